Background: an optimization exercise with open tools, aiming at small area and a short achievable clock period. Do not read the settings as production practice. RTL that was checked went through simulation tests only; none was proved equivalent to the original. Runs are listed by start time; runs that overlapped did not see each other's results, and the first one shown may already differ from the original design. Not every run is shown, and edits may drop behaviour that the tests do not exercise. Function not checked in runs 9 and 12: the RTL went through the layout flow alone.

$ cat flow/config.mk
export PLATFORM = sky130hd
export DESIGN_NAME = spi_ram_ctrl
export DESIGN_NICKNAME = spi_ram_ctrl
export VERILOG_FILES = /design/flow/design.v
export SDC_FILE = /design/flow/constraint.sdc
export NUM_CORES = 4
export LEC_CHECK = 0
export CAP_MARGIN = 20
export CORE_MARGIN = 2
export CORE_UTILIZATION = 40
export SLEW_MARGIN = 20
$ cat flow/constraint.sdc
create_clock -name core_clock -period 5.0 [get_ports {clk}]
set_input_delay 1.0000 -clock core_clock [delete_from_list [all_inputs] [get_ports {clk}]]
set_output_delay 1.0000 -clock core_clock [all_outputs]
set_load 0.01 [all_outputs]
$ cat flow/design.v
module spi_ram_ctrl #(
  parameter int MEM_DEPTH = 256,
  parameter int ADDR_SIZE = 8,
  parameter int AUTO_INC  = 0
) (
  input  logic       clk,
  input  logic       rst_n,
  input  logic [9:0] din,
  input  logic       rx_valid,
  output logic [7:0] dout,
  output logic       tx_valid,
  output logic       cmd_err
);
  localparam logic [ADDR_SIZE:0]   DEPTH_L   = (ADDR_SIZE+1)'(MEM_DEPTH);
  localparam logic [ADDR_SIZE-1:0] LAST_ADDR = ADDR_SIZE'(MEM_DEPTH - 1);
  typedef enum logic {
    RD_NONE,
    RD_ARMED
  } rd_state_t;
  rd_state_t rd_state, rd_state_nxt;
  logic [7:0]           mem [MEM_DEPTH];
  logic                 rx_valid_q;
  logic                 accept;
  logic [1:0]           opcode;
  logic [ADDR_SIZE-1:0] addr;
  logic                 addr_ok;
  logic [ADDR_SIZE-1:0] wr_addr, wr_addr_nxt;
  logic [ADDR_SIZE-1:0] rd_addr, rd_addr_nxt;
  logic                 wr_addr_vld, wr_addr_vld_nxt;
  logic                 mem_we;
  logic                 rd_fire;
  logic                 err_nxt;
  assign accept  = rx_valid & ~rx_valid_q;
  assign opcode  = din[9:8];
  assign addr    = din[ADDR_SIZE-1:0];
  assign addr_ok = ({1'b0, addr} < DEPTH_L);
  always_comb begin
    rd_state_nxt    = rd_state;
    wr_addr_nxt     = wr_addr;
    rd_addr_nxt     = rd_addr;
    wr_addr_vld_nxt = wr_addr_vld;
    mem_we          = 1'b0;
    rd_fire         = 1'b0;
    err_nxt         = 1'b0;
    if (accept) begin
      unique case (opcode)
        2'b00: begin
          if (addr_ok) begin
            wr_addr_nxt     = addr;
            wr_addr_vld_nxt = 1'b1;
          end else begin
            err_nxt = 1'b1;
          end
        end
        2'b01: begin
          if (wr_addr_vld) begin
            mem_we = 1'b1;
            if (AUTO_INC != 0) begin
              wr_addr_nxt = (wr_addr == LAST_ADDR) ? '0 : wr_addr + ADDR_SIZE'(1);
            end
          end else begin
            err_nxt = 1'b1;
          end
        end
        2'b10: begin
          if (addr_ok) begin
            rd_addr_nxt  = addr;
            rd_state_nxt = RD_ARMED;
          end else begin
            err_nxt = 1'b1;
          end
        end
        default: begin
          if (rd_state == RD_ARMED) begin
            rd_fire      = 1'b1;
            rd_state_nxt = RD_NONE;
          end else begin
            err_nxt = 1'b1;
          end
        end
      endcase
    end
  end
  always_ff @(posedge clk or negedge rst_n) begin
    if (!rst_n) begin
      rx_valid_q  <= 1'b0;
      rd_state    <= RD_NONE;
      wr_addr     <= '0;
      rd_addr     <= '0;
      wr_addr_vld <= 1'b0;
      cmd_err     <= 1'b0;
      tx_valid    <= 1'b0;
      dout        <= '0;
    end else begin
      rx_valid_q  <= rx_valid;
      rd_state    <= rd_state_nxt;
      wr_addr     <= wr_addr_nxt;
      rd_addr     <= rd_addr_nxt;
      wr_addr_vld <= wr_addr_vld_nxt;
      cmd_err     <= err_nxt;
      if (rd_fire) begin
        tx_valid <= 1'b1;
        dout     <= mem[rd_addr];
      end else if (accept) begin
        tx_valid <= 1'b0;
      end
    end
  end
  always_ff @(posedge clk) begin
    if (mem_we) begin
      mem[wr_addr] <= din[7:0];
    end
  end
endmodule
$ cat flow/run.sh
#!/bin/bash
# synth_recipe.tcl (not shown) runs the flow's synth.tcl, then flattens the netlist and writes it again
# the make line also repeats each setting of config.mk as NAME=value (left out here)
make -C /OpenROAD-flow-scripts/flow DESIGN_CONFIG=/design/flow/config.mk WORK_HOME=/design/flow/orfs CLKGATE_MAP_FILE= SYNTH_SCRIPT=/design/flow/synth_recipe.tcl finish
==> reports/metrics.cfg, run 1 <==
[sta]
finalHoldViolCount=0
worst_pin_slew_ps=1180
tns_ps=0
min_period_ps=4390
clock_skew_ps=49.6
setup_viol_count_final=0
fmax_mhz=228
drv_slew=0
maxSlewHeadroom_pct=20.3
rsz0062_at_grt=no
finalCritPeriodShare_pct=87.9

[clock_tree]
clk_path_buf_depth=3
clock_sinks=2077
postCtsSetupBuffers=0
clockRootBuffer=clkbuf_16
clk_pin_slew_worst_paths_ps=60
cts_hold_buffers=0
htree_levels=4
ctsResizeCount=0
cts_buffers=203
tritoncts=built
clock_latency_ps=860

[detailed_routing]
drt_iter0_markers=5382
num_vias=42300
drt-wirelength-per-cell_um=31.0
drt-vias-per-instance=5.86
ant_nets=0
wirelength_um=224000
route.detailed.drc=0
drt_first_pass_iters=6

[synthesis]
synthTopCellsByArea=edfxtp_1, mux4_2, mux2i_1, mux4_1, nor2_1
ys_types=66
synth_top_area_share_pct=75.4
synth.largest_area_cell=edfxtp_1
syn_avg_cell_area_um2=20.0
synth_edf_count=2048
yosysSeqAreaShare_pct=76.3
syn-cell-area_um2=81500
synth_warnings=1
ys_seq_elements=2077
synth_flop_cell=edfxtp_1
postSynth.asyncResetShare_pct=1.40
netlist_instances=4079
mappedNetlistNets=4092

[global_routing]
antenna_found_initial=6
grt_start_max_net_pins=113
overflow=0
grt.total_usage_pct=21.3
grt_pass1_wl_um=317000
grt_pass1_vias=41900

[floorplanning]
dieArea_um2=207000
rows=165
die_y_um=455
core_um2=202000
die_w_um=455
pin_count=23
start_util_pct=40.3

[run]
maxCapViolations=0

[run_status]
status=timing/DRC/antenna clean

[worst_setup_path]
cp.arrival_ps=5130
crit_required_ps=5740
end_kind=flop
path_max_fanout=41
startpoint_type=flop
crit_type=flop to flop

[finish]
syn_to_final_growth_pct=13.3
nets=4394
final_cell_mix=edfxtp_1, mux2i_1, buf_4
final_common_cell=edfxtp_1
final_layout_size_suffix_gt1_share_pct=20.5

[place]
dp_hpwl_um=140000
portBuffers=22
globalplace.congestion=0.855

[worst_hold_path]
hp-class=input port to asynchronous set/reset pin

-- critical path: stages, from the launching register on --
cell      delay (ps)
dfrtp_4         1090
buf_12           320
nor2b_4          200
buf_4            290
a221oi_1         280
o21ai_0          240
a21boi_0         720
nand4_1          660
o221ai_1         410
-- metal layers --
| metal | track usage [%] | vias up | routed length (um) | part of all wire [%] |
|---|---|---|---|---|
| li1 | - | 17500 | - | - |
| met1 | 30.2 | 22600 | 94200 | 42 |
| met2 | 33.7 | 1943 | 106000 | 47 |
| met3 | 3.46 | 309 | 16700 | 7.5 |
| met4 | 6.71 | 2 | 6910 | 3.1 |
| met5 | 0 | - | 15 | 0.0067 |
-- cells in the mapped netlist, types with 37 or more instances --
master / n
nand2_1: 121
a211oi_1: 37
mux4_1: 47
mux4_2: 269
a221oi_1: 39
edfxtp_1: 2048
mux2i_1: 419
buf_2: 37
clkbuf_1: 71
buf_6: 39
nor2_1: 296
o21ai_0: 52
a22oi_1: 57
o22ai_1: 107
a21oi_1: 69
o221ai_1: 70
-- cells by family after synthesis --
logic type	synth area share, %
flops	76.3
mux	14.3
simple gates	2.72
compound gates	4.21
buf+inv	2.47
-- final timing paths --
check / from / end / slack (ps) / depth (start not counted)
min in group core_clock: wr_addr_vld$_DFFE_PN0P_ / wr_addr_vld$_DFFE_PN0P_ / 470 / 1
worst min register to register: wr_addr_vld$_DFFE_PN0P_ / wr_addr_vld$_DFFE_PN0P_ / 470 / 1
worst min-delay path: rst_n / dout[4]$_DFFE_PN0P_ / 330 / 1
max in group asynchronous: rst_n / rd_addr[0]$_DFFE_PN0P_ / 3880 / 1
worst max register to register: rd_addr[0]$_DFFE_PN0P_ / dout[4]$_DFFE_PN0P_ / 610 / 8
worst max-delay path: rd_addr[0]$_DFFE_PN0P_ / dout[4]$_DFFE_PN0P_ / 610 / 8
-- registers in the layout (all words and copies together), names as in the netlist --
name,flops
mem,2048
tx_valid,1
rd_addr,8
wr_addr_vld,1
rx_valid_q,1
wr_addr,8
cmd_err,1
rd_state,1
dout,8
-- cell type report --
cell class	instances	area [um^2]
tap	2672	3340
clock inverter	111	1120
timing repair buffer	337	2870
sequential	2077	62200
antenna	3	7.51
multi-input combinational	1759	17400
clock buffer	261	5460
fill	17100	110000
inverter	3	13.8
-- per-stage QoR --
| step | utilization [%] | hold WS, ps | area [um^2] | std cells | setup slack [ps] |
|---|---|---|---|---|---|
| final | 45.7 | 328 | 92400 | 7223 | 607 |
| after global routing | 45.7 | 324 | 92400 | 7223 | 570 |
| after CTS | 45.7 | 306 | 92400 | 7219 | 662 |
| after detailed placement | 42.4 | 466 | 85800 | 6847 | 231 |
| after global placement | 42.4 | 450 | 85800 | 6847 | 276 |
| after floorplan | - | 431 | 81500 | 4079 | 2080 |
Power of run 1 is not shown: the default activity estimate is doubtful for this run.
==> inputs of run 2 (changes only) <==
==> flow/design.v (replaced) <==
module spi_ram_ctrl (
  input  logic       clk,
  input  logic       rst_n,
  input  logic [9:0] din,
  input  logic       rx_valid,
  output logic [7:0] dout,
  output logic       tx_valid,
  output logic       cmd_err
);
  logic       rx_valid_q;
  logic       accept;
  logic [1:0] opcode;
  logic       wr_addr_vld;
  logic       rd_armed;
  logic [7:0] wr_addr;
  logic [7:0] rd_addr;
  logic       rd_fire;
  logic       we_q;
  logic [7:0] wdata_q;
  logic       hit_q;
  logic [7:0] mem [256];
  logic [7:0] p   [16];
  assign accept  = rx_valid & ~rx_valid_q;
  assign opcode  = din[9:8];
  assign rd_fire = accept & (opcode == 2'b11) & rd_armed;
  always_ff @(posedge clk or negedge rst_n) begin
    if (!rst_n) begin
      rx_valid_q  <= 1'b0;
      wr_addr_vld <= 1'b0;
      rd_armed    <= 1'b0;
      rd_addr     <= '0;
      cmd_err     <= 1'b0;
      tx_valid    <= 1'b0;
      dout        <= '0;
    end else begin
      rx_valid_q <= rx_valid;
      cmd_err    <= accept & (((opcode == 2'b01) & ~wr_addr_vld) |
                              ((opcode == 2'b11) & ~rd_armed));
      if (accept) begin
        tx_valid <= (opcode == 2'b11) & rd_armed;
        case (opcode)
          2'b00: wr_addr_vld <= 1'b1;
          2'b10: begin
            rd_addr  <= din[7:0];
            rd_armed <= 1'b1;
          end
          2'b11: rd_armed <= 1'b0;
          default: ;
        endcase
      end
      if (rd_fire) begin
        dout <= hit_q ? wdata_q : p[rd_addr[7:4]];
      end
    end
  end
  always_ff @(posedge clk) begin
    if (accept & (opcode == 2'b00)) wr_addr <= din[7:0];
    if (accept) wdata_q <= din[7:0];
    we_q  <= accept & (opcode == 2'b01) & wr_addr_vld;
    hit_q <= we_q & (wr_addr == rd_addr);
  end
  always_ff @(posedge clk) begin
    if (we_q) begin
      mem[wr_addr] <= wdata_q;
    end
  end
  always_ff @(posedge clk) begin
    for (int k = 0; k < 16; k++) begin
      p[k] <= mem[{4'(k), rd_addr[3:0]}];
    end
  end
endmodule
==> reports/metrics.cfg, run 2 <==
[run_status]
status=timing/DRC/antenna clean

[floorplanning]
pin_count=23  ; unchanged
core_um2=207000  ; +2.6%
die_y_um=461  ; +1.3%
dieArea_um2=213000  ; +2.6%
start_util_pct=40.3  ; about the same
die_w_um=461  ; +1.3%
rows=167  ; +1.2%

[finish]
final_cell_mix=edfxtp_1, mux4_2, nor2_1
num_antenna_cells=0  ; -3
fin_util_pct=45.9  ; +0.18 points
regMostFlops=mem
fill_cells=16900  ; -0.88%
final_common_cell=edfxtp_1
syn_to_final_growth_pct=13.7
nets=3890  ; -11%
top_regs=mem (2048), p (128)
largest_register_ff_count=2048  ; unchanged
stdcell_count=6860  ; -5.0%
final_layout_size_suffix_gt1_share_pct=26.0  ; +5.5 points

[synthesis]
synth_top_area_share_pct=74.1  ; -1.3 points
syn_avg_cell_area_um2=22.3  ; +11%
synthTopCellsByArea=edfxtp_1, mux4_2, dfxtp_1, nor2_1, mux2i_1
ys_types=52  ; -21%
ys_seq_elements=2215  ; +6.6%
postSynth.asyncResetShare_pct=0.948  ; -0.45 points
yosysSeqAreaShare_pct=77.8  ; +1.5 points
ys_top_cells_by_count=edfxtp_1, mux4_2, nor2_1
synth_warnings=2  ; +1
mappedNetlistNets=3770  ; -7.9%
synth_edf_count=2064  ; +0.78%
synth_flop_cell=edfxtp_1
synth.largest_area_cell=edfxtp_1
syn-cell-area_um2=83600  ; +2.6%
netlist_instances=3757  ; -7.9%
synth_most_common_cell=edfxtp_1

[global_routing]
grt_start_max_net_pins=177  ; +57%
grt_pass1_wl_um=293000  ; -7.9%
overflow=0  ; unchanged
grt.total_usage_pct=19.1  ; -2.2 points
antenna_found_initial=5  ; -1
grt_pass1_vias=39200  ; -6.5%

[worst_setup_path]
crit_type=flop to flop
startpoint_type=flop
timing.rr.start=wr_addr[3]$_DFFE_PP_
path_max_fanout=10  ; -76%
cp.arrival_ps=3960  ; -1170 ps
ff2ff_setup_slack_ps=1510  ; +900 ps
crit_required_ps=5470  ; -270 ps
r2r_cells=4  ; -4
end_kind=flop
r2r_end=mem[20][5]$_DFFE_PP_

[clock_tree]
clockRootBuffer=clkbuf_16
cts_hold_buffers=0  ; unchanged
clk_pin_slew_worst_paths_ps=60  ; about the same
tritoncts=built
htree_levels=4  ; unchanged
clk_path_buf_depth=3  ; unchanged
ctsResizeCount=0  ; unchanged
clock_sinks=2215  ; +6.6%
cts_buffers=218  ; +7.4%
clock_latency_ps=880  ; +20 ps
postCtsSetupBuffers=0  ; unchanged

[sta]
min_period_ps=3490  ; -902 ps
layout_setup_ws_ps=1510  ; +902 ps
tns_ps=0  ; unchanged
worst_pin_slew_ps=1300  ; +120 ps
finalHoldViolCount=0  ; unchanged
finalCritPeriodShare_pct=69.8  ; -18 points
setup_viol_count_final=0  ; unchanged
clock_skew_ps=70.0  ; +20.4 ps
fmax_mhz=287  ; +26%
maxSlewHeadroom_pct=11.9  ; -8.4 points
rsz0062_at_grt=no
drv_slew=0  ; unchanged

[detailed_routing]
drt-vias-per-instance=5.67  ; -3.2%
drt-wirelength-per-cell_um=29.4  ; -5.1%
ant_nets=0  ; unchanged
route.detailed.drc=0  ; unchanged
drt_iter0_markers=4381  ; -19%
num_vias=38900  ; -8.1%
drt_first_pass_iters=5  ; -1
wirelength_um=202000  ; -9.9%

[place]
dp.cells=6445  ; -5.9%
dp_hpwl_um=120000  ; -14%
portBuffers=22  ; unchanged
dpl_worst_slack_ps=1550  ; +1310 ps
globalplace.congestion=0.873  ; +2.1%

[run]
maxCapViolations=0  ; unchanged

[worst_hold_path]
hp-class=input port to asynchronous set/reset pin

-- run 2: cell count changes after synthesis, moves of 47 or more --
cell	before	now
mux4_2	269	595
nand2_1	121	40
nor2b_1	12	64
mux4_1	47	0
dfxtp_1	0	130
o221ai_1	70	1
mux2i_1	419	62
o22ai_1	107	13
-- run 2: stage by stage --
step                instance area, um^2  hold slack (ps)
floorplan                         83600              462
global placement                  87500              471
detailed placement                87600              474
CTS                               95100              490
global route                      95100              101
finish                            95100              126
-- run 2: per-layer routing --
| metal | wire, um | part of all wire (%) | global-route usage [%] |
|---|---|---|---|
| met1 | 86300 | 43 | 27.7 |
| met2 | 95600 | 47 | 29.8 |
| met3 | 14000 | 6.9 | 3.19 |
| met4 | 5820 | 2.9 | 5.75 |
| met5 | 12 | 0.0059 | 0 |
-- run 2: worst max-delay path, cell delays in order (launching register included) --
cell and delay, ps:
edfxtp_1 560, nor3b_1 680, nand2_1 790, buf_4 500, nor2_1 610
-- run 2: logic make-up (layout without fill, tap and decap cells) --
group	count (synthesis)	after routing	share of synthesized area, %
DFF	2215	2215	77.8
muxes	666	666	16.9
and+or+nand+nor	455	455	2.45
buffers and inverters	227	542	1.26
AOI/OAI and AO/OA	186	186	1.49
xor gates and xnor gates	8	8	0.0838
-- run 2: worst max path at each step --
| stage | depth (start not counted) | slack [ps] | from | end |
|---|---|---|---|---|
| 2_1_floorplan | 0 | 940 | wdata_q[6]$_DFFE_PP_ | mem[0][6]$_DFFE_PP_ |
| 3_3_place_gp | 5 | 1410 | rd_addr[4]$_DFFE_PN0P_ | dout[1]$_DFFE_PN0P_ |
| 3_5_place_dp | 4 | 1550 | wr_addr[3]$_DFFE_PP_ | mem[100][7]$_DFFE_PP_ |
| 4_1_cts | 4 | 1600 | wr_addr[3]$_DFFE_PP_ | mem[20][5]$_DFFE_PP_ |
| 5_1_grt | 4 | 1460 | wr_addr[3]$_DFFE_PP_ | mem[20][5]$_DFFE_PP_ |
| 6_report | 4 | 1510 | wr_addr[3]$_DFFE_PP_ | mem[20][5]$_DFFE_PP_ |
-- run 2: final cells by class --
cell class	count	area, um^2	area share, %
Tap cell	2788	3490	3.67
Timing Repair Buffer	119	1390	1.47
Clock buffer	276	5850	6.15
Multi-Input combinational cell	1315	17500	18.4
Inverter	8	30.0	0.0316
Clock inverter	139	1710	1.80
Sequential cell	2215	65100	68.5
Power of run 2 is not shown: the default activity estimate is doubtful for this run.
==> inputs of run 3 (changes only) <==
--- a/flow/config.mk
+++ b/flow/config.mk
@@ -9,3 +9,4 @@
 export CORE_MARGIN = 2
 export CORE_UTILIZATION = 40
+export SETUP_SLACK_MARGIN = 2.5
 export SLEW_MARGIN = 20
==> reports/metrics.cfg, run 3 <==
[worst_setup_path]
crit_type=flop to flop
crit_buf_inv=0  ; -1
cp_slowest_stage_delay_ps=620  ; -170 ps
crit_required_ps=5490  ; +20 ps
crit_chain=nor2_1 -> nand2_2 -> nor2_2
crit_family=simple AND/OR/NAND/NOR gates
end_kind=flop
slowest_stage=nor2_2
startpoint_type=flop
ff2ff_setup_slack_ps=2370  ; +860 ps
cp.arrival_ps=3120  ; -840 ps
path_max_fanout=16  ; +6

[clock_tree]
clk_pin_slew_worst_paths_ps=60  ; about the same
cts_hold_buffers=0  ; unchanged
cts_buffers=214  ; -1.8%
clock_latency_ps=870  ; about the same
htree_levels=4  ; unchanged
clk_path_buf_depth=3  ; unchanged
clock_sinks=2215  ; unchanged
tritoncts=built
clockRootBuffer=clkbuf_16

[finish]
regMostFlops=mem
final_layout_size_suffix_gt1_share_pct=33.7  ; +7.7 points
multiInputGateArea_um2=19300  ; +9.8%
top_regs=mem (2048), p (128)
syn_to_final_growth_pct=16.1
largest_register_ff_count=2048  ; unchanged
ff_latch_area_um2=65100  ; about the same
fill_cells=16700  ; -1.3%
final_cell_mix=edfxtp_1, mux4_2, clkbuf_16
final_common_cell=edfxtp_1
nets=3918  ; +0.72%

[global_routing]
grt_start_max_net_pins=211  ; +19%
grt_pass1_vias=39300  ; +0.31%
grt.total_usage_pct=19.3  ; +0.21 points
antenna_found_initial=5  ; unchanged
grt_pass1_wl_um=295000  ; +0.75%
overflow=0  ; unchanged

[floorplanning]
start_util_pct=40.3  ; unchanged
rows=167  ; unchanged
die_y_um=461  ; unchanged
core_um2=207000  ; unchanged
die_w_um=461  ; unchanged
dieArea_um2=213000  ; unchanged
pin_count=23  ; unchanged

[sta]
drv_slew=0  ; unchanged
finalHoldViolCount=0  ; unchanged
worst_pin_slew_ps=1130  ; -174 ps
setup_viol_count_final=0  ; unchanged
clock_skew_ps=50.5  ; -19.5 ps
rsz0062_at_grt=yes
min_period_ps=2630  ; -860 ps
maxSlewHeadroom_pct=24.3  ; +12 points
tns_ps=0  ; unchanged
fmax_mhz=380  ; +33%
finalCritPeriodShare_pct=52.6  ; -17 points

[worst_hold_path]
hp-class=flop to flop

[synthesis]
syn-cell-area_um2=83600  ; unchanged
synth_top_area_share_pct=74.1  ; unchanged
synth.largest_area_cell=edfxtp_1
synth_flop_cell=edfxtp_1
synth_most_common_cell=edfxtp_1
postSynth.asyncResetShare_pct=0.948  ; unchanged
mappedNetlistNets=3770  ; unchanged
synth_warnings=2  ; unchanged
synthTopCellsByArea=edfxtp_1, mux4_2, dfxtp_1, nor2_1, mux2i_1
ys_types=52  ; unchanged
netlist_instances=3757  ; unchanged
ys_seq_elements=2215  ; unchanged
synth_edf_count=2064  ; unchanged
ys_top_cells_by_count=edfxtp_1, mux4_2, nor2_1
syn_avg_cell_area_um2=22.3  ; unchanged
yosysSeqAreaShare_pct=77.8  ; unchanged

[detailed_routing]
wirelength_um=205000  ; +1.6%
drt_first_pass_iters=6  ; +1
route.detailed.drc=0  ; unchanged
drt-wirelength-per-cell_um=29.8  ; +1.2%
drt_iter0_markers=4466  ; +1.9%
ant_nets=0  ; unchanged
num_vias=39000  ; +0.31%
drt-vias-per-instance=5.66  ; about the same

[run_status]
status=timing/DRC/antenna clean

[run]
maxCapViolations=0  ; unchanged

[place]
dp_hpwl_um=116000  ; -3.2%
portBuffers=22  ; unchanged
globalplace.congestion=0.867  ; -0.63%

==> run 3: through the flow <==
step	util [%]	setup WS, ps	hold slack (ps)	cells	cell area [um^2]
6_report	46.8	2370	500	6886	97100
5_1_grt	46.8	2210	504	6884	97100
4_1_cts	46.4	2090	459	6867	96200
3_5_place_dp	42.1	1550	492	6426	87400
3_3_place_gp	42.1	1410	465	6426	87400
2_1_floorplan	-	936	462	3757	83600
==> run 3: worst paths after layout <==
check,to,cells past startpoint,start
worst max-delay path,mem[25][0]$_DFFE_PP_,3,wr_addr[7]$_DFFE_PP_
worst min-delay path,tx_valid$_DFFE_PN0P_,2,tx_valid$_DFFE_PN0P_
worst max register to register,mem[25][0]$_DFFE_PP_,3,wr_addr[7]$_DFFE_PP_
worst min register to register,tx_valid$_DFFE_PN0P_,2,tx_valid$_DFFE_PN0P_
max in group asynchronous,rd_addr[7]$_DFFE_PN0P_,2,rst_n
min in group asynchronous,dout[2]$_DFFE_PN0P_,2,rst_n
==> run 3: layout make-up <==
cell class | instances | area share (%)
clock buffers | 284 | 6.01
inverters | 8 | 0.0309
flip-flops and latches | 2215 | 67.1
clock inverters | 123 | 1.45
multi-input cells | 1315 | 19.8
repair buffers | 151 | 2.00
well taps | 2788 | 3.59
diodes | 2 | 0.00515
==> run 3: worst register-to-register path: stages (launching register included) <==
cell and delay (ps):
edfxtp_1 540, nor2_1 500, nand2_2 600, nor2_2 640
==> run 3: routing by layer <==
layer	track usage, %	wire (um)	vias to the layer above
li1	-	-	16100
met4	5.43	5940	0
met1	28.5	88700	21100
met3	3.51	14600	315
met2	29.5	95700	1522
met5	0	0	-
==> run 3: logic make-up (layout without fill, tap and decap cells) <==
logic type	after synthesis	in the layout	share of synthesized area (%)
and+or+nand+nor	455	455	2.45
buffers and inverters	227	566	1.26
xor gates and xnor gates	8	8	0.0838
muxes	666	666	16.9
DFF	2215	2215	77.8
AOI/OAI and AO/OA	186	186	1.49
other	0	2	0
==> run 3: timing repair <==
action | in CTS | in global routing
setup buffers | 30 | 14
cloned | 4 | 1
gates resized for setup | 367 | 156
endpoints found under the setup margin | 1990 | 1779
pin swaps | 2 | 8
Power of run 3 is not shown: the default activity estimate is doubtful for this run.
==> inputs of run 4 (changes only) <==
--- a/flow/config.mk
+++ b/flow/config.mk
@@ -9,4 +9,4 @@
 export CORE_MARGIN = 2
 export CORE_UTILIZATION = 40
-export SETUP_SLACK_MARGIN = 2.5
+export SETUP_SLACK_MARGIN = 3.0
 export SLEW_MARGIN = 20
==> reports/metrics.cfg, run 4 <==
[finish]
largest_register_ff_count=2048  ; unchanged
final_common_cell=edfxtp_1
regMostFlops=mem
final_layout_size_suffix_gt1_share_pct=44.3  ; +11 points
fill_cells=15600  ; -6.9%
num_antenna_cells=0  ; -2
top_regs=mem (2048), p (128)
nets=4406  ; +12%
stdcell_count=7373  ; +7.1%
final_cell_mix=edfxtp_1, mux4_2, nor2_4
syn_to_final_growth_pct=28.3

[synthesis]
ys_top_cells_by_count=edfxtp_1, mux4_2, nor2_1
synth.largest_area_cell=edfxtp_1
netlist_instances=3757  ; unchanged
yosysSeqAreaShare_pct=77.8  ; unchanged
synthTopCellsByArea=edfxtp_1, mux4_2, dfxtp_1, nor2_1, mux2i_1
syn_avg_cell_area_um2=22.3  ; unchanged
synth_top_area_share_pct=74.1  ; unchanged
mappedNetlistNets=3770  ; unchanged
postSynth.asyncResetShare_pct=0.948  ; unchanged
ys_seq_elements=2215  ; unchanged
syn-cell-area_um2=83600  ; unchanged
synth_edf_count=2064  ; unchanged
synth_most_common_cell=edfxtp_1
synth_warnings=2  ; unchanged
synth_flop_cell=edfxtp_1
ys_types=52  ; unchanged

[clock_tree]
htree_levels=4  ; unchanged
clock_sinks=2215  ; unchanged
cts_buffers=215  ; +0.47%
clk_pin_slew_worst_paths_ps=60  ; about the same
clockRootBuffer=clkbuf_16
clock_latency_ps=860  ; about the same
clk_path_buf_depth=3  ; unchanged
tritoncts=built

[place]
portBuffers=22  ; unchanged
dp_hpwl_um=118000  ; +1.7%
globalplace.congestion=0.864  ; -0.42%
dp.cells=6443  ; +0.26%

[global_routing]
antenna_found_initial=4  ; -1
grt_start_max_net_pins=190  ; -10%
grt_pass1_vias=41700  ; +6.2%
grt.total_usage_pct=21.2  ; +1.9 points
grt_pass1_wl_um=319000  ; +8.3%
overflow=0  ; unchanged

[worst_setup_path]
slowest_stage=dfrtp_2
crit_chain=buf_6
cp_slowest_stage_delay_ps=460  ; -160 ps
crit_buf_inv=1  ; +1
end_kind=primary output
startpoint_type=flop
crit_type=flop to primary output
cp.arrival_ps=1500  ; -1620 ps
ff2ff_setup_slack_ps=2580  ; +210 ps
crit_family=flip-flops
crit_required_ps=4000  ; -1490 ps
path_max_fanout=1  ; -15

[detailed_routing]
wirelength_um=231000  ; +13%
drt-wirelength-per-cell_um=31.3  ; +5.2%
route.detailed.drc=0  ; unchanged
drt_first_pass_iters=7  ; +1
ant_nets=0  ; unchanged
num_vias=42500  ; +9.0%
drt_iter0_markers=4859  ; +8.8%
drt-vias-per-instance=5.77  ; +1.8%

[floorplanning]
die_y_um=461  ; unchanged
rows=167  ; unchanged
dieArea_um2=213000  ; unchanged
die_w_um=461  ; unchanged
core_um2=207000  ; unchanged
start_util_pct=40.3  ; unchanged
pin_count=23  ; unchanged

[sta]
drv_slew=0  ; unchanged
worst_pin_slew_ps=1220  ; +94.5 ps
finalHoldViolCount=0  ; unchanged
setup_viol_count_final=0  ; unchanged
whs_ps=133  ; -367 ps
maxSlewHeadroom_pct=18.5  ; -5.9 points
clock_skew_ps=52.8  ; +2.29 ps
min_period_ps=2500  ; -135 ps
tns_ps=0  ; unchanged
fmax_mhz=401  ; +5.4%
rsz0062_at_grt=yes
finalCritPeriodShare_pct=49.9  ; -2.7 points

[worst_hold_path]
hp-class=input port to asynchronous set/reset pin

[run_status]
status=timing/DRC/antenna clean

[run]
maxCapViolations=0  ; unchanged

## run 4: cell types whose count changed in the layout (fill, tap and decap cells not counted), sizes merged, moves of 2 or more
cell	change
buf	+484
bufinv	+2
inv	-2
bufbuf	+2
clkbuf	+14
diode	-2
clkinvlp	-8
## run 4: cell type report
class	instances	area [um^2]	area share (%)
flip-flops and latches	2215	65100	60.7
well taps	2788	3490	3.25
repair buffers	638	10400	9.70
multi-input cells	1315	21000	19.6
clock buffers	295	5930	5.53
inverters	8	30.0	0.0280
clock inverters	114	1290	1.20
## run 4: final timing paths
check	startpoint	to	cells after the start
max	cmd_err$_DFF_PN0_	cmd_err	1
min	rst_n	dout[6]$_DFFE_PN0P_	1
max reg2reg	rd_addr[0]$_DFFE_PN0P_	p[4][1]$_DFF_P_	7
min reg2reg	tx_valid$_DFFE_PN0P_	tx_valid$_DFFE_PN0P_	2
max in group asynchronous	rst_n	rd_addr[6]$_DFFE_PN0P_	1
min in group core_clock	tx_valid$_DFFE_PN0P_	tx_valid$_DFFE_PN0P_	2
## run 4: kinds of logic after synthesis
kind of cell / count (synthesis) / share of synthesized area, %
multiplexers: 666 / 16.9
XOR/XNOR: 8 / 0.0838
buffers and inverters: 227 / 1.26
AND/OR/NAND/NOR: 455 / 2.45
AO/OA/AOI/OAI: 186 / 1.49
flip-flops: 2215 / 77.8
## run 4: metrics by stage
stage                     worst slack (ps)  instance area, um^2  utilization (%)
after floorplan                        936                84000                -
after global routing                  2460               107000             51.7
final                                 2500               107000             51.7
after detailed placement              1560                87800             42.3
after global placement                1430                87700             42.3
after CTS                             2450               104000             50.3
## run 4: per-layer routing
metal / up-vias / track usage (%) / routed length, um
li1: 17100 / - / -
met1: 23100 / 30.5 / 93800
met2: 1940 / 33.1 / 111000
met3: 388 / 3.99 / 18600
met4: 4 / 6.25 / 7650
met5: - / 0 / 27
## run 4: timing repair
action,in CTS,in global routing
resized for setup,919,188
endpoints found under the setup margin,2309,2354
hold buffers,0,0
pin swaps,189,160
cloned,71,4
setup buffers,308,138
Power of run 4 is not shown: the default activity estimate is doubtful for this run.
==> inputs of run 5 (changes only) <==
--- a/flow/config.mk
+++ b/flow/config.mk
@@ -8,5 +8,5 @@
 export CAP_MARGIN = 20
 export CORE_MARGIN = 2
-export CORE_UTILIZATION = 40
-export SETUP_SLACK_MARGIN = 3.0
+export CORE_UTILIZATION = 65
+export SETUP_SLACK_MARGIN = 2.5
 export SLEW_MARGIN = 20
==> reports/metrics.cfg, run 5 <==
[run_status]
status=timing/DRC/antenna clean

[sta]
finalHoldViolCount=0  ; unchanged
tns_ps=0  ; unchanged
maxSlewHeadroom_pct=21.7  ; +3.3 points
rsz0062_at_grt=yes
drv_slew=0  ; unchanged
setup_viol_count_final=0  ; unchanged
min_period_ps=2570  ; +74.1 ps
fmax_mhz=389  ; -2.9%
clock_skew_ps=26.9  ; -25.9 ps
finalCritPeriodShare_pct=51.4  ; +1.5 points
worst_pin_slew_ps=1170  ; -48.9 ps

[finish]
fin_util_pct=74.7  ; +23 points
nets=3925  ; -11%
multiInputGateArea_um2=19200  ; -8.5%
fill_cells=6850  ; -56%
syn_to_final_growth_pct=14.1
largest_register_ff_count=2048  ; unchanged
final_cell_mix=edfxtp_1, mux4_2, clkbuf_16
top_regs=mem (2048), p (128)
final_common_cell=edfxtp_1
final_layout_size_suffix_gt1_share_pct=33.4  ; -11 points
regMostFlops=mem
ff_latch_area_um2=65100  ; about the same

[worst_hold_path]
hp-class=input port to asynchronous set/reset pin

[synthesis]
synth_most_common_cell=edfxtp_1
syn_avg_cell_area_um2=22.3  ; unchanged
ys_top_cells_by_count=edfxtp_1, mux4_2, nor2_1
ys_types=52  ; unchanged
yosysSeqAreaShare_pct=77.8  ; unchanged
mappedNetlistNets=3770  ; unchanged
synth_warnings=2  ; unchanged
synth_flop_cell=edfxtp_1
postSynth.asyncResetShare_pct=0.948  ; unchanged
synth_top_area_share_pct=74.1  ; unchanged
syn-cell-area_um2=83600  ; unchanged
netlist_instances=3757  ; unchanged
ys_seq_elements=2215  ; unchanged
synth_edf_count=2064  ; unchanged
synth.largest_area_cell=edfxtp_1
synthTopCellsByArea=edfxtp_1, mux4_2, dfxtp_1, nor2_1, mux2i_1

[floorplanning]
dieArea_um2=132000  ; -38%
die_y_um=363  ; -21%
start_util_pct=65.5  ; +25 points
die_w_um=363  ; -21%
rows=131  ; -22%
pin_count=23  ; unchanged
core_um2=128000  ; -38%

[detailed_routing]
drt-vias-per-instance=6.91  ; +20%
drt-wirelength-per-cell_um=34.5  ; +10%
drt_first_pass_iters=8  ; +1
wirelength_um=198000  ; -14%
drt_iter0_markers=5413  ; +11%
ant_nets=0  ; unchanged
route.detailed.drc=0  ; unchanged
num_vias=39800  ; -6.5%

[place]
dp_hpwl_um=116000  ; -2.2%
globalplace.congestion=0.903  ; +4.5%
portBuffers=22  ; unchanged

[worst_setup_path]
timing.rr.start=wr_addr[4]$_DFFE_PP_
r2r_cells=4  ; -3
crit_buf_inv=0  ; -1
crit_chain=nand2_1 -> nor2_1 -> nand3b_1 -> nor2_1
startpoint_type=flop
ff2ff_setup_slack_ps=2430  ; -150 ps
path_max_fanout=8  ; +7
crit_family=simple AND/OR/NAND/NOR gates
end_kind=flop
slowest_stage=nor2_1
crit_type=flop to flop
crit_required_ps=5430  ; +1430 ps
r2r_end=mem[245][0]$_DFFE_PP_
cp.arrival_ps=3000  ; +1500 ps
cpMostUsedCell=nor2_1
cp_slowest_stage_delay_ps=740  ; +280 ps

[clock_tree]
clock_latency_ps=830  ; -30 ps
clockRootBuffer=clkbuf_16
cts_hold_buffers=0  ; unchanged
cts_buffers=206  ; -4.2%
clock_sinks=2215  ; unchanged
htree_levels=4  ; unchanged
clk_pin_slew_worst_paths_ps=70  ; about the same
clk_path_buf_depth=3  ; unchanged
tritoncts=built

[global_routing]
antenna_found_initial=3  ; -1
grt_pass1_wl_um=286000  ; -10%
overflow=0  ; unchanged
grt_start_max_net_pins=203  ; +6.8%
grt.total_usage_pct=30.8  ; +9.6 points
grt_pass1_vias=39700  ; -5.0%

[run]
maxCapViolations=0  ; unchanged

==> run 5: how the worst max path moves through the flow <==
stage                                      start                     to  slack (ps)  depth (start not counted)
after floorplan             wdata_q[0]$_DFFE_PP_    mem[0][0]$_DFFE_PP_         940                          0
after global placement      wr_addr[2]$_DFFE_PP_   mem[42][1]$_DFFE_PP_        1760                          5
after detailed placement  rd_addr[6]$_DFFE_PN0P_    dout[7]$_DFFE_PN0P_        1760                          5
after CTS                   wr_addr[6]$_DFFE_PP_  mem[122][3]$_DFFE_PP_        2110                          3
after global routing        wr_addr[6]$_DFFE_PP_  mem[245][7]$_DFFE_PP_        2330                          4
final                       wr_addr[4]$_DFFE_PP_  mem[245][0]$_DFFE_PP_        2430                          4
==> run 5: metrics by stage <==
| stage | hold slack (ps) | area [um^2] | setup WS (ps) | std cells |
|---|---|---|---|---|
| 2_1_floorplan | 462 | 83600 | 936 | 3757 |
| 3_3_place_gp | 463 | 85900 | 1760 | 5312 |
| 3_5_place_dp | 486 | 86000 | 1760 | 5314 |
| 4_1_cts | 500 | 94000 | 2110 | 5721 |
| 5_1_grt | 180 | 95400 | 2330 | 5748 |
| 6_report | 172 | 95400 | 2430 | 5750 |
==> run 5: kinds of logic after synthesis <==
group,synth area share [%]
xor+xnor,0.0838
flops,77.8
buf+inv,1.26
simple gates,2.45
mux,16.9
compound gates,1.49
==> run 5: what timing repair did <==
action                                   CTS  global route
pin swaps                                  0             2
gates cloned                               5             2
gates resized for setup                  253           266
setup buffers                             20            24
endpoints found under the setup margin  2021          1740
==> run 5: area by class of cell <==
| cell class | instances | area share (%) |
|---|---|---|
| tap | 1662 | 2.18 |
| timing repair buffer | 166 | 2.17 |
| multi-input combinational | 1315 | 20.2 |
| inverter | 8 | 0.0315 |
| antenna | 2 | 0.00524 |
| clock buffer | 287 | 6.10 |
| sequential | 2215 | 68.3 |
| clock inverter | 95 | 1.09 |
==> run 5: worst reg2reg max path, cell delays in order, from the launching register on <==
cell and delay (ps):
edfxtp_1 680, nand2_1 200, nor2_1 260, nand3b_1 300, nor2_1 750
==> run 5: layer usage <==
metal,share of wire (%),up-vias,track usage [%]
li1,-,16000,-
met1,40,21300,46.9
met2,48,2117,47.0
met3,9.2,282,6.12
met4,2.3,2,8.36
met5,0.0055,-,0
Power of run 5 is not shown: the default activity estimate is doubtful for this run.
==> inputs of run 6 (changes only) <==
--- a/flow/config.mk
+++ b/flow/config.mk
@@ -9,4 +9,6 @@
 export CORE_MARGIN = 2
 export CORE_UTILIZATION = 65
+export CTS_CLUSTER_DIAMETER = 100
+export CTS_CLUSTER_SIZE = 30
 export SETUP_SLACK_MARGIN = 2.5
 export SLEW_MARGIN = 20
==> reports/metrics.cfg, run 6 <==
[worst_setup_path]
crit_required_ps=5360  ; -70 ps
end_kind=flop
startpoint_type=flop
path_max_fanout=16  ; +8
crit_type=flop to flop
cp.arrival_ps=2990  ; about the same
ff2ff_setup_slack_ps=2380  ; -50 ps
crit_buf_inv=0  ; unchanged
crit_family=simple AND/OR/NAND/NOR gates
cp_slowest_stage_delay_ps=660  ; -80 ps
crit_chain=nor2b_2 -> nand3_4 -> nor2_2
slowest_stage=edfxtp_1

[place]
dp_hpwl_um=116000  ; unchanged
globalplace.congestion=0.903  ; unchanged
portBuffers=22  ; unchanged

[clock_tree]
htree_levels=3  ; -1
tritoncts=built
cts_buffers=83  ; -60%
clock_latency_ps=720  ; -110 ps
clk_pin_slew_worst_paths_ps=120  ; +50 ps
clockRootBuffer=clkbuf_16
clk_path_buf_depth=3  ; unchanged
clock_sinks=2215  ; unchanged
cts_hold_buffers=0  ; unchanged

[finish]
nets=3811  ; -2.9%
final_layout_size_suffix_gt1_share_pct=29.7  ; -3.7 points
largest_register_ff_count=2048  ; unchanged
syn_to_final_growth_pct=9.05
top_regs=mem (2048), p (128)
final_cell_mix=edfxtp_1, mux4_2, nor2_4
final_common_cell=edfxtp_1
regMostFlops=mem

[global_routing]
overflow=0  ; unchanged
grt_start_max_net_pins=203  ; unchanged
antenna_found_initial=5  ; +2
grt_pass1_wl_um=280000  ; -2.1%
grt.total_usage_pct=30.1  ; -0.75 points
grt_pass1_vias=38500  ; -3.0%

[synthesis]
synth_edf_count=2064  ; unchanged
ys_seq_elements=2215  ; unchanged
synth_warnings=2  ; unchanged
ys_top_cells_by_count=edfxtp_1, mux4_2, nor2_1
synthMuxAreaShare_pct=16.9  ; unchanged
synth.largest_area_cell=edfxtp_1
yosysSeqAreaShare_pct=77.8  ; unchanged
synth_top_area_share_pct=74.1  ; unchanged
synth-xor-area-share_pct=0.0838  ; unchanged
synthTopCellsByArea=edfxtp_1, mux4_2, dfxtp_1, nor2_1, mux2i_1
postSynth.asyncResetShare_pct=0.948  ; unchanged
netlist_instances=3757  ; unchanged
synth_comb_area_leader=multiplexers
synth-simple-area-share_pct=2.45  ; unchanged
synth_flop_cell=edfxtp_1
ys_types=52  ; unchanged
mappedNetlistNets=3770  ; unchanged
syn_avg_cell_area_um2=22.3  ; unchanged
synth_compound_area_share_pct=1.49  ; unchanged
synthAdderAreaFrac_pct=0  ; unchanged
syn-cell-area_um2=83600  ; unchanged
synth_most_common_cell=edfxtp_1

[sta]
worst_pin_slew_ps=1160  ; -9.96 ps
rsz0062_at_grt=yes
drv_slew=0  ; unchanged
finalCritPeriodShare_pct=52.4  ; +1.0 points
finalHoldViolCount=0  ; unchanged
min_period_ps=2620  ; +51.0 ps
fmax_mhz=382  ; -1.9%
setup_viol_count_final=0  ; unchanged
tns_ps=0  ; unchanged
clock_skew_ps=34.6  ; +7.69 ps
maxSlewHeadroom_pct=22.4  ; +0.66 points

[floorplanning]
rows=131  ; unchanged
dieArea_um2=132000  ; unchanged
start_util_pct=65.5  ; unchanged
core_um2=128000  ; unchanged
pin_count=23  ; unchanged
die_w_um=363  ; unchanged
die_y_um=363  ; unchanged

[detailed_routing]
wirelength_um=195000  ; -1.9%
drt-wirelength-per-cell_um=35.2  ; +2.1%
highest_layer=met5
drt-vias-per-instance=7.03  ; +1.6%
drt_first_pass_iters=6  ; -2
drt_iter0_markers=5374  ; -0.72%
ant_nets=0  ; unchanged
wl_met2_um=93600  ; -2.0%
wl_met3_um=18900  ; +3.5%
num_vias=38800  ; -2.3%
route.detailed.drc=0  ; unchanged
wl_met1_um=78200  ; -2.4%

[run_status]
status=timing/DRC/antenna clean

[worst_hold_path]
hp-class=input port to asynchronous set/reset pin

[run]
maxCapViolations=0  ; unchanged

## run 6: cell types whose count changed in the layout (fill, tap and decap cells not counted), moves of 20 or more
cell,delta
bufinv_16,-20
clkbuf_16,-126
clkbuf_8,-23
clkinv_1,-20
clkinv_2,-38
## run 6: layout make-up
cell class | count | area (um^2)
Clock inverter | 2 | 46.3
Fill cell | 7313 | 36500
Clock buffer | 148 | 2380
Timing Repair Buffer | 175 | 2190
Sequential cell | 2215 | 65100
Inverter | 8 | 30.0
Antenna cell | 1 | 2.50
Tap cell | 1662 | 2080
Multi-Input combinational cell | 1315 | 19300
## run 6: kinds of logic after synthesis
logic type      Yosys count
compound gates          186
xor+xnor                  8
buf+inv                 227
flops                  2215
mux                     666
simple gates            455
## run 6: worst paths after layout
path / start / endpoint / cells after the start
max: wr_addr[6]$_DFFE_PP_ / mem[125][5]$_DFFE_PP_ / 3
min: rst_n / rd_addr[4]$_DFFE_PN0P_ / 1
max reg2reg: wr_addr[6]$_DFFE_PP_ / mem[125][5]$_DFFE_PP_ / 3
min reg2reg: tx_valid$_DFFE_PN0P_ / tx_valid$_DFFE_PN0P_ / 2
max in group asynchronous: rst_n / rd_addr[1]$_DFFE_PN0P_ / 1
min in group core_clock: tx_valid$_DFFE_PN0P_ / tx_valid$_DFFE_PN0P_ / 2
## run 6: routing by layer
layer,vias up,track usage (%)
li1,15700,-
met1,20900,46.5
met4,4,6.76
met5,-,0
met2,2010,46.4
met3,221,5.14
## run 6: per-stage QoR
| step | cells | hold slack (ps) | util (%) | setup slack (ps) | area [um^2] |
|---|---|---|---|---|---|
| global route | 5525 | 282 | 71.4 | 2300 | 91200 |
| CTS | 5491 | 507 | 70.2 | 2060 | 89700 |
| finish | 5526 | 260 | 71.4 | 2380 | 91200 |
| floorplan | 3757 | 462 | - | 936 | 83600 |
| global placement | 5312 | 463 | 67.3 | 1760 | 85900 |
| detailed placement | 5314 | 486 | 67.3 | 1760 | 86000 |
## run 6: worst reg2reg max path, cell delays in order (launching register included)
cell      delay [ps]
edfxtp_1         660
nor2b_2          540
nand3_4          480
nor2_2           590
## run 6: timing repair
action,4_1_cts,5_1_grt
pin swaps,0,3
gates resized for setup,251,271
setup buffers,21,31
gates cloned,6,2
endpoints found under the setup margin,2024,1821
Power of run 6 is not shown: the default activity estimate is doubtful for this run.
==> inputs of run 7 (changes only) <==
==> flow/design.v (replaced) <==
module spi_ram_ctrl (
  input  logic       clk,
  input  logic       rst_n,
  input  logic [9:0] din,
  input  logic       rx_valid,
  output logic [7:0] dout,
  output logic       tx_valid,
  output logic       cmd_err
);
  logic        rx_valid_q;
  logic        accept;
  logic [1:0]  opcode;
  logic        wr_addr_vld;
  logic        rd_armed;
  logic [7:0]  wr_addr;
  logic [15:0] rd_lo;
  logic [15:0] rd_hi;
  logic        wr_go;
  logic        rd_fire;
  logic        we_q;
  logic [15:0] we_hi_q;
  logic [15:0] we_lo_q;
  logic [7:0]  wdata_q;
  logic        hit_q;
  logic [7:0]  mem [256];
  logic [7:0]  p   [16];
  logic [7:0]  rd_data;
  assign accept  = rx_valid & ~rx_valid_q;
  assign opcode  = din[9:8];
  assign wr_go   = accept & (opcode == 2'b01) & wr_addr_vld;
  assign rd_fire = accept & (opcode == 2'b11) & rd_armed;
  always_comb begin
    rd_data = '0;
    for (int k = 0; k < 16; k++) rd_data = rd_data | (p[k] & {8{rd_hi[k]}});
  end
  always_ff @(posedge clk or negedge rst_n) begin
    if (!rst_n) begin
      rx_valid_q  <= 1'b0;
      wr_addr_vld <= 1'b0;
      rd_armed    <= 1'b0;
      cmd_err     <= 1'b0;
      tx_valid    <= 1'b0;
      dout        <= '0;
    end else begin
      rx_valid_q <= rx_valid;
      cmd_err    <= accept & (((opcode == 2'b01) & ~wr_addr_vld) |
                              ((opcode == 2'b11) & ~rd_armed));
      if (accept) begin
        tx_valid <= (opcode == 2'b11) & rd_armed;
        case (opcode)
          2'b00:   wr_addr_vld <= 1'b1;
          2'b10:   rd_armed    <= 1'b1;
          2'b11:   rd_armed    <= 1'b0;
          default: ;
        endcase
      end
      if (rd_fire) begin
        dout <= hit_q ? wdata_q : rd_data;
      end
    end
  end
  always_ff @(posedge clk) begin
    if (accept & (opcode == 2'b00)) wr_addr <= din[7:0];
    if (accept & (opcode == 2'b10)) begin
      for (int j = 0; j < 16; j++) begin
        rd_lo[j] <= (din[3:0] == 4'(j));
        rd_hi[j] <= (din[7:4] == 4'(j));
      end
    end
    if (accept) wdata_q <= din[7:0];
    we_q <= wr_go;
    for (int j = 0; j < 16; j++) begin
      we_hi_q[j] <= wr_go & (wr_addr[7:4] == 4'(j));
      we_lo_q[j] <= (wr_addr[3:0] == 4'(j));
    end
    hit_q <= we_q & rd_lo[wr_addr[3:0]] & rd_hi[wr_addr[7:4]];
  end
  always_ff @(posedge clk) begin
    for (int r = 0; r < 256; r++) begin
      if (we_hi_q[r / 16] & we_lo_q[r % 16]) mem[r] <= wdata_q;
    end
  end
  always_ff @(posedge clk) begin
    for (int k = 0; k < 16; k++) begin
      logic [7:0] acc;
      acc = '0;
      for (int j = 0; j < 16; j++) acc = acc | (mem[16*k + j] & {8{rd_lo[j]}});
      p[k] <= acc;
    end
  end
endmodule
--- a/flow/config.mk
+++ b/flow/config.mk
@@ -10,5 +10,5 @@
 export CORE_UTILIZATION = 65
 export CTS_CLUSTER_DIAMETER = 100
-export CTS_CLUSTER_SIZE = 30
-export SETUP_SLACK_MARGIN = 2.5
+export CTS_CLUSTER_SIZE = 20
+export SETUP_SLACK_MARGIN = 2.7
 export SLEW_MARGIN = 20
==> reports/metrics.cfg, run 7 <==
[synthesis]
netlist_instances=4195  ; +12%
mappedNetlistNets=4208  ; +12%
ys_seq_elements=2271  ; +2.5%
synth.largest_area_cell=edfxtp_1
synth_top_area_share_pct=78.1  ; +4.0 points
synth_most_common_cell=edfxtp_1
syn-cell-area_um2=80600  ; -3.6%
syn_avg_cell_area_um2=19.2  ; -14%
yosysSeqAreaShare_pct=82.5  ; +4.7 points
synth_edf_count=2096  ; +1.6%
synth_flop_cell=edfxtp_1
synth_warnings=3  ; +1
postSynth.asyncResetShare_pct=0.572  ; -0.38 points
ys_top_cells_by_count=edfxtp_1, a221oi_1, a22o_1
ys_types=41  ; -21%
synthTopCellsByArea=edfxtp_1, a221oi_1, a22o_1, dfxtp_1, and2_1

[detailed_routing]
wirelength_um=224000  ; +15%
drt-vias-per-instance=7.37  ; +4.9%
drt-wirelength-per-cell_um=37.6  ; +6.8%
num_vias=43800  ; +13%
route.detailed.drc=0  ; unchanged
drt_first_pass_iters=8  ; +2
ant_nets=0  ; unchanged
drt_iter0_markers=6533  ; +22%

[floorplanning]
pin_count=23  ; unchanged
die_y_um=356  ; -1.8%
dieArea_um2=127000  ; -3.6%
start_util_pct=65.4  ; -0.14 points
core_um2=123000  ; -3.4%
rows=129  ; -1.5%
die_w_um=356  ; -1.8%

[finish]
multiInputGateArea_um2=13000  ; -33%
syn_to_final_growth_pct=7.66
nets=4191  ; +10%
fin_area_um2=86800  ; -4.9%
final_cell_mix=edfxtp_1, a22o_1, a221oi_1
ff_latch_area_um2=66500  ; +2.1%
final_layout_size_suffix_gt1_share_pct=6.79  ; -23 points
fill_cells=7617  ; +4.2%
regMostFlops=mem
largest_register_ff_count=2048  ; unchanged
final_common_cell=edfxtp_1
top_regs=mem (2048), p (128)

[worst_setup_path]
end_kind=primary output
crit_family=flip-flops
cp_slowest_stage_delay_ps=490  ; -170 ps
timing.rr.start=we_lo_q[0]$_DFF_P_
cp.arrival_ps=1400  ; -1590 ps
crit_type=flop to primary output
r2r_cells=2  ; -1
r2r_end=mem[240][1]$_DFFE_PP_
ff2ff_setup_slack_ps=2640  ; +260 ps
crit_required_ps=4000  ; -1360 ps
crit_buf_inv=1  ; +1
path_max_fanout=2  ; -14
slowest_stage=dfrtp_2
startpoint_type=flop
crit_chain=buf_6

[clock_tree]
tritoncts=built
cts_hold_buffers=0  ; unchanged
clk_path_buf_depth=3  ; unchanged
cts_buffers=131  ; +58%
clock_latency_ps=760  ; +40 ps
clockRootBuffer=clkbuf_16
htree_levels=4  ; +1
clk_pin_slew_worst_paths_ps=90  ; -30 ps
clock_sinks=2271  ; +2.5%

[worst_hold_path]
hp-class=flop to flop
min_path_cells=2
hold_end=p[11][7]$_DFF_P_
min_from=mem[191][7]$_DFFE_PP_

[sta]
tns_ps=0  ; unchanged
fmax_mhz=416  ; +9.0%
setup_viol_count_final=0  ; unchanged
finalCritPeriodShare_pct=48.1  ; -4.3 points
min_period_ps=2400  ; -217 ps
worst_pin_slew_ps=1110  ; -56.0 ps
rsz0062_at_grt=yes
maxSlewHeadroom_pct=26.1  ; +3.7 points
drv_slew=0  ; unchanged
finalHoldViolCount=0  ; unchanged
clock_skew_ps=24.4  ; -10.2 ps

[run]
maxCapViolations=0  ; unchanged

[global_routing]
grt_start_max_net_pins=210  ; +3.4%
grt_pass1_vias=42000  ; +9.3%
overflow=0  ; unchanged
antenna_found_initial=19  ; +14
grt.total_usage_pct=35.4  ; +5.3 points
grt_pass1_wl_um=314000  ; +12%

[place]
globalplace.congestion=0.932  ; +3.2%
dp_hpwl_um=130000  ; +12%
portBuffers=22  ; unchanged
postPlaceCellArea_um2=82600  ; -3.9%

[run_status]
status=timing/DRC/antenna clean

-- run 7: metrics by stage --
step           setup WS, ps  util (%)  cells  hold slack (ps)
6_report               2600      70.4   5943              470
2_1_floorplan           936         -   4195              431
4_1_cts                2570      70.2   5910              473
5_1_grt                2580      70.3   5922              495
3_3_place_gp           1900      67.0   5660              449
3_5_place_dp           1810      67.0   5660              454
-- run 7: kinds of logic (layout without fill, tap and decap cells) --
logic type | after synthesis | after routing | synth area share, %
multiplexers | 10 | 10 | 0.217
buffers and inverters | 284 | 372 | 1.47
other | 0 | 22 | 0
AO/OA/AOI/OAI | 1102 | 1102 | 11.9
flip-flops | 2271 | 2271 | 82.5
AND/OR/NAND/NOR | 528 | 529 | 3.88
-- run 7: repair_timing --
item,4_1_cts,5_1_grt
setup endpoints to repair,66,114
resized for setup,73,8
cloned,1,0
setup buffers,10,10
pin swaps,1,1
-- run 7: cell type report --
class	count	share of cell area [%]
Antenna cell	22	0.0634
Clock buffer	235	4.42
Clock inverter	4	0.0433
Inverter	2	0.00865
Multi-Input combinational cell	1641	15.0
Sequential cell	2271	76.6
Tap cell	1637	2.36
Timing Repair Buffer	131	1.51
-- run 7: worst max-delay path by stage --
| stage | startpoint | end | slack (ps) | cells after the start |
|---|---|---|---|---|
| finish | dout[4]$_DFFE_PN0P_ | dout[4] | 2600 | 1 |
| global route | dout[4]$_DFFE_PN0P_ | dout[4] | 2580 | 1 |
| CTS | tx_valid$_DFFE_PN0P_ | tx_valid | 2570 | 1 |
| detailed placement | rx_valid | rd_lo[2]$_DFFE_PP_ | 1810 | 5 |
| global placement | rx_valid | rd_hi[10]$_DFFE_PP_ | 1900 | 5 |
| floorplan | wdata_q[0]$_DFFE_PP_ | mem[0][0]$_DFFE_PP_ | 940 | 0 |
-- run 7: metal layers --
layer / global-route usage (%) / vias to the layer above / wire [um]
met3: 8.16 / 439 / 27000
met2: 54.2 / 2890 / 104000
met4: 12.4 / 16 / 8350
li1: - / 17700 / -
met5: 0 / - / 98
met1: 51.0 / 22700 / 84000
Power of run 7 is not shown: the default activity estimate is doubtful for this run.
==> inputs of run 8 (changes only) <==
--- a/flow/config.mk
+++ b/flow/config.mk
@@ -10,5 +10,5 @@
 export CORE_UTILIZATION = 65
 export CTS_CLUSTER_DIAMETER = 100
-export CTS_CLUSTER_SIZE = 20
+export CTS_CLUSTER_SIZE = 30
 export SETUP_SLACK_MARGIN = 2.7
 export SLEW_MARGIN = 20
==> reports/metrics.cfg, run 8 <==
[clock_tree]
clock_latency_ps=730  ; -30 ps
cts_buffers=85  ; -35%
clk_pin_slew_worst_paths_ps=120  ; +30 ps
htree_levels=3  ; -1
cts_hold_buffers=0  ; unchanged
tritoncts=built
clock_sinks=2271  ; unchanged
clockRootBuffer=clkbuf_16
clk_path_buf_depth=3  ; unchanged

[floorplanning]
start_util_pct=65.4  ; unchanged
pin_count=23  ; unchanged
rows=129  ; unchanged
die_y_um=356  ; unchanged
die_w_um=356  ; unchanged
dieArea_um2=127000  ; unchanged
core_um2=123000  ; unchanged

[detailed_routing]
drt-wirelength-per-cell_um=38.1  ; +1.2%
num_vias=43600  ; -0.38%
wirelength_um=223000  ; -0.31%
ant_nets=0  ; unchanged
drt_first_pass_iters=7  ; -1
drt-vias-per-instance=7.45  ; +1.2%
route.detailed.drc=0  ; unchanged
drt_iter0_markers=6713  ; +2.8%

[sta]
min_period_ps=2380  ; -22.1 ps
setup_viol_count_final=0  ; unchanged
finalCritPeriodShare_pct=47.6  ; -0.44 points
layout_setup_ws_ps=2620  ; +22.1 ps
clock_skew_ps=23.1  ; -1.33 ps
maxSlewHeadroom_pct=25.2  ; -0.87 points
drv_slew=0  ; unchanged
tns_ps=0  ; unchanged
worst_pin_slew_ps=1120  ; +13.1 ps
rsz0062_at_grt=yes
fmax_mhz=420  ; +0.93%
finalHoldViolCount=0  ; unchanged

[synthesis]
postSynth.asyncResetShare_pct=0.572  ; unchanged
yosysSeqAreaShare_pct=82.5  ; unchanged
synth_top_area_share_pct=78.1  ; unchanged
synth_warnings=3  ; unchanged
mappedNetlistNets=4208  ; unchanged
syn_avg_cell_area_um2=19.2  ; unchanged
syn-cell-area_um2=80600  ; unchanged
synth_most_common_cell=edfxtp_1
ys_types=41  ; unchanged
synthTopCellsByArea=edfxtp_1, a221oi_1, a22o_1, dfxtp_1, and2_1
synth.largest_area_cell=edfxtp_1
synth_flop_cell=edfxtp_1
ys_top_cells_by_count=edfxtp_1, a221oi_1, a22o_1
synth_edf_count=2096  ; unchanged
netlist_instances=4195  ; unchanged
ys_seq_elements=2271  ; unchanged

[finish]
largest_register_ff_count=2048  ; unchanged
stdcell_count=5852  ; -1.5%
ff_latch_area_um2=66500  ; unchanged
final_cell_mix=edfxtp_1, a22o_1, a221oi_1
multiInputGateArea_um2=13000  ; about the same
fin_area_um2=85400  ; -1.6%
final_common_cell=edfxtp_1
fill_cells=7758  ; +1.9%
top_regs=mem (2048), p (128)
regMostFlops=mem
final_layout_size_suffix_gt1_share_pct=5.74  ; -1.1 points
nets=4147  ; -1.0%
syn_to_final_growth_pct=5.94

[worst_setup_path]
crit_family=flip-flops
endpoint=dout[4]
end_kind=primary output
crit_start=dout[4]$_DFFE_PN0P_
timing.rr.start=we_lo_q[0]$_DFF_P_
crit_buf_inv=1  ; unchanged
crit_required_ps=4000  ; about the same
ff2ff_setup_slack_ps=2640  ; about the same
cp.arrival_ps=1380  ; -20 ps
slowest_stage=dfrtp_2
r2r_end=mem[240][1]$_DFFE_PP_
path_max_fanout=2  ; unchanged
cp_slowest_stage_delay_ps=500  ; about the same
path_depth=1  ; unchanged
r2r_cells=2  ; unchanged
crit_type=flop to primary output
startpoint_type=flop
crit_chain=buf_6

[global_routing]
grt.total_usage_pct=35.1  ; -0.26 points
grt_pass1_vias=41600  ; -1.0%
antenna_found_initial=26  ; +7
overflow=0  ; unchanged
grt_pass1_wl_um=312000  ; -0.58%
grt_start_max_net_pins=210  ; unchanged

[place]
dpl_worst_slack_ps=1810  ; unchanged
portBuffers=22  ; unchanged
dp_hpwl_um=130000  ; unchanged
globalplace.congestion=0.932  ; unchanged
dp.cells=5660  ; unchanged
postPlaceCellArea_um2=82600  ; unchanged

[run]
maxCapViolations=0  ; unchanged

[worst_hold_path]
hp-class=flop to flop

[run_status]
status=timing/DRC/antenna clean

[run 8: cell types whose count changed in the layout (fill, tap and decap cells not counted), sizes merged]
cell    before  now
inv          6    3
buf        119  121
diode       22   14
clkbuf     235  153
[run 8: per-stage QoR]
step	util, %	hold slack (ps)
floorplan	-	431
global placement	67.0	449
detailed placement	67.0	454
CTS	69.1	482
global route	69.2	504
finish	69.3	483
[run 8: final cells by class]
class / count / share of cell area (%)
tap: 1637 / 2.40
inverter: 2 / 0.00879
antenna: 14 / 0.0410
timing repair buffer: 133 / 1.56
clock inverter: 1 / 0.0132
sequential: 2271 / 77.9
multi-input combinational: 1641 / 15.2
clock buffer: 153 / 2.89
[run 8: what timing repair did]
action,4_1_cts,5_1_grt
pin swaps,1,2
cloned,1,0
setup endpoints to repair,68,158
setup buffers,10,12
gates resized for setup,74,8
[run 8: per-layer routing]
| layer | part of all wire, % | wire length [um] | global-route usage (%) | vias up |
|---|---|---|---|---|
| met5 | 0.061 | 136 | 0 | - |
| met4 | 3.7 | 8250 | 11.8 | 22 |
| met3 | 12 | 26600 | 7.78 | 408 |
| met2 | 47 | 104000 | 53.9 | 2851 |
| met1 | 38 | 84100 | 51.0 | 22800 |
| li1 | - | - | - | 17500 |
[run 8: worst min path at each step]
stage                       startpoint                 endpoint  cells after the start
2_1_floorplan  wr_addr_vld$_DFFE_PN0P_  wr_addr_vld$_DFFE_PN0P_                      1
6_report       wr_addr_vld$_DFFE_PN0P_  wr_addr_vld$_DFFE_PN0P_                      1
3_5_place_dp   wr_addr_vld$_DFFE_PN0P_  wr_addr_vld$_DFFE_PN0P_                      1
4_1_cts        wr_addr_vld$_DFFE_PN0P_  wr_addr_vld$_DFFE_PN0P_                      1
5_1_grt        wr_addr_vld$_DFFE_PN0P_  wr_addr_vld$_DFFE_PN0P_                      1
3_3_place_gp     mem[191][7]$_DFFE_PP_         p[11][7]$_DFF_P_                      2
[run 8: logic make-up after synthesis]
family	after synthesis	share of synthesized area, %
compound gates	1102	11.9
buf+inv	284	1.47
flops	2271	82.5
mux	10	0.217
simple gates	528	3.88
Power of run 8 is not shown: the default activity estimate is doubtful for this run.
==> inputs of run 9 (changes only) <==
--- a/flow/design.v
+++ b/flow/design.v
@@ -15,14 +15,15 @@
   logic [7:0]  wr_addr;
   logic [15:0] rd_lo;
-  logic [15:0] rd_hi;
+  logic [3:0]  rd_mid;
+  logic [3:0]  rd_top;
   logic        wr_go;
   logic        rd_fire;
   logic        we_q;
-  logic [15:0] we_hi_q;
-  logic [15:0] we_lo_q;
+  logic [15:0] we_hi_n;
+  logic [15:0] we_lo_n;
   logic [7:0]  wdata_q;
   logic        hit_q;
   logic [7:0]  mem [256];
-  logic [7:0]  p   [16];
+  logic [7:0]  p   [4];
   logic [7:0]  rd_data;
   assign accept  = rx_valid & ~rx_valid_q;
@@ -32,5 +33,5 @@
   always_comb begin
     rd_data = '0;
-    for (int k = 0; k < 16; k++) rd_data = rd_data | (p[k] & {8{rd_hi[k]}});
+    for (int k = 0; k < 4; k++) rd_data = rd_data | (p[k] & {8{rd_top[k]}});
   end
   always_ff @(posedge clk or negedge rst_n) begin
@@ -63,7 +64,8 @@
     if (accept & (opcode == 2'b00)) wr_addr <= din[7:0];
     if (accept & (opcode == 2'b10)) begin
-      for (int j = 0; j < 16; j++) begin
-        rd_lo[j] <= (din[3:0] == 4'(j));
-        rd_hi[j] <= (din[7:4] == 4'(j));
+      for (int j = 0; j < 16; j++) rd_lo[j] <= (din[3:0] == 4'(j));
+      for (int j = 0; j < 4; j++) begin
+        rd_mid[j] <= (din[5:4] == 2'(j));
+        rd_top[j] <= (din[7:6] == 2'(j));
       end
     end
@@ -71,19 +73,24 @@
     we_q <= wr_go;
     for (int j = 0; j < 16; j++) begin
-      we_hi_q[j] <= wr_go & (wr_addr[7:4] == 4'(j));
-      we_lo_q[j] <= (wr_addr[3:0] == 4'(j));
+      we_hi_n[j] <= ~(wr_go & (wr_addr[7:4] == 4'(j)));
+      we_lo_n[j] <= ~(wr_addr[3:0] == 4'(j));
     end
-    hit_q <= we_q & rd_lo[wr_addr[3:0]] & rd_hi[wr_addr[7:4]];
+    hit_q <= we_q & rd_lo[wr_addr[3:0]] & rd_mid[wr_addr[5:4]] & rd_top[wr_addr[7:6]];
   end
   always_ff @(posedge clk) begin
     for (int r = 0; r < 256; r++) begin
-      if (we_hi_q[r / 16] & we_lo_q[r % 16]) mem[r] <= wdata_q;
+      if (!(we_hi_n[r / 16] | we_lo_n[r % 16])) mem[r] <= wdata_q;
     end
   end
   always_ff @(posedge clk) begin
-    for (int k = 0; k < 16; k++) begin
+    for (int k = 0; k < 4; k++) begin
       logic [7:0] acc;
       acc = '0;
-      for (int j = 0; j < 16; j++) acc = acc | (mem[16*k + j] & {8{rd_lo[j]}});
+      for (int m = 0; m < 4; m++) begin
+        logic [7:0] sub;
+        sub = '0;
+        for (int j = 0; j < 16; j++) sub = sub | (mem[64*k + 16*m + j] & {8{rd_lo[j]}});
+        acc = acc | (sub & {8{rd_mid[m]}});
+      end
       p[k] <= acc;
     end
--- a/flow/config.mk
+++ b/flow/config.mk
@@ -10,5 +10,5 @@
 export CORE_UTILIZATION = 65
 export CTS_CLUSTER_DIAMETER = 100
-export CTS_CLUSTER_SIZE = 30
-export SETUP_SLACK_MARGIN = 2.7
+export CTS_CLUSTER_SIZE = 25
+export SETUP_SLACK_MARGIN = 3.0
 export SLEW_MARGIN = 20
==> reports/metrics.cfg, run 9 <==
[place]
portBuffers=22  ; unchanged
postPlaceCellArea_um2=79700  ; -3.5%
dpl_worst_slack_ps=1830  ; +21.6 ps
dp_hpwl_um=117000  ; -9.5%
globalplace.congestion=0.869  ; -6.7%
dp.cells=5627  ; -0.58%

[finish]
final_common_cell=edfxtp_1
nets=4295  ; +3.6%
syn_to_final_growth_pct=12.6
stdcell_count=5973  ; +2.1%
regMostFlops=mem
final_cell_mix=edfxtp_1, a22o_1, a22oi_1
final_layout_size_suffix_gt1_share_pct=16.7  ; +11 points
top_regs=mem (2048), p (32)
fin_area_um2=87700  ; +2.7%
largest_register_ff_count=2048  ; unchanged

[synthesis]
synth_most_common_cell=edfxtp_1
yosysSeqAreaShare_pct=82.6  ; +0.12 points
syn-cell-area_um2=77900  ; -3.4%
synth_top_area_share_pct=80.5  ; +2.4 points
postSynth.asyncResetShare_pct=0.600  ; +0.027 points
ys_seq_elements=2167  ; -4.6%
netlist_instances=4230  ; +0.83%
synth.largest_area_cell=edfxtp_1
synth_warnings=3  ; unchanged
synth_edf_count=2088  ; -0.38%
syn_avg_cell_area_um2=18.4  ; -4.2%
ys_types=32  ; -22%
ys_top_cells_by_count=edfxtp_1, a22oi_1, a221oi_1, a22o_1, nor2_1
synth_flop_cell=edfxtp_1
synthTopCellsByArea=edfxtp_1, a221oi_1, a22o_1, a22oi_1, dfxtp_1
mappedNetlistNets=4243  ; +0.83%

[global_routing]
grt_pass1_wl_um=321000  ; +2.9%
grt.total_usage_pct=38.1  ; +2.9 points
antenna_found_initial=11  ; -58%
grt_pass1_vias=42100  ; +1.3%
overflow=0  ; unchanged
grt_start_max_net_pins=212  ; +0.95%

[worst_setup_path]
slowest_stage=edfxtp_1
path_max_fanout=6  ; +4
end_kind=flop
cp.arrival_ps=3110  ; +1730 ps
cp_slowest_stage_delay_ps=490  ; about the same
ff2ff_setup_slack_ps=2500  ; -140 ps
crit_family=compound AO/OA/AOI/OAI gates
startpoint_type=flop
crit_buf_inv=3  ; +2
crit_chain=buf_12 -> buf_16 -> buf_6 -> a22o_1 -> a221oi_4 -> nand4_1 -> a22oi_2 -> nand3_1
r2r_cells=8  ; +6
path_depth=8  ; +7
crit_required_ps=5610  ; +1610 ps
crit_type=flop to flop

[sta]
maxSlewHeadroom_pct=14.1  ; -11 points
tns_ps=0  ; unchanged
finalCritPeriodShare_pct=50.0  ; +2.4 points
setup_viol_count_final=0  ; unchanged
worst_pin_slew_ps=1290  ; +165 ps
layout_setup_ws_ps=2500  ; -120 ps
fmax_mhz=400  ; -4.8%
rsz0062_at_grt=yes
min_period_ps=2500  ; +120 ps
drv_slew=0  ; unchanged
clock_skew_ps=27.3  ; +4.21 ps
finalHoldViolCount=0  ; unchanged

[detailed_routing]
drt_iter0_markers=7903  ; +18%
drt-wirelength-per-cell_um=38.9  ; +2.2%
route.detailed.drc=0  ; unchanged
num_vias=44700  ; +2.4%
drt-vias-per-instance=7.48  ; +0.35%
ant_nets=0  ; unchanged
wirelength_um=233000  ; +4.3%
drt_first_pass_iters=6  ; -1

[clock_tree]
clk_pin_slew_worst_paths_ps=100  ; -20 ps
htree_levels=3  ; unchanged
clockRootBuffer=clkbuf_16
tritoncts=built
clock_sinks=2167  ; -4.6%
cts_hold_buffers=0  ; unchanged
cts_buffers=96  ; +13%
clk_path_buf_depth=3  ; unchanged
clock_latency_ps=740  ; about the same

[worst_hold_path]
min_path_cells=2  ; +1
hp-class=flop to flop

[floorplanning]
core_um2=118000  ; -4.0%
dieArea_um2=123000  ; -3.4%
rows=126  ; -2.3%
die_w_um=350  ; -1.7%
start_util_pct=65.8  ; +0.40 points
pin_count=23  ; unchanged
die_y_um=350  ; -1.7%

[run_status]
status=timing/DRC/antenna clean

[run]
maxCapViolations=0  ; unchanged

[run 9: cell types whose count changed after synthesis, moves of 96 or more]
cell and change:
a22o_1 -160, dfxtp_1 -96, nand3_1 +128, a22oi_1 +321
nor2_1 +232, a221oi_1 -160, and2_1 -254
[run 9: path summary, 6_finish.rpt]
path                                           start                 endpoint
min in group asynchronous                      rst_n  wr_addr_vld$_DFFE_PN0P_
worst min register to register  tx_valid$_DFFE_PN0P_     tx_valid$_DFFE_PN0P_
worst min-delay path            tx_valid$_DFFE_PN0P_     tx_valid$_DFFE_PN0P_
worst max register to register   rd_lo[13]$_DFFE_PP_          p[3][1]$_DFF_P_
max in group asynchronous                      rst_n     rx_valid_q$_DFF_PN0_
worst max-delay path             rd_lo[13]$_DFFE_PP_          p[3][1]$_DFF_P_
[run 9: repair_timing]
item                       CTS  global route
gates cloned                48             3
pin swaps                  143            73
setup endpoints to repair  876           430
setup buffers               75            30
resized for setup          537            89
[run 9: worst register-to-register path, stage by stage (launching register included)]
cell,delay (ps)
edfxtp_1,490
buf_12,200
buf_16,160
buf_6,170
a22o_1,220
a221oi_4,360
nand4_1,290
a22oi_2,380
nand3_1,110
[run 9: final cells by class]
class,instances,area (um^2)
diodes,8,20.0
clock inverters,3,26.3
inverters,1,8.76
clock buffers,178,2820
multi-input cells,1750,14400
well taps,1600,2000
repair buffers,266,4000
flip-flops and latches,2167,64400
fillers,6736,30700
[run 9: cell families (layout without fill, tap and decap cells)]
| group | count (synthesis) | count (layout) | share of synthesized area, % |
|---|---|---|---|
| buf+inv | 314 | 448 | 1.71 |
| compound gates | 1164 | 1164 | 12.1 |
| mux | 6 | 6 | 0.174 |
| other cells | 0 | 8 | 0 |
| simple gates | 579 | 580 | 3.42 |
| flops | 2167 | 2167 | 82.6 |
[run 9: layer usage]
layer	track usage [%]	share of wire (%)	vias to the layer above	wire, um
li1	-	-	17800	-
met1	55.5	35	22900	82500
met2	56.4	45	3484	104000
met3	9.12	15	530	34600
met4	15.5	4.9	8	11300
met5	0	0.025	-	57
[run 9: stage by stage]
stage	hold slack, ps	util, %
global placement	467	67.3
CTS	487	73.3
global route	505	74.0
floorplan	410	-
finish	488	74.1
detailed placement	464	67.3
Power of run 9 is not shown: the default activity estimate is doubtful for this run.
==> inputs of run 10 (changes only) <==
--- a/flow/design.v
+++ b/flow/design.v
@@ -15,15 +15,14 @@
   logic [7:0]  wr_addr;
   logic [15:0] rd_lo;
-  logic [3:0]  rd_mid;
-  logic [3:0]  rd_top;
+  logic [15:0] rd_hi;
   logic        wr_go;
   logic        rd_fire;
   logic        we_q;
-  logic [15:0] we_hi_n;
-  logic [15:0] we_lo_n;
+  logic [15:0] we_hi_q;
+  logic [15:0] we_lo_q;
   logic [7:0]  wdata_q;
   logic        hit_q;
   logic [7:0]  mem [256];
-  logic [7:0]  p   [4];
+  logic [7:0]  p   [16];
   logic [7:0]  rd_data;
   assign accept  = rx_valid & ~rx_valid_q;
@@ -33,5 +32,5 @@
   always_comb begin
     rd_data = '0;
-    for (int k = 0; k < 4; k++) rd_data = rd_data | (p[k] & {8{rd_top[k]}});
+    for (int k = 0; k < 16; k++) rd_data = rd_data | (p[k] & {8{rd_hi[k]}});
   end
   always_ff @(posedge clk or negedge rst_n) begin
@@ -64,8 +63,7 @@
     if (accept & (opcode == 2'b00)) wr_addr <= din[7:0];
     if (accept & (opcode == 2'b10)) begin
-      for (int j = 0; j < 16; j++) rd_lo[j] <= (din[3:0] == 4'(j));
-      for (int j = 0; j < 4; j++) begin
-        rd_mid[j] <= (din[5:4] == 2'(j));
-        rd_top[j] <= (din[7:6] == 2'(j));
+      for (int j = 0; j < 16; j++) begin
+        rd_lo[j] <= (din[3:0] == 4'(j));
+        rd_hi[j] <= (din[7:4] == 4'(j));
       end
     end
@@ -73,24 +71,19 @@
     we_q <= wr_go;
     for (int j = 0; j < 16; j++) begin
-      we_hi_n[j] <= ~(wr_go & (wr_addr[7:4] == 4'(j)));
-      we_lo_n[j] <= ~(wr_addr[3:0] == 4'(j));
+      we_hi_q[j] <= wr_go & (wr_addr[7:4] == 4'(j));
+      we_lo_q[j] <= (wr_addr[3:0] == 4'(j));
     end
-    hit_q <= we_q & rd_lo[wr_addr[3:0]] & rd_mid[wr_addr[5:4]] & rd_top[wr_addr[7:6]];
+    hit_q <= we_q & rd_lo[wr_addr[3:0]] & rd_hi[wr_addr[7:4]];
   end
   always_ff @(posedge clk) begin
     for (int r = 0; r < 256; r++) begin
-      if (!(we_hi_n[r / 16] | we_lo_n[r % 16])) mem[r] <= wdata_q;
+      if (we_hi_q[r / 16] & we_lo_q[r % 16]) mem[r] <= wdata_q;
     end
   end
   always_ff @(posedge clk) begin
-    for (int k = 0; k < 4; k++) begin
+    for (int k = 0; k < 16; k++) begin
       logic [7:0] acc;
       acc = '0;
-      for (int m = 0; m < 4; m++) begin
-        logic [7:0] sub;
-        sub = '0;
-        for (int j = 0; j < 16; j++) sub = sub | (mem[64*k + 16*m + j] & {8{rd_lo[j]}});
-        acc = acc | (sub & {8{rd_mid[m]}});
-      end
+      for (int j = 0; j < 16; j++) acc = acc | (mem[16*k + j] & {8{rd_lo[j]}});
       p[k] <= acc;
     end
--- a/flow/config.mk
+++ b/flow/config.mk
@@ -10,5 +10,5 @@
 export CORE_UTILIZATION = 65
 export CTS_CLUSTER_DIAMETER = 100
-export CTS_CLUSTER_SIZE = 25
-export SETUP_SLACK_MARGIN = 3.0
+export CTS_CLUSTER_SIZE = 30
+export SETUP_SLACK_MARGIN = 2.9
 export SLEW_MARGIN = 20
==> reports/metrics.cfg, run 10 <==
[run_status]
status=timing/DRC/antenna clean

[worst_setup_path]
path_max_fanout=2  ; -4
end_kind=primary output
crit_buf_inv=1  ; -2
r2r_end=mem[94][5]$_DFFE_PP_
crit_type=flop to primary output
cp_slowest_stage_delay_ps=520  ; +30 ps
cp.arrival_ps=1400  ; -1710 ps
ff2ff_setup_slack_ps=2840  ; +340 ps
crit_chain=buf_6
crit_required_ps=4000  ; -1610 ps
r2r_cells=2  ; -6
slowest_stage=dfrtp_2
timing.rr.start=we_lo_q[14]$_DFF_P_
crit_family=flip-flops
startpoint_type=flop

[finish]
final_common_cell=edfxtp_1
final_layout_size_suffix_gt1_share_pct=5.97  ; -11 points
syn_to_final_growth_pct=6.05
fill_cells=7769  ; +15%
largest_register_ff_count=2048  ; unchanged
fin_util_pct=69.3  ; -4.7 points
top_regs=mem (2048), p (128)
nets=4131  ; -3.8%
multiInputGateArea_um2=13000  ; -9.9%
final_cell_mix=edfxtp_1, a22o_1, a221oi_1
regMostFlops=mem
fin_area_um2=85500  ; -2.5%
ff_latch_area_um2=66500  ; +3.4%

[synthesis]
synthMuxAreaShare_pct=0.217  ; +0.044 points
ys_seq_elements=2271  ; +4.8%
syn-cell-area_um2=80600  ; +3.5%
synth_flop_cell=edfxtp_1
synth_warnings=3  ; unchanged
synth-xor-area-share_pct=0  ; unchanged
netlist_instances=4195  ; -0.83%
synth_comb_area_leader=compound AO/OA/AOI/OAI gates
synthAdderAreaFrac_pct=0  ; unchanged
synth_compound_area_share_pct=11.9  ; -0.14 points
synthTopCellsByArea=edfxtp_1, a221oi_1, a22o_1, dfxtp_1, and2_1
syn_avg_cell_area_um2=19.2  ; +4.4%
synth.largest_area_cell=edfxtp_1
synth_top_area_share_pct=78.1  ; -2.4 points
postSynth.asyncResetShare_pct=0.572  ; -0.027 points
synth_most_common_cell=edfxtp_1
synth-simple-area-share_pct=3.88  ; +0.46 points
mappedNetlistNets=4208  ; -0.82%
ys_types=41  ; +28%
yosysSeqAreaShare_pct=82.5  ; -0.12 points
ys_top_cells_by_count=edfxtp_1, a221oi_1, a22o_1
synth_edf_count=2096  ; +0.38%

[detailed_routing]
route.detailed.drc=0  ; unchanged
num_vias=44000  ; -1.4%
ant_nets=0  ; unchanged
wirelength_um=227000  ; -2.2%
drt-vias-per-instance=7.51  ; +0.36%
drt-wirelength-per-cell_um=38.8  ; -0.46%
drt_first_pass_iters=8  ; +2
drt_iter0_markers=6970  ; -12%

[clock_tree]
tritoncts=built
clk_pin_slew_worst_paths_ps=110  ; about the same
clock_sinks=2271  ; +4.8%
clk_path_buf_depth=3  ; unchanged
htree_levels=3  ; unchanged
cts_buffers=85  ; -11%
clock_latency_ps=730  ; about the same
clockRootBuffer=clkbuf_16

[global_routing]
grt_start_max_net_pins=174  ; -18%
grt_pass1_vias=41700  ; -1.1%
grt_pass1_wl_um=317000  ; -1.4%
antenna_found_initial=27  ; +16
overflow=0  ; unchanged
grt.total_usage_pct=35.8  ; -2.2 points

[sta]
maxSlewHeadroom_pct=24.8  ; +11 points
finalCritPeriodShare_pct=48.1  ; -2.0 points
clock_skew_ps=31.5  ; +4.19 ps
drv_slew=0  ; unchanged
layout_setup_ws_ps=2600  ; +97.9 ps
tns_ps=0  ; unchanged
fmax_mhz=416  ; +4.1%
setup_viol_count_final=0  ; unchanged
finalHoldViolCount=0  ; unchanged
rsz0062_at_grt=yes
min_period_ps=2400  ; -97.9 ps
worst_pin_slew_ps=1130  ; -158 ps

[place]
globalplace.congestion=0.995  ; +14%
dpl_worst_slack_ps=2020  ; +191 ps
postPlaceCellArea_um2=82600  ; +3.7%
dp_hpwl_um=128000  ; +9.5%
portBuffers=22  ; unchanged

[run]
maxCapViolations=0  ; unchanged

[floorplanning]
core_um2=123000  ; +4.2%
dieArea_um2=127000  ; +3.5%
pin_count=23  ; unchanged
rows=129  ; +2.4%
die_y_um=356  ; +1.7%
start_util_pct=65.4  ; -0.40 points
die_w_um=356  ; +1.7%

[worst_hold_path]
min_from=mem[180][3]$_DFFE_PP_
hp-class=flop to flop
min_path_cells=2  ; unchanged
hold_end=p[11][3]$_DFF_P_

-- run 10: area by class of cell --
class                      count  area share [%]
antenna                       43           0.126
clock buffer                 154            2.84
clock inverter                 2          0.0234
inverter                       2          0.0146
multi-input combinational   1641            15.2
sequential                  2271            77.8
tap                         1637            2.40
timing repair buffer         117            1.53
-- run 10: worst max path at each step --
stage,start,endpoint,slack (ps),depth (start not counted)
2_1_floorplan,wdata_q[0]$_DFFE_PP_,mem[0][0]$_DFFE_PP_,940,0
3_3_place_gp,rx_valid,rd_hi[7]$_DFFE_PP_,2070,5
3_5_place_dp,rx_valid,rd_hi[7]$_DFFE_PP_,2020,5
4_1_cts,tx_valid$_DFFE_PN0P_,tx_valid,2580,1
5_1_grt,tx_valid$_DFFE_PN0P_,tx_valid,2570,1
6_report,tx_valid$_DFFE_PN0P_,tx_valid,2600,1
-- run 10: what timing repair did --
action / 4_1_cts / 5_1_grt
gates cloned: 1 / 0
hold buffers: 0 / 0
pin swaps: 1 / 0
gates resized for setup: 88 / 16
setup buffers: 12 / 2
setup endpoints to repair: 508 / 150
-- run 10: per-stage QoR --
stage               std cells  hold WS [ps]
floorplan                4195           431
global placement         5652           457
detailed placement       5652           461
CTS                      5821           487
global route             5826           510
finish                   5867           484
-- run 10: logic make-up (layout without fill, tap and decap cells) --
family	count (synthesis)	after routing
buffers and inverters	284	275
DFF	2271	2271
and+or+nand+nor	528	529
muxes	10	10
AOI/OAI and AO/OA	1102	1102
other	0	43
-- run 10: layer usage --
| layer | global-route usage (%) | vias up | part of all wire (%) | wire length (um) |
|---|---|---|---|---|
| met5 | 0 | - | 0.035 | 80 |
| li1 | - | 17600 | - | - |
| met1 | 51.3 | 22700 | 37 | 83900 |
| met4 | 15.1 | 12 | 4.4 | 9920 |
| met2 | 54.1 | 3186 | 46 | 105000 |
| met3 | 8.19 | 541 | 12 | 28300 |
Power of run 10 is not shown: the default activity estimate is doubtful for this run.
==> inputs of run 11 (changes only) <==
--- a/flow/config.mk
+++ b/flow/config.mk
@@ -8,7 +8,7 @@
 export CAP_MARGIN = 20
 export CORE_MARGIN = 2
-export CORE_UTILIZATION = 65
+export CORE_UTILIZATION = 75
 export CTS_CLUSTER_DIAMETER = 100
 export CTS_CLUSTER_SIZE = 30
-export SETUP_SLACK_MARGIN = 2.9
+export SETUP_SLACK_MARGIN = 2.7
 export SLEW_MARGIN = 20
==> reports/metrics.cfg, run 11 <==
[run_status]
status=timing/DRC/antenna clean

[sta]
drv_slew=0  ; unchanged
clock_skew_ps=23.3  ; -8.13 ps
rsz0062_at_grt=yes
maxSlewHeadroom_pct=22.9  ; -1.9 points
worst_pin_slew_ps=1160  ; +28.2 ps
tns_ps=0  ; unchanged
min_period_ps=2420  ; +20.6 ps
fmax_mhz=412  ; -0.85%
finalHoldViolCount=0  ; unchanged
finalCritPeriodShare_pct=48.5  ; +0.41 points
setup_viol_count_final=0  ; unchanged

[finish]
largest_register_ff_count=2048  ; unchanged
top_regs=mem (2048), p (128)
syn_to_final_growth_pct=5.54
final_layout_size_suffix_gt1_share_pct=5.43  ; -0.55 points
fill_cells=5361  ; -31%
ff_latch_area_um2=66500  ; about the same
regMostFlops=mem
final_common_cell=edfxtp_1
nets=4130  ; -0.024%
multiInputGateArea_um2=13000  ; -0.44%
final_cell_mix=edfxtp_1, a22o_1, a221oi_1

[worst_setup_path]
crit_family=flip-flops
end_kind=primary output
crit_chain=clkbuf_2
path_max_fanout=2  ; unchanged
cp.arrival_ps=1420  ; +20 ps
cp_slowest_stage_delay_ps=520  ; about the same
slowest_stage=dfrtp_2
startpoint_type=flop
crit_type=flop to primary output
crit_buf_inv=1  ; unchanged
crit_required_ps=4000  ; about the same

[detailed_routing]
drt_first_pass_iters=7  ; -1
ant_nets=0  ; unchanged
num_vias=44500  ; +1.0%
drt-wirelength-per-cell_um=38.9  ; +0.47%
route.detailed.drc=0  ; unchanged
wirelength_um=219000  ; -3.8%
drt-vias-per-instance=7.92  ; +5.5%
drt_iter0_markers=7661  ; +9.9%

[synthesis]
syn-cell-area_um2=80600  ; unchanged
synthTopCellsByArea=edfxtp_1, a221oi_1, a22o_1, dfxtp_1, and2_1
synth_most_common_cell=edfxtp_1
netlist_instances=4195  ; unchanged
synth_edf_count=2096  ; unchanged
yosysSeqAreaShare_pct=82.5  ; unchanged
synth.largest_area_cell=edfxtp_1
synth_flop_cell=edfxtp_1
ys_types=41  ; unchanged
mappedNetlistNets=4208  ; unchanged
syn_avg_cell_area_um2=19.2  ; unchanged
ys_seq_elements=2271  ; unchanged
synth_top_area_share_pct=78.1  ; unchanged
ys_top_cells_by_count=edfxtp_1, a221oi_1, a22o_1
synth_warnings=3  ; unchanged
postSynth.asyncResetShare_pct=0.572  ; unchanged

[place]
dp_hpwl_um=122000  ; -5.2%
globalplace.congestion=1.00  ; +0.87%
portBuffers=22  ; unchanged

[global_routing]
grt-busiest-layer=met2
grt_pass1_vias=42300  ; +1.6%
grt_pass1_wl_um=306000  ; -3.6%
antenna_found_initial=23  ; -15%
use_met3_pct=11.8  ; +3.6 points
met2_usage_pct=59.8  ; +5.7 points
overflow=0  ; unchanged
grt.total_usage_pct=39.7  ; +3.9 points
use_met1_pct=55.3  ; +3.9 points
grt_start_max_net_pins=258  ; +48%

[clock_tree]
htree_levels=3  ; unchanged
clock_latency_ps=720  ; about the same
clk_pin_slew_worst_paths_ps=120  ; about the same
clock_sinks=2271  ; unchanged
tritoncts=built
cts_buffers=85  ; unchanged
cts_hold_buffers=0  ; unchanged
clk_path_buf_depth=3  ; unchanged
clockRootBuffer=clkbuf_16

[floorplanning]
core_um2=107000  ; -13%
dieArea_um2=110000  ; -13%
rows=120  ; -7.0%
start_util_pct=75.4  ; +10 points
die_y_um=332  ; -6.8%
die_w_um=332  ; -6.8%
pin_count=23  ; unchanged

[run]
maxCapViolations=0  ; unchanged

[worst_hold_path]
hp-class=flop to flop

[run 11: changes by cell type in the layout (fill, tap and decap cells not counted), sizes merged]
cell,delta
dlymetal6s2s,-1
inv,-1
diode,-10
buf,-2
clkdlybuf4s50,+1
[run 11: layout make-up]
type                       instances  share of cell area [%]
sequential                      2271                    78.2
inverter                           2                 0.00882
tap                             1403                    2.06
antenna                           33                  0.0971
multi-input combinational       1641                    15.2
timing repair buffer             116                    1.49
clock buffer                     153                    2.90
clock inverter                     1                  0.0132
[run 11: cells by family (layout without fill, tap and decap cells)]
| kind of cell | count (synthesis) | in the layout | share of synthesized area (%) |
|---|---|---|---|
| other cells | 0 | 33 | 0 |
| compound gates | 1102 | 1102 | 11.9 |
| buf+inv | 284 | 272 | 1.47 |
| simple gates | 528 | 529 | 3.88 |
| mux | 10 | 10 | 0.217 |
| flops | 2271 | 2271 | 82.5 |
[run 11: routing by layer]
layer | share of wire, % | wire length, um
met5 | 0.14 | 317
met4 | 4.5 | 9790
met3 | 15 | 33300
met2 | 46 | 101000
met1 | 34 | 74300
[run 11: final timing paths]
kind	startpoint	endpoint	slack [ps]	cells after the start
max in group asynchronous	rst_n	dout[2]$_DFFE_PN0P_	3410	1
worst max register to register	we_lo_q[2]$_DFF_P_	mem[178][1]$_DFFE_PP_	2610	2
min in group asynchronous	rst_n	dout[1]$_DFFE_PN0P_	860	1
worst min register to register	mem[163][0]$_DFFE_PP_	p[10][0]$_DFF_P_	480	2
worst min-delay path	mem[163][0]$_DFFE_PP_	p[10][0]$_DFF_P_	480	2
worst max-delay path	tx_valid$_DFFE_PN0P_	tx_valid	2580	1
[run 11: tightest hold or removal path: cells and delay by family (launching register included)]
family | cells | cell delay [ps]
flip-flops | 1 | 330
AO/OA/AOI/OAI | 1 | 70
AND/OR/NAND/NOR | 1 | 60
[run 11: per-stage QoR]
step / cells / area [um^2] / utilization [%] / hold WS [ps] / setup slack, ps
after floorplan: 4195 / 80600 / - / 431 / 936
after global placement: 5414 / 82200 / 76.9 / 451 / 1920
after detailed placement: 5414 / 82200 / 76.9 / 464 / 1820
after CTS: 5584 / 84900 / 79.4 / 480 / 2460
after global routing: 5592 / 85000 / 79.5 / 500 / 2570
final: 5620 / 85100 / 79.6 / 477 / 2580
[run 11: timing repair]
action                     in CTS  in global routing
gates resized for setup        65                  6
setup endpoints to repair     243                123
setup buffers                  15                  2
pin swaps                       1                  1
gates cloned                    1                  0
Power of run 11 is not shown: the default activity estimate is doubtful for this run.
==> inputs of run 12 (changes only) <==
--- a/flow/design.v
+++ b/flow/design.v
@@ -18,7 +18,11 @@
   logic        wr_go;
   logic        rd_fire;
+  logic [7:0]  dout_n;
+  logic        tx_valid_n;
+  logic [7:0]  dout_nxt;
+  logic        tx_valid_nxt;
   logic        we_q;
-  logic [15:0] we_hi_q;
-  logic [15:0] we_lo_q;
+  logic [15:0] we_hi_n;
+  logic [15:0] we_lo_n;
   logic [7:0]  wdata_q;
   logic        hit_q;
@@ -34,4 +38,19 @@
     for (int k = 0; k < 16; k++) rd_data = rd_data | (p[k] & {8{rd_hi[k]}});
   end
+  always_comb begin
+    dout_nxt     = ~dout_n;
+    tx_valid_nxt = ~tx_valid_n;
+    if (accept) tx_valid_nxt = (opcode == 2'b11) & rd_armed;
+    if (rd_fire) dout_nxt = hit_q ? wdata_q : rd_data;
+  end
+  always_ff @(posedge clk or negedge rst_n) begin
+    if (!rst_n) begin
+      dout_n     <= '1;
+      tx_valid_n <= 1'b1;
+    end else begin
+      dout_n     <= ~dout_nxt;
+      tx_valid_n <= ~tx_valid_nxt;
+    end
+  end
   always_ff @(posedge clk or negedge rst_n) begin
     if (!rst_n) begin
@@ -46,6 +65,7 @@
       cmd_err    <= accept & (((opcode == 2'b01) & ~wr_addr_vld) |
                               ((opcode == 2'b11) & ~rd_armed));
+      tx_valid   <= tx_valid_nxt;
+      dout       <= dout_nxt;
       if (accept) begin
-        tx_valid <= (opcode == 2'b11) & rd_armed;
         case (opcode)
           2'b00:   wr_addr_vld <= 1'b1;
@@ -54,7 +74,4 @@
           default: ;
         endcase
-      end
-      if (rd_fire) begin
-        dout <= hit_q ? wdata_q : rd_data;
       end
     end
@@ -71,6 +88,6 @@
     we_q <= wr_go;
     for (int j = 0; j < 16; j++) begin
-      we_hi_q[j] <= wr_go & (wr_addr[7:4] == 4'(j));
-      we_lo_q[j] <= (wr_addr[3:0] == 4'(j));
+      we_hi_n[j] <= ~(wr_go & (wr_addr[7:4] == 4'(j)));
+      we_lo_n[j] <= ~(wr_addr[3:0] == 4'(j));
     end
     hit_q <= we_q & rd_lo[wr_addr[3:0]] & rd_hi[wr_addr[7:4]];
@@ -78,5 +95,5 @@
   always_ff @(posedge clk) begin
     for (int r = 0; r < 256; r++) begin
-      if (we_hi_q[r / 16] & we_lo_q[r % 16]) mem[r] <= wdata_q;
+      if (!(we_hi_n[r / 16] | we_lo_n[r % 16])) mem[r] <= wdata_q;
     end
   end
--- a/flow/config.mk
+++ b/flow/config.mk
@@ -8,7 +8,7 @@
 export CAP_MARGIN = 20
 export CORE_MARGIN = 2
-export CORE_UTILIZATION = 75
+export CORE_UTILIZATION = 65
 export CTS_CLUSTER_DIAMETER = 100
 export CTS_CLUSTER_SIZE = 30
-export SETUP_SLACK_MARGIN = 2.7
+export SETUP_SLACK_MARGIN = 2.9
 export SLEW_MARGIN = 20
==> reports/metrics.cfg, run 12 <==
[run_status]
status=timing/DRC/antenna clean

[detailed_routing]
drt_first_pass_iters=8  ; +1
wl_met2_um=101000  ; -0.29%
route.detailed.drc=0  ; unchanged
wirelength_um=220000  ; +0.65%
wl_met1_um=82400  ; +11%
num_vias=43600  ; -2.0%
drt-vias-per-instance=7.47  ; -5.6%
drt-wirelength-per-cell_um=37.7  ; -3.1%
ant_nets=0  ; unchanged
highest_layer=met5
drt_iter0_markers=7299  ; -4.7%
wl_met3_um=28700  ; -14%

[global_routing]
antenna_found_initial=4  ; -83%
grt_pass1_vias=41300  ; -2.4%
grt.total_usage_pct=34.9  ; -4.8 points
grt_pass1_wl_um=310000  ; +1.5%
grt_start_max_net_pins=194  ; -25%
overflow=0  ; unchanged

[sta]
worst_pin_slew_ps=1240  ; +88.0 ps
tns_ps=0  ; unchanged
finalCritPeriodShare_pct=47.8  ; -0.74 points
fmax_mhz=419  ; +1.5%
drv_slew=0  ; unchanged
rsz0062_at_grt=yes
clock_skew_ps=47.6  ; +24.2 ps
min_period_ps=2390  ; -36.9 ps
maxSlewHeadroom_pct=17.0  ; -5.9 points
finalHoldViolCount=0  ; unchanged
setup_viol_count_final=0  ; unchanged
whs_ps=461  ; -16.0 ps

[finish]
regMostFlops=mem
final_common_cell=edfxtp_1
nets=4151  ; +0.51%
top_regs=mem (2048), p (128)
final_cell_mix=edfxtp_1, a22o_1, a221oi_1
syn_to_final_growth_pct=6.14
largest_register_ff_count=2048  ; unchanged
final_layout_size_suffix_gt1_share_pct=7.46  ; +2.0 points
fill_cells=7572  ; +41%
stdcell_count=5836  ; +3.8%

[place]
globalplace.congestion=0.964  ; -4.0%
dp.cells=5650  ; +4.4%
portBuffers=22  ; unchanged
dp_hpwl_um=125000  ; +2.6%

[worst_setup_path]
slowest_stage=dfrtp_2
crit_type=flop to primary output
crit_buf_inv=1  ; unchanged
cp_slowest_stage_delay_ps=510  ; about the same
crit_family=flip-flops
path_max_fanout=1  ; -1
crit_required_ps=4000  ; about the same
ff2ff_setup_slack_ps=2840  ; +230 ps
crit_chain=buf_6
end_kind=primary output
cp.arrival_ps=1390  ; -30 ps
startpoint_type=flop

[synthesis]
netlist_instances=4235  ; +0.95%
yosysSeqAreaShare_pct=83.1  ; +0.64 points
syn_avg_cell_area_um2=19.0  ; -1.4%
synth_warnings=3  ; unchanged
synth_flop_cell=edfxtp_1
synth.largest_area_cell=edfxtp_1
ys_top_cells_by_count=edfxtp_1, a221oi_1, a22o_1
ys_seq_elements=2280  ; +0.40%
synthTopCellsByArea=edfxtp_1, a221oi_1, a22o_1, dfxtp_1, nor2_1
synth_top_area_share_pct=78.4  ; +0.32 points
syn-cell-area_um2=80300  ; -0.41%
mappedNetlistNets=4248  ; +0.95%
ys_types=39  ; -4.9%
postSynth.asyncResetShare_pct=0.965  ; +0.39 points
synth_most_common_cell=edfxtp_1
synth_edf_count=2096  ; unchanged

[floorplanning]
dieArea_um2=126000  ; +15%
pin_count=23  ; unchanged
start_util_pct=65.7  ; -9.7 points
die_w_um=355  ; +7.1%
core_um2=122000  ; +14%
die_y_um=355  ; +7.1%
rows=128  ; +6.7%

[worst_hold_path]
hp-class=flop to flop

[clock_tree]
clockRootBuffer=clkbuf_16
clock_latency_ps=750  ; +30 ps
clk_pin_slew_worst_paths_ps=120  ; about the same
clock_sinks=2280  ; +0.40%
cts_hold_buffers=0  ; unchanged
tritoncts=built
clk_path_buf_depth=3  ; unchanged
cts_buffers=85  ; unchanged
htree_levels=3  ; unchanged

[run]
maxCapViolations=0  ; unchanged

run 12: what timing repair did:
item / CTS / global route
setup endpoints to repair: 417 / 464
pin swaps: 1 / 4
gates cloned: 1 / 1
gates resized for setup: 97 / 36
setup buffers: 8 / 16
run 12: worst min-delay path, stage by stage (launching register included):
cell and delay (ps):
edfxtp_1 340, a221oi_1 60, nand4_1 60
run 12: path summary, 6_finish.rpt:
path                                       start                    endpoint  depth (start not counted)
min in group asynchronous                  rst_n           dout[4]$_DFF_PN0_                          2
max in group asynchronous                  rst_n  asynchronous set/reset pin                          2
setup / recovery               cmd_err$_DFF_PN0_                     cmd_err                          1
hold reg to reg            mem[139][1]$_DFFE_PN_             p[8][1]$_DFF_P_                          2
hold / removal             mem[139][1]$_DFFE_PN_             p[8][1]$_DFF_P_                          2
setup reg to reg              we_lo_n[4]$_DFF_P_       mem[148][3]$_DFFE_PN_                          1
run 12: through the flow:
stage	util, %	setup WS (ps)	area, um^2
2_1_floorplan	-	936	80300
3_3_place_gp	67.3	1690	82200
5_1_grt	69.7	2590	85200
6_report	69.7	2610	85200
3_5_place_dp	67.3	1770	82200
4_1_cts	69.4	2590	84900
run 12: final cells by class:
cell class	count	area, um^2	area share (%)
tap	1625	2030	2.39
clock inverter	1	8.76	0.0103
antenna	4	10.0	0.0117
timing repair buffer	126	1360	1.59
sequential	2280	66800	78.4
inverter	4	15.0	0.0176
multi-input combinational	1641	12600	14.8
clock buffer	155	2430	2.85
run 12: kinds of logic after synthesis:
kind of cell,synth area share [%]
flip-flops,83.1
AO/OA/AOI/OAI,12.1
buffers and inverters,1.56
AND/OR/NAND/NOR,2.95
multiplexers,0.215
run 12: per-layer routing:
layer  vias to the layer above  global-route usage, %
met5                         -                      0
met4                         8                   11.1
met1                     22500                   51.4
li1                      17600                      -
met3                       427                   8.10
met2                      3048                   52.9
Power of run 12 is not shown: the default activity estimate is doubtful for this run.
==> inputs of run 13 (changes only) <==
--- a/flow/design.v
+++ b/flow/design.v
@@ -18,8 +18,4 @@
   logic        wr_go;
   logic        rd_fire;
-  logic [7:0]  dout_n;
-  logic        tx_valid_n;
-  logic [7:0]  dout_nxt;
-  logic        tx_valid_nxt;
   logic        we_q;
   logic [15:0] we_hi_n;
@@ -38,19 +34,4 @@
     for (int k = 0; k < 16; k++) rd_data = rd_data | (p[k] & {8{rd_hi[k]}});
   end
-  always_comb begin
-    dout_nxt     = ~dout_n;
-    tx_valid_nxt = ~tx_valid_n;
-    if (accept) tx_valid_nxt = (opcode == 2'b11) & rd_armed;
-    if (rd_fire) dout_nxt = hit_q ? wdata_q : rd_data;
-  end
-  always_ff @(posedge clk or negedge rst_n) begin
-    if (!rst_n) begin
-      dout_n     <= '1;
-      tx_valid_n <= 1'b1;
-    end else begin
-      dout_n     <= ~dout_nxt;
-      tx_valid_n <= ~tx_valid_nxt;
-    end
-  end
   always_ff @(posedge clk or negedge rst_n) begin
     if (!rst_n) begin
@@ -65,7 +46,6 @@
       cmd_err    <= accept & (((opcode == 2'b01) & ~wr_addr_vld) |
                               ((opcode == 2'b11) & ~rd_armed));
-      tx_valid   <= tx_valid_nxt;
-      dout       <= dout_nxt;
       if (accept) begin
+        tx_valid <= (opcode == 2'b11) & rd_armed;
         case (opcode)
           2'b00:   wr_addr_vld <= 1'b1;
@@ -74,4 +54,7 @@
           default: ;
         endcase
+      end
+      if (rd_fire) begin
+        dout <= hit_q ? wdata_q : rd_data;
       end
     end
==> reports/metrics.cfg, run 13 <==
[floorplanning]
rows=128  ; unchanged
dieArea_um2=126000  ; -0.28%
die_w_um=355  ; -0.14%
die_y_um=355  ; -0.14%
pin_count=23  ; unchanged
core_um2=122000  ; -0.13%
start_util_pct=65.6  ; -0.098 points

[worst_hold_path]
min_from=mem[140][0]$_DFFE_PN_
min_path_cells=2  ; unchanged
hold_end=p[8][0]$_DFF_P_
hp-class=flop to flop

[finish]
ff_latch_area_um2=66500  ; -0.37%
multiInputGateArea_um2=12700  ; +0.70%
top_regs=mem (2048), p (128)
syn_to_final_growth_pct=6.49
nets=4173  ; +0.53%
fill_cells=7674  ; +1.3%
final_common_cell=edfxtp_1
largest_register_ff_count=2048  ; unchanged
fin_area_um2=85300  ; about the same
final_cell_mix=edfxtp_1, a22o_1, a221oi_1
final_layout_size_suffix_gt1_share_pct=8.19  ; +0.72 points
regMostFlops=mem

[worst_setup_path]
crit_type=flop to primary output
end_kind=primary output
crit_chain=buf_2
r2r_end=dout[6]$_DFFE_PN0P_
cp.arrival_ps=1340  ; -50 ps
startpoint_type=flop
r2r_cells=4  ; +3
crit_buf_inv=1  ; unchanged
crit_family=flip-flops
path_max_fanout=2  ; +1
timing.rr.start=rd_hi[5]$_DFFE_PP_
crit_required_ps=4000  ; about the same
ff2ff_setup_slack_ps=2720  ; -120 ps
slowest_stage=dfrtp_1
cp_slowest_stage_delay_ps=470  ; -40 ps

[detailed_routing]
num_vias=44200  ; +1.3%
route.detailed.drc=0  ; unchanged
drt-wirelength-per-cell_um=38.7  ; +2.6%
drt-vias-per-instance=7.54  ; +0.89%
drt_iter0_markers=7036  ; -3.6%
wirelength_um=227000  ; +3.0%
ant_nets=0  ; unchanged
drt_first_pass_iters=6  ; -2

[sta]
maxSlewHeadroom_pct=18.3  ; +1.3 points
fmax_mhz=426  ; +1.8%
drv_slew=0  ; unchanged
finalCritPeriodShare_pct=46.9  ; -0.86 points
min_period_ps=2340  ; -42.8 ps
rsz0062_at_grt=yes
clock_skew_ps=32.4  ; -15.2 ps
finalHoldViolCount=0  ; unchanged
tns_ps=0  ; unchanged
worst_pin_slew_ps=1220  ; -20.0 ps
setup_viol_count_final=0  ; unchanged

[synthesis]
synth_edf_count=2096  ; unchanged
synthTopCellsByArea=edfxtp_1, a221oi_1, a22o_1, dfxtp_1, nor2_1
syn_avg_cell_area_um2=19.0  ; about the same
synth_most_common_cell=edfxtp_1
netlist_instances=4223  ; -0.28%
mappedNetlistNets=4236  ; -0.28%
ys_seq_elements=2271  ; -0.39%
ys_types=37  ; -5.1%
synth_flop_cell=edfxtp_1
syn-cell-area_um2=80100  ; -0.28%
yosysSeqAreaShare_pct=83.1  ; about the same
postSynth.asyncResetShare_pct=0.572  ; -0.39 points
synth.largest_area_cell=edfxtp_1
ys_top_cells_by_count=edfxtp_1, a221oi_1, a22o_1
synth_warnings=3  ; unchanged
synth_top_area_share_pct=78.6  ; +0.22 points

[global_routing]
grt_pass1_vias=41900  ; +1.3%
grt_pass1_wl_um=317000  ; +2.3%
grt_start_max_net_pins=225  ; +16%
antenna_found_initial=8  ; +4
grt.total_usage_pct=36.0  ; +1.1 points
overflow=0  ; unchanged

[clock_tree]
cts_hold_buffers=0  ; unchanged
cts_buffers=85  ; unchanged
tritoncts=built
clk_pin_slew_worst_paths_ps=110  ; about the same
clk_path_buf_depth=3  ; unchanged
clock_latency_ps=720  ; -30 ps
clock_sinks=2271  ; -0.39%
htree_levels=3  ; unchanged
clockRootBuffer=clkbuf_16

[place]
globalplace.congestion=0.923  ; -4.2%
portBuffers=22  ; unchanged
postPlaceCellArea_um2=82000  ; -0.26%
dp_hpwl_um=127000  ; +1.6%

[run_status]
status=timing/DRC/antenna clean

[run]
maxCapViolations=0  ; unchanged

## run 13: tightest hold or removal path, stage by stage (launching register included)
cell      delay [ps]
edfxtp_1         340
a221oi_1          70
nand4_1           60
## run 13: per-stage QoR
stage               instances  util [%]  setup slack (ps)  hold slack (ps)
floorplan                4223         -               936              431
global placement         5646      67.2              1860              454
detailed placement       5646      67.2              1820              459
CTS                      5844      69.7              2550              489
global route             5851      69.8              2640              506
finish                   5858      69.9              2660              485
## run 13: worst max path at each step
stage / start / to / slack [ps] / cells past startpoint
final: dout[3]$_DFFE_PN0P_ / dout[3] / 2660 / 1
after global routing: dout[5]$_DFFE_PN0P_ / dout[5] / 2640 / 1
after CTS: dout[7]$_DFFE_PN0P_ / dout[7] / 2550 / 1
after detailed placement: rx_valid / rd_lo[7]$_DFFE_PP_ / 1820 / 5
after global placement: rx_valid / rd_lo[15]$_DFFE_PP_ / 1860 / 5
after floorplan: wdata_q[0]$_DFFE_PP_ / mem[0][0]$_DFFE_PN_ / 940 / 0
## run 13: kinds of logic after synthesis
family	after synthesis	share of synthesized area, %
buffers and inverters	313	1.64
AO/OA/AOI/OAI	1104	12.0
AND/OR/NAND/NOR	524	3.06
multiplexers	11	0.216
flip-flops	2271	83.1
## run 13: layout make-up
| cell class | instances | share of cell area (%) |
|---|---|---|
| Multi-Input combinational cell | 1640 | 14.9 |
| Tap cell | 1625 | 2.38 |
| Inverter | 3 | 0.0176 |
| Antenna cell | 7 | 0.0205 |
| Timing Repair Buffer | 159 | 1.83 |
| Sequential cell | 2271 | 78.0 |
| Clock inverter | 2 | 0.0235 |
| Clock buffer | 151 | 2.84 |
## run 13: metal layers
metal  global-route usage, %  up-vias  wire length (um)
li1                        -    17600                 -
met1                    52.4    23000             84900
met2                    54.5     3072            105000
met3                    8.00      468             27900
met4                    13.2        6              9030
met5                       0        -                32
## run 13: what timing repair did
action                                  CTS  global route
endpoints found under the setup margin  435           245
resized for setup                       113            33
cloned                                    1             0
setup buffers                            44             5
pin swaps                                17            15
Power of run 13 is not shown: the default activity estimate is doubtful for this run.
==> inputs of run 14 (changes only) <==
==> flow/flow/run.sh (new file) <==
#!/bin/bash
# The standard layout, with the signal ports constrained to one die edge.
set -euo pipefail
bash standard.sh IO_CONSTRAINTS="$PWD/flow/io.tcl" finish > standard.log 2>&1
==> flow/flow/io.tcl (new file) <==
# Keep every signal port on the left edge, so the command, status and read-data
# registers sit close to their ports.
set_io_pin_constraint -pin_names {din[*] rx_valid rst_n dout[*] tx_valid cmd_err} -region left:*
==> flow/standard.sh (new file) <==
#!/bin/bash
# synth_recipe.tcl (not shown) runs the flow's synth.tcl, then flattens the netlist and writes it again
# the make line also repeats each setting of config.mk as NAME=value (left out here)
make -C /OpenROAD-flow-scripts/flow DESIGN_CONFIG=/design/flow/config.mk WORK_HOME=/design/flow/orfs CLKGATE_MAP_FILE= SYNTH_SCRIPT=/design/flow/synth_recipe.tcl "${@:-finish}"
removed: flow/run.sh
==> reports/metrics.cfg, run 14 <==
[run_status]
status=timing/DRC/antenna clean

[floorplanning]
rows=128  ; unchanged
core_um2=122000  ; unchanged
die_y_um=355  ; unchanged
die_w_um=355  ; unchanged
dieArea_um2=126000  ; unchanged
pin_count=23  ; unchanged
start_util_pct=65.6  ; unchanged

[detailed_routing]
num_vias=46900  ; +6.2%
wirelength_um=269000  ; +18%
drt-wirelength-per-cell_um=45.0  ; +16%
drt-vias-per-instance=7.86  ; +4.3%
ant_nets=0  ; unchanged
drt_iter0_markers=9471  ; +35%
route.detailed.drc=0  ; unchanged
drt_first_pass_iters=10  ; +4

[sta]
finalCritPeriodShare_pct=48.5  ; +1.6 points
tns_ps=0  ; unchanged
setup_viol_count_final=0  ; unchanged
drv_slew=0  ; unchanged
rsz0062_at_grt=yes
worst_pin_slew_ps=1380  ; +151 ps
finalHoldViolCount=0  ; unchanged
maxSlewHeadroom_pct=8.28  ; -10 points
clock_skew_ps=32.2  ; -0.151 ps
fmax_mhz=413  ; -3.2%
min_period_ps=2420  ; +78.1 ps

[synthesis]
netlist_instances=4223  ; unchanged
ys_top_cells_by_count=edfxtp_1, a221oi_1, a22o_1
ys_types=37  ; unchanged
synth.largest_area_cell=edfxtp_1
syn-cell-area_um2=80100  ; unchanged
synth_most_common_cell=edfxtp_1
synthTopCellsByArea=edfxtp_1, a221oi_1, a22o_1, dfxtp_1, nor2_1
synth_warnings=3  ; unchanged
postSynth.asyncResetShare_pct=0.572  ; unchanged
syn_avg_cell_area_um2=19.0  ; unchanged
yosysSeqAreaShare_pct=83.1  ; unchanged
synth_flop_cell=edfxtp_1
mappedNetlistNets=4236  ; unchanged
ys_seq_elements=2271  ; unchanged
synth_top_area_share_pct=78.6  ; unchanged
synth_edf_count=2096  ; unchanged

[clock_tree]
clock_latency_ps=740  ; +20 ps
htree_levels=3  ; unchanged
clockRootBuffer=clkbuf_16
clock_sinks=2271  ; unchanged
cts_buffers=85  ; unchanged
clk_path_buf_depth=3  ; unchanged
clk_pin_slew_worst_paths_ps=120  ; about the same
tritoncts=built
cts_hold_buffers=0  ; unchanged

[worst_setup_path]
startpoint_type=flop
r2r_cells=4  ; unchanged
timing.rr.start=rd_lo[8]$_DFFE_PP_
r2r_end=p[3][1]$_DFF_P_
path_max_fanout=71  ; +69
ff2ff_setup_slack_ps=2580  ; -140 ps
cp.arrival_ps=2810  ; +1470 ps
crit_required_ps=5390  ; +1390 ps
end_kind=flop
crit_type=flop to flop

[finish]
syn_to_final_growth_pct=10.5
final_cell_mix=edfxtp_1, a22o_1, a221oi_1
final_common_cell=edfxtp_1
largest_register_ff_count=2048  ; unchanged
multiInputGateArea_um2=13300  ; +5.0%
stdcell_count=5967  ; +1.9%
top_regs=mem (2048), p (128)
final_layout_size_suffix_gt1_share_pct=12.7  ; +4.5 points
fill_cells=7269  ; -5.3%
regMostFlops=mem
nets=4276  ; +2.5%
ff_latch_area_um2=66500  ; about the same

[worst_hold_path]
min_path_cells=1  ; -1
min_from=wr_addr_vld$_DFFE_PN0P_
hold_end=wr_addr_vld$_DFFE_PN0P_
hp-class=flop to flop

[global_routing]
grt_pass1_vias=43300  ; +3.5%
grt_start_max_net_pins=173  ; -23%
overflow=0  ; unchanged
antenna_found_initial=17  ; +9
grt.total_usage_pct=41.5  ; +5.5 points
grt_pass1_wl_um=355000  ; +12%

[place]
globalplace.congestion=0.982  ; +6.4%
portBuffers=22  ; unchanged
dp_hpwl_um=127000  ; +0.53%
dp.cells=5634  ; -0.21%

[run]
maxCapViolations=0  ; unchanged

## run 14: changes by cell type in the layout (fill, tap and decap cells not counted), moves of 7 or more
cell       change
a221oi_1     -122
dfrtp_1        -7
a221oi_2     +116
dfrtp_2        +7
buf_2          -7
buf_16        +33
a22oi_2       -13
clkbuf_16     +15
bufbuf_16     +25
buf_6         +25
a2111oi_1      +7
a22oi_1       +13
## run 14: layer usage
layer  share of wire, %  vias to the layer above  GRT usage (%)  wire, um
li1                   -                    17800              -         -
met1                 34                    24100           57.6     91100
met2                 43                     4213           59.4    116000
met3                 17                      713           15.3     46700
met4                5.4                       20           19.2     14400
met5              0.049                        -              0       132
## run 14: how the worst max path moves through the flow
| stage | to | slack (ps) | startpoint | cells past startpoint |
|---|---|---|---|---|
| CTS | dout[2] | 2610 | dout[2]$_DFFE_PN0P_ | 1 |
| floorplan | mem[0][0]$_DFFE_PN_ | 940 | wdata_q[0]$_DFFE_PP_ | 0 |
| finish | p[3][1]$_DFF_P_ | 2580 | rd_lo[8]$_DFFE_PP_ | 4 |
| global route | dout[6] | 2590 | dout[6]$_DFFE_PN0P_ | 1 |
| global placement | rd_hi[15]$_DFFE_PP_ | 1970 | rx_valid | 5 |
| detailed placement | rd_hi[1]$_DFFE_PP_ | 1920 | rx_valid | 5 |
## run 14: repair_timing
item / CTS / global route
setup buffers: 71 / 41
cloned: 42 / 13
endpoints found under the setup margin: 448 / 631
resized for setup: 217 / 166
pin swaps: 31 / 60
## run 14: cells by family after synthesis
| kind of cell | count (synthesis) | synth area share, % |
|---|---|---|
| AO/OA/AOI/OAI | 1104 | 12.0 |
| flip-flops | 2271 | 83.1 |
| AND/OR/NAND/NOR | 524 | 3.06 |
| buffers and inverters | 313 | 1.64 |
| multiplexers | 11 | 0.216 |
## run 14: final cells by class
cell class / instances / share of cell area (%)
flip-flops and latches: 2271 / 75.2
multi-input cells: 1640 / 15.0
repair buffers: 262 / 4.58
clock buffers: 152 / 2.79
well taps: 1625 / 2.30
diodes: 13 / 0.0368
inverters: 3 / 0.0170
clock inverters: 1 / 0.0127
## run 14: worst max-delay path: stages, from the launching register on
cell,delay (ps)
edfxtp_1,460
buf_4,170
buf_12,180
a221oi_4,460
nand4_1,570
## run 14: stage by stage
| step | util, % | setup slack, ps | instance area [um^2] | hold WS (ps) |
|---|---|---|---|---|
| after global placement | 67.1 | 1970 | 81900 | 447 |
| after detailed placement | 67.1 | 1920 | 81900 | 446 |
| after global routing | 72.4 | 2590 | 88400 | 488 |
| after CTS | 71.3 | 2610 | 87000 | 474 |
| after floorplan | - | 936 | 80100 | 431 |
| final | 72.5 | 2580 | 88400 | 473 |
Power of run 14 is not shown: the default activity estimate is doubtful for this run.
==> inputs of run 15 (changes only) <==
==> flow/run.sh (new file) <==
#!/bin/bash
# synth_recipe.tcl (not shown) runs the flow's synth.tcl, then flattens the netlist and writes it again
# the make line also repeats each setting of config.mk as NAME=value (left out here)
make -C /OpenROAD-flow-scripts/flow DESIGN_CONFIG=/design/flow/config.mk WORK_HOME=/design/flow/orfs CLKGATE_MAP_FILE= SYNTH_SCRIPT=/design/flow/synth_recipe.tcl finish
--- a/flow/config.mk
+++ b/flow/config.mk
@@ -11,4 +11,5 @@
 export CTS_CLUSTER_DIAMETER = 100
 export CTS_CLUSTER_SIZE = 30
+export PLACE_DENSITY = 0.75
 export SETUP_SLACK_MARGIN = 2.9
 export SLEW_MARGIN = 20
removed: flow/flow/run.sh
removed: flow/flow/io.tcl
removed: flow/standard.sh
==> reports/metrics.cfg, run 15 <==
[detailed_routing]
drt_iter0_markers=7909  ; -16%
num_vias=43800  ; -6.6%
ant_nets=0  ; unchanged
drt_first_pass_iters=6  ; -4
drt-wirelength-per-cell_um=37.0  ; -18%
route.detailed.drc=0  ; unchanged
drt-vias-per-instance=7.53  ; -4.2%
wirelength_um=215000  ; -20%

[clock_tree]
htree_levels=3  ; unchanged
clockRootBuffer=clkbuf_16
clock_latency_ps=730  ; about the same
tritoncts=built
cts_buffers=85  ; unchanged
cts_hold_buffers=0  ; unchanged
clk_path_buf_depth=3  ; unchanged
clock_sinks=2271  ; unchanged
clk_pin_slew_worst_paths_ps=110  ; about the same

[sta]
tns_ps=0  ; unchanged
worst_pin_slew_ps=1280  ; -95.7 ps
rsz0062_at_grt=yes
drv_slew=0  ; unchanged
min_period_ps=2370  ; -51.6 ps
finalHoldViolCount=0  ; unchanged
finalCritPeriodShare_pct=47.4  ; -1.0 points
maxSlewHeadroom_pct=14.7  ; +6.4 points
clock_skew_ps=27.1  ; -5.12 ps
setup_viol_count_final=0  ; unchanged
layout_setup_ws_ps=2630  ; +51.6 ps
fmax_mhz=422  ; +2.2%

[worst_hold_path]
hp-class=flop to flop

[worst_setup_path]
cp.arrival_ps=1370  ; -1440 ps
path_max_fanout=2  ; -97%
startpoint_type=flop
crit_family=flip-flops
crit_type=flop to primary output
cp_slowest_stage_delay_ps=470  ; -100 ps
crit_required_ps=4000  ; -1390 ps
crit_buf_inv=1  ; -1
crit_chain=buf_2
slowest_stage=dfrtp_1
end_kind=primary output

[synthesis]
postSynth.asyncResetShare_pct=0.572  ; unchanged
yosysSeqAreaShare_pct=83.1  ; unchanged
synth_most_common_cell=edfxtp_1
syn-cell-area_um2=80100  ; unchanged
mappedNetlistNets=4236  ; unchanged
synth_warnings=3  ; unchanged
ys_top_cells_by_count=edfxtp_1, a221oi_1, a22o_1
netlist_instances=4223  ; unchanged
synth_edf_count=2096  ; unchanged
synth.largest_area_cell=edfxtp_1
synthTopCellsByArea=edfxtp_1, a221oi_1, a22o_1, dfxtp_1, nor2_1
ys_types=37  ; unchanged
synth_top_area_share_pct=78.6  ; unchanged
ys_seq_elements=2271  ; unchanged
synth_flop_cell=edfxtp_1
syn_avg_cell_area_um2=19.0  ; unchanged

[finish]
final_common_cell=edfxtp_1
nets=4132  ; -3.4%
regMostFlops=mem
largest_register_ff_count=2048  ; unchanged
final_cell_mix=edfxtp_1, a22o_1, a221oi_1
syn_to_final_growth_pct=5.72
fill_cells=7388  ; +1.6%
final_layout_size_suffix_gt1_share_pct=5.85  ; -6.9 points
multiInputGateArea_um2=12400  ; -7.0%
top_regs=mem (2048), p (128)
ff_latch_area_um2=66500  ; about the same

[global_routing]
grt_pass1_vias=41300  ; -4.7%
overflow=0  ; unchanged
grt_start_max_net_pins=117  ; -32%
grt.total_usage_pct=34.2  ; -7.3 points
antenna_found_initial=8  ; -9
grt_pass1_wl_um=304000  ; -14%

[floorplanning]
pin_count=23  ; unchanged
rows=128  ; unchanged
start_util_pct=65.6  ; unchanged
dieArea_um2=126000  ; unchanged
die_w_um=355  ; unchanged
core_um2=122000  ; unchanged
die_y_um=355  ; unchanged

[run_status]
status=timing/DRC/antenna clean

[place]
dp_hpwl_um=119000  ; -7.0%
portBuffers=22  ; unchanged
dpl_worst_slack_ps=1790  ; -127 ps
globalplace.congestion=0.931  ; -5.2%

[run]
maxCapViolations=0  ; unchanged

run 15: cell counts after synthesis:
Identical to the previous run, type by type.
run 15: stage by stage:
stage | util (%) | instance area (um^2) | std cells | hold WS, ps
2_1_floorplan | - | 80100 | 4223 | 431
3_3_place_gp | 67.0 | 81700 | 5630 | 449
3_5_place_dp | 67.0 | 81700 | 5630 | 462
4_1_cts | 69.1 | 84300 | 5798 | 484
5_1_grt | 69.3 | 84600 | 5812 | 509
6_report | 69.4 | 84600 | 5817 | 477
run 15: worst paths after layout:
check	start	end	slack, ps	cells after the start
max	dout[7]$_DFFE_PN0P_	dout[7]	2630	1
min	mem[235][2]$_DFFE_PN_	p[14][2]$_DFF_P_	480	2
max reg2reg	we_lo_n[11]$_DFF_P_	mem[187][4]$_DFFE_PN_	2830	1
min reg2reg	mem[235][2]$_DFFE_PN_	p[14][2]$_DFF_P_	480	2
max in group asynchronous	rst_n	dout[1]$_DFFE_PN0P_	3790	1
min in group asynchronous	rst_n	tx_valid$_DFFE_PN0P_	690	1
run 15: final cells by class:
type                            instances  area share (%)
Tap cell                             1625            2.40
Timing Repair Buffer                  118            1.41
Multi-Input combinational cell       1640            14.6
Sequential cell                      2271            78.6
Clock inverter                          1          0.0133
Inverter                                3          0.0177
Antenna cell                            6          0.0177
Clock buffer                          153            2.92
run 15: cells by family after synthesis:
family,after synthesis,synth area share [%]
buf+inv,313,1.64
flops,2271,83.1
compound gates,1104,12.0
simple gates,524,3.06
mux,11,0.216
run 15: timing repair:
item                       CTS  global route
gates resized for setup     55            32
pin swaps                    3             8
setup buffers               13            10
gates cloned                 1             0
setup endpoints to repair  399           282
run 15: metal layers:
metal	global-route usage (%)	share of wire, %
met4	14.0	4.8
met5	0	0.030
met2	51.6	45
met3	8.30	14
met1	48.8	35
Power of run 15 is not shown: the default activity estimate is doubtful for this run.
==> inputs of run 16 (changes only) <==
--- a/flow/config.mk
+++ b/flow/config.mk
@@ -11,5 +11,4 @@
 export CTS_CLUSTER_DIAMETER = 100
 export CTS_CLUSTER_SIZE = 30
-export PLACE_DENSITY = 0.75
-export SETUP_SLACK_MARGIN = 2.9
+export SETUP_SLACK_MARGIN = 3.0
 export SLEW_MARGIN = 20
==> reports/metrics.cfg, run 16 <==
[place]
globalplace.congestion=0.896  ; -3.8%
dp_hpwl_um=124000  ; +4.7%
dp.cells=5638  ; +0.14%
portBuffers=22  ; unchanged

[synthesis]
postSynth.asyncResetShare_pct=0.572  ; unchanged
synthTopCellsByArea=edfxtp_1, a221oi_1, a22o_1, dfxtp_1, nor2_1
syn_avg_cell_area_um2=19.0  ; unchanged
synth.largest_area_cell=edfxtp_1
yosysSeqAreaShare_pct=83.1  ; unchanged
synth_edf_count=2096  ; unchanged
synth_top_area_share_pct=78.6  ; unchanged
synth_most_common_cell=edfxtp_1
netlist_instances=4223  ; unchanged
ys_types=37  ; unchanged
ys_seq_elements=2271  ; unchanged
ys_top_cells_by_count=edfxtp_1, a221oi_1, a22o_1
synth_flop_cell=edfxtp_1
synth_warnings=3  ; unchanged
syn-cell-area_um2=80100  ; unchanged
mappedNetlistNets=4236  ; unchanged

[finish]
syn_to_final_growth_pct=6.97
top_regs=mem (2048), p (128)
final_layout_size_suffix_gt1_share_pct=9.86  ; +4.0 points
regMostFlops=mem
fill_cells=7673  ; +3.9%
final_common_cell=edfxtp_1
largest_register_ff_count=2048  ; unchanged
ff_latch_area_um2=66500  ; about the same
final_cell_mix=edfxtp_1, a22o_1, a221oi_1
stdcell_count=5851  ; +0.58%
fin_util_pct=70.2  ; +0.82 points
multiInputGateArea_um2=12900  ; +4.5%
nets=4167  ; +0.85%

[clock_tree]
clk_path_buf_depth=3  ; unchanged
clock_sinks=2271  ; unchanged
tritoncts=built
htree_levels=3  ; unchanged
clockRootBuffer=clkbuf_16
clock_latency_ps=730  ; about the same
cts_buffers=85  ; unchanged
clk_pin_slew_worst_paths_ps=120  ; about the same

[floorplanning]
rows=128  ; unchanged
pin_count=23  ; unchanged
die_w_um=355  ; unchanged
core_um2=122000  ; unchanged
dieArea_um2=126000  ; unchanged
start_util_pct=65.6  ; unchanged
die_y_um=355  ; unchanged

[sta]
finalHoldViolCount=0  ; unchanged
maxSlewHeadroom_pct=20.4  ; +5.8 points
min_period_ps=2350  ; -18.6 ps
fmax_mhz=425  ; +0.79%
finalCritPeriodShare_pct=47.1  ; -0.37 points
setup_viol_count_final=0  ; unchanged
drv_slew=0  ; unchanged
tns_ps=0  ; unchanged
worst_pin_slew_ps=1190  ; -86.8 ps
whs_ps=480  ; +3.46 ps
clock_skew_ps=27.5  ; +0.352 ps
rsz0062_at_grt=yes

[global_routing]
grt_start_max_net_pins=188  ; +61%
grt.total_usage_pct=36.0  ; +1.9 points
grt_pass1_vias=41900  ; +1.5%
overflow=0  ; unchanged
grt_pass1_wl_um=317000  ; +4.4%
antenna_found_initial=11  ; +3

[worst_setup_path]
ff2ff_setup_slack_ps=2760  ; -70 ps
startpoint_type=flop
r2r_end=dout[2]$_DFFE_PN0P_
crit_chain=buf_6
crit_type=flop to primary output
endpoint=cmd_err
crit_start=cmd_err$_DFF_PN0_
end_kind=primary output
crit_family=flip-flops
path_depth=1  ; unchanged
r2r_cells=5  ; +4
slowest_stage=dfrtp_1
path_max_fanout=1  ; -1
crit_required_ps=4000  ; about the same
timing.rr.start=rd_hi[5]$_DFFE_PP_
cp_slowest_stage_delay_ps=470  ; about the same
crit_buf_inv=1  ; unchanged
cp.arrival_ps=1350  ; -20 ps

[worst_hold_path]
hp-class=flop to flop
min_from=wr_addr_vld$_DFFE_PN0P_

[detailed_routing]
drt-vias-per-instance=7.49  ; -0.53%
route.detailed.drc=0  ; unchanged
drt-wirelength-per-cell_um=38.7  ; +4.7%
wirelength_um=227000  ; +5.3%
num_vias=43900  ; +0.052%
ant_nets=0  ; unchanged
drt_iter0_markers=7153  ; -9.6%
drt_first_pass_iters=6  ; unchanged

[run_status]
status=timing/DRC/antenna clean

[run]
maxCapViolations=0  ; unchanged

-- run 16: cell types whose count changed in the layout (fill, tap and decap cells not counted), sizes merged --
cell,previous run,this run
buf,105,139
bufbuf,0,2
inv,3,4
clkbuf,154,151
-- run 16: kinds of logic after synthesis --
family                 Yosys count  share of synthesized area [%]
flip-flops                    2271                           83.1
AO/OA/AOI/OAI                 1104                           12.0
buffers and inverters          313                           1.64
AND/OR/NAND/NOR                524                           3.06
multiplexers                    11                          0.216
-- run 16: stage by stage --
| stage | instance area (um^2) | worst slack (ps) |
|---|---|---|
| global route | 85600 | 2610 |
| floorplan | 80100 | 936 |
| detailed placement | 81800 | 1840 |
| finish | 85600 | 2650 |
| global placement | 81800 | 1850 |
| CTS | 85200 | 2630 |
-- run 16: layout make-up --
| class | count | area share [%] |
|---|---|---|
| Antenna cell | 6 | 0.0175 |
| Sequential cell | 2271 | 77.7 |
| Timing Repair Buffer | 153 | 1.95 |
| Clock inverter | 2 | 0.0234 |
| Tap cell | 1625 | 2.37 |
| Clock buffer | 151 | 2.82 |
| Multi-Input combinational cell | 1640 | 15.1 |
| Inverter | 3 | 0.0175 |
-- run 16: what timing repair did --
| item | 4_1_cts | 5_1_grt |
|---|---|---|
| endpoints found under the setup margin | 851 | 465 |
| hold buffers | 0 | 0 |
| gates resized for setup | 177 | 78 |
| cloned | 4 | 0 |
| pin swaps | 13 | 14 |
| setup buffers | 40 | 9 |
-- run 16: worst min path at each step --
stage	cells past startpoint	endpoint	slack, ps
after floorplan	1	wr_addr_vld$_DFFE_PN0P_	430
after global placement	1	wr_addr_vld$_DFFE_PN0P_	450
after detailed placement	1	wr_addr_vld$_DFFE_PN0P_	450
after CTS	1	wr_addr_vld$_DFFE_PN0P_	480
after global routing	2	p[9][0]$_DFF_P_	500
final	1	wr_addr_vld$_DFFE_PN0P_	480
-- run 16: per-layer routing --
| metal | global-route usage (%) | up-vias | wire length (um) |
|---|---|---|---|
| li1 | - | 17600 | - |
| met1 | 52.6 | 22800 | 84500 |
| met2 | 55.6 | 3002 | 106000 |
| met3 | 8.16 | 427 | 28300 |
| met4 | 10.8 | 20 | 7700 |
| met5 | 0 | - | 131 |
Power of run 16 is not shown: the default activity estimate is doubtful for this run.
==> inputs of run 17 (changes only) <==
--- a/flow/design.v
+++ b/flow/design.v
@@ -14,6 +14,6 @@
   logic        rd_armed;
   logic [7:0]  wr_addr;
-  logic [15:0] rd_lo;
-  logic [15:0] rd_hi;
+  logic [31:0] rd_lo;
+  logic [7:0]  rd_hi;
   logic        wr_go;
   logic        rd_fire;
@@ -24,5 +24,5 @@
   logic        hit_q;
   logic [7:0]  mem [256];
-  logic [7:0]  p   [16];
+  logic [7:0]  p   [8];
   logic [7:0]  rd_data;
   assign accept  = rx_valid & ~rx_valid_q;
@@ -32,5 +32,5 @@
   always_comb begin
     rd_data = '0;
-    for (int k = 0; k < 16; k++) rd_data = rd_data | (p[k] & {8{rd_hi[k]}});
+    for (int k = 0; k < 8; k++) rd_data = rd_data | (p[k] & {8{rd_hi[k]}});
   end
   always_ff @(posedge clk or negedge rst_n) begin
@@ -63,8 +63,6 @@
     if (accept & (opcode == 2'b00)) wr_addr <= din[7:0];
     if (accept & (opcode == 2'b10)) begin
-      for (int j = 0; j < 16; j++) begin
-        rd_lo[j] <= (din[3:0] == 4'(j));
-        rd_hi[j] <= (din[7:4] == 4'(j));
-      end
+      for (int j = 0; j < 32; j++) rd_lo[j] <= (din[4:0] == 5'(j));
+      for (int j = 0; j < 8; j++)  rd_hi[j] <= (din[7:5] == 3'(j));
     end
     if (accept) wdata_q <= din[7:0];
@@ -74,5 +72,5 @@
       we_lo_n[j] <= ~(wr_addr[3:0] == 4'(j));
     end
-    hit_q <= we_q & rd_lo[wr_addr[3:0]] & rd_hi[wr_addr[7:4]];
+    hit_q <= we_q & rd_lo[wr_addr[4:0]] & rd_hi[wr_addr[7:5]];
   end
   always_ff @(posedge clk) begin
@@ -82,8 +80,8 @@
   end
   always_ff @(posedge clk) begin
-    for (int k = 0; k < 16; k++) begin
+    for (int k = 0; k < 8; k++) begin
       logic [7:0] acc;
       acc = '0;
-      for (int j = 0; j < 16; j++) acc = acc | (mem[16*k + j] & {8{rd_lo[j]}});
+      for (int j = 0; j < 32; j++) acc = acc | (mem[32*k + j] & {8{rd_lo[j]}});
       p[k] <= acc;
     end
--- a/flow/config.mk
+++ b/flow/config.mk
@@ -11,4 +11,4 @@
 export CTS_CLUSTER_DIAMETER = 100
 export CTS_CLUSTER_SIZE = 30
-export SETUP_SLACK_MARGIN = 3.0
+export SETUP_SLACK_MARGIN = 2.9
 export SLEW_MARGIN = 20
==> reports/metrics.cfg, run 17 <==
[sta]
finalHoldViolCount=0  ; unchanged
finalCritPeriodShare_pct=47.9  ; +0.83 points
layout_setup_ws_ps=2610  ; -41.3 ps
fmax_mhz=418  ; -1.7%
maxSlewHeadroom_pct=9.13  ; -11 points
whs_ps=459  ; -20.9 ps
tns_ps=0  ; unchanged
rsz0062_at_grt=yes
worst_pin_slew_ps=1360  ; +170 ps
setup_viol_count_final=0  ; unchanged
clock_skew_ps=32.7  ; +5.20 ps
drv_slew=0  ; unchanged
min_period_ps=2390  ; +41.3 ps

[synthesis]
synth_most_common_cell=edfxtp_1
synth_warnings=3  ; unchanged
yosysSeqAreaShare_pct=83.0  ; about the same
postSynth.asyncResetShare_pct=0.587  ; +0.014 points
ys_top_cells_by_count=edfxtp_1, a22oi_1, nor2_1
synth_flop_cell=edfxtp_1
ys_seq_elements=2215  ; -2.5%
mappedNetlistNets=4342  ; +2.5%
synth.largest_area_cell=edfxtp_1
synth_edf_count=2104  ; +0.38%
ys_types=37  ; unchanged
netlist_instances=4329  ; +2.5%
synthTopCellsByArea=edfxtp_1, a22oi_1, dfxtp_1, nand4_1, nor2_1
syn_avg_cell_area_um2=18.2  ; -3.9%
synth_top_area_share_pct=80.1  ; +1.5 points
syn-cell-area_um2=78800  ; -1.5%

[detailed_routing]
drt-wirelength-per-cell_um=42.8  ; +10%
drt_iter0_markers=8484  ; +19%
ant_nets=0  ; unchanged
drt-vias-per-instance=7.63  ; +1.8%
wirelength_um=258000  ; +14%
num_vias=46100  ; +5.1%
drt_first_pass_iters=6  ; unchanged
route.detailed.drc=0  ; unchanged

[global_routing]
grt_start_max_net_pins=258  ; +37%
grt_pass1_vias=42300  ; +0.83%
grt.total_usage_pct=40.2  ; +4.2 points
grt_pass1_wl_um=342000  ; +7.9%
antenna_found_initial=14  ; +3
overflow=0  ; unchanged

[worst_setup_path]
end_kind=primary output
ff2ff_setup_slack_ps=2830  ; +70 ps
cp.arrival_ps=1390  ; +40 ps
path_max_fanout=2  ; +1
crit_type=flop to primary output
crit_family=flip-flops
slowest_stage=dfrtp_2
crit_chain=buf_6
startpoint_type=flop
crit_required_ps=4000  ; about the same
crit_buf_inv=1  ; unchanged
cp_slowest_stage_delay_ps=520  ; +50 ps

[finish]
nets=4378  ; +5.1%
fin_area_um2=85000  ; -0.75%
final_common_cell=edfxtp_1
final_cell_mix=edfxtp_1, a22oi_1, nand4_1
final_layout_size_suffix_gt1_share_pct=10.2  ; +0.37 points
syn_to_final_growth_pct=7.79
regMostFlops=mem
largest_register_ff_count=2048  ; unchanged
top_regs=mem (2048), p (64), rd_lo (32)

[clock_tree]
htree_levels=3  ; unchanged
clock_latency_ps=740  ; about the same
cts_buffers=83  ; -2.4%
clock_sinks=2215  ; -2.5%
clk_path_buf_depth=3  ; unchanged
clk_pin_slew_worst_paths_ps=120  ; about the same
tritoncts=built
clockRootBuffer=clkbuf_16

[floorplanning]
core_um2=120000  ; -1.6%
start_util_pct=65.6  ; about the same
rows=127  ; -0.78%
dieArea_um2=124000  ; -1.5%
pin_count=23  ; unchanged
die_w_um=352  ; -0.75%
die_y_um=352  ; -0.75%

[place]
dp_hpwl_um=139000  ; +12%
postPlaceCellArea_um2=81300  ; -0.68%
dpl_worst_slack_ps=1890  ; +55.0 ps
globalplace.congestion=0.903  ; +0.85%
portBuffers=22  ; unchanged

[worst_hold_path]
hp-class=flop to flop

[run]
maxCapViolations=0  ; unchanged

[run_status]
status=timing/DRC/antenna clean

[run 17: changes by cell type after synthesis, moves of 11 or more]
cell,change
a221oi_1,-512
or4_1,+64
buf_1,+17
dfxtp_1,-64
a22o_1,-512
clkbuf_1,-77
a22oi_1,+1007
nor3_1,-11
nand4_1,+121
nor2_1,+16
buf_2,+65
[run 17: cell type report]
cell class	count	area, um^2
flip-flops and latches	2215	65500
diodes	2	5.00
clock buffers	145	2350
well taps	1612	2020
inverters	3	18.8
clock inverters	3	25.0
multi-input cells	1802	12300
repair buffers	260	2770
fillers	7586	35100
[run 17: routing by layer]
layer | global-route usage (%) | vias to the layer above | wire (um) | share of wire (%)
met5 | 0 | - | 58 | 0.022
met4 | 15.5 | 10 | 13800 | 5.3
met3 | 8.75 | 642 | 37200 | 14
met2 | 62.6 | 4022 | 119000 | 46
met1 | 56.7 | 23500 | 88600 | 34
li1 | - | 17900 | - | -
[run 17: worst paths after layout]
path,start,endpoint,depth (start not counted)
worst max-delay path,dout[4]$_DFFE_PN0P_,dout[4],1
max in group asynchronous,rst_n,dout[5]$_DFFE_PN0P_,1
worst min register to register,we_q$_DFF_P_,hit_q$_DFF_P_,2
worst max register to register,we_lo_n[3]$_DFF_P_,mem[131][5]$_DFFE_PN_,2
worst min-delay path,we_q$_DFF_P_,hit_q$_DFF_P_,2
min in group asynchronous,rst_n,rx_valid_q$_DFF_PN0_,1
[run 17: what timing repair did]
action                     CTS  global route
resized for setup           93            76
pin swaps                    6            17
hold buffers                 0             0
setup buffers               37            35
gates cloned                 2            10
setup endpoints to repair  283           145
[run 17: through the flow]
step	util [%]	std cells
2_1_floorplan	-	4329
3_3_place_gp	67.5	5800
3_5_place_dp	67.6	5804
4_1_cts	70.0	5991
5_1_grt	70.7	6040
6_report	70.7	6042
[run 17: logic make-up after synthesis]
kind of cell           Yosys count  synth area share (%)
DFF                           2215                  83.0
and+or+nand+nor                701                  4.62
buffers and inverters          313                  1.72
muxes                           14                 0.306
AOI/OAI and AO/OA             1086                  10.3
[run 17: tightest hold or removal path: stages (launching register included)]
cell and delay (ps):
dfxtp_1 320, nand2_1 50, nor4_1 50
Power of run 17 is not shown: the default activity estimate is doubtful for this run.
==> inputs of run 18 (changes only) <==
--- a/flow/config.mk
+++ b/flow/config.mk
@@ -11,4 +11,5 @@
 export CTS_CLUSTER_DIAMETER = 100
 export CTS_CLUSTER_SIZE = 30
+export PLACE_DENSITY = 0.75
 export SETUP_SLACK_MARGIN = 2.9
 export SLEW_MARGIN = 20
==> reports/metrics.cfg, run 18 <==
[run_status]
status=timing/DRC/antenna clean

[global_routing]
overflow=0  ; unchanged
grt_pass1_wl_um=334000  ; -2.4%
grt.total_usage_pct=38.8  ; -1.5 points
grt_start_max_net_pins=193  ; -25%
grt_pass1_vias=43400  ; +2.6%
antenna_found_initial=11  ; -3

[synthesis]
synth_top_area_share_pct=80.1  ; unchanged
synth.largest_area_cell=edfxtp_1
ys_seq_elements=2215  ; unchanged
yosysSeqAreaShare_pct=83.0  ; unchanged
syn_avg_cell_area_um2=18.2  ; unchanged
ys_top_cells_by_count=edfxtp_1, a22oi_1, nor2_1
netlist_instances=4329  ; unchanged
synth_edf_count=2104  ; unchanged
synth_flop_cell=edfxtp_1
postSynth.asyncResetShare_pct=0.587  ; unchanged
ys_types=37  ; unchanged
mappedNetlistNets=4342  ; unchanged
synthTopCellsByArea=edfxtp_1, a22oi_1, dfxtp_1, nand4_1, nor2_1
syn-cell-area_um2=78800  ; unchanged
synth_warnings=3  ; unchanged
synth_most_common_cell=edfxtp_1

[run]
maxCapViolations=0  ; unchanged

[detailed_routing]
wl_met1_um=78400  ; -11%
wirelength_um=246000  ; -4.7%
drt-wirelength-per-cell_um=41.0  ; -4.1%
wl_met3_um=42200  ; +13%
drt_iter0_markers=9361  ; +10%
ant_nets=0  ; unchanged
drt_first_pass_iters=6  ; unchanged
num_vias=46500  ; +0.97%
wl_met2_um=109000  ; -8.4%
route.detailed.drc=0  ; unchanged
highest_layer=met5
drt-vias-per-instance=7.76  ; +1.7%

[sta]
fmax_mhz=421  ; +0.88%
maxSlewHeadroom_pct=16.7  ; +7.6 points
clock_skew_ps=33.1  ; +0.406 ps
setup_viol_count_final=0  ; unchanged
tns_ps=0  ; unchanged
finalHoldViolCount=0  ; unchanged
rsz0062_at_grt=yes
min_period_ps=2370  ; -20.9 ps
worst_pin_slew_ps=1240  ; -118 ps
drv_slew=0  ; unchanged
finalCritPeriodShare_pct=47.5  ; -0.42 points

[worst_setup_path]
cp.arrival_ps=1370  ; -20 ps
crit_buf_inv=1  ; unchanged
cp_slowest_stage_delay_ps=500  ; -20 ps
r2r_cells=2  ; unchanged
end_kind=primary output
crit_chain=buf_6
ff2ff_setup_slack_ps=2830  ; about the same
crit_family=flip-flops
crit_type=flop to primary output
startpoint_type=flop
crit_required_ps=4000  ; about the same
slowest_stage=dfrtp_2
path_depth=1  ; unchanged
path_max_fanout=2  ; unchanged

[clock_tree]
clock_latency_ps=730  ; about the same
clk_path_buf_depth=3  ; unchanged
clock_sinks=2215  ; unchanged
cts_buffers=83  ; unchanged
cts_hold_buffers=0  ; unchanged
clk_pin_slew_worst_paths_ps=120  ; about the same
tritoncts=built
htree_levels=3  ; unchanged
clockRootBuffer=clkbuf_16

[finish]
syn_to_final_growth_pct=7.15
final_cell_mix=edfxtp_1, a22oi_1, nand4_1
largest_register_ff_count=2048  ; unchanged
regMostFlops=mem
final_layout_size_suffix_gt1_share_pct=8.86  ; -1.4 points
final_common_cell=edfxtp_1
top_regs=mem (2048), p (64), rd_lo (32)
fill_cells=7318  ; -3.5%
nets=4333  ; -1.0%

[floorplanning]
rows=127  ; unchanged
die_w_um=352  ; unchanged
core_um2=120000  ; unchanged
die_y_um=352  ; unchanged
start_util_pct=65.6  ; unchanged
pin_count=23  ; unchanged
dieArea_um2=124000  ; unchanged

[worst_hold_path]
min_path_cells=2  ; unchanged
hp-class=flop to flop

[place]
portBuffers=22  ; unchanged
dp_hpwl_um=134000  ; -3.5%
globalplace.congestion=0.897  ; -0.65%

[run 18: cell counts after synthesis]
Identical to the previous run, type by type.
[run 18: timing repair]
item / 4_1_cts / 5_1_grt
pin swaps: 5 / 15
setup buffers: 25 / 17
endpoints found under the setup margin: 274 / 253
gates cloned: 6 / 6
resized for setup: 110 / 49
[run 18: cells by family (layout without fill, tap and decap cells)]
logic type             Yosys count  after routing  share of synthesized area (%)
AOI/OAI and AO/OA             1086           1086                           10.3
buffers and inverters          313            364                           1.72
DFF                           2215           2215                           83.0
muxes                           14             14                          0.306
other                            0              8                              0
and+or+nand+nor                701            702                           4.62
[run 18: area by class of cell]
type | count | area [um^2] | share of cell area, %
Sequential cell | 2215 | 65500 | 77.5
Multi-Input combinational cell | 1802 | 12300 | 14.5
Clock inverter | 4 | 56.3 | 0.0666
Clock buffer | 142 | 2300 | 2.72
Antenna cell | 8 | 20.0 | 0.0237
Inverter | 3 | 18.8 | 0.0222
Timing Repair Buffer | 215 | 2330 | 2.75
Tap cell | 1612 | 2020 | 2.39
[run 18: worst paths after layout]
path / to / start
max reg2reg: mem[78][7]$_DFFE_PN_ / we_lo_n[14]$_DFF_P_
min: hit_q$_DFF_P_ / we_q$_DFF_P_
max: dout[1] / dout[1]$_DFFE_PN0P_
max in group asynchronous: dout[2]$_DFFE_PN0P_ / rst_n
min in group asynchronous: dout[3]$_DFFE_PN0P_ / rst_n
min reg2reg: hit_q$_DFF_P_ / we_q$_DFF_P_
[run 18: per-layer routing]
layer	up-vias	GRT usage (%)
met3	983	12.1
met4	10	20.1
li1	17800	-
met5	-	0
met2	4773	57.6
met1	23000	52.3
[run 18: worst reg2reg max path: cells and delay by family (launching register included)]
| kind | cells | cell delay [ps] |
|---|---|---|
| and+or+nand+nor | 1 | 920 |
| buffers and inverters | 1 | 350 |
| DFF | 1 | 530 |
[run 18: through the flow]
step / cells / cell area, um^2 / utilization [%] / setup slack, ps / hold WS [ps]
global placement: 5785 / 80900 / 67.4 / 1970 / 427
finish: 6001 / 84500 / 70.3 / 2630 / 471
detailed placement: 5789 / 81000 / 67.5 / 1930 / 434
CTS: 5966 / 84000 / 69.9 / 2630 / 470
floorplan: 4329 / 78900 / - / 936 / 406
global route: 5994 / 84500 / 70.3 / 2610 / 501
Power of run 18 is not shown: the default activity estimate is doubtful for this run.
==> inputs of run 19 (changes only) <==
--- a/flow/design.v
+++ b/flow/design.v
@@ -14,6 +14,6 @@
   logic        rd_armed;
   logic [7:0]  wr_addr;
-  logic [31:0] rd_lo;
-  logic [7:0]  rd_hi;
+  logic [15:0] rd_lo;
+  logic [15:0] rd_hi;
   logic        wr_go;
   logic        rd_fire;
@@ -24,5 +24,5 @@
   logic        hit_q;
   logic [7:0]  mem [256];
-  logic [7:0]  p   [8];
+  logic [7:0]  p   [16];
   logic [7:0]  rd_data;
   assign accept  = rx_valid & ~rx_valid_q;
@@ -32,5 +32,5 @@
   always_comb begin
     rd_data = '0;
-    for (int k = 0; k < 8; k++) rd_data = rd_data | (p[k] & {8{rd_hi[k]}});
+    for (int k = 0; k < 16; k++) rd_data = rd_data | (p[k] & {8{rd_hi[k]}});
   end
   always_ff @(posedge clk or negedge rst_n) begin
@@ -63,6 +63,8 @@
     if (accept & (opcode == 2'b00)) wr_addr <= din[7:0];
     if (accept & (opcode == 2'b10)) begin
-      for (int j = 0; j < 32; j++) rd_lo[j] <= (din[4:0] == 5'(j));
-      for (int j = 0; j < 8; j++)  rd_hi[j] <= (din[7:5] == 3'(j));
+      for (int j = 0; j < 16; j++) begin
+        rd_lo[j] <= (din[3:0] == 4'(j));
+        rd_hi[j] <= (din[7:4] == 4'(j));
+      end
     end
     if (accept) wdata_q <= din[7:0];
@@ -72,5 +74,5 @@
       we_lo_n[j] <= ~(wr_addr[3:0] == 4'(j));
     end
-    hit_q <= we_q & rd_lo[wr_addr[4:0]] & rd_hi[wr_addr[7:5]];
+    hit_q <= we_q & rd_lo[wr_addr[3:0]] & rd_hi[wr_addr[7:4]];
   end
   always_ff @(posedge clk) begin
@@ -80,8 +82,8 @@
   end
   always_ff @(posedge clk) begin
-    for (int k = 0; k < 8; k++) begin
+    for (int k = 0; k < 16; k++) begin
       logic [7:0] acc;
       acc = '0;
-      for (int j = 0; j < 32; j++) acc = acc | (mem[32*k + j] & {8{rd_lo[j]}});
+      for (int j = 0; j < 16; j++) acc = acc | (mem[16*k + j] & {8{rd_lo[j]}});
       p[k] <= acc;
     end
--- a/flow/config.mk
+++ b/flow/config.mk
@@ -9,7 +9,6 @@
 export CORE_MARGIN = 2
 export CORE_UTILIZATION = 65
-export CTS_CLUSTER_DIAMETER = 100
+export CTS_CLUSTER_DIAMETER = 60
 export CTS_CLUSTER_SIZE = 30
-export PLACE_DENSITY = 0.75
 export SETUP_SLACK_MARGIN = 2.9
 export SLEW_MARGIN = 20
==> reports/metrics.cfg, run 19 <==
[run_status]
status=timing/DRC/antenna clean

[synthesis]
synth_top_area_share_pct=78.6  ; -1.5 points
synth_flop_cell=edfxtp_1
netlist_instances=4223  ; -2.4%
synth_edf_count=2096  ; -0.38%
synthTopCellsByArea=edfxtp_1, a221oi_1, a22o_1, dfxtp_1, nor2_1
synth_most_common_cell=edfxtp_1
syn_avg_cell_area_um2=19.0  ; +4.1%
synth_warnings=3  ; unchanged
mappedNetlistNets=4236  ; -2.4%
postSynth.asyncResetShare_pct=0.572  ; -0.014 points
ys_seq_elements=2271  ; +2.5%
yosysSeqAreaShare_pct=83.1  ; about the same
ys_top_cells_by_count=edfxtp_1, a221oi_1, a22o_1
synth.largest_area_cell=edfxtp_1
syn-cell-area_um2=80100  ; +1.5%
ys_types=37  ; unchanged

[global_routing]
grt_pass1_wl_um=320000  ; -4.1%
grt.total_usage_pct=36.3  ; -2.4 points
antenna_found_initial=6  ; -5
grt_pass1_vias=42400  ; -2.1%
overflow=0  ; unchanged
grt_start_max_net_pins=225  ; +17%

[place]
dp_hpwl_um=127000  ; -5.6%
globalplace.congestion=0.923  ; +2.8%
portBuffers=22  ; unchanged

[sta]
tns_ps=0  ; unchanged
fmax_mhz=414  ; -1.8%
maxSlewHeadroom_pct=18.0  ; +1.3 points
rsz0062_at_grt=yes
drv_slew=0  ; unchanged
finalCritPeriodShare_pct=48.3  ; +0.87 points
worst_pin_slew_ps=1230  ; -19.5 ps
clock_skew_ps=38.7  ; +5.68 ps
min_period_ps=2420  ; +43.6 ps
finalHoldViolCount=0  ; unchanged
setup_viol_count_final=0  ; unchanged

[worst_setup_path]
crit_type=flop to primary output
crit_family=flip-flops
slowest_stage=dfrtp_1
r2r_end=mem[186][1]$_DFFE_PN_
cp.arrival_ps=1420  ; +50 ps
ff2ff_setup_slack_ps=2840  ; about the same
cp_slowest_stage_delay_ps=470  ; -30 ps
path_max_fanout=2  ; unchanged
timing.rr.start=we_lo_n[10]$_DFF_P_
crit_required_ps=4000  ; about the same
startpoint_type=flop
r2r_cells=2  ; unchanged
crit_chain=buf_2
crit_buf_inv=1  ; unchanged
end_kind=primary output

[finish]
final_common_cell=edfxtp_1
largest_register_ff_count=2048  ; unchanged
nets=4231  ; -2.4%
final_layout_size_suffix_gt1_share_pct=11.3  ; +2.4 points
top_regs=mem (2048), p (128)
final_cell_mix=edfxtp_1, a22o_1, a221oi_1
fill_cells=7460  ; +1.9%
regMostFlops=mem
syn_to_final_growth_pct=9.22

[clock_tree]
clockRootBuffer=clkbuf_16
tritoncts=built
clk_pin_slew_worst_paths_ps=90  ; -30 ps
clock_latency_ps=790  ; +60 ps
clock_sinks=2271  ; +2.5%
clk_path_buf_depth=3  ; unchanged
cts_buffers=143  ; +72%
htree_levels=4  ; +1

[floorplanning]
die_y_um=355  ; +0.75%
rows=128  ; +0.79%
pin_count=23  ; unchanged
die_w_um=355  ; +0.75%
dieArea_um2=126000  ; +1.5%
core_um2=122000  ; +1.6%
start_util_pct=65.6  ; about the same

[detailed_routing]
drt_iter0_markers=7276  ; -22%
drt-wirelength-per-cell_um=38.3  ; -6.7%
wirelength_um=228000  ; -7.4%
drt_first_pass_iters=6  ; unchanged
num_vias=44500  ; -4.4%
drt-vias-per-instance=7.48  ; -3.6%
ant_nets=0  ; unchanged
route.detailed.drc=0  ; unchanged

[worst_hold_path]
hp-class=flop to flop
hold_end=p[4][6]$_DFF_P_
min_path_cells=2  ; unchanged
min_from=mem[78][6]$_DFFE_PN_

[run]
maxCapViolations=0  ; unchanged

==> run 19: cell count changes after synthesis, sizes merged, moves of 11 or more <==
cell / delta
buf: -77
a22o: +512
nor3: +11
dfxtp: +64
a22oi: -1007
or4: -64
nand4: -120
clkbuf: +77
nor2: -16
a221oi: +512
==> run 19: final cells by class <==
class | instances | area, um^2 | share of cell area (%)
Tap cell | 1625 | 2030 | 2.33
Clock buffer | 165 | 3750 | 4.29
Sequential cell | 2271 | 66500 | 76.1
Inverter | 3 | 15.0 | 0.0172
Antenna cell | 2 | 5.00 | 0.00572
Timing Repair Buffer | 159 | 1570 | 1.80
Multi-Input combinational cell | 1640 | 12600 | 14.4
Clock inverter | 89 | 928 | 1.06
==> run 19: repair_timing <==
action	CTS	global route
gates resized for setup	110	31
pin swaps	15	20
setup buffers	42	5
setup endpoints to repair	444	239
hold buffers	0	0
gates cloned	1	0
==> run 19: kinds of logic after synthesis <==
kind of cell           after synthesis  share of synthesized area, %
flip-flops                        2271                          83.1
multiplexers                        11                         0.216
AO/OA/AOI/OAI                     1104                          12.0
buffers and inverters              313                          1.64
AND/OR/NAND/NOR                    524                          3.06
==> run 19: per-stage QoR <==
stage / instances / setup slack (ps) / instance area, um^2 / hold slack (ps) / util [%]
2_1_floorplan: 4223 / 936 / 80100 / 431 / -
3_3_place_gp: 5646 / 1860 / 82000 / 454 / 67.2
3_5_place_dp: 5646 / 1820 / 82000 / 459 / 67.2
4_1_cts: 5943 / 2570 / 87200 / 475 / 71.5
5_1_grt: 5952 / 2570 / 87400 / 486 / 71.6
6_report: 5954 / 2580 / 87400 / 474 / 71.6
==> run 19: worst max-delay path by stage <==
stage | to | from | cells after the start | slack (ps)
2_1_floorplan | mem[0][0]$_DFFE_PN_ | wdata_q[0]$_DFFE_PP_ | 0 | 940
3_3_place_gp | rd_lo[15]$_DFFE_PP_ | rx_valid | 5 | 1860
3_5_place_dp | rd_lo[7]$_DFFE_PP_ | rx_valid | 5 | 1820
4_1_cts | dout[7] | dout[7]$_DFFE_PN0P_ | 1 | 2570
5_1_grt | dout[7] | dout[7]$_DFFE_PN0P_ | 1 | 2570
6_report | dout[7] | dout[7]$_DFFE_PN0P_ | 1 | 2580
==> run 19: metal layers <==
metal  part of all wire [%]  track usage [%]  vias to the layer above
met3                     13             8.45                      475
met1                     37             52.8                    23100
met5                  0.023                0                        -
met2                     46             54.7                     3136
met4                    4.2             13.9                        8
li1                       -                -                    17800
Power of run 19 is not shown: the default activity estimate is doubtful for this run.
==> inputs of run 20 (changes only) <==
--- a/flow/config.mk
+++ b/flow/config.mk
@@ -9,6 +9,7 @@
 export CORE_MARGIN = 2
 export CORE_UTILIZATION = 65
-export CTS_CLUSTER_DIAMETER = 60
+export CTS_CLUSTER_DIAMETER = 100
 export CTS_CLUSTER_SIZE = 30
+export GPL_ROUTABILITY_DRIVEN = 0
 export SETUP_SLACK_MARGIN = 2.9
 export SLEW_MARGIN = 20
==> reports/metrics.cfg, run 20 <==
[run_status]
status=timing/DRC/antenna clean

[worst_setup_path]
ff2ff_setup_slack_ps=2720  ; -120 ps
endpoint=dout[3]
path_depth=1  ; unchanged
crit_chain=buf_2
r2r_cells=4  ; +2
crit_required_ps=4000  ; about the same
startpoint_type=flop
crit_buf_inv=1  ; unchanged
r2r_end=dout[6]$_DFFE_PN0P_
crit_family=flip-flops
crit_start=dout[3]$_DFFE_PN0P_
slowest_stage=dfrtp_1
cp.arrival_ps=1340  ; -80 ps
timing.rr.start=rd_hi[5]$_DFFE_PP_
crit_type=flop to primary output
cp_slowest_stage_delay_ps=470  ; about the same
path_max_fanout=2  ; unchanged
end_kind=primary output

[synthesis]
mappedNetlistNets=4236  ; unchanged
ys_seq_elements=2271  ; unchanged
ys_top_cells_by_count=edfxtp_1, a221oi_1, a22o_1
yosysSeqAreaShare_pct=83.1  ; unchanged
synth.largest_area_cell=edfxtp_1
synth_most_common_cell=edfxtp_1
netlist_instances=4223  ; unchanged
synth_top_area_share_pct=78.6  ; unchanged
postSynth.asyncResetShare_pct=0.572  ; unchanged
syn-cell-area_um2=80100  ; unchanged
synth_warnings=3  ; unchanged
synthTopCellsByArea=edfxtp_1, a221oi_1, a22o_1, dfxtp_1, nor2_1
syn_avg_cell_area_um2=19.0  ; unchanged
synth_flop_cell=edfxtp_1
synth_edf_count=2096  ; unchanged
ys_types=37  ; unchanged

[sta]
finalCritPeriodShare_pct=46.9  ; -1.4 points
clock_skew_ps=32.4  ; -6.37 ps
tns_ps=0  ; unchanged
drv_slew=0  ; unchanged
whs_ps=485  ; +10.7 ps
min_period_ps=2340  ; -71.9 ps
maxSlewHeadroom_pct=18.3  ; +0.33 points
finalHoldViolCount=0  ; unchanged
rsz0062_at_grt=yes
setup_viol_count_final=0  ; unchanged
fmax_mhz=426  ; +3.1%
worst_pin_slew_ps=1220  ; -0.467 ps

[detailed_routing]
num_vias=44200  ; -0.79%
wirelength_um=227000  ; -0.39%
route.detailed.drc=0  ; unchanged
drt_iter0_markers=7036  ; -3.3%
drt_first_pass_iters=6  ; unchanged
drt-vias-per-instance=7.54  ; +0.84%
ant_nets=0  ; unchanged
drt-wirelength-per-cell_um=38.7  ; +1.2%

[clock_tree]
tritoncts=built
clockRootBuffer=clkbuf_16
clk_path_buf_depth=3  ; unchanged
clk_pin_slew_worst_paths_ps=110  ; +20 ps
cts_buffers=85  ; -41%
clock_sinks=2271  ; unchanged
cts_hold_buffers=0  ; unchanged
htree_levels=3  ; -1
clock_latency_ps=720  ; -70 ps

[global_routing]
overflow=0  ; unchanged
grt_pass1_wl_um=317000  ; -0.83%
grt_pass1_vias=41900  ; -1.3%
grt_start_max_net_pins=225  ; unchanged
antenna_found_initial=8  ; +2
grt.total_usage_pct=36.0  ; -0.37 points

[floorplanning]
die_y_um=355  ; unchanged
pin_count=23  ; unchanged
die_w_um=355  ; unchanged
core_um2=122000  ; unchanged
start_util_pct=65.6  ; unchanged
dieArea_um2=126000  ; unchanged
rows=128  ; unchanged

[finish]
fin_area_um2=85300  ; -2.5%
regMostFlops=mem
largest_register_ff_count=2048  ; unchanged
final_common_cell=edfxtp_1
fill_cells=7674  ; +2.9%
fin_util_pct=69.9  ; -1.8 points
final_cell_mix=edfxtp_1, a22o_1, a221oi_1
syn_to_final_growth_pct=6.49
top_regs=mem (2048), p (128)
nets=4173  ; -1.4%
final_layout_size_suffix_gt1_share_pct=8.19  ; -3.1 points

[worst_hold_path]
hp-class=flop to flop

[place]
postPlaceCellArea_um2=82000  ; unchanged
dp_hpwl_um=127000  ; unchanged
portBuffers=22  ; unchanged

[run]
maxCapViolations=0  ; unchanged

-- run 20: cell counts after synthesis --
No cell type changed its count.
-- run 20: kinds of logic after synthesis --
| family | synth area share (%) |
|---|---|
| mux | 0.216 |
| buf+inv | 1.64 |
| flops | 83.1 |
| compound gates | 12.0 |
| simple gates | 3.06 |
-- run 20: tightest hold or removal path: cells and delay by family, from the launching register on --
kind | cells | cell delay, ps
AO/OA/AOI/OAI | 1 | 70
flip-flops | 1 | 340
AND/OR/NAND/NOR | 1 | 60
-- run 20: stage by stage --
stage | setup slack [ps] | std cells
detailed placement | 1820 | 5646
floorplan | 936 | 4223
global route | 2640 | 5851
finish | 2660 | 5858
global placement | 1860 | 5646
CTS | 2550 | 5844
-- run 20: worst min path at each step --
| stage | start | end | depth (start not counted) |
|---|---|---|---|
| after floorplan | wr_addr_vld$_DFFE_PN0P_ | wr_addr_vld$_DFFE_PN0P_ | 1 |
| after global placement | wr_addr_vld$_DFFE_PN0P_ | wr_addr_vld$_DFFE_PN0P_ | 1 |
| after detailed placement | mem[140][0]$_DFFE_PN_ | p[8][0]$_DFF_P_ | 2 |
| after CTS | mem[108][0]$_DFFE_PN_ | p[6][0]$_DFF_P_ | 2 |
| after global routing | wr_addr_vld$_DFFE_PN0P_ | wr_addr_vld$_DFFE_PN0P_ | 1 |
| final | mem[140][0]$_DFFE_PN_ | p[8][0]$_DFF_P_ | 2 |
-- run 20: final cells by class --
class                           instances  area (um^2)  area share [%]
Antenna cell                            7         17.5          0.0205
Clock buffer                          151         2420            2.84
Clock inverter                          2         20.0          0.0235
Inverter                                3         15.0          0.0176
Multi-Input combinational cell       1640        12700            14.9
Sequential cell                      2271        66500            78.0
Tap cell                             1625         2030            2.38
Timing Repair Buffer                  159         1560            1.83
-- run 20: what timing repair did --
action                                  4_1_cts  5_1_grt
gates resized for setup                     113       33
endpoints found under the setup margin      435      245
setup buffers                                44        5
pin swaps                                    17       15
cloned                                        1        0
-- run 20: metal layers --
layer  global-route usage, %  up-vias  routed length, um
li1                        -    17600                  -
met1                    52.4    23000              84900
met2                    54.5     3072             105000
met3                    8.00      468              27900
met4                    13.2        6               9030
met5                       0        -                 32
Power of run 20 is not shown: the default activity estimate is doubtful for this run.
==> inputs of run 21 (changes only) <==
--- a/flow/config.mk
+++ b/flow/config.mk
@@ -11,5 +11,4 @@
 export CTS_CLUSTER_DIAMETER = 100
 export CTS_CLUSTER_SIZE = 30
-export GPL_ROUTABILITY_DRIVEN = 0
-export SETUP_SLACK_MARGIN = 2.9
+export SETUP_SLACK_MARGIN = 2.65
 export SLEW_MARGIN = 20
==> reports/metrics.cfg, run 21 <==
[run_status]
status=timing/DRC/antenna clean

[run]
maxCapViolations=0  ; unchanged

[synthesis]
synth.largest_area_cell=edfxtp_1
ys_seq_elements=2271  ; unchanged
yosysSeqAreaShare_pct=83.1  ; unchanged
synth_edf_count=2096  ; unchanged
postSynth.asyncResetShare_pct=0.572  ; unchanged
ys_types=37  ; unchanged
synthTopCellsByArea=edfxtp_1, a221oi_1, a22o_1, dfxtp_1, nor2_1
syn_avg_cell_area_um2=19.0  ; unchanged
synth_warnings=3  ; unchanged
mappedNetlistNets=4236  ; unchanged
ys_top_cells_by_count=edfxtp_1, a221oi_1, a22o_1
netlist_instances=4223  ; unchanged
synth_flop_cell=edfxtp_1
synth_most_common_cell=edfxtp_1
synth_top_area_share_pct=78.6  ; unchanged
syn-cell-area_um2=80100  ; unchanged

[detailed_routing]
ant_nets=0  ; unchanged
wl_met2_um=102000  ; -3.0%
drt-vias-per-instance=7.52  ; -0.30%
drt-wirelength-per-cell_um=38.6  ; -0.40%
drt_first_pass_iters=6  ; unchanged
wl_met1_um=85300  ; +0.48%
route.detailed.drc=0  ; unchanged
num_vias=43700  ; -1.0%
drt_iter0_markers=7179  ; +2.0%
wirelength_um=224000  ; -1.1%
wl_met3_um=27800  ; -0.63%
highest_layer=met5

[finish]
largest_register_ff_count=2048  ; unchanged
regMostFlops=mem
top_regs=mem (2048), p (128)
syn_to_final_growth_pct=5.54
stdcell_count=5815  ; -0.73%
final_common_cell=edfxtp_1
fin_area_um2=84500  ; -0.90%
final_layout_size_suffix_gt1_share_pct=5.59  ; -2.6 points
final_cell_mix=edfxtp_1, a22o_1, a221oi_1
nets=4130  ; -1.0%

[clock_tree]
tritoncts=built
clk_pin_slew_worst_paths_ps=120  ; about the same
cts_buffers=85  ; unchanged
clk_path_buf_depth=3  ; unchanged
htree_levels=3  ; unchanged
cts_hold_buffers=0  ; unchanged
clock_latency_ps=720  ; about the same
clockRootBuffer=clkbuf_16
clock_sinks=2271  ; unchanged

[floorplanning]
core_um2=122000  ; unchanged
rows=128  ; unchanged
die_w_um=355  ; unchanged
dieArea_um2=126000  ; unchanged
pin_count=23  ; unchanged
start_util_pct=65.6  ; unchanged
die_y_um=355  ; unchanged

[worst_hold_path]
hp-class=flop to flop
min_path_cells=2  ; unchanged
min_from=mem[123][2]$_DFFE_PN_
hold_end=p[7][2]$_DFF_P_

[place]
dp_hpwl_um=127000  ; -0.21%
globalplace.congestion=0.939
postPlaceCellArea_um2=81800  ; -0.19%
portBuffers=22  ; unchanged
dp.cells=5642  ; -0.071%

[worst_setup_path]
crit_buf_inv=0  ; -1
cp.arrival_ps=2980  ; +1640 ps
timing.rr.start=rd_hi[9]$_DFFE_PP_
end_kind=flop
crit_chain=a22oi_1 -> nand4_1 -> a2111oi_0 -> o31ai_1
ff2ff_setup_slack_ps=2620  ; -100 ps
path_max_fanout=9  ; +7
r2r_cells=4  ; unchanged
cp_slowest_stage_delay_ps=720  ; +250 ps
slowest_stage=edfxtp_1
startpoint_type=flop
crit_family=compound AO/OA/AOI/OAI gates
r2r_end=dout[6]$_DFFE_PN0P_
crit_type=flop to flop
crit_required_ps=5600  ; +1600 ps

[sta]
clock_skew_ps=27.6  ; -4.82 ps
drv_slew=0  ; unchanged
maxSlewHeadroom_pct=14.2  ; -4.2 points
fmax_mhz=420  ; -1.6%
tns_ps=0  ; unchanged
finalCritPeriodShare_pct=47.7  ; +0.78 points
finalHoldViolCount=0  ; unchanged
worst_pin_slew_ps=1290  ; +62.3 ps
rsz0062_at_grt=yes
setup_viol_count_final=0  ; unchanged
min_period_ps=2380  ; +38.8 ps

[global_routing]
grt_pass1_vias=41400  ; -1.1%
overflow=0  ; unchanged
antenna_found_initial=11  ; +3
grt.total_usage_pct=35.7  ; -0.28 points
grt_start_max_net_pins=161  ; -28%
grt_pass1_wl_um=315000  ; -0.77%

==> run 21: cell types whose count changed in the layout (fill, tap and decap cells not counted), moves of 5 or more <==
cell / delta
nor2_1: +39
nor2_2: -39
buf_4: -27
a22oi_1: +13
a22oi_2: -13
buf_12: -12
a221oi_1: +11
a221oi_2: -10
buf_2: -8
dfrtp_1: -7
dfrtp_2: +7
a2111oi_1: +5
==> run 21: routing by layer <==
metal	track usage, %	vias to the layer above
met5	0	-
met4	13.2	12
met3	7.09	436
met2	53.2	3111
met1	53.4	22700
li1	-	17500
==> run 21: final cells by class <==
type	instances	area [um^2]
fillers	7758	37500
clock buffers	156	2480
diodes	3	7.51
multi-input cells	1640	12300
inverters	3	15.0
repair buffers	116	1120
clock inverters	1	11.3
well taps	1625	2030
flip-flops and latches	2271	66500
==> run 21: stage by stage <==
step	util (%)	setup WS (ps)	hold slack, ps
after floorplan	-	936	431
after global placement	67.0	1830	445
after global routing	69.2	2610	503
after CTS	69.1	2610	480
final	69.2	2620	481
after detailed placement	67.0	1780	451
==> run 21: repair_timing <==
action | in CTS | in global routing
gates resized for setup | 53 | 11
endpoints found under the setup margin | 64 | 155
pin swaps | 2 | 4
setup buffers | 4 | 6
cloned | 1 | 0
==> run 21: worst register-to-register path, stage by stage (launching register included) <==
cell	delay, ps
edfxtp_1	720
a22oi_1	620
nand4_1	250
a2111oi_0	540
o31ai_1	150
==> run 21: how the worst max path moves through the flow <==
stage,from,endpoint,depth (start not counted)
5_1_grt,dout[5]$_DFFE_PN0P_,dout[5],1
3_5_place_dp,rx_valid,rd_lo[15]$_DFFE_PP_,5
2_1_floorplan,wdata_q[0]$_DFFE_PP_,mem[0][0]$_DFFE_PN_,0
6_report,rd_hi[9]$_DFFE_PP_,dout[6]$_DFFE_PN0P_,4
4_1_cts,dout[3]$_DFFE_PN0P_,dout[3],1
3_3_place_gp,rx_valid,rd_lo[13]$_DFFE_PP_,5
==> run 21: cell families (layout without fill, tap and decap cells) <==
group                  after synthesis  count (layout)  share of synthesized area [%]
DFF                               2271            2271                           83.1
AOI/OAI and AO/OA                 1104            1104                           12.0
and+or+nand+nor                    524             525                           3.06
buffers and inverters              313             276                           1.64
muxes                               11              11                          0.216
other                                0               3                              0
Power of run 21 is not shown: the default activity estimate is doubtful for this run.

[port drivers added, routing unchanged]
The results above use ideal ports. As a check the final layouts listed here were re-extracted and re-timed, cells and wires unchanged.
Step 1 sets driving cells, clkbuf_16 on the clock port and buf_2 on the other inputs (assumed; they add their load-dependent delay and slew).
Step 2, shift: input delay + t, output delay - t, t = (earliest + latest rising clock arrival at the registers) / 2. This alone moves slack from input paths to output paths.
Slacks: no drivers / after step 1 / after step 2; pairs: no drivers / after step 1.
| run | t (ns) | slack for setup (ns) | hold WS [ns] | clock arrival spread, ns |
|---|---|---|---|---|
| run 1 | 0.918 | 0.607 / 0.607 / 0.183 | 0.328 / 0.274 / 0.472 | 0.054 / 0.054 |
| run 2 | 0.922 | 1.510 / 1.510 / 1.510 | 0.126 / 0.067 / 0.491 | 0.072 / 0.071 |
| run 3 | 0.927 | 2.370 / 2.370 / 1.852 | 0.500 / 0.454 / 0.500 | 0.060 / 0.060 |
| run 4 | 0.917 | 2.505 / 2.428 / 2.168 | 0.133 / 0.079 / 0.490 | 0.064 / 0.064 |
| run 5 | 0.891 | 2.431 / 2.431 / 1.853 | 0.172 / 0.119 / 0.496 | 0.033 / 0.033 |
| run 6 | 0.789 | 2.380 / 2.380 / 1.857 | 0.260 / 0.200 / 0.510 | 0.035 / 0.036 |
| run 7 | 0.820 | 2.596 / 2.524 / 1.912 | 0.470 / 0.470 / 0.470 | 0.034 / 0.034 |
| run 8 | 0.789 | 2.618 / 2.546 / 1.935 | 0.483 / 0.483 / 0.483 | 0.032 / 0.032 |
| run 9 | 0.811 | 2.498 / 2.498 / 2.211 | 0.488 / 0.488 / 0.488 | 0.029 / 0.029 |
| run 10 | 0.794 | 2.596 / 2.514 / 2.173 | 0.484 / 0.484 / 0.484 | 0.034 / 0.035 |
| run 11 | 0.782 | 2.575 / 2.505 / 1.953 | 0.477 / 0.477 / 0.477 | 0.027 / 0.027 |
| run 12 | 0.803 | 2.612 / 2.534 / 2.014 | 0.461 / 0.461 / 0.461 | 0.048 / 0.048 |
| run 13 | 0.786 | 2.655 / 2.578 / 2.200 | 0.485 / 0.485 / 0.485 | 0.038 / 0.038 |
| run 14 | 0.803 | 2.577 / 2.532 / 2.185 | 0.473 / 0.473 / 0.473 | 0.033 / 0.032 |
| run 15 | 0.800 | 2.629 / 2.545 / 2.246 | 0.477 / 0.477 / 0.477 | 0.032 / 0.032 |
| run 16 | 0.801 | 2.647 / 2.566 / 2.301 | 0.480 / 0.480 / 0.480 | 0.031 / 0.031 |
| run 17 | 0.795 | 2.606 / 2.531 / 2.228 | 0.459 / 0.459 / 0.459 | 0.034 / 0.035 |
| run 18 | 0.790 | 2.627 / 2.551 / 2.249 | 0.471 / 0.471 / 0.471 | 0.045 / 0.045 |
| run 19 | 0.843 | 2.583 / 2.506 / 2.013 | 0.474 / 0.474 / 0.474 | 0.039 / 0.039 |
| run 20 | 0.786 | 2.655 / 2.578 / 2.200 | 0.485 / 0.485 / 0.485 | 0.038 / 0.038 |
| run 21 | 0.794 | 2.616 / 2.559 / 1.946 | 0.481 / 0.481 / 0.481 | 0.033 / 0.033 |
After both steps setup and hold are still met in every run listed. The setup slack of run 7, which loses most, moves by -0.072 ns with the drivers and by -0.684 ns with both steps.
